Source: an optimization exercise on an open RTL-to-GDS flow (aim: small area, a short achievable clock period and few clock cycles per item). Production flows keep margins and buffers that such runs may drop.
At most, simulation tests tie the RTL to the original design; equivalence was not proved.
The runs stand in the order in which they began. Some may have run side by side, so a run need not build on the results above it, and the first need not be the original design.
Some runs may be left out. An edit can pass the tests and still lose a function that they never use.
The RTL of runs 2 to 5 and 9 was laid out without a check of its function.
No activity file was given, so power comes from the tool's default toggle rates. The flow treats the clock pin as an ideal source, which a real chip does not have.

===== design/flow/constraint.sdc =====
create_clock -name core_clock -period 11.0 [get_ports {aclk}]
set_input_delay 2.2000 -clock core_clock [delete_from_list [all_inputs] [get_ports {aclk}]]
set_output_delay 2.2000 -clock core_clock [all_outputs]
set_load 0.01 [all_outputs]

===== design/flow/run.sh =====
#!/bin/bash
# synth_recipe.tcl (not shown) runs the flow's synth.tcl, then flattens the netlist and writes it again
# the make line also repeats each setting of config.mk as NAME=value (left out here)
make -C /OpenROAD-flow-scripts/flow DESIGN_CONFIG=/design/flow/config.mk WORK_HOME=/design/flow/orfs CLKGATE_MAP_FILE= SYNTH_SCRIPT=/design/flow/synth_recipe.tcl finish

===== design/flow/config.mk =====
export PLATFORM = sky130hd
export DESIGN_NAME = softmax_normalizer
export DESIGN_NICKNAME = softmax_normalizer
export VERILOG_FILES = /design/flow/design.v
export SDC_FILE = /design/flow/constraint.sdc
export NUM_CORES = 4
export LEC_CHECK = 0
export CAP_MARGIN = 20
export CORE_MARGIN = 2
export CORE_UTILIZATION = 40
export SLEW_MARGIN = 20

===== design/flow/design.v =====
package smx_pkg;
    localparam int MaxRows = 64;
    localparam int IdxW = $clog2(MaxRows);
    localparam int CntW = $clog2(MaxRows + 1);
    localparam int SumW = 23;
    typedef struct packed {
        logic load;
        logic clear;
        logic sum_start;
        logic sum_acc;
        logic emit_start;
        logic div_start;
        logic out_load;
    } smx_cmd_t;
    typedef struct packed {
        logic div_done;
        logic last_idx;
        logic out_free;
    } smx_sts_t;
    function automatic logic [16:0] pow2_lut(input logic [3:0] j);
        logic [16:0] v;
        unique case (j)
            4'd0: v = 17'd65536;   4'd1: v = 17'd62757;
            4'd2: v = 17'd60097;   4'd3: v = 17'd57549;
            4'd4: v = 17'd55109;   4'd5: v = 17'd52773;
            4'd6: v = 17'd50535;   4'd7: v = 17'd48393;
            4'd8: v = 17'd46341;   4'd9: v = 17'd44376;
            4'd10: v = 17'd42495;  4'd11: v = 17'd40693;
            4'd12: v = 17'd38968;  4'd13: v = 17'd37316;
            4'd14: v = 17'd35734;  default: v = 17'd34219;
        endcase
        pow2_lut = v;
    endfunction
endpackage
module smx_ctrl (
    input  logic              aclk,
    input  logic              aresetn,
    input  logic              in_fire,
    input  logic              in_last,
    input  smx_pkg::smx_sts_t sts,
    output logic              in_ready,
    output smx_pkg::smx_cmd_t cmd
);
    localparam logic [2:0] StLoad = 3'd0;
    localparam logic [2:0] StRead = 3'd1;
    localparam logic [2:0] StSum  = 3'd2;
    localparam logic [2:0] StEmit = 3'd3;
    localparam logic [2:0] StDiv  = 3'd4;
    localparam logic [2:0] StOut  = 3'd5;
    logic [2:0] state_reg, state_next;
    always_ff @(posedge aclk) begin
        if (!aresetn) begin
            state_reg <= StLoad;
        end else begin
            state_reg <= state_next;
        end
    end
    always_comb begin
        state_next = state_reg;
        cmd        = '0;
        in_ready   = 1'b0;
        unique case (state_reg)
            StLoad: begin
                in_ready = 1'b1;
                cmd.load = in_fire;
                if (in_fire && in_last) begin
                    state_next = StRead;
                end
            end
            StRead: begin
                cmd.sum_start = 1'b1;
                state_next    = StSum;
            end
            StSum: begin
                cmd.sum_acc = 1'b1;
                if (sts.last_idx) begin
                    state_next     = StEmit;
                    cmd.emit_start = 1'b1;
                end
            end
            StEmit: begin
                cmd.div_start = 1'b1;
                state_next    = StDiv;
            end
            StDiv: begin
                if (sts.div_done) begin
                    state_next = StOut;
                end
            end
            StOut: begin
                if (sts.out_free) begin
                    cmd.out_load = 1'b1;
                    if (sts.last_idx) begin
                        cmd.clear  = 1'b1;
                        state_next = StLoad;
                    end else begin
                        state_next = StEmit;
                    end
                end
            end
            default: state_next = StLoad;
        endcase
    end
endmodule
module smx_datapath (
    input  logic              aclk,
    input  logic              aresetn,
    input  smx_pkg::smx_cmd_t cmd,
    input  logic [15:0]       in_sample,
    output smx_pkg::smx_sts_t sts,
    output logic              m_tvalid,
    input  logic              m_tready,
    output logic [15:0]       m_prob,
    output logic              m_last,
    output logic              m_ovf
);
    localparam int IW = smx_pkg::IdxW;
    localparam int CW = smx_pkg::CntW;
    localparam int SW = smx_pkg::SumW;
    logic [15:0]   mem [smx_pkg::MaxRows];
    logic [15:0]   rd_reg;
    logic [IW-1:0] rd_addr;
    logic signed [15:0] max_reg;
    logic [CW-1:0] cnt_reg;
    logic [IW-1:0] ptr_reg;
    logic          ovf_reg;
    logic [SW-1:0] sum_reg;
    logic [24:0]   d_mul;
    logic [16:0]   t;
    logic [16:0]   e_comb;
    logic [15:0]   d;
    logic          full;
    logic [32:0] rem_reg;
    logic [32:0] quo_reg;
    logic [5:0]  it_reg;
    logic        busy_reg;
    logic        done_reg;
    logic [33:0] trial;
    logic        ov_reg;
    logic [15:0] prob_reg;
    logic        last_reg, ovf_out_reg;
    assign full = (cnt_reg == CW'(smx_pkg::MaxRows));
    assign rd_addr = cmd.sum_start ? '0 : (cmd.emit_start ? '0 : ptr_reg);
    always_ff @(posedge aclk) begin
        if (cmd.load && !full) begin
            mem[cnt_reg[IW-1:0]] <= in_sample;
        end
        rd_reg <= mem[rd_addr];
    end
    assign d     = 16'($signed({max_reg[15], max_reg}) - $signed({rd_reg[15], rd_reg}));
    assign d_mul = 25'(d) * 25'd369 + 25'd128;
    assign t     = d_mul[24:8];
    always_comb begin
        if (t[16:8] >= 9'd17) begin
            e_comb = '0;
        end else begin
            e_comb = smx_pkg::pow2_lut(t[7:4]) >> t[12:8];
        end
    end
    always_ff @(posedge aclk) begin
        if (!aresetn || cmd.clear) begin
            max_reg <= 16'sh8000;
            cnt_reg <= '0;
            ovf_reg <= 1'b0;
            ptr_reg <= '0;
            sum_reg <= '0;
        end else begin
            if (cmd.load) begin
                if (full) begin
                    ovf_reg <= 1'b1;
                end else begin
                    cnt_reg <= cnt_reg + 1'b1;
                    if ($signed(in_sample) > max_reg) begin
                        max_reg <= in_sample;
                    end
                end
            end
            if (cmd.sum_start || cmd.emit_start) begin
                ptr_reg <= IW'(1);
            end else if (cmd.sum_acc || cmd.out_load) begin
                ptr_reg <= ptr_reg + 1'b1;
            end
            if (cmd.sum_start) begin
                sum_reg <= '0;
            end else if (cmd.sum_acc) begin
                sum_reg <= sum_reg + SW'(e_comb);
            end
        end
    end
    logic [IW-1:0] cur_idx_reg;
    always_ff @(posedge aclk) begin
        if (cmd.sum_start || cmd.emit_start) begin
            cur_idx_reg <= '0;
        end else if (cmd.sum_acc) begin
            cur_idx_reg <= cur_idx_reg + 1'b1;
        end else if (cmd.out_load) begin
            cur_idx_reg <= cur_idx_reg + 1'b1;
        end
    end
    assign sts.last_idx = ({1'b0, cur_idx_reg} + 1'b1) == CW'(cnt_reg);
    assign trial = {rem_reg, quo_reg[32]} - {11'd0, sum_reg};
    always_ff @(posedge aclk) begin
        if (!aresetn) begin
            busy_reg <= 1'b0;
            done_reg <= 1'b0;
        end else if (cmd.div_start) begin
            busy_reg <= 1'b1;
            done_reg <= 1'b0;
            rem_reg  <= '0;
            quo_reg  <= {e_comb, 16'd0};
            it_reg   <= 6'd33;
        end else if (busy_reg) begin
            if (trial[33]) begin
                rem_reg <= {rem_reg[31:0], quo_reg[32]};
                quo_reg <= {quo_reg[31:0], 1'b0};
            end else begin
                rem_reg <= trial[32:0];
                quo_reg <= {quo_reg[31:0], 1'b1};
            end
            it_reg <= it_reg - 1'b1;
            if (it_reg == 6'd1) begin
                busy_reg <= 1'b0;
                done_reg <= 1'b1;
            end
        end else if (cmd.out_load) begin
            done_reg <= 1'b0;
        end
    end
    assign sts.div_done = done_reg;
    always_ff @(posedge aclk) begin
        if (!aresetn) begin
            ov_reg <= 1'b0;
        end else if (cmd.out_load) begin
            ov_reg <= 1'b1;
        end else if (m_tready) begin
            ov_reg <= 1'b0;
        end
        if (cmd.out_load) begin
            if (sum_reg == '0) begin
                prob_reg <= '0;
            end else if (quo_reg[32:16] != '0) begin
                prob_reg <= 16'hFFFF;
            end else begin
                prob_reg <= quo_reg[15:0];
            end
            last_reg    <= sts.last_idx;
            ovf_out_reg <= ovf_reg;
        end
    end
    assign sts.out_free = !ov_reg || m_tready;
    assign m_tvalid = ov_reg;
    assign m_prob   = prob_reg;
    assign m_last   = last_reg;
    assign m_ovf    = ovf_out_reg;
endmodule
module softmax_normalizer (
    input  logic        aclk,
    input  logic        aresetn,
    input  logic        s_tvalid,
    output logic        s_tready,
    input  logic [15:0] s_tdata,    
    input  logic        s_tlast,    
    output logic        m_tvalid,
    input  logic        m_tready,
    output logic [15:0] m_tdata,    
    output logic        m_tlast,    
    output logic        m_tuser     
);
    smx_pkg::smx_cmd_t cmd;
    smx_pkg::smx_sts_t sts;
    logic              in_fire;
    assign in_fire = s_tvalid && s_tready;
    smx_ctrl u_ctrl (
        .aclk     (aclk),
        .aresetn  (aresetn),
        .in_fire  (in_fire),
        .in_last  (s_tlast),
        .sts      (sts),
        .in_ready (s_tready),
        .cmd      (cmd)
    );
    smx_datapath u_dp (
        .aclk      (aclk),
        .aresetn   (aresetn),
        .cmd       (cmd),
        .in_sample (s_tdata),
        .sts       (sts),
        .m_tvalid  (m_tvalid),
        .m_tready  (m_tready),
        .m_prob    (m_tdata),
        .m_last    (m_tlast),
        .m_ovf     (m_tuser)
    );
endmodule

==> results of run 1 <==
final timing paths:
path / depth (start not counted) / slack, ps / start / endpoint
max reg2reg: 47 / 610 / u_dp.rd_reg[1] / u_dp.sum_reg[17]
max: 47 / 610 / u_dp.rd_reg[1] / u_dp.sum_reg[17]
min: 2 / 470 / u_dp.done_reg / u_dp.done_reg
min reg2reg: 2 / 470 / u_dp.done_reg / u_dp.done_reg
worst min-delay path, delay by kind of cell, from the launching register on:
kind	cells	cell delay [ps]
flip-flops	1	310
AO/OA/AOI/OAI	2	130
final cells by class:
cell class                 instances  area share, %
multi-input combinational       2604           29.6
timing repair buffer             203           2.59
clock buffer                     143           5.03
tap                             1781           3.61
sequential                      1195           56.8
clock inverter                    80           1.34
antenna                            1        0.00405
inverter                         175           1.07
per-stage QoR:
stage,hold slack (ps),worst slack [ps]
final,474,614
after floorplan,409,1140
after CTS,474,27.3
after global placement,467,299
after detailed placement,465,160
after global routing,500,11.5
layout by cell type (no fill, tap or decap), types with 19 or more instances in the layout:
cell / netlist / final
a2111oi_0: 116 / 114
a211oi_1: 31 / 30
a21o_1: 34 / 33
a21oi_1: 145 / 144
a22oi_1: 51 / 51
and2_1: 25 / 25
buf_4: 1 / 159
clkbuf_1: 205 / 21
clkbuf_16: 0 / 120
clkdlybuf4s50_1: 0 / 24
clkinv_1: 1 / 39
dfxtp_1: 81 / 78
edfxtp_1: 1114 / 1114
fa_1: 41 / 40
ha_1: 163 / 158
inv_1: 173 / 172
mux2i_1: 297 / 297
nand2_1: 127 / 125
nand2b_1: 20 / 19
nand3_1: 56 / 55
nor2_1: 581 / 577
nor2b_1: 98 / 98
nor3_1: 118 / 114
nor4_1: 21 / 21
o21a_1: 32 / 31
o21ai_0: 165 / 162
o22ai_1: 87 / 87
o311ai_0: 34 / 28
o31ai_1: 33 / 31
xnor2_1: 72 / 67
xor2_1: 35 / 32
repair_timing:
| action | in CTS | in global routing |
|---|---|---|
| setup buffers | 0 | 2 |
| resized for setup | 0 | 39 |
| endpoints found under the setup margin | 0 | 11 |
logic make-up after synthesis:
| group | Yosys count |
|---|---|
| adders and majority gates | 204 |
| xor gates and xnor gates | 107 |
| buffers and inverters | 418 |
| AOI/OAI and AO/OA | 857 |
| muxes | 309 |
| DFF | 1195 |
| and+or+nand+nor | 1127 |
metal layers:
layer  track usage [%]  part of all wire, %
met5                 0                0.012
met4              7.17                  3.4
met3              3.16                  6.8
met2              33.3                   46
met1              29.4                   43
==> results.py, run 1 <==
metrics = {
    "status": {
        "status": "finished clean",
    },
    "synthesis": {
        "synth.top_cell.area_share_pct": 61.2,
        "yosysWarnings": 2,
        "synthSimpleGateAreaFrac_pct": 9.35,
        "synthMostInstantiatedCell": "edfxtp_1",
        "async_flop_share_pct": 0,
        "synth_comb_area_leader": "compound AO/OA/AOI/OAI gates",
        "synth_cells": 4217,
        "synth_cell_types": 93,
        "synth_compound_area_share_pct": 10.9,
        "synth-xor-area-share_pct": 1.71,
        "synth_common_cells": "edfxtp_1 (1114), nor2_1 (581), mux2i_1 (297)",
        "synth.largest_area_cell": "edfxtp_1",
        "syn_area_sq_um": 54700,
        "synth_flop_cell": "edfxtp_1",
        "synthMuxAreaShare_pct": 5.73,
        "yosysSeqAreaShare_pct": 64.2,
        "synth_seq_cells": 1195,
        "syn_area_per_cell_sq_um": 13.0,
        "synth-edff-count": 1114,
        "yosys.area_share.adder_pct": 5.23,
        "ys_top_cells_by_area": "edfxtp_1 (61%), mux2i_1 (5.4%), nor2_1 (4.0%)",
    },
    "route": {
        "drc": 0,
        "wirelength_um": 150000,
        "avgViaCountPerCell": 5.70,
        "ant_nets": 0,
        "dr.pass1.iters": 8,
        "vias": 35200,
        "wl_per_cell_um": 24.2,
        "drt_iter0_markers": 3401,
    },
    "global_route": {
        "grt-ovfl-total": 0,
        "grt_pass1_vias": 33600,
        "grt_max_degree": 129,
        "grt_pass1_wl_um": 221000,
        "grt_usage_pct": 21.0,
        "antenna_found_initial": 2,
    },
    "clocking": {
        "cts_num_sinks": 1195,
        "htreeDepth": 3,
        "cts_hold_buf": 0,
        "clockBufferDepth": 3,
        "cts_made_buffers": 120,
        "cts_tree": "built",
        "path_clk_slew_ps": 70,
        "cts_root_buf": "clkbuf_16",
        "clk_latency_ps": 780,
    },
    "setup_path": {
        "criticalPathCategory": "flop to flop",
        "slowest_delay_ps": 670,
        "worstPathMaxFanout": 6,
        "critPathBufInv": 6,
        "start_kind": "flop",
        "crit_family": "compound AO/OA/AOI/OAI gates",
        "critPathSlowestCell": "a2111oi_0",
        "worstPathRequired_ps": 11530,
        "worstSetupEndpointType": "flop",
        "worst-endpoint-arrival_ps": 10920,
    },
    "die": {
        "core_sq_um": 136000,
        "ioPinCount": 41,
        "die_h_um": 374,
        "start_util_pct": 40.3,
        "num_rows": 135,
        "die-area_sq_um": 140000,
        "die_w_um": 374,
    },
    "timing": {
        "rsz0062_at_grt": "no",
        "finalSetupTns_ps": 0,
        "relSlewSlack_pct": 27.1,
        "hold_violations": 0,
        "report.final.slew_viol_count": 0,
        "finalClockSkew_ps": 88.7,
        "period_needed_ps": 10390,
        "min_period_over_period_pct": 94.4,
        "setup_viol": 0,
        "worst_slew_pin_slew_ps": 1080,
        "fmax_ghz": 0.0963,
    },
    "placed_design": {
        "dp.cells": 5955,
        "gp_congestion": 0.863,
        "dp_hpwl_um": 89200,
        "io_buffers": 40,
        "dpl_cell_area_sq_um": 57700,
    },
    "cells_and_area": {
        "num-fill-cells": 12200,
        "multi_input_area_sq_um": 18300,
        "largest_reg_flops": 1024,
        "syn2layout_area_growth_pct": 13.0,
        "seq_area_sq_um": 35100,
        "design_area_sq_um": 61800,
        "fin_nets": 4524,
        "layout.cells.non_filler": 6182,
        "drive_above_1_share_pct": 9.93,
        "fin_util_pct": 45.6,
    },
    "min_path": {
        "hp-class": "flop to flop",
    },
    "flow_run": {
        "maxCapViolCount": 0,
    },
}
Testbench counts, summed over its fixed seeds: cycles 412,894, items 10,857.
Power of run 1 is not shown: default switching activity piles up to over one toggle a cycle in this logic, so the estimate is an artifact.
==> run 2: changes to the inputs <==
==> design/flow/design.v (replaced) <==
package smx_pkg;
    localparam int MaxRows = 64;
    localparam int SumW    = 23;
    function automatic logic [16:0] pow2_lut(input logic [3:0] j);
        logic [16:0] v;
        unique case (j)
            4'd0: v = 17'd65536;   4'd1: v = 17'd62757;
            4'd2: v = 17'd60097;   4'd3: v = 17'd57549;
            4'd4: v = 17'd55109;   4'd5: v = 17'd52773;
            4'd6: v = 17'd50535;   4'd7: v = 17'd48393;
            4'd8: v = 17'd46341;   4'd9: v = 17'd44376;
            4'd10: v = 17'd42495;  4'd11: v = 17'd40693;
            4'd12: v = 17'd38968;  4'd13: v = 17'd37316;
            4'd14: v = 17'd35734;  default: v = 17'd34219;
        endcase
        pow2_lut = v;
    endfunction
    function automatic logic [8:0] exp_code(input logic [15:0] g);
        logic [21:0] p;
        p = 22'(g[11:0]) * 22'd369 + 22'd128;
        if (g[15:12] != 4'd0) begin
            exp_code = 9'h1FF;
        end else begin
            exp_code = p[20:12];
        end
    endfunction
    function automatic logic [16:0] exp_dec(input logic [8:0] c);
        logic [16:0] v;
        v = pow2_lut(c[3:0]) >> c[8:4];
        if (c[8:4] >= 5'd17) begin
            v = '0;
        end
        exp_dec = v;
    endfunction
endpackage
module smx_datapath #(
    parameter logic [15:0] REG_MASK = 16'b1010_1010_1010_1010
) (
    input  logic        aclk,
    input  logic        aresetn,
    input  logic        adv,        
    input  logic        in_v,
    input  logic [16:0] in_e,
    input  logic        in_tag,
    input  logic        in_last,
    input  logic        in_ovf,
    input  logic [22:0] s0,
    input  logic [22:0] s1,
    output logic        out_v,
    output logic [15:0] out_q,
    output logic        out_tag,
    output logic        out_last,
    output logic        out_ovf
);
    logic [22:0] r_c   [17];
    logic [15:0] q_c   [17];
    logic        v_c   [17];
    logic        tag_c [17];
    logic        lst_c [17];
    logic        ovf_c [17];
    assign r_c[0]   = 23'(in_e);
    assign q_c[0]   = '0;
    assign v_c[0]   = in_v;
    assign tag_c[0] = in_tag;
    assign lst_c[0] = in_last;
    assign ovf_c[0] = in_ovf;
    for (genvar i = 0; i < 16; i++) begin : g_step
        logic [22:0] r_i;
        logic [15:0] q_i;
        logic        v_i, tag_i, lst_i, ovf_i;
        if (i > 0 && REG_MASK[i-1]) begin : g_reg
            logic [22:0] r_q;
            logic [15:0] q_q;
            logic        v_q, tag_q, lst_q, ovf_q;
            always_ff @(posedge aclk) begin
                if (!aresetn) begin
                    v_q <= 1'b0;
                end else if (adv) begin
                    v_q <= v_c[i];
                end
                if (adv) begin
                    r_q   <= r_c[i];
                    q_q   <= q_c[i];
                    tag_q <= tag_c[i];
                    lst_q <= lst_c[i];
                    ovf_q <= ovf_c[i];
                end
            end
            assign r_i = r_q;   assign q_i = q_q;   assign v_i = v_q;
            assign tag_i = tag_q; assign lst_i = lst_q; assign ovf_i = ovf_q;
        end else begin : g_wire
            assign r_i = r_c[i];   assign q_i = q_c[i];   assign v_i = v_c[i];
            assign tag_i = tag_c[i]; assign lst_i = lst_c[i]; assign ovf_i = ovf_c[i];
        end
        logic [22:0] s_i;
        logic [23:0] d_i;
        assign s_i = tag_i ? s1 : s0;
        assign d_i = {r_i, 1'b0} - {1'b0, s_i};
        assign r_c[i+1]   = d_i[23] ? {r_i[21:0], 1'b0} : d_i[22:0];
        assign q_c[i+1]   = {q_i[14:0], ~d_i[23]};
        assign v_c[i+1]   = v_i;
        assign tag_c[i+1] = tag_i;
        assign lst_c[i+1] = lst_i;
        assign ovf_c[i+1] = ovf_i;
    end
    assign out_v    = v_c[16];
    assign out_q    = q_c[16];
    assign out_tag  = tag_c[16];
    assign out_last = lst_c[16];
    assign out_ovf  = ovf_c[16];
endmodule
module softmax_normalizer (
    input  logic        aclk,
    input  logic        aresetn,
    input  logic        s_tvalid,
    output logic        s_tready,
    input  logic [15:0] s_tdata,    
    input  logic        s_tlast,    
    output logic        m_tvalid,
    input  logic        m_tready,
    output logic [15:0] m_tdata,    
    output logic        m_tlast,    
    output logic        m_tuser     
);
    localparam int D1 = 4;    
    localparam int P1 = $clog2(D1);
    localparam int D2 = 3;    
    localparam int P2 = $clog2(D2 + 1);
    logic        rdy_q;
    logic [6:0]  cin_q;         
    logic [15:0] x_q;
    logic        st_q, dr_q, cl_q;
    logic [6:0]  occa_q;        
    logic [P1:0] q1res_q;       
    logic        acc;
    logic        st_in;
    logic        rd_a;          
    logic        pop1;          
    assign acc   = s_tvalid && rdy_q;
    assign st_in = acc && !cin_q[6];
    logic [6:0]  occa_n;
    logic [P1:0] q1res_n;
    logic [6:0]  cin_n;
    assign occa_n  = occa_q + 7'(st_in) - 7'(rd_a);
    assign q1res_n = q1res_q + (P1+1)'(acc && s_tlast) - (P1+1)'(pop1);
    assign cin_n   = !acc ? cin_q : (s_tlast ? 7'd0 : (cin_q[6] ? cin_q : cin_q + 7'd1));
    always_ff @(posedge aclk) begin
        x_q <= s_tdata;
        if (!aresetn) begin
            rdy_q   <= 1'b0;
            cin_q   <= '0;
            st_q    <= 1'b0;
            dr_q    <= 1'b0;
            cl_q    <= 1'b0;
            occa_q  <= '0;
            q1res_q <= '0;
        end else begin
            st_q    <= st_in;
            dr_q    <= acc && cin_q[6];
            cl_q    <= acc && s_tlast;
            cin_q   <= cin_n;
            occa_q  <= occa_n;
            q1res_q <= q1res_n;
            rdy_q   <= (q1res_n < (P1+1)'(D1)) && (!occa_n[6] || cin_n[6]);
        end
    end
    assign s_tready = rdy_q;
    logic [15:0] mema [64];
    logic [5:0]  wpa_q;
    logic [15:0] lmax_q;
    logic [6:0]  ln_q;
    logic        lovf_q;
    logic [15:0] lmax_n;
    logic [6:0]  ln_n;
    logic        lovf_n;
    assign lmax_n = (st_q && ($signed(x_q) > $signed(lmax_q))) ? x_q : lmax_q;
    assign ln_n   = ln_q + 7'(st_q);
    assign lovf_n = lovf_q || dr_q;
    logic [15:0] q1max [D1];
    logic [5:0]  q1nm1 [D1];
    logic        q1ovf [D1];
    logic [P1-1:0] q1wp_q, q1rp_q;
    always_ff @(posedge aclk) begin
        if (st_q) begin
            mema[wpa_q] <= x_q;
        end
        if (cl_q) begin
            q1max[q1wp_q] <= lmax_n;
            q1nm1[q1wp_q] <= 6'(ln_n - 7'd1);
            q1ovf[q1wp_q] <= lovf_n;
        end
        if (!aresetn) begin
            wpa_q  <= '0;
            lmax_q <= 16'h8000;
            ln_q   <= '0;
            lovf_q <= 1'b0;
            q1wp_q <= '0;
        end else begin
            if (st_q) begin
                wpa_q <= wpa_q + 6'd1;
            end
            if (cl_q) begin
                lmax_q <= 16'h8000;
                ln_q   <= '0;
                lovf_q <= 1'b0;
                q1wp_q <= (q1wp_q == P1'(D1 - 1)) ? '0 : q1wp_q + 1'b1;
            end else begin
                lmax_q <= lmax_n;
                ln_q   <= ln_n;
                lovf_q <= lovf_n;
            end
        end
    end
    logic [P1:0] q1cnt_q;       
    logic [5:0]  rpa_q;
    logic [5:0]  sidx_q;
    logic [6:0]  occb_q;        
    logic [P2-1:0] q2res_q;     
    logic        ret2;          
    logic        rd_b;          
    logic        s_last;
    logic        s_ok;
    assign s_last = (sidx_q == q1nm1[q1rp_q]);
    assign s_ok   = (q1cnt_q != '0) && !occb_q[6] && (!s_last || (q2res_q != P2'(D2)));
    assign rd_a   = s_ok;
    assign pop1   = s_ok && s_last;
    logic [15:0] sx_q, smx_q;
    logic        s1v_q, s1l_q, s1o_q;
    logic [5:0]  s1n_q;
    logic [8:0]  s2c_q;
    logic        s2v_q, s2l_q, s2o_q;
    logic [5:0]  s2n_q;
    logic [22:0] sacc_q;
    logic [16:0] s2e;
    logic [22:0] ssum;
    assign s2e  = smx_pkg::exp_dec(s2c_q);
    assign ssum = sacc_q + 23'(s2e);
    always_ff @(posedge aclk) begin
        if (s_ok) begin
            sx_q  <= mema[rpa_q];
            smx_q <= q1max[q1rp_q];
            s1l_q <= s_last;
            s1n_q <= q1nm1[q1rp_q];
            s1o_q <= q1ovf[q1rp_q];
        end
        s2c_q <= smx_pkg::exp_code(16'(smx_q - sx_q));
        s2l_q <= s1l_q;
        s2n_q <= s1n_q;
        s2o_q <= s1o_q;
        if (!aresetn) begin
            q1cnt_q <= '0;
            q1rp_q  <= '0;
            rpa_q   <= '0;
            sidx_q  <= '0;
            s1v_q   <= 1'b0;
            s2v_q   <= 1'b0;
            sacc_q  <= '0;
        end else begin
            q1cnt_q <= q1cnt_q + (P1+1)'(cl_q) - (P1+1)'(pop1);
            if (s_ok) begin
                rpa_q  <= rpa_q + 6'd1;
                sidx_q <= s_last ? 6'd0 : sidx_q + 6'd1;
                if (s_last) begin
                    q1rp_q <= (q1rp_q == P1'(D1 - 1)) ? '0 : q1rp_q + 1'b1;
                end
            end
            s1v_q <= s_ok;
            s2v_q <= s1v_q;
            if (s2v_q) begin
                sacc_q <= s2l_q ? 23'd0 : ssum;
            end
        end
    end
    logic [8:0]  memb [64];
    logic [5:0]  wpb_q;
    logic [22:0] q2s   [D2];
    logic [5:0]  q2nm1 [D2];
    logic        q2ovf [D2];
    logic [P2-1:0] q2wp_q, q2rp_q;
    logic        push2;
    logic        pop2;
    assign push2 = s2v_q && s2l_q;
    always_ff @(posedge aclk) begin
        if (s2v_q) begin
            memb[wpb_q] <= s2c_q;
        end
        if (push2) begin
            q2s[q2wp_q]   <= ssum;
            q2nm1[q2wp_q] <= s2n_q;
            q2ovf[q2wp_q] <= s2o_q;
        end
        if (!aresetn) begin
            wpb_q   <= '0;
            q2wp_q  <= '0;
            occb_q  <= '0;
            q2res_q <= '0;
        end else begin
            if (s2v_q) begin
                wpb_q <= wpb_q + 6'd1;
            end
            if (push2) begin
                q2wp_q <= (q2wp_q == P2'(D2 - 1)) ? '0 : q2wp_q + 1'b1;
            end
            occb_q  <= occb_q + 7'(s_ok) - 7'(rd_b);
            q2res_q <= q2res_q + P2'(s_ok && s_last) - P2'(pop2);
        end
    end
    logic        adv;
    logic [P2-1:0] q2cnt_q;     
    logic [5:0]  rpb_q;
    logic [5:0]  eidx_q;
    logic        e_last;
    logic        e_first;
    logic        e_ok;
    logic        ov_q;
    logic        adv_q;
    logic [1:0]  infl_q;        
    logic        etag_q;        
    logic [22:0] sslot [2];
    assign adv     = adv_q;
    assign e_last  = (eidx_q == q2nm1[q2rp_q]);
    assign e_first = (eidx_q == 6'd0);
    assign e_ok    = adv && (q2cnt_q != '0) && (!e_first || !infl_q[1]);
    assign rd_b    = e_ok;
    assign pop2    = e_ok && e_last;
    logic [8:0]  ec_q;
    logic        e1v_q, e1t_q, e1l_q, e1o_q;
    always_ff @(posedge aclk) begin
        if (e_ok) begin
            ec_q  <= memb[rpb_q];
            e1t_q <= e_first ? ~etag_q : etag_q;
            e1l_q <= e_last;
            e1o_q <= q2ovf[q2rp_q];
        end
        if (e_ok && e_first) begin
            sslot[~etag_q] <= q2s[q2rp_q];
        end
        if (!aresetn) begin
            q2cnt_q <= '0;
            q2rp_q  <= '0;
            rpb_q   <= '0;
            eidx_q  <= '0;
            e1v_q   <= 1'b0;
            infl_q  <= '0;
            etag_q  <= 1'b0;
        end else begin
            q2cnt_q <= q2cnt_q + P2'(push2) - P2'(pop2);
            infl_q  <= infl_q + 2'(e_ok && e_first) - 2'(ret2);
            if (e_ok) begin
                rpb_q  <= rpb_q + 6'd1;
                eidx_q <= e_last ? 6'd0 : eidx_q + 6'd1;
                if (e_first) begin
                    etag_q <= ~etag_q;
                end
                if (e_last) begin
                    q2rp_q <= (q2rp_q == P2'(D2 - 1)) ? '0 : q2rp_q + 1'b1;
                end
            end
            if (adv) begin
                e1v_q <= e_ok;
            end
        end
    end
    logic        dv, dt, dl, dovf;
    logic [15:0] dq;
    smx_datapath u_div (
        .aclk     (aclk),
        .aresetn  (aresetn),
        .adv      (adv),
        .in_v     (e1v_q),
        .in_e     (smx_pkg::exp_dec(ec_q)),
        .in_tag   (e1t_q),
        .in_last  (e1l_q),
        .in_ovf   (e1o_q),
        .s0       (sslot[0]),
        .s1       (sslot[1]),
        .out_v    (dv),
        .out_q    (dq),
        .out_tag  (dt),
        .out_last (dl),
        .out_ovf  (dovf)
    );
    assign ret2 = adv && dv && dl;
    logic [15:0] op_q, kp_q;
    logic        ol_q, oo_q, kl_q, ko_q;
    logic        kv_q;
    logic        push_o, pop_o;
    logic [1:0]  ocnt, ocnt_n;
    assign push_o = adv && dv;
    assign pop_o  = ov_q && m_tready;
    assign ocnt   = {ov_q && kv_q, ov_q ^ kv_q};
    assign ocnt_n = ocnt + 2'(push_o) - 2'(pop_o);
    always_ff @(posedge aclk) begin
        if (!aresetn) begin
            ov_q  <= 1'b0;
            kv_q  <= 1'b0;
            adv_q <= 1'b1;
        end else begin
            ov_q  <= ocnt_n != 2'd0;
            kv_q  <= ocnt_n == 2'd2;
            adv_q <= ocnt_n != 2'd2;
        end
        if (!ov_q || pop_o) begin
            if (kv_q) begin
                op_q <= kp_q;
                ol_q <= kl_q;
                oo_q <= ko_q;
            end else begin
                op_q <= dq;
                ol_q <= dl;
                oo_q <= dovf;
            end
        end
        if (push_o) begin
            kp_q <= dq;
            kl_q <= dl;
            ko_q <= dovf;
        end
    end
    assign m_tvalid = ov_q;
    assign m_tdata  = op_q;
    assign m_tlast  = ol_q;
    assign m_tuser  = oo_q;
endmodule
==> run 2 against run 1 <==
Global-route usage decreased by 2.3 points. Cell area is 110% higher. Critical path depth shrank 21. Worst hold slack worse by 140 ps. Count of clock-buffer cells in the layout rose by 197. Core utilization down 0.61 points. Non-clock buffer count rose by 9. Fmax increased by 19%. Register-to-register slack improved by 1700 ps. First-iteration DRC count increased by 65%. Clock skew decreased by 24 ps.
==> results.py, run 2 <==
metrics = {
    "synthesis": {
        "syn_area_sq_um": 114000,
        "synth_flop_cell": "edfxtp_1",
        "yosysWarnings": 8,
        "async_flop_share_pct": 0,
        "synth_seq_cells": 2349,
        "synth_cell_types": 100,
        "synth_common_cells": "edfxtp_1 (2154), mux4_2 (555), ha_1 (517)",
        "syn_area_per_cell_sq_um": 15.1,
        "synthMostInstantiatedCell": "edfxtp_1",
        "ys_top_cells_by_area": "edfxtp_1 (57%), mux4_2 (11%), ha_1 (5.7%)",
        "synth.largest_area_cell": "edfxtp_1",
        "yosysSeqAreaShare_pct": 59.9,
        "synth-edff-count": 2154,
        "synth_cells": 7603,
        "synth.top_cell.area_share_pct": 56.5,
    },
    "cells_and_area": {
        "layout.cells.non_filler": 11700,
        "fin_nets": 8330,
        "final_cell_mix": "edfxtp_1 (2154), mux4_2 (555), ha_1 (517)",
        "drive_above_1_share_pct": 18.1,
        "fin_util_pct": 45.0,
        "layout_commonest_cell": "edfxtp_1",
        "syn2layout_area_growth_pct": 11.9,
        "largest_reg_flops": 1024,
    },
    "placed_design": {
        "dp.cells": 11200,
        "gp_congestion": 0.875,
        "dp_hpwl_um": 183000,
        "io_buffers": 40,
    },
    "power_and_ir_drop": {
        "p_leak_nw": 43.5,
        "vdd_drop_max_mv": 0.448,
        "p_per_area_nw_per_um2": 265,
        "power_w": 0.0339,
    },
    "global_route": {
        "antenna_found_initial": 7,
        "grt_pass1_wl_um": 418000,
        "grt-ovfl-total": 0,
        "grt_pass1_vias": 66200,
        "grt_usage_pct": 18.7,
        "grt_max_degree": 113,
    },
    "die": {
        "core_sq_um": 285000,
        "die-area_sq_um": 290000,
        "die_h_um": 539,
        "die_w_um": 539,
        "ioPinCount": 41,
        "start_util_pct": 40.2,
        "num_rows": 196,
    },
    "setup_path": {
        "crit_family": "compound AO/OA/AOI/OAI gates",
        "slowest_delay_ps": 860,
        "criticalPathCategory": "flop to flop",
        "start_kind": "flop",
        "worst-endpoint-arrival_ps": 9270,
        "worstPathMaxFanout": 24,
        "worstSetupEndpointType": "flop",
        "crit_top_cell": "a21o_1",
        "worstPathRequired_ps": 11580,
        "critPathSlowestCell": "edfxtp_1",
        "critPathBufInv": 3,
    },
    "clocking": {
        "cts_made_buffers": 263,
        "cts_setup_buffers": 0,
        "path_clk_slew_ps": 60,
        "cts_hold_buf": 0,
        "clockBufferDepth": 4,
        "cts_tree": "built",
        "cts_num_sinks": 2349,
        "cts_root_buf": "clkbuf_16",
        "clk_latency_ps": 890,
        "htreeDepth": 5,
        "cts_resized": 0,
    },
    "timing": {
        "min_period_over_period_pct": 79.0,
        "holdWs_ps": 338,
        "report.final.slew_viol_count": 0,
        "rsz0062_at_grt": "no",
        "finalClockSkew_ps": 65.0,
        "worst_slew_pin_slew_ps": 1120,
        "relSlewSlack_pct": 25.0,
        "period_needed_ps": 8690,
        "fmax_ghz": 0.115,
        "hold_violations": 0,
        "finalSetupTns_ps": 0,
        "setup_viol": 0,
    },
    "route": {
        "ant_nets": 0,
        "drt_iter0_markers": 5602,
        "dr.pass1.iters": 8,
        "vias": 65600,
        "wl_per_cell_um": 23.6,
        "drc": 0,
        "avgViaCountPerCell": 5.59,
        "wirelength_um": 276000,
    },
    "status": {
        "status": "finished clean",
    },
    "flow_run": {
        "maxCapViolCount": 0,
    },
    "min_path": {
        "hp-class": "flop to flop",
    },
}
==> run 2: changes by cell type after synthesis, moves of 114 or more <==
cell and delta:
edfxtp_1 +1040, mux2_2 +198, ha_1 +354, a21oi_1 +221, xnor2_1 +171, dfxtp_1 +114
a21o_1 +119, mux4_2 +554, nand2_1 +161
==> run 2: cells by family after synthesis <==
| group | count (synthesis) | share of synthesized area, % |
|---|---|---|
| AOI/OAI and AO/OA | 1213 | 6.75 |
| DFF | 2349 | 59.9 |
| adders and majority gates | 557 | 6.35 |
| and+or+nand+nor | 1404 | 5.85 |
| other | 1 | 0.00328 |
| xor gates and xnor gates | 396 | 3.07 |
| muxes | 1113 | 16.1 |
| buffers and inverters | 570 | 1.90 |
==> run 2: layer usage <==
| layer | track usage, % | share of wire, % |
|---|---|---|
| met1 | 25.2 | 43 |
| met2 | 31.8 | 49 |
| met3 | 2.29 | 5.2 |
| met4 | 5.36 | 2.7 |
| met5 | 0 | 0 |
==> run 2: path summary, 6_finish.rpt <==
path / from / slack [ps] / cells after the start / endpoint
worst max-delay path: ec_q[3] / 2310 / 26 / u_div.g_step[2].g_reg.r_q[9]
worst min register to register: s1n_q[5] / 340 / 0 / s2n_q[5]
worst max register to register: ec_q[3] / 2310 / 26 / u_div.g_step[2].g_reg.r_q[9]
worst min-delay path: s1n_q[5] / 340 / 0 / s2n_q[5]
==> run 2: final cells by class <==
class	count	area (sq um)
clock inverters	129	1160
multi-input cells	4685	43800
diodes	4	10.0
inverters	241	907
fillers	24800	157000
well taps	3762	4710
flip-flops and latches	2349	68600
repair buffers	212	1720
clock buffers	340	7110
==> run 2: report_power, final <==
part           switching (W)  leakage [nW]  internal (W)
Combinational        0.00787          18.9       0.00620
Clock                0.00354          4.03       0.00492
Sequential          0.000389          20.5        0.0110
Total                 0.0118          43.5        0.0221
==> run 2: stage by stage <==
| stage | setup WS [ps] | area [sq um] |
|---|---|---|
| after detailed placement | 2270 | 120000 |
| final | 2310 | 128000 |
| after CTS | 2210 | 128000 |
| after floorplan | 1920 | 114000 |
| after global routing | 1460 | 128000 |
| after global placement | 2360 | 120000 |
==> run 3: changes to the inputs <==
--- a/design/flow/design.v
+++ b/design/flow/design.v
@@ -128,2 +128,3 @@
     localparam int P2 = $clog2(D2 + 1);
+    localparam logic [15:0] DIV_MASK = 16'b0010_1010_1010_1010;   
     logic        rdy_q;
@@ -140,8 +141,25 @@
     assign st_in = acc && !cin_q[6];
-    logic [6:0]  occa_n;
-    logic [P1:0] q1res_n;
+    logic [6:0]  occa_b, occa_n;
+    logic [P1:0] q1res_b, q1res_n;
     logic [6:0]  cin_n;
-    assign occa_n  = occa_q + 7'(st_in) - 7'(rd_a);
-    assign q1res_n = q1res_q + (P1+1)'(acc && s_tlast) - (P1+1)'(pop1);
-    assign cin_n   = !acc ? cin_q : (s_tlast ? 7'd0 : (cin_q[6] ? cin_q : cin_q + 7'd1));
+    logic        occa_ok0, occa_ok1, q1_ok0, q1_ok1, cin_sat1, rdy_n;
+    assign occa_b   = occa_q - 7'(rd_a);
+    assign q1res_b  = q1res_q - (P1+1)'(pop1);
+    assign occa_n   = occa_b + 7'(st_in);
+    assign q1res_n  = q1res_b + (P1+1)'(acc && s_tlast);
+    assign cin_n    = !acc ? cin_q : (s_tlast ? 7'd0 : (cin_q[6] ? cin_q : cin_q + 7'd1));
+    assign occa_ok0 = occa_b < 7'd64;
+    assign occa_ok1 = occa_b < 7'd63;
+    assign q1_ok0   = q1res_b < (P1+1)'(D1);
+    assign q1_ok1   = q1res_b < (P1+1)'(D1 - 1);
+    assign cin_sat1 = cin_q[6] || (cin_q == 7'd63);
+    always_comb begin
+        if (!acc) begin
+            rdy_n = q1_ok0 && (occa_ok0 || cin_q[6]);
+        end else if (s_tlast) begin
+            rdy_n = q1_ok1 && (cin_q[6] ? occa_ok0 : occa_ok1);
+        end else begin
+            rdy_n = q1_ok0 && (cin_q[6] ? 1'b1 : (occa_ok1 || cin_sat1));
+        end
+    end
     always_ff @(posedge aclk) begin
@@ -163,3 +181,3 @@
             q1res_q <= q1res_n;
-            rdy_q   <= (q1res_n < (P1+1)'(D1)) && (!occa_n[6] || cin_n[6]);
+            rdy_q   <= rdy_n;
         end
@@ -325,3 +343,3 @@
     assign pop2    = e_ok && e_last;
-    logic [8:0]  ec_q;
+    logic [16:0] ee_q;
     logic        e1v_q, e1t_q, e1l_q, e1o_q;
@@ -329,3 +347,3 @@
         if (e_ok) begin
-            ec_q  <= memb[rpb_q];
+            ee_q  <= smx_pkg::exp_dec(memb[rpb_q]);
             e1t_q <= e_first ? ~etag_q : etag_q;
@@ -365,3 +383,3 @@
     logic [15:0] dq;
-    smx_datapath u_div (
+    smx_datapath #(.REG_MASK(DIV_MASK)) u_div (
         .aclk     (aclk),
@@ -370,3 +388,3 @@
         .in_v     (e1v_q),
-        .in_e     (smx_pkg::exp_dec(ec_q)),
+        .in_e     (ee_q),
         .in_tag   (e1t_q),
--- a/design/flow/config.mk
+++ b/design/flow/config.mk
@@ -7,2 +7,3 @@
 export LEC_CHECK = 0
+export ABC_CLOCK_PERIOD_IN_PS = 4500
 export CAP_MARGIN = 20
==> run 3 against run 2 <==
Register-to-register slack worse by 160 ps. Power increased by 3.6%. Die area is 0.32% higher. Flip-flop and latch count up 14. Largest cell class unchanged. Clock power up 3.8%. Cell area is 0.52% higher. Still clean on timing, DRC and antenna. Sequential power is essentially flat. Worst setup slack got worse by 160 ps.
==> results.py, run 3 <==
metrics = {
    "synthesis": {
        "synth_seq_cells": 2363,
        "synthMostInstantiatedCell": "edfxtp_1",
        "synth_flop_cell": "edfxtp_1",
        "yosysWarnings": 8,
        "synth_cells": 7717,
        "yosysSeqAreaShare_pct": 60.0,
        "synth-xor-area-share_pct": 3.06,
        "syn_area_per_cell_sq_um": 14.9,
        "synth.largest_area_cell": "edfxtp_1",
        "synth_compound_area_share_pct": 6.79,
        "synth-edff-count": 2162,
        "ys_top_cells_by_area": "edfxtp_1 (57%), mux4_2 (10%), ha_1 (5.5%)",
        "synth_common_cells": "edfxtp_1 (2162), mux4_2 (534), ha_1 (509)",
        "yosys.area_share.adder_pct": 6.23,
        "synthSimpleGateAreaFrac_pct": 6.55,
        "synth.top_cell.area_share_pct": 56.5,
        "synth_comb_area_leader": "multiplexers",
        "synthMuxAreaShare_pct": 15.3,
        "syn_area_sq_um": 115000,
        "synth_cell_types": 92,
        "async_flop_share_pct": 0,
    },
    "route": {
        "drt_iter0_markers": 5515,
        "ant_nets": 0,
        "vias": 66700,
        "dr.pass1.iters": 5,
        "wirelength_um": 284000,
        "wl_per_cell_um": 24.0,
        "avgViaCountPerCell": 5.63,
        "drc": 0,
    },
    "clocking": {
        "cts_setup_buffers": 0,
        "clk_latency_ps": 900,
        "cts_hold_buf": 0,
        "htreeDepth": 5,
        "cts_tree": "built",
        "clockBufferDepth": 4,
        "cts_root_buf": "clkbuf_16",
        "cts_made_buffers": 267,
        "path_clk_slew_ps": 60,
        "cts_num_sinks": 2363,
        "cts_resized": 0,
    },
    "cells_and_area": {
        "largest_reg_flops": 1024,
        "fin_nets": 8444,
        "fin_util_pct": 45.1,
        "layout_commonest_cell": "edfxtp_1",
        "num-fill-cells": 24900,
        "syn2layout_area_growth_pct": 12.1,
        "final_cell_mix": "edfxtp_1 (2162), mux4_2 (534), ha_1 (509)",
        "drive_above_1_share_pct": 17.3,
        "layout.cells.non_filler": 11800,
    },
    "placed_design": {
        "dp.cells": 11400,
        "io_buffers": 40,
        "gp_congestion": 0.895,
        "dp_hpwl_um": 189000,
    },
    "setup_path": {
        "crit_family": "compound AO/OA/AOI/OAI gates",
        "cp-startpoint": "u_div.g_step[8].g_reg.tag_q",
        "worstPathMaxFanout": 26,
        "critPathSlowestCell": "edfxtp_1",
        "worstSetupEndpointType": "flop",
        "criticalPathCategory": "flop to flop",
        "start_kind": "flop",
        "reg2reg_depth": 27,
        "endpoint": "u_div.g_step[10].g_reg.r_q[15]",
        "worst-path-stages": 27,
        "crit_top_cell": "buf_4",
        "rrSetupSlack_ps": 2140,
        "worstPathRequired_ps": 11600,
        "regToRegStartpoint": "u_div.g_step[8].g_reg.tag_q",
        "worst-endpoint-arrival_ps": 9460,
        "r2r-end": "u_div.g_step[10].g_reg.r_q[15]",
        "critPathBufInv": 3,
        "slowest_delay_ps": 770,
    },
    "global_route": {
        "grt_pass1_vias": 66800,
        "grt_max_degree": 143,
        "grt-ovfl-total": 0,
        "antenna_found_initial": 3,
        "grt_usage_pct": 19.1,
        "grt_pass1_wl_um": 425000,
    },
    "timing": {
        "hold_violations": 0,
        "worst_slew_pin_slew_ps": 1200,
        "finalClockSkew_ps": 96.6,
        "min_period_over_period_pct": 80.5,
        "fmax_ghz": 0.113,
        "relSlewSlack_pct": 19.8,
        "period_needed_ps": 8860,
        "finalSetupTns_ps": 0,
        "setup_viol": 0,
        "holdWs_ps": 337,
        "report.final.slew_viol_count": 0,
        "rsz0062_at_grt": "no",
    },
    "die": {
        "die_h_um": 540,
        "start_util_pct": 40.2,
        "core_sq_um": 285000,
        "die-area_sq_um": 291000,
        "num_rows": 196,
        "die_w_um": 540,
        "ioPinCount": 41,
    },
    "flow_run": {
        "maxCapViolCount": 0,
    },
    "power_and_ir_drop": {
        "p_leak_nw": 44.0,
        "vdd_drop_max_mv": 0.378,
        "p_per_area_nw_per_um2": 273,
    },
    "status": {
        "status": "finished clean",
    },
    "min_path": {
        "hp-class": "flop to flop",
    },
}
-- run 3: layer usage --
metal / routed length (um) / track usage [%] / vias up
li1: - / - / 30400
met1: 123000 / 25.7 / 34200
met2: 139000 / 32.3 / 1683
met3: 13500 / 2.38 / 432
met4: 8640 / 5.89 / 0
met5: 0 / 0 / -
-- run 3: power breakdown --
group / total [W] / switching [W] / leakage [nW] / internal (W)
Sequential: 0.0116 / 0.000451 / 20.8 / 0.0111
Combinational: 0.0147 / 0.00836 / 19.1 / 0.00639
Clock: 0.00878 / 0.00363 / 4.19 / 0.00515
-- run 3: final cells by class --
class	count	area, sq um	area share, %
clock buffers	334	7100	5.51
inverters	245	920	0.714
diodes	1	2.50	0.00194
well taps	3762	4710	3.66
flip-flops and latches	2363	69000	53.6
multi-input cells	4778	43800	34.0
clock inverters	143	1470	1.14
repair buffers	221	1810	1.40
-- run 3: how the worst min path moves through the flow --
stage	startpoint	end	slack, ps	cells after the start
detailed placement	s1n_q[4]	s2n_q[4]	330	0
CTS	s1n_q[4]	s2n_q[4]	340	0
finish	s1l_q	s2l_q	340	0
global route	s1n_q[5]	s2n_q[5]	350	0
floorplan	s1l_q	s2l_q	320	0
global placement	s1n_q[2]	s2n_q[2]	330	0
-- run 3: cell families (layout without fill, tap and decap cells) --
logic type / Yosys count / after routing
other cells: 1 / 3
flops: 2363 / 2363
buf+inv: 577 / 943
mux: 1064 / 1064
simple gates: 1541 / 1541
fa+ha+maj: 549 / 549
xor+xnor: 397 / 397
compound gates: 1225 / 1225
-- run 3: stage by stage --
step | setup WS (ps) | cell area (sq um) | power (W)
after global routing | 1620 | 129000 | 0.0373
after global placement | 2140 | 120000 | 0.0261
after CTS | 2150 | 129000 | 0.0353
after detailed placement | 2190 | 120000 | 0.0263
after floorplan | 1590 | 115000 | 0.0229
final | 2140 | 129000 | 0.0351
==> run 4: changes to the inputs <==
--- a/design/flow/config.mk
+++ b/design/flow/config.mk
@@ -11,2 +11,3 @@
 export CORE_UTILIZATION = 40
+export SETUP_SLACK_MARGIN = 5
 export SLEW_MARGIN = 20
==> run 4 against run 3 <==
Core utilization grew 3.2 points. Critical path depth grew 2. Clock power grew 1%. Synthesized area is the same. Still clean. Die area is the same. Non-clock buffer count grew 432. Register-to-register slack gained 1800 ps. Largest cell class unchanged. Sequential share of layout area shrank 3.5 points. Routed wire length grew 5.5%. Cell area grew 7.1%. Highest routed layer is now met5.
==> results.py, run 4 <==
metrics = {
    "placed_design": {
        "gp_congestion": 0.877,
        "dp.cells": 11400,
        "io_buffers": 40,
        "dp_hpwl_um": 186000,
        "dpl_worst_slack_ps": 3180,
    },
    "die": {
        "die_h_um": 540,
        "num_rows": 196,
        "ioPinCount": 41,
        "core_sq_um": 285000,
        "die_w_um": 540,
        "start_util_pct": 40.2,
        "die-area_sq_um": 291000,
    },
    "clocking": {
        "clk_latency_ps": 900,
        "path_clk_slew_ps": 60,
        "clockBufferDepth": 4,
        "cts_hold_buf": 0,
        "htreeDepth": 5,
        "cts_made_buffers": 265,
        "cts_root_buf": "clkbuf_16",
        "cts_num_sinks": 2363,
        "cts_tree": "built",
    },
    "cells_and_area": {
        "num-fill-cells": 23900,
        "final_cell_mix": "edfxtp_1 (2162), mux4_2 (534), buf_4 (482)",
        "layout_commonest_cell": "edfxtp_1",
        "syn2layout_area_growth_pct": 20.1,
        "fin_nets": 8883,
        "drive_above_1_share_pct": 27.6,
        "largest_reg_flops": 1024,
        "layout.cells.non_filler": 12300,
    },
    "timing": {
        "relSlewSlack_pct": 25.5,
        "setup_viol": 0,
        "min_period_over_period_pct": 63.8,
        "rsz0062_at_grt": "yes",
        "finalClockSkew_ps": 90.0,
        "report.final.slew_viol_count": 0,
        "worst_slew_pin_slew_ps": 1120,
        "period_needed_ps": 7010,
        "hold_violations": 0,
        "fmax_ghz": 0.143,
        "holdWs_ps": 342,
        "finalSetupTns_ps": 0,
        "final.setup.worst_slack_ps": 3990,
    },
    "global_route": {
        "grt_max_degree": 124,
        "grt_pass1_wl_um": 437000,
        "grt_pass1_vias": 68800,
        "grt-ovfl-total": 0,
        "antenna_found_initial": 7,
        "grt_usage_pct": 19.6,
    },
    "synthesis": {
        "synth_cells": 7717,
        "synth.top_cell.area_share_pct": 56.5,
        "synthMostInstantiatedCell": "edfxtp_1",
        "synth_common_cells": "edfxtp_1 (2162), mux4_2 (534), ha_1 (509)",
        "synth-edff-count": 2162,
        "synth.largest_area_cell": "edfxtp_1",
        "ys_top_cells_by_area": "edfxtp_1 (57%), mux4_2 (10%), ha_1 (5.5%)",
        "synth_flop_cell": "edfxtp_1",
        "syn_area_sq_um": 115000,
        "yosysWarnings": 8,
        "synth_seq_cells": 2363,
        "yosysSeqAreaShare_pct": 60.0,
        "async_flop_share_pct": 0,
        "synth_cell_types": 92,
        "syn_area_per_cell_sq_um": 14.9,
    },
    "setup_path": {
        "reg2reg_depth": 29,
        "regToRegStartpoint": "u_div.g_step[8].g_reg.tag_q",
        "start_kind": "flop",
        "worst-endpoint-arrival_ps": 7580,
        "worstSetupEndpointType": "flop",
        "worstPathMaxFanout": 7,
        "rrSetupSlack_ps": 3990,
        "criticalPathCategory": "flop to flop",
        "critPathSlowestCell": "edfxtp_1",
        "r2r-end": "u_div.g_step[10].g_reg.r_q[13]",
        "worstPathRequired_ps": 11570,
        "slowest_delay_ps": 430,
    },
    "min_path": {
        "worstHoldPathCells": 0,
        "worstHoldEndpoint": "s2n_q[3]",
        "hp-class": "flop to flop",
        "hold_start": "s1n_q[3]",
    },
    "power_and_ir_drop": {
        "power_w": 0.0440,
        "vdd_drop_max_mv": 0.547,
        "p_sw_w": 0.0159,
        "internal_power_w": 0.0281,
        "power.share.combinational_pct": 53.4,
        "power_switching_share_pct": 36.1,
        "p_per_area_nw_per_um2": 319,
        "seq_power_share_pct": 26.4,
        "p_leak_nw": 47.3,
        "p_clk_share_pct": 20.2,
    },
    "status": {
        "status": "finished clean",
    },
    "route": {
        "vias": 69600,
        "drc": 0,
        "drt_iter0_markers": 5692,
        "wl_per_cell_um": 24.4,
        "dr.pass1.iters": 6,
        "wirelength_um": 300000,
        "avgViaCountPerCell": 5.67,
        "ant_nets": 0,
    },
    "flow_run": {
        "maxCapViolCount": 0,
    },
}
## run 4: routing by layer
layer  vias to the layer above  global-route usage [%]  share of wire, %
met2                      2046                    32.7                48
li1                      31400                       -                 -
met5                         -                       0             0.011
met4                         6                    7.24               4.1
met1                     35600                    26.3                42
met3                       617                    2.56               5.4
## run 4: power groups by stage
stage / logic, W / registers, W / clock network (W)
floorplan: 0.0120 / 0.0117 / 0
global placement: 0.0148 / 0.0118 / 0
detailed placement: 0.0151 / 0.0117 / 0
CTS: 0.0190 / 0.0116 / 0.00906
global route: 0.0252 / 0.0117 / 0.00940
finish: 0.0235 / 0.0116 / 0.00887
## run 4: repair_timing
action	CTS	global route
cloned	26	23
gates resized for setup	370	439
endpoints found under the setup margin	196	201
setup buffers	214	173
pin swaps	88	132
## run 4: worst max-delay path: cells and delay by family (launching register included)
| family | cells | cell delay [ps] |
|---|---|---|
| multiplexers | 3 | 920 |
| flip-flops | 1 | 430 |
| AO/OA/AOI/OAI | 13 | 3140 |
| AND/OR/NAND/NOR | 5 | 730 |
| buffers and inverters | 4 | 640 |
| XOR/XNOR | 2 | 400 |
| adder cells (fa/ha/maj) | 2 | 490 |
## run 4: worst max-delay path by stage
| stage | startpoint | to | slack (ps) | cells past startpoint |
|---|---|---|---|---|
| after global routing | u_div.g_step[8].g_reg.tag_q | u_div.g_step[10].g_reg.r_q[13] | 3730 | 29 |
| after CTS | u_div.g_step[8].g_reg.tag_q | u_div.g_step[10].g_reg.r_q[13] | 4120 | 29 |
| after detailed placement | u_div.g_step[8].g_reg.tag_q | u_div.g_step[10].g_reg.r_q[2] | 3180 | 27 |
| after global placement | u_div.g_step[2].g_reg.tag_q | u_div.g_step[4].g_reg.r_q[21] | 3280 | 23 |
| final | u_div.g_step[8].g_reg.tag_q | u_div.g_step[10].g_reg.r_q[13] | 3990 | 29 |
| after floorplan | u_div.g_step[8].g_reg.tag_q | u_div.g_step[10].g_reg.r_q[10] | 4140 | 29 |
## run 4: cell families after synthesis
family	Yosys count	share of synthesized area, %
multiplexers	1064	15.3
buffers and inverters	577	2.00
flip-flops	2363	60.0
other	1	0.00327
adder cells (fa/ha/maj)	549	6.23
AO/OA/AOI/OAI	1225	6.79
XOR/XNOR	397	3.06
AND/OR/NAND/NOR	1541	6.55
## run 4: area by class of cell
cell class | count | area [sq um] | share of cell area [%]
diodes | 3 | 7.51 | 0.00545
clock buffers | 334 | 7060 | 5.12
clock inverters | 141 | 1590 | 1.16
inverters | 245 | 973 | 0.706
multi-input cells | 4787 | 48000 | 34.8
flip-flops and latches | 2363 | 69000 | 50.1
well taps | 3762 | 4710 | 3.41
repair buffers | 653 | 6490 | 4.70
## run 4: per-stage QoR
| stage | utilization, % | instance area, sq um |
|---|---|---|
| floorplan | - | 116000 |
| CTS | 46.8 | 134000 |
| global placement | 42.3 | 121000 |
| finish | 48.3 | 138000 |
| detailed placement | 42.3 | 121000 |
| global route | 48.3 | 138000 |
==> run 5: changes to the inputs <==
--- a/design/flow/design.v
+++ b/design/flow/design.v
@@ -36,3 +36,3 @@
 module smx_datapath #(
-    parameter logic [15:0] REG_MASK = 16'b1010_1010_1010_1010
+    parameter logic [15:0] REG_MASK = 16'hFFFE
 ) (
@@ -43,10 +43,7 @@
     input  logic [16:0] in_e,
-    input  logic        in_tag,
+    input  logic [22:0] in_s,
     input  logic        in_last,
     input  logic        in_ovf,
-    input  logic [22:0] s0,
-    input  logic [22:0] s1,
     output logic        out_v,
     output logic [15:0] out_q,
-    output logic        out_tag,
     output logic        out_last,
@@ -55,5 +52,5 @@
     logic [22:0] r_c   [17];
+    logic [22:0] s_c   [17];
     logic [15:0] q_c   [17];
     logic        v_c   [17];
-    logic        tag_c [17];
     logic        lst_c [17];
@@ -61,5 +58,5 @@
     assign r_c[0]   = 23'(in_e);
+    assign s_c[0]   = in_s;
     assign q_c[0]   = '0;
     assign v_c[0]   = in_v;
-    assign tag_c[0] = in_tag;
     assign lst_c[0] = in_last;
@@ -67,9 +64,9 @@
     for (genvar i = 0; i < 16; i++) begin : g_step
-        logic [22:0] r_i;
+        logic [22:0] r_i, s_i;
         logic [15:0] q_i;
-        logic        v_i, tag_i, lst_i, ovf_i;
-        if (i > 0 && REG_MASK[i-1]) begin : g_reg
-            logic [22:0] r_q;
-            logic [15:0] q_q;
-            logic        v_q, tag_q, lst_q, ovf_q;
+        logic        v_i, lst_i, ovf_i;
+        if (i > 0 && REG_MASK[i]) begin : g_reg
+            logic [22:0] r_q, s_q;
+            logic [i-1:0] q_q;
+            logic        v_q, lst_q, ovf_q;
             always_ff @(posedge aclk) begin
@@ -82,4 +79,4 @@
                     r_q   <= r_c[i];
-                    q_q   <= q_c[i];
-                    tag_q <= tag_c[i];
+                    s_q   <= s_c[i];
+                    q_q   <= q_c[i][i-1:0];
                     lst_q <= lst_c[i];
@@ -88,16 +85,14 @@
             end
-            assign r_i = r_q;   assign q_i = q_q;   assign v_i = v_q;
-            assign tag_i = tag_q; assign lst_i = lst_q; assign ovf_i = ovf_q;
+            assign r_i = r_q;   assign s_i = s_q;   assign q_i = 16'(q_q);
+            assign v_i = v_q;   assign lst_i = lst_q; assign ovf_i = ovf_q;
         end else begin : g_wire
-            assign r_i = r_c[i];   assign q_i = q_c[i];   assign v_i = v_c[i];
-            assign tag_i = tag_c[i]; assign lst_i = lst_c[i]; assign ovf_i = ovf_c[i];
+            assign r_i = r_c[i];   assign s_i = s_c[i];   assign q_i = q_c[i];
+            assign v_i = v_c[i];   assign lst_i = lst_c[i]; assign ovf_i = ovf_c[i];
         end
-        logic [22:0] s_i;
         logic [23:0] d_i;
-        assign s_i = tag_i ? s1 : s0;
         assign d_i = {r_i, 1'b0} - {1'b0, s_i};
         assign r_c[i+1]   = d_i[23] ? {r_i[21:0], 1'b0} : d_i[22:0];
+        assign s_c[i+1]   = s_i;
         assign q_c[i+1]   = {q_i[14:0], ~d_i[23]};
         assign v_c[i+1]   = v_i;
-        assign tag_c[i+1] = tag_i;
         assign lst_c[i+1] = lst_i;
@@ -107,3 +102,2 @@
     assign out_q    = q_c[16];
-    assign out_tag  = tag_c[16];
     assign out_last = lst_c[16];
@@ -128,3 +122,3 @@
     localparam int P2 = $clog2(D2 + 1);
-    localparam logic [15:0] DIV_MASK = 16'b0010_1010_1010_1010;   
+    localparam logic [15:0] DIV_MASK = 16'hFFFE;   
     logic        rdy_q;
@@ -236,3 +230,2 @@
     logic [P2-1:0] q2res_q;     
-    logic        ret2;          
     logic        rd_b;          
@@ -247,10 +240,15 @@
     logic [5:0]  s1n_q;
-    logic [8:0]  s2c_q;
+    logic [15:0] g_q;
     logic        s2v_q, s2l_q, s2o_q;
     logic [5:0]  s2n_q;
+    logic [8:0]  s3c_q;
+    logic        s3v_q, s3l_q, s3o_q;
+    logic [5:0]  s3n_q;
+    logic [8:0]  s4c_q;
+    logic [16:0] s4e_q;
+    logic        s4v_q, s4l_q, s4o_q;
+    logic [5:0]  s4n_q;
     logic [22:0] sacc_q;
-    logic [16:0] s2e;
     logic [22:0] ssum;
-    assign s2e  = smx_pkg::exp_dec(s2c_q);
-    assign ssum = sacc_q + 23'(s2e);
+    assign ssum = sacc_q + 23'(s4e_q);
     always_ff @(posedge aclk) begin
@@ -263,3 +261,3 @@
         end
-        s2c_q <= smx_pkg::exp_code(16'(smx_q - sx_q));
+        g_q   <= smx_q - sx_q;
         s2l_q <= s1l_q;
@@ -267,2 +265,11 @@
         s2o_q <= s1o_q;
+        s3c_q <= smx_pkg::exp_code(g_q);
+        s3l_q <= s2l_q;
+        s3n_q <= s2n_q;
+        s3o_q <= s2o_q;
+        s4c_q <= s3c_q;
+        s4e_q <= smx_pkg::exp_dec(s3c_q);
+        s4l_q <= s3l_q;
+        s4n_q <= s3n_q;
+        s4o_q <= s3o_q;
         if (!aresetn) begin
@@ -274,2 +281,4 @@
             s2v_q   <= 1'b0;
+            s3v_q   <= 1'b0;
+            s4v_q   <= 1'b0;
             sacc_q  <= '0;
@@ -286,4 +295,6 @@
             s2v_q <= s1v_q;
-            if (s2v_q) begin
-                sacc_q <= s2l_q ? 23'd0 : ssum;
+            s3v_q <= s2v_q;
+            s4v_q <= s3v_q;
+            if (s4v_q) begin
+                sacc_q <= s4l_q ? 23'd0 : ssum;
             end
@@ -298,7 +309,7 @@
     logic        push2;
-    logic        pop2;
-    assign push2 = s2v_q && s2l_q;
+    logic        rel2;          
+    assign push2 = s4v_q && s4l_q;
     always_ff @(posedge aclk) begin
-        if (s2v_q) begin
-            memb[wpb_q] <= s2c_q;
+        if (s4v_q) begin
+            memb[wpb_q] <= s4c_q;
         end
@@ -306,4 +317,4 @@
             q2s[q2wp_q]   <= ssum;
-            q2nm1[q2wp_q] <= s2n_q;
-            q2ovf[q2wp_q] <= s2o_q;
+            q2nm1[q2wp_q] <= s4n_q;
+            q2ovf[q2wp_q] <= s4o_q;
         end
@@ -315,3 +326,3 @@
         end else begin
-            if (s2v_q) begin
+            if (s4v_q) begin
                 wpb_q <= wpb_q + 6'd1;
@@ -322,3 +333,3 @@
             occb_q  <= occb_q + 7'(s_ok) - 7'(rd_b);
-            q2res_q <= q2res_q + P2'(s_ok && s_last) - P2'(pop2);
+            q2res_q <= q2res_q + P2'(s_ok && s_last) - P2'(rel2);
         end
@@ -330,3 +341,2 @@
     logic        e_last;
-    logic        e_first;
     logic        e_ok;
@@ -334,17 +344,17 @@
     logic        adv_q;
-    logic [1:0]  infl_q;        
-    logic        etag_q;        
-    logic [22:0] sslot [2];
-    assign adv     = adv_q;
-    assign e_last  = (eidx_q == q2nm1[q2rp_q]);
-    assign e_first = (eidx_q == 6'd0);
-    assign e_ok    = adv && (q2cnt_q != '0) && (!e_first || !infl_q[1]);
-    assign rd_b    = e_ok;
-    assign pop2    = e_ok && e_last;
-    logic [16:0] ee_q;
-    logic        e1v_q, e1t_q, e1l_q, e1o_q;
+    assign adv    = adv_q;
+    assign e_last = (eidx_q == q2nm1[q2rp_q]);
+    assign e_ok   = adv && (q2cnt_q != '0);
+    assign rd_b   = e_ok;
+    logic [8:0]    ec_q;
+    logic [P2-1:0] e1i_q;
+    logic          e1v_q, e1l_q, e1o_q;
+    logic [16:0]   ee_q;
+    logic [22:0]   es_q;
+    logic          e2v_q, e2l_q, e2o_q;
+    assign rel2 = adv && e1v_q && e1l_q;
     always_ff @(posedge aclk) begin
         if (e_ok) begin
-            ee_q  <= smx_pkg::exp_dec(memb[rpb_q]);
-            e1t_q <= e_first ? ~etag_q : etag_q;
+            ec_q  <= memb[rpb_q];
+            e1i_q <= q2rp_q;
             e1l_q <= e_last;
@@ -352,4 +362,7 @@
         end
-        if (e_ok && e_first) begin
-            sslot[~etag_q] <= q2s[q2rp_q];
+        if (adv) begin
+            ee_q  <= smx_pkg::exp_dec(ec_q);
+            es_q  <= q2s[e1i_q];
+            e2l_q <= e1l_q;
+            e2o_q <= e1o_q;
         end
@@ -361,7 +374,5 @@
             e1v_q   <= 1'b0;
-            infl_q  <= '0;
-            etag_q  <= 1'b0;
+            e2v_q   <= 1'b0;
         end else begin
-            q2cnt_q <= q2cnt_q + P2'(push2) - P2'(pop2);
-            infl_q  <= infl_q + 2'(e_ok && e_first) - 2'(ret2);
+            q2cnt_q <= q2cnt_q + P2'(push2) - P2'(e_ok && e_last);
             if (e_ok) begin
@@ -369,5 +380,2 @@
                 eidx_q <= e_last ? 6'd0 : eidx_q + 6'd1;
-                if (e_first) begin
-                    etag_q <= ~etag_q;
-                end
                 if (e_last) begin
@@ -378,2 +386,3 @@
                 e1v_q <= e_ok;
+                e2v_q <= e1v_q;
             end
@@ -381,3 +390,3 @@
     end
-    logic        dv, dt, dl, dovf;
+    logic        dv, dl, dovf;
     logic [15:0] dq;
@@ -387,12 +396,9 @@
         .adv      (adv),
-        .in_v     (e1v_q),
+        .in_v     (e2v_q),
         .in_e     (ee_q),
-        .in_tag   (e1t_q),
-        .in_last  (e1l_q),
-        .in_ovf   (e1o_q),
-        .s0       (sslot[0]),
-        .s1       (sslot[1]),
+        .in_s     (es_q),
+        .in_last  (e2l_q),
+        .in_ovf   (e2o_q),
         .out_v    (dv),
         .out_q    (dq),
-        .out_tag  (dt),
         .out_last (dl),
@@ -400,3 +406,2 @@
     );
-    assign ret2 = adv && dv && dl;
     logic [15:0] op_q, kp_q;
--- a/design/flow/config.mk
+++ b/design/flow/config.mk
@@ -7,3 +7,2 @@
 export LEC_CHECK = 0
-export ABC_CLOCK_PERIOD_IN_PS = 4500
 export CAP_MARGIN = 20
@@ -11,3 +10,2 @@
 export CORE_UTILIZATION = 40
-export SETUP_SLACK_MARGIN = 5
 export SLEW_MARGIN = 20
==> run 5 against run 4 <==
Worst setup slack improved by 1000 ps. Combinational power fell by 53%. Fmax rose by 17%. Core utilization fell by 3.0 points. Synthesized cell count rose by 6.9%. Clock skew fell by 4.2 ps. Largest cell class unchanged. Worst hold slack got worse by 14 ps. Register-to-register slack improved by 1000 ps. First-iteration DRC count fell by 0.42%.
==> results.py, run 5 <==
metrics = {
    "synthesis": {
        "synth.largest_area_cell": "edfxtp_1",
        "yosys.area_share.adder_pct": 5.48,
        "synth_compound_area_share_pct": 5.43,
        "synth.top_cell.area_share_pct": 62.2,
        "synthMuxAreaShare_pct": 13.0,
        "yosysWarnings": 8,
        "syn_area_sq_um": 133000,
        "syn_area_per_cell_sq_um": 16.1,
        "synth_seq_cells": 3014,
        "synth-xor-area-share_pct": 2.53,
        "synthMostInstantiatedCell": "edfxtp_1",
        "synthSimpleGateAreaFrac_pct": 5.07,
        "yosysSeqAreaShare_pct": 66.1,
        "ys_top_cells_by_area": "edfxtp_1 (62%), mux4_2 (9.4%), ha_1 (4.8%)",
        "synth_cells": 8251,
        "synth_comb_area_leader": "multiplexers",
        "async_flop_share_pct": 0,
        "synth_flop_cell": "edfxtp_1",
        "synth-edff-count": 2753,
        "synth_common_cells": "edfxtp_1 (2753), inv_1 (558), mux4_2 (554)",
        "synth_cell_types": 92,
    },
    "route": {
        "dr.pass1.iters": 5,
        "ant_nets": 0,
        "drc": 0,
        "vias": 70200,
        "wl_per_cell_um": 21.7,
        "wirelength_um": 285000,
        "avgViaCountPerCell": 5.33,
        "drt_iter0_markers": 5668,
    },
    "cells_and_area": {
        "largest_reg_flops": 1024,
        "layout_commonest_cell": "edfxtp_1",
        "final_cell_mix": "edfxtp_1 (2753), inv_1 (558), mux4_2 (554)",
        "syn2layout_area_growth_pct": 12.7,
        "num-fill-cells": 28400,
        "fin_nets": 9099,
        "seq_area_sq_um": 88000,
        "drive_above_1_share_pct": 18.3,
        "multi_input_area_sq_um": 42100,
    },
    "flow_run": {
        "maxCapViolCount": 0,
    },
    "setup_path": {
        "cp_cell_sequence": "ha_1, inv_1, fa_1, inv_1, fa_1, inv_1, fa_1, inv_1, ha_1, ha_1, a2111oi_0, o21ai_0, a31oi_1, o21bai_1, a21oi_1, xnor2_1, nor2_1, inv_1, nand2_1, nor2_1, nor3_1",
        "reg2reg_depth": 21,
        "worstPathRequired_ps": 11800,
        "crit_top_cell": "inv_1",
        "slowest_delay_ps": 590,
        "critPathSlowestCell": "nor2_1",
        "criticalPathCategory": "flop to flop",
        "worst-endpoint-arrival_ps": 6790,
        "start_kind": "flop",
        "worstPathMaxFanout": 13,
        "worstSetupEndpointType": "flop",
    },
    "status": {
        "status": "finished clean",
    },
    "global_route": {
        "grt_pass1_wl_um": 436000,
        "antenna_found_initial": 8,
        "grt_usage_pct": 16.7,
        "grt_pass1_vias": 71600,
        "grt_max_degree": 185,
        "grt-ovfl-total": 0,
    },
    "power_and_ir_drop": {
        "power_w": 0.0375,
        "p_per_area_nw_per_um2": 250,
        "vdd_drop_max_mv": 0.150,
        "p_leak_nw": 53.1,
    },
    "timing": {
        "setup_viol": 0,
        "finalClockSkew_ps": 85.8,
        "relSlewSlack_pct": 23.4,
        "hold_violations": 0,
        "worst_slew_pin_slew_ps": 1150,
        "finalSetupTns_ps": 0,
        "rsz0062_at_grt": "no",
        "period_needed_ps": 6000,
        "report.final.slew_viol_count": 0,
        "fmax_ghz": 0.167,
        "min_period_over_period_pct": 54.5,
    },
    "clocking": {
        "cts_setup_buffers": 0,
        "path_clk_slew_ps": 60,
        "cts_tree": "built",
        "cts_resized": 0,
        "clk_latency_ps": 950,
        "cts_num_sinks": 3014,
        "cts_made_buffers": 328,
        "clockBufferDepth": 4,
        "cts_root_buf": "clkbuf_16",
        "htreeDepth": 5,
        "cts_hold_buf": 0,
    },
    "placed_design": {
        "io_buffers": 40,
        "gp_congestion": 0.848,
        "dp_hpwl_um": 181000,
    },
    "die": {
        "num_rows": 211,
        "ioPinCount": 41,
        "die_h_um": 581,
        "core_sq_um": 331000,
        "die-area_sq_um": 337000,
        "start_util_pct": 40.2,
        "die_w_um": 581,
    },
    "min_path": {
        "worstHoldPathCells": 0,
        "hp-class": "flop to flop",
    },
}
[run 5: kinds of logic after synthesis]
group / count (synthesis)
flops: 3014
simple gates: 1390
compound gates: 1110
mux: 979
buf+inv: 820
fa+ha+maj: 555
xor+xnor: 382
other cells: 1
[run 5: per-layer routing]
metal	vias up	GRT usage [%]	wire length (um)
met1	35800	22.3	123000
met3	428	1.97	12500
met5	-	0	0
met2	1578	28.5	142000
li1	32400	-	-
met4	0	4.79	7370
[run 5: worst paths after layout]
kind	endpoint	startpoint	slack [ps]
worst min register to register	s3n_q[1]	s2n_q[1]	330
worst min-delay path	s3n_q[1]	s2n_q[1]	330
worst max-delay path	flop	g_q[5]	5000
worst max register to register	flop	g_q[5]	5000
[run 5: cell type report]
type	instances	area share, %
Antenna cell	6	0.0100
Clock buffer	420	5.89
Clock inverter	189	1.14
Inverter	562	1.41
Multi-Input combinational cell	4418	28.1
Sequential cell	3014	58.7
Tap cell	4366	3.64
Timing Repair Buffer	199	1.12
[run 5: worst max-delay path, delay by kind of cell (launching register included)]
kind / cells / cell delay, ps
xor gates and xnor gates: 1 / 100
and+or+nand+nor: 4 / 1110
DFF: 1 / 390
adders and majority gates: 6 / 2340
buffers and inverters: 5 / 590
AOI/OAI and AO/OA: 5 / 1330
[run 5: through the flow]
stage                     hold slack (ps)  instance area [sq um]  setup WS, ps  utilization [%]  std cells
after global placement                318                 139000          4920             42.1      12600
final                                 328                 150000          5000             45.3      13200
after detailed placement              316                 139000          5060             42.1      12600
after CTS                             333                 150000          5030             45.3      13200
after global routing                  336                 150000          4390             45.3      13200
after floorplan                       310                 133000           445                -       8252
[run 5: power breakdown]
part           switching, W  internal, W  total, W
sequential         0.000894       0.0148    0.0157
clock               0.00456      0.00617    0.0107
combinational       0.00560      0.00541    0.0110
==> run 6: changes to the inputs <==
--- a/design/flow/design.v
+++ b/design/flow/design.v
@@ -243,3 +243,5 @@
     logic [5:0]  s2n_q;
-    logic [8:0]  s3c_q;
+    logic [14:0] ga_q;          
+    logic [17:0] gb_q;          
+    logic        gs_q;          
     logic        s3v_q, s3l_q, s3o_q;
@@ -247,8 +249,13 @@
     logic [8:0]  s4c_q;
-    logic [16:0] s4e_q;
     logic        s4v_q, s4l_q, s4o_q;
     logic [5:0]  s4n_q;
+    logic [8:0]  s5c_q;
+    logic [16:0] s5e_q;
+    logic        s5v_q, s5l_q, s5o_q;
+    logic [5:0]  s5n_q;
     logic [22:0] sacc_q;
     logic [22:0] ssum;
-    assign ssum = sacc_q + 23'(s4e_q);
+    logic [20:0] gp;
+    assign ssum = sacc_q + 23'(s5e_q);
+    assign gp   = {ga_q, 6'd0} + 21'(gb_q);
     always_ff @(posedge aclk) begin
@@ -265,3 +272,5 @@
         s2o_q <= s1o_q;
-        s3c_q <= smx_pkg::exp_code(g_q);
+        ga_q  <= {1'b0, g_q[11:0], 2'b00} + 15'(g_q[11:0]);
+        gb_q  <= {14'(g_q[11:0]) + {1'b0, g_q[11:0], 1'b0}, 4'd0} + 18'(g_q[11:0]) + 18'd128;
+        gs_q  <= g_q[15:12] != 4'd0;
         s3l_q <= s2l_q;
@@ -269,4 +278,3 @@
         s3o_q <= s2o_q;
-        s4c_q <= s3c_q;
-        s4e_q <= smx_pkg::exp_dec(s3c_q);
+        s4c_q <= gs_q ? 9'h1FF : gp[20:12];
         s4l_q <= s3l_q;
@@ -274,2 +282,7 @@
         s4o_q <= s3o_q;
+        s5c_q <= s4c_q;
+        s5e_q <= smx_pkg::exp_dec(s4c_q);
+        s5l_q <= s4l_q;
+        s5n_q <= s4n_q;
+        s5o_q <= s4o_q;
         if (!aresetn) begin
@@ -283,2 +296,3 @@
             s4v_q   <= 1'b0;
+            s5v_q   <= 1'b0;
             sacc_q  <= '0;
@@ -297,4 +311,5 @@
             s4v_q <= s3v_q;
-            if (s4v_q) begin
-                sacc_q <= s4l_q ? 23'd0 : ssum;
+            s5v_q <= s4v_q;
+            if (s5v_q) begin
+                sacc_q <= s5l_q ? 23'd0 : ssum;
             end
@@ -310,6 +325,6 @@
     logic        rel2;          
-    assign push2 = s4v_q && s4l_q;
+    assign push2 = s5v_q && s5l_q;
     always_ff @(posedge aclk) begin
-        if (s4v_q) begin
-            memb[wpb_q] <= s4c_q;
+        if (s5v_q) begin
+            memb[wpb_q] <= s5c_q;
         end
@@ -317,4 +332,4 @@
             q2s[q2wp_q]   <= ssum;
-            q2nm1[q2wp_q] <= s4n_q;
-            q2ovf[q2wp_q] <= s4o_q;
+            q2nm1[q2wp_q] <= s5n_q;
+            q2ovf[q2wp_q] <= s5o_q;
         end
@@ -326,3 +341,3 @@
         end else begin
-            if (s4v_q) begin
+            if (s5v_q) begin
                 wpb_q <= wpb_q + 6'd1;
==> design/flow/flow/run.sh (new file) <==
#!/bin/bash
# Layout flow: the standard flow (standard.sh), with the standard synthesis run
# unchanged, and the timing repair of the later steps aiming below the clock period
# (a setup margin of REPAIR_MARGIN ns). Each step's output goes to a log of its own.
set -euo pipefail
REPAIR_MARGIN=6.5
bash standard.sh synth > synth.log 2>&1
bash standard.sh SETUP_SLACK_MARGIN=$REPAIR_MARGIN finish > layout.log 2>&1
==> design/flow/standard.sh (new file) <==
#!/bin/bash
# synth_recipe.tcl (not shown) runs the flow's synth.tcl, then flattens the netlist and writes it again
# the make line also repeats each setting of config.mk as NAME=value (left out here)
make -C /OpenROAD-flow-scripts/flow DESIGN_CONFIG=/design/flow/config.mk WORK_HOME=/design/flow/orfs CLKGATE_MAP_FILE= SYNTH_SCRIPT=/design/flow/synth_recipe.tcl "${@:-finish}"
removed: design/flow/run.sh
==> run 6 against run 5 <==
Via count up 5.3%. Worst hold slack got worse by 52 ps. Sequential share of layout area decreased by 0.67 points. Die area rose by 2.0%. Clock power about the same. Power is 2.1% higher. Synthesized cell count increased by 5.1%. Fmax up 40%. Flip-flop and latch count grew 37. Non-clock buffer count decreased by 9. Clock skew grew 16 ps. Combinational power grew 5%. Critical path type is now flop to primary output. Largest power group unchanged.
==> results.py, run 6 <==
metrics = {
    "setup_path": {
        "worstPathMaxFanout": 4,
        "start_kind": "flop",
        "crit_family": "buffers and inverters",
        "worstPathRequired_ps": 8800,
        "worstSetupEndpointType": "primary output",
        "cp_cell_sequence": "clkdlybuf4s50_1",
        "worst-endpoint-arrival_ps": 2070,
        "slowest_delay_ps": 620,
        "criticalPathCategory": "flop to primary output",
        "critPathSlowestCell": "clkdlybuf4s50_1",
        "cp-startpoint": "ov_q",
        "critPathBufInv": 1,
    },
    "clocking": {
        "clockBufferDepth": 4,
        "cts_tree": "built",
        "path_clk_slew_ps": 70,
        "cts_root_buf": "clkbuf_16",
        "clk_latency_ps": 970,
        "cts_resized": 0,
        "cts_made_buffers": 334,
        "cts_num_sinks": 3051,
        "cts_hold_buf": 0,
        "htreeDepth": 5,
        "cts_setup_buffers": 0,
    },
    "synthesis": {
        "ys_top_cells_by_area": "edfxtp_1 (61%), mux4_2 (9.1%), ha_1 (4.6%)",
        "syn_area_sq_um": 136000,
        "synth.largest_area_cell": "edfxtp_1",
        "synth_common_cells": "edfxtp_1 (2753), inv_1 (573), mux4_2 (551)",
        "synth.top_cell.area_share_pct": 60.9,
        "synthMostInstantiatedCell": "edfxtp_1",
        "synth_seq_cells": 3051,
        "synth_cells": 8673,
        "synth-edff-count": 2753,
        "syn_area_per_cell_sq_um": 15.7,
        "yosysWarnings": 8,
        "synth_flop_cell": "edfxtp_1",
        "synth_cell_types": 99,
        "async_flop_share_pct": 0,
        "yosysSeqAreaShare_pct": 65.3,
    },
    "route": {
        "ant_nets": 0,
        "drt_iter0_markers": 5846,
        "dr.pass1.iters": 5,
        "drc": 0,
        "wl_per_cell_um": 21.3,
        "wirelength_um": 292000,
        "vias": 73900,
        "avgViaCountPerCell": 5.39,
    },
    "timing": {
        "min_period_over_period_pct": 38.8,
        "fmax_ghz": 0.234,
        "rsz0062_at_grt": "no",
        "report.final.slew_viol_count": 0,
        "holdWs_ps": 275,
        "final.setup.worst_slack_ps": 6730,
        "hold_violations": 0,
        "relSlewSlack_pct": 22.6,
        "worst_slew_pin_slew_ps": 1160,
        "finalSetupTns_ps": 0,
        "finalClockSkew_ps": 102,
        "period_needed_ps": 4270,
        "setup_viol": 0,
    },
    "global_route": {
        "grt_max_degree": 184,
        "antenna_found_initial": 8,
        "grt-ovfl-total": 0,
        "grt_usage_pct": 16.6,
        "grt_pass1_wl_um": 447000,
        "grt_pass1_vias": 75000,
    },
    "cells_and_area": {
        "final_cell_mix": "edfxtp_1 (2753), inv_1 (569), mux4_2 (551)",
        "fin_util_pct": 45.4,
        "drive_above_1_share_pct": 18.0,
        "num-fill-cells": 28900,
        "fin_nets": 9453,
        "layout_commonest_cell": "edfxtp_1",
        "largest_reg_flops": 1024,
        "syn2layout_area_growth_pct": 12.6,
    },
    "die": {
        "core_sq_um": 337000,
        "ioPinCount": 41,
        "die_h_um": 587,
        "num_rows": 213,
        "die_w_um": 587,
        "die-area_sq_um": 344000,
        "start_util_pct": 40.3,
    },
    "status": {
        "status": "finished clean",
    },
    "placed_design": {
        "gp_congestion": 0.831,
        "dp_hpwl_um": 183000,
        "io_buffers": 40,
        "dpl_worst_slack_ps": 6610,
    },
    "min_path": {
        "hold_start": "s4c_q[1]",
        "hp-class": "flop to flop",
    },
    "power_and_ir_drop": {
        "vdd_drop_max_mv": 0.141,
        "p_leak_nw": 53.0,
        "p_per_area_nw_per_um2": 250,
    },
    "flow_run": {
        "maxCapViolCount": 0,
    },
}
[run 6: per-layer routing]
layer | track usage [%] | share of wire, % | vias up
met2 | 28.5 | 50 | 1777
li1 | - | - | 34000
met1 | 22.1 | 43 | 37600
met4 | 4.46 | 2.4 | 2
met3 | 2.33 | 5.1 | 442
met5 | 0 | 0.0044 | -
[run 6: path summary, 6_finish.rpt]
path         cells past startpoint  slack (ps)        end
max                              1        6730   m_tvalid
min                              0         280   s5c_q[1]
max reg2reg                     16        7060  occb_q[6]
min reg2reg                      0         280   s5c_q[1]
[run 6: kinds of logic (layout without fill, tap and decap cells)]
group	after synthesis	after routing	share of synthesized area, %
buf+inv	861	1373	2.49
fa+ha+maj	516	516	4.88
mux	1001	1001	12.8
xor+xnor	382	382	2.49
compound gates	1312	1312	6.39
other cells	1	6	0.00276
simple gates	1549	1549	5.63
flops	3051	3051	65.3
[run 6: cell type report]
cell class	count	area (sq um)	area share [%]
multi-input combinational	4762	44000	28.8
tap	4515	5650	3.69
clock buffer	440	9110	5.96
clock inverter	166	1610	1.05
antenna	4	10.0	0.00655
inverter	577	2180	1.43
sequential	3051	88700	58.0
timing repair buffer	190	1610	1.05
[run 6: stage by stage]
step | instance area, sq um | cells | total power [W]
after floorplan | 136000 | 8674 | 0.0249
after global placement | 142000 | 13100 | 0.0272
after detailed placement | 142000 | 13100 | 0.0275
after CTS | 153000 | 13700 | 0.0386
after global routing | 153000 | 13700 | 0.0404
final | 153000 | 13700 | 0.0383
[run 6: where the power goes]
group          switching [W]  internal, W
logic                0.00599      0.00547
clock network        0.00457      0.00635
registers           0.000880       0.0150
total                 0.0114       0.0268
Testbench counts for the RTL of run 6, summed over its fixed seeds: cycles 12,425, items 10,857.
==> run 7: changes to the inputs <==
==> design/flow/run.sh (new file) <==
#!/bin/bash
# synth_recipe.tcl (not shown) runs the flow's synth.tcl, then flattens the netlist and writes it again
# the make line also repeats each setting of config.mk as NAME=value (left out here)
make -C /OpenROAD-flow-scripts/flow DESIGN_CONFIG=/design/flow/config.mk WORK_HOME=/design/flow/orfs CLKGATE_MAP_FILE= SYNTH_SCRIPT=/design/flow/synth_recipe.tcl finish
--- a/design/flow/config.mk
+++ b/design/flow/config.mk
@@ -10,2 +10,3 @@
 export CORE_UTILIZATION = 40
+export SETUP_SLACK_MARGIN = 5
 export SLEW_MARGIN = 20
removed: design/flow/flow/run.sh
removed: design/flow/standard.sh
==> run 7 against run 6 <==
Cell area unchanged. Non-clock buffer count did not move. Highest routed layer unchanged. Core utilization did not move. Clock skew did not move. Flip-flop and latch count did not move. Register-to-register slack barely moved. Worst hold slack is the same. Via count unchanged. Synthesized cell count unchanged. Critical path depth is the same.
==> results.py, run 7 <==
metrics = {
    "clocking": {
        "cts_tree": "built",
        "clk_latency_ps": 970,
        "htreeDepth": 5,
        "cts_setup_buffers": 0,
        "cts_root_buf": "clkbuf_16",
        "path_clk_slew_ps": 70,
        "clockBufferDepth": 4,
        "cts_num_sinks": 3051,
        "cts_hold_buf": 0,
        "cts_made_buffers": 334,
        "cts_resized": 0,
    },
    "route": {
        "avgViaCountPerCell": 5.39,
        "dr.pass1.iters": 5,
        "wl_per_cell_um": 21.3,
        "vias": 73900,
        "drt_iter0_markers": 5846,
        "ant_nets": 0,
        "drc": 0,
        "wirelength_um": 292000,
    },
    "placed_design": {
        "gp_congestion": 0.831,
        "io_buffers": 40,
        "dpl_worst_slack_ps": 6610,
        "dp.cells": 13100,
        "dp_hpwl_um": 183000,
    },
    "setup_path": {
        "crit_family": "buffers and inverters",
        "worst-endpoint-arrival_ps": 2070,
        "criticalPathCategory": "flop to primary output",
        "worstPathRequired_ps": 8800,
        "slowest_delay_ps": 620,
        "start_kind": "flop",
        "cp_cell_sequence": "clkdlybuf4s50_1",
        "critPathBufInv": 1,
        "worstSetupEndpointType": "primary output",
        "worstPathMaxFanout": 4,
        "critPathSlowestCell": "clkdlybuf4s50_1",
    },
    "die": {
        "start_util_pct": 40.3,
        "die_w_um": 587,
        "die-area_sq_um": 344000,
        "die_h_um": 587,
        "num_rows": 213,
        "core_sq_um": 337000,
        "ioPinCount": 41,
    },
    "min_path": {
        "hp-class": "flop to flop",
    },
    "timing": {
        "rsz0062_at_grt": "no",
        "report.final.slew_viol_count": 0,
        "setup_viol": 0,
        "holdWs_ps": 275,
        "hold_violations": 0,
        "finalSetupTns_ps": 0,
        "fmax_ghz": 0.234,
        "finalClockSkew_ps": 102,
        "worst_slew_pin_slew_ps": 1160,
        "min_period_over_period_pct": 38.8,
        "period_needed_ps": 4270,
        "relSlewSlack_pct": 22.6,
        "final.setup.worst_slack_ps": 6730,
    },
    "synthesis": {
        "ys_top_cells_by_area": "edfxtp_1 (61%), mux4_2 (9.1%), ha_1 (4.6%)",
        "syn_area_per_cell_sq_um": 15.7,
        "synth.top_cell.area_share_pct": 60.9,
        "synth-edff-count": 2753,
        "synth_cells": 8673,
        "synthMostInstantiatedCell": "edfxtp_1",
        "synth_flop_cell": "edfxtp_1",
        "yosysWarnings": 8,
        "syn_area_sq_um": 136000,
        "yosysSeqAreaShare_pct": 65.3,
        "synth_cell_types": 99,
        "synth_seq_cells": 3051,
        "async_flop_share_pct": 0,
        "synth.largest_area_cell": "edfxtp_1",
        "synth_common_cells": "edfxtp_1 (2753), inv_1 (573), mux4_2 (551)",
    },
    "status": {
        "status": "finished clean",
    },
    "global_route": {
        "grt-ovfl-total": 0,
        "grt_pass1_vias": 75000,
        "grt_usage_pct": 16.6,
        "grt_max_degree": 184,
        "grt_pass1_wl_um": 447000,
        "antenna_found_initial": 8,
    },
    "cells_and_area": {
        "layout.cells.non_filler": 13700,
        "largest_reg_flops": 1024,
        "syn2layout_area_growth_pct": 12.6,
        "fin_nets": 9453,
        "layout_commonest_cell": "edfxtp_1",
        "drive_above_1_share_pct": 18.0,
        "final_cell_mix": "edfxtp_1 (2753), inv_1 (569), mux4_2 (551)",
        "num-fill-cells": 28900,
    },
    "power_and_ir_drop": {
        "vdd_drop_max_mv": 0.141,
        "p_leak_nw": 53.0,
        "p_per_area_nw_per_um2": 250,
    },
    "flow_run": {
        "maxCapViolCount": 0,
    },
}
## run 7: logic make-up after synthesis
| logic type | share of synthesized area (%) |
|---|---|
| AND/OR/NAND/NOR | 5.63 |
| AO/OA/AOI/OAI | 6.39 |
| flip-flops | 65.3 |
| other | 0.00276 |
| XOR/XNOR | 2.49 |
| adder cells (fa/ha/maj) | 4.88 |
| multiplexers | 12.8 |
| buffers and inverters | 2.49 |
## run 7: path summary, 6_finish.rpt
check | start | to | slack [ps] | cells past startpoint
max | ov_q | m_tvalid | 6730 | 1
min | s4c_q[1] | s5c_q[1] | 280 | 0
max reg2reg | flop | occb_q[6] | 7060 | 16
min reg2reg | s4c_q[1] | s5c_q[1] | 280 | 0
## run 7: area by class of cell
type                    instances  area (sq um)  area share [%]
clock inverters               166          1610            1.05
inverters                     577          2180            1.43
well taps                    4515          5650            3.69
diodes                          4          10.0         0.00655
multi-input cells            4762         44000            28.8
repair buffers                190          1610            1.05
clock buffers                 440          9110            5.96
flip-flops and latches       3051         88700            58.0
## run 7: routing by layer
| layer | track usage (%) | vias to the layer above | part of all wire [%] | wire [um] |
|---|---|---|---|---|
| met1 | 22.1 | 37600 | 43 | 126000 |
| met4 | 4.46 | 2 | 2.4 | 7120 |
| met2 | 28.5 | 1777 | 50 | 145000 |
| li1 | - | 34000 | - | - |
| met5 | 0 | - | 0.0044 | 13 |
| met3 | 2.33 | 442 | 5.1 | 14800 |
## run 7: power by group
part	internal (W)	switching, W	leakage [nW]	total [W]
logic	0.00547	0.00599	20.3	0.0115
registers	0.0150	0.000880	27.5	0.0159
clock network	0.00635	0.00457	5.21	0.0109
## run 7: per-stage QoR
step	total power [W]	util [%]	instance area [sq um]
after floorplan	0.0249	-	136000
after global placement	0.0272	42.1	142000
after detailed placement	0.0275	42.1	142000
after CTS	0.0386	45.3	153000
after global routing	0.0404	45.3	153000
final	0.0383	45.4	153000
==> run 8: changes to the inputs <==
==> design/flow/flow/run.sh (new file) <==
#!/bin/bash
# Layout flow: the standard flow (standard.sh), with the standard synthesis run
# unchanged. Two changes to how the layout is made: the port buffers that placement
# inserts on every input and output are buf_4 cells, and the timing repair of the later
# steps aims below the clock period (a setup margin of REPAIR_MARGIN ns).
# Each step's output goes to a log of its own.
set -euo pipefail
REPAIR_MARGIN=7.2
bash standard.sh synth > synth.log 2>&1
bash standard.sh SETUP_SLACK_MARGIN=$REPAIR_MARGIN "BUFFER_PORTS_ARGS=-buffer_cell sky130_fd_sc_hd__buf_4" finish > layout.log 2>&1
==> design/flow/standard.sh (new file) <==
#!/bin/bash
# synth_recipe.tcl (not shown) runs the flow's synth.tcl, then flattens the netlist and writes it again
# the make line also repeats each setting of config.mk as NAME=value (left out here)
make -C /OpenROAD-flow-scripts/flow DESIGN_CONFIG=/design/flow/config.mk WORK_HOME=/design/flow/orfs CLKGATE_MAP_FILE= SYNTH_SCRIPT=/design/flow/synth_recipe.tcl "${@:-finish}"
--- a/design/flow/config.mk
+++ b/design/flow/config.mk
@@ -10,3 +10,2 @@
 export CORE_UTILIZATION = 40
-export SETUP_SLACK_MARGIN = 5
 export SLEW_MARGIN = 20
removed: design/flow/run.sh
==> run 8 against run 7 <==
Still clean. Critical path depth rose by 4. Clock power about the same. Routed wire length down 0.46%. Power shrank 0.12%. Non-clock buffer count rose by 11. Die area unchanged. Flip-flop and latch count unchanged. Sequential power barely moved. Fmax rose by 15%. Core utilization about the same. Highest routed layer is now met4.
==> results.py, run 8 <==
metrics = {
    "placed_design": {
        "dpl_cell_area_sq_um": 142000,
        "dp_hpwl_um": 182000,
        "gp_congestion": 0.837,
        "dp.cells": 13100,
        "io_buffers": 40,
    },
    "min_path": {
        "hp-class": "flop to flop",
        "hold_start": "s4c_q[0]",
        "worstHoldEndpoint": "s5c_q[0]",
        "worstHoldPathCells": 0,
    },
    "timing": {
        "setup_viol": 0,
        "finalClockSkew_ps": 80.0,
        "min_period_over_period_pct": 33.6,
        "hold_violations": 0,
        "fmax_ghz": 0.270,
        "report.final.slew_viol_count": 0,
        "relSlewSlack_pct": 26.5,
        "worst_slew_pin_slew_ps": 1100,
        "rsz0062_at_grt": "yes",
        "finalSetupTns_ps": 0,
        "period_needed_ps": 3700,
    },
    "status": {
        "status": "finished clean",
    },
    "setup_path": {
        "slowest_delay_ps": 770,
        "crit_family": "multiplexers",
        "worstSetupEndpointType": "flop",
        "start_kind": "flop",
        "r2r-end": "sx_q[4]",
        "worst-endpoint-arrival_ps": 4290,
        "regToRegStartpoint": "rpa_q[1]",
        "critPathBufInv": 2,
        "crit_top_cell": "mux4_2",
        "worstPathRequired_ps": 11580,
        "worstPathMaxFanout": 72,
        "reg2reg_depth": 5,
        "critPathSlowestCell": "dfxtp_4",
        "rrSetupSlack_ps": 7300,
        "cp_cell_sequence": "buf_8, buf_8, mux4_2, mux4_2, mux4_2",
        "criticalPathCategory": "flop to flop",
    },
    "synthesis": {
        "synth_flop_cell": "edfxtp_1",
        "syn_area_per_cell_sq_um": 15.7,
        "synth.largest_area_cell": "edfxtp_1",
        "synth_cell_types": 99,
        "synth_seq_cells": 3051,
        "async_flop_share_pct": 0,
        "syn_area_sq_um": 136000,
        "ys_top_cells_by_area": "edfxtp_1 (61%), mux4_2 (9.1%), ha_1 (4.6%)",
        "synth_cells": 8673,
        "synth.top_cell.area_share_pct": 60.9,
        "yosysSeqAreaShare_pct": 65.3,
        "yosysWarnings": 8,
        "synth-edff-count": 2753,
        "synthMostInstantiatedCell": "edfxtp_1",
        "synth_common_cells": "edfxtp_1 (2753), inv_1 (573), mux4_2 (551)",
    },
    "die": {
        "start_util_pct": 40.3,
        "core_sq_um": 337000,
        "die_w_um": 587,
        "die-area_sq_um": 344000,
        "die_h_um": 587,
        "ioPinCount": 41,
        "num_rows": 213,
    },
    "cells_and_area": {
        "layout.cells.non_filler": 13700,
        "multi_input_area_sq_um": 44100,
        "drive_above_1_share_pct": 18.7,
        "design_area_sq_um": 153000,
        "final_cell_mix": "edfxtp_1 (2753), inv_1 (569), mux4_2 (551)",
        "largest_reg_flops": 1024,
        "fin_nets": 9463,
        "layout_commonest_cell": "edfxtp_1",
        "num-fill-cells": 28900,
        "seq_area_sq_um": 88700,
        "syn2layout_area_growth_pct": 12.7,
    },
    "clocking": {
        "path_clk_slew_ps": 60,
        "clk_latency_ps": 940,
        "htreeDepth": 5,
        "cts_root_buf": "clkbuf_16",
        "cts_num_sinks": 3051,
        "clockBufferDepth": 4,
        "cts_made_buffers": 333,
        "cts_tree": "built",
    },
    "power_and_ir_drop": {
        "internal_power_w": 0.0268,
        "power_switching_share_pct": 29.7,
        "vdd_drop_max_mv": 0.120,
        "seq_power_share_pct": 41.6,
        "p_leak_nw": 53.2,
        "p_clk_share_pct": 28.6,
        "p_sw_w": 0.0114,
        "power.share.combinational_pct": 29.8,
        "p_per_area_nw_per_um2": 250,
    },
    "global_route": {
        "antenna_found_initial": 6,
        "grt_max_degree": 200,
        "grt_pass1_wl_um": 448000,
        "grt_usage_pct": 16.6,
        "grt-ovfl-total": 0,
        "grt_pass1_vias": 74900,
    },
    "flow_run": {
        "maxCapViolCount": 0,
    },
    "route": {
        "drt_iter0_markers": 5965,
        "wirelength_um": 291000,
        "avgViaCountPerCell": 5.35,
        "ant_nets": 0,
        "vias": 73300,
        "dr.pass1.iters": 6,
        "wl_per_cell_um": 21.2,
        "drc": 0,
    },
}
## run 8: cell types whose count changed in the layout (fill, tap and decap cells not counted), moves of 7 or more
cell,delta
buf_4,+36
buf_8,+7
bufinv_16,+7
clkbuf_1,-13
clkbuf_8,-13
clkdlybuf4s50_1,-39
clkinv_2,+7
clkinvlp_4,+7
dfxtp_4,+7
## run 8: layer usage
layer | part of all wire (%) | wire [um] | global-route usage [%]
met1 | 43 | 124000 | 22.0
met5 | 0 | 0 | 0
met3 | 5.2 | 15200 | 2.21
met2 | 50 | 145000 | 28.7
met4 | 2.4 | 6890 | 4.45
## run 8: kinds of logic after synthesis
family	synth area share (%)
mux	12.8
flops	65.3
other cells	0.00276
fa+ha+maj	4.88
compound gates	6.39
xor+xnor	2.49
simple gates	5.63
buf+inv	2.49
## run 8: power groups by stage
stage | sequential, W | clock (W) | combinational, W
2_1_floorplan | 0.0158 | 0 | 0.00904
3_3_place_gp | 0.0162 | 0 | 0.0110
3_5_place_dp | 0.0162 | 0 | 0.0112
4_1_cts | 0.0159 | 0.0113 | 0.0114
5_1_grt | 0.0161 | 0.0117 | 0.0127
6_report | 0.0159 | 0.0109 | 0.0114
## run 8: worst max-delay path by stage
stage	startpoint	endpoint	cells after the start
floorplan	adv_q	occb_q[6]	14
global placement	rpa_q[0]	sx_q[3]	5
detailed placement	rpa_q[1]	sx_q[4]	5
CTS	rpa_q[1]	sx_q[4]	5
global route	g_q[1]	gb_q[17]	16
finish	rpa_q[1]	sx_q[4]	5
## run 8: cell type report
cell class | count | share of cell area [%]
Sequential cell | 3051 | 58.0
Multi-Input combinational cell | 4762 | 28.8
Clock inverter | 184 | 1.19
Clock buffer | 412 | 5.79
Timing Repair Buffer | 201 | 1.13
Tap cell | 4515 | 3.69
Inverter | 577 | 1.43
Antenna cell | 3 | 0.00490
## run 8: per-stage QoR
step / worst slack, ps / hold slack (ps) / utilization (%) / power (W)
final: 7300 / 314 / 45.4 / 0.0382
after global routing: 7090 / 320 / 45.4 / 0.0404
after CTS: 7210 / 321 / 45.3 / 0.0386
after detailed placement: 6320 / 312 / 42.1 / 0.0274
after global placement: 6360 / 310 / 42.1 / 0.0272
after floorplan: 1480 / 310 / - / 0.0249
## run 8: repair_timing
item	CTS	global route
hold endpoints to repair	0	0
cloned	0	0
hold buffers	0	0
resized for setup	20	20
setup buffers	4	0
pin swaps	1	0
endpoints found under the setup margin	209	256
## run 8: worst register-to-register path, stage by stage (launching register included)
cell and delay, ps:
dfxtp_4 770, buf_8 560, buf_8 600, mux4_2 440
mux4_2 520, mux4_2 480
==> run 9: changes to the inputs <==
--- a/design/flow/design.v
+++ b/design/flow/design.v
@@ -233,3 +233,13 @@
     logic        s_ok;
-    assign s_last = (sidx_q == q1nm1[q1rp_q]);
+    logic          slast_q;
+    logic [5:0]    sidx_n;
+    logic [P1-1:0] q1rp_n;
+    logic [5:0]    hnm1_n;
+    assign s_last = slast_q;
+    assign sidx_n = !s_ok ? sidx_q : (s_last ? 6'd0 : sidx_q + 6'd1);
+    assign q1rp_n = !(s_ok && s_last) ? q1rp_q : ((q1rp_q == P1'(D1 - 1)) ? '0 : q1rp_q + 1'b1);
+    assign hnm1_n = (cl_q && (q1wp_q == q1rp_n)) ? 6'(ln_n - 7'd1) : q1nm1[q1rp_n];
+    always_ff @(posedge aclk) begin
+        slast_q <= sidx_n == hnm1_n;
+    end
     assign s_ok   = (q1cnt_q != '0) && !occb_q[6] && (!s_last || (q2res_q != P2'(D2)));
==> run 9 against run 8 <==
Flip-flop and latch count decreased by 1. Power increased by 4.8%. Clock skew increased by 14 ps. Sequential share of layout area increased by 0.25 points. Routed wire length decreased by 1.1%. Cell count decreased by 2.9%. Die area decreased by 1.3%. Clock power about the same. Worst setup slack got worse by 79 ps. Via count decreased by 2.8%. Register-to-register slack got worse by 80 ps. Critical path type unchanged. Critical endpoint is now u_div.g_step[9].g_reg.r_q[4]. Largest power group unchanged. Highest routed layer is now met5.
==> results.py, run 9 <==
metrics = {
    "synthesis": {
        "synth.top_cell.area_share_pct": 61.7,
        "synth_cell_types": 98,
        "synth_seq_cells": 3050,
        "syn_area_per_cell_sq_um": 16.1,
        "synth_flop_cell": "edfxtp_1",
        "yosysSeqAreaShare_pct": 66.1,
        "ys_top_cells_by_area": "edfxtp_1 (62%), mux4_2 (9.4%), ha_1 (4.6%)",
        "synth_common_cells": "edfxtp_1 (2753), mux4_2 (559), inv_1 (550)",
        "syn_area_sq_um": 134000,
        "synthMostInstantiatedCell": "edfxtp_1",
        "async_flop_share_pct": 0,
        "yosysWarnings": 8,
        "synth_cells": 8316,
        "synth.largest_area_cell": "edfxtp_1",
        "synth-edff-count": 2753,
    },
    "die": {
        "die_h_um": 583,
        "start_util_pct": 40.2,
        "die-area_sq_um": 340000,
        "ioPinCount": 41,
        "num_rows": 212,
        "core_sq_um": 333000,
        "die_w_um": 583,
    },
    "route": {
        "ant_nets": 0,
        "avgViaCountPerCell": 5.35,
        "dr.pass1.iters": 8,
        "wirelength_um": 288000,
        "drc": 0,
        "wl_per_cell_um": 21.6,
        "drt_iter0_markers": 5281,
        "vias": 71200,
    },
    "setup_path": {
        "worstPathMaxFanout": 6,
        "worst-endpoint-arrival_ps": 4410,
        "start_kind": "flop",
        "rrSetupSlack_ps": 7220,
        "worstPathRequired_ps": 11630,
        "criticalPathCategory": "flop to flop",
        "slowest_delay_ps": 490,
        "critPathSlowestCell": "a2111o_1",
        "worstSetupEndpointType": "flop",
        "cp_cell_sequence": "inv_1, ha_1, nor2b_4, o31a_1, o2111ai_4, a31oi_4, a2111o_1, a41oi_2, o21ai_2, a21oi_4, xnor2_4, clkbuf_16, mux2_4",
    },
    "cells_and_area": {
        "largest_reg_flops": 1024,
        "final_cell_mix": "edfxtp_1 (2753), mux4_2 (559), inv_1 (545)",
        "fin_nets": 9178,
        "drive_above_1_share_pct": 20.8,
        "num-fill-cells": 28300,
        "syn2layout_area_growth_pct": 13.7,
        "layout_commonest_cell": "edfxtp_1",
    },
    "timing": {
        "worst_slew_pin_slew_ps": 1280,
        "period_needed_ps": 3780,
        "hold_violations": 0,
        "finalClockSkew_ps": 94.0,
        "report.final.slew_viol_count": 0,
        "relSlewSlack_pct": 14.6,
        "fmax_ghz": 0.265,
        "rsz0062_at_grt": "yes",
        "setup_viol": 0,
        "holdWs_ps": 314,
        "min_period_over_period_pct": 34.4,
        "finalSetupTns_ps": 0,
    },
    "clocking": {
        "cts_num_sinks": 3050,
        "path_clk_slew_ps": 60,
        "cts_hold_buf": 0,
        "cts_root_buf": "clkbuf_16",
        "clk_latency_ps": 940,
        "cts_made_buffers": 334,
        "cts_tree": "built",
        "clockBufferDepth": 4,
        "htreeDepth": 5,
    },
    "placed_design": {
        "gp_congestion": 0.821,
        "io_buffers": 40,
        "dp_hpwl_um": 177000,
    },
    "power_and_ir_drop": {
        "vdd_drop_max_mv": 0.172,
        "power_w": 0.0401,
        "p_leak_nw": 53.3,
        "p_per_area_nw_per_um2": 263,
    },
    "global_route": {
        "grt-ovfl-total": 0,
        "grt_pass1_vias": 73500,
        "grt_usage_pct": 16.7,
        "grt_max_degree": 193,
        "grt_pass1_wl_um": 440000,
        "antenna_found_initial": 9,
    },
    "status": {
        "status": "finished clean",
    },
    "flow_run": {
        "maxCapViolCount": 0,
    },
    "min_path": {
        "hp-class": "flop to flop",
    },
}
run 9: cell count changes after synthesis, sizes merged, moves of 15 or more:
cell,previous run,this run
nor2,472,425
a311oi,24,8
buf,99,80
o211ai,62,19
a21o,121,167
a22oi,2,22
nand3,101,86
nand3b,28,8
inv,575,551
nand2,306,236
a21oi,367,307
and2,85,110
xor2,106,124
run 9: critical path: cells and delay by family, from the launching register on:
family,cells,cell delay (ps)
AO/OA/AOI/OAI,7,1880
XOR/XNOR,1,230
adder cells (fa/ha/maj),1,230
buffers and inverters,2,340
flip-flops,1,420
multiplexers,1,300
AND/OR/NAND/NOR,1,130
run 9: cell type report:
class | count | area, sq um | share of cell area, %
clock inverters | 181 | 1680 | 1.10
clock buffers | 435 | 9010 | 5.92
repair buffers | 234 | 2100 | 1.38
diodes | 3 | 7.51 | 0.00493
multi-input cells | 4468 | 43300 | 28.4
inverters | 553 | 2090 | 1.37
flip-flops and latches | 3050 | 88700 | 58.2
well taps | 4387 | 5490 | 3.60
run 9: cell families after synthesis:
family	count (synthesis)	synth area share, %
flops	3050	66.1
simple gates	1376	5.08
compound gates	1143	5.54
mux	1020	13.3
buf+inv	804	2.33
fa+ha+maj	516	4.94
xor+xnor	406	2.69
other cells	1	0.00280
run 9: final timing paths:
kind                                start                            to  cells past startpoint
max reg2reg  u_div.g_step[8].g_reg.s_q[1]  u_div.g_step[9].g_reg.r_q[4]                     13
min reg2reg                      s4c_q[1]                      s5c_q[1]                      0
min                              s4c_q[1]                      s5c_q[1]                      0
max          u_div.g_step[8].g_reg.s_q[1]  u_div.g_step[9].g_reg.r_q[4]                     13
run 9: timing repair:
item,CTS,global route
pin swaps,11,34
setup endpoints to repair,402,512
setup buffers,7,22
resized for setup,54,104
gates cloned,3,7
run 9: through the flow:
step | utilization [%] | setup WS (ps) | cells | instance area, sq um
final | 45.7 | 7220 | 13300 | 152000
after global routing | 45.7 | 7050 | 13300 | 152000
after CTS | 45.4 | 7160 | 13300 | 152000
after detailed placement | 42.1 | 6390 | 12700 | 140000
after global placement | 42.1 | 6400 | 12700 | 140000
after floorplan | - | 1470 | 8317 | 134000
run 9: power by group:
part | leakage (nW) | total, W | switching, W | internal, W
Combinational | 20.3 | 0.0130 | 0.00642 | 0.00663
Clock | 5.23 | 0.0109 | 0.00458 | 0.00633
Sequential | 27.7 | 0.0161 | 0.000944 | 0.0152
run 9: layer usage:
metal	part of all wire (%)	GRT usage [%]	wire length (um)	vias up
li1	-	-	-	32800
met1	42	21.6	121000	36300
met2	50	29.3	145000	1617
met3	4.7	2.21	13400	520
met4	2.7	4.76	7740	4
met5	0.010	0	29	-
==> run 10: changes to the inputs <==
--- a/design/flow/design.v
+++ b/design/flow/design.v
@@ -51,3 +51,3 @@
 );
-    logic [22:0] r_c   [17];
+    logic [23:0] p_c   [17];
     logic [22:0] s_c   [17];
@@ -57,3 +57,3 @@
     logic        ovf_c [17];
-    assign r_c[0]   = 23'(in_e);
+    assign p_c[0]   = 24'(in_e);
     assign s_c[0]   = in_s;
@@ -64,3 +64,4 @@
     for (genvar i = 0; i < 16; i++) begin : g_step
-        logic [22:0] r_i, s_i;
+        logic [23:0] p_i;
+        logic [22:0] s_i;
         logic [15:0] q_i;
@@ -68,3 +69,4 @@
         if (i > 0 && REG_MASK[i]) begin : g_reg
-            logic [22:0] r_q, s_q;
+            logic [23:0] p_q;
+            logic [22:0] s_q;
             logic [i-1:0] q_q;
@@ -78,3 +80,3 @@
                 if (adv) begin
-                    r_q   <= r_c[i];
+                    p_q   <= p_c[i];
                     s_q   <= s_c[i];
@@ -85,13 +87,17 @@
             end
-            assign r_i = r_q;   assign s_i = s_q;   assign q_i = 16'(q_q);
+            assign p_i = p_q;   assign s_i = s_q;   assign q_i = 16'(q_q);
             assign v_i = v_q;   assign lst_i = lst_q; assign ovf_i = ovf_q;
         end else begin : g_wire
-            assign r_i = r_c[i];   assign s_i = s_c[i];   assign q_i = q_c[i];
+            assign p_i = p_c[i];   assign s_i = s_c[i];   assign q_i = q_c[i];
             assign v_i = v_c[i];   assign lst_i = lst_c[i]; assign ovf_i = ovf_c[i];
         end
-        logic [23:0] d_i;
-        assign d_i = {r_i, 1'b0} - {1'b0, s_i};
-        assign r_c[i+1]   = d_i[23] ? {r_i[21:0], 1'b0} : d_i[22:0];
+        logic        sub_i;
+        logic [25:0] a_i, b_i, y_i;
+        assign sub_i = !p_i[23];
+        assign a_i   = {p_i, 1'b0, 1'b1};
+        assign b_i   = {{2'b00, s_i} ^ {25{sub_i}}, sub_i};
+        assign y_i   = a_i + b_i;
+        assign p_c[i+1]   = y_i[24:1];
         assign s_c[i+1]   = s_i;
-        assign q_c[i+1]   = {q_i[14:0], ~d_i[23]};
+        assign q_c[i+1]   = {q_i[14:0], !y_i[24]};
         assign v_c[i+1]   = v_i;
@@ -118,5 +124,5 @@
 );
-    localparam int D1 = 4;    
+    localparam int D1 = 5;    
     localparam int P1 = $clog2(D1);
-    localparam int D2 = 3;    
+    localparam int D2 = 4;    
     localparam int P2 = $clog2(D2 + 1);
==> run 10 against run 9 <==
Still clean on timing, DRC and antenna. First-iteration DRC count fell by 3.8%. Core utilization fell by 0.054 points. Cell area rose by 1.1%. Cell count rose by 0.17%.
==> results.py, run 10 <==
metrics = {
    "setup_path": {
        "cp_cell_sequence": "buf_4",
        "worstPathRequired_ps": 8800,
        "critPathSlowestCell": "dfxtp_2",
        "worstPathMaxFanout": 4,
        "rrSetupSlack_ps": 7370,
        "worstSetupEndpointType": "primary output",
        "worst-endpoint-arrival_ps": 1460,
        "slowest_delay_ps": 420,
        "critPathBufInv": 1,
        "criticalPathCategory": "flop to primary output",
        "start_kind": "flop",
        "crit_family": "flip-flops",
    },
    "timing": {
        "hold_violations": 0,
        "finalClockSkew_ps": 64.9,
        "rsz0062_at_grt": "no",
        "relSlewSlack_pct": 23.7,
        "final.setup.worst_slack_ps": 7340,
        "period_needed_ps": 3660,
        "report.final.slew_viol_count": 0,
        "min_period_over_period_pct": 33.3,
        "fmax_ghz": 0.273,
        "setup_viol": 0,
        "worst_slew_pin_slew_ps": 1140,
        "finalSetupTns_ps": 0,
        "holdWs_ps": 313,
    },
    "synthesis": {
        "yosysSeqAreaShare_pct": 66.8,
        "synthMostInstantiatedCell": "edfxtp_1",
        "synth_flop_cell": "edfxtp_1",
        "synth_common_cells": "edfxtp_1 (2820), xnor2_1 (662), mux4_2 (583)",
        "yosysWarnings": 8,
        "synth_cells": 8264,
        "synth.largest_area_cell": "edfxtp_1",
        "syn_area_per_cell_sq_um": 16.4,
        "ys_top_cells_by_area": "edfxtp_1 (62%), mux4_2 (9.7%), ha_1 (4.7%)",
        "async_flop_share_pct": 0,
        "synth_cell_types": 96,
        "synth-edff-count": 2820,
        "syn_area_sq_um": 136000,
        "synth_seq_cells": 3125,
        "synth.top_cell.area_share_pct": 62.4,
    },
    "cells_and_area": {
        "final_cell_mix": "edfxtp_1 (2820), xnor2_1 (660), mux4_2 (583)",
        "drive_above_1_share_pct": 17.4,
        "num-fill-cells": 29000,
        "layout.cells.non_filler": 13300,
        "largest_reg_flops": 1024,
        "syn2layout_area_growth_pct": 13.4,
        "layout_commonest_cell": "edfxtp_1",
        "fin_nets": 9075,
    },
    "route": {
        "avgViaCountPerCell": 5.29,
        "wirelength_um": 281000,
        "drt_iter0_markers": 5082,
        "vias": 70600,
        "ant_nets": 0,
        "wl_per_cell_um": 21.1,
        "drc": 0,
        "dr.pass1.iters": 6,
    },
    "flow_run": {
        "maxCapViolCount": 0,
    },
    "global_route": {
        "grt_max_degree": 197,
        "grt_pass1_vias": 73100,
        "grt_usage_pct": 16.1,
        "antenna_found_initial": 10,
        "grt_pass1_wl_um": 434000,
        "grt-ovfl-total": 0,
    },
    "clocking": {
        "htreeDepth": 5,
        "clockBufferDepth": 4,
        "cts_num_sinks": 3125,
        "cts_tree": "built",
        "cts_root_buf": "clkbuf_16",
        "path_clk_slew_ps": 60,
        "clk_latency_ps": 920,
        "cts_made_buffers": 343,
    },
    "die": {
        "core_sq_um": 337000,
        "die_w_um": 587,
        "die-area_sq_um": 344000,
        "start_util_pct": 40.3,
        "ioPinCount": 41,
        "num_rows": 213,
        "die_h_um": 587,
    },
    "power_and_ir_drop": {
        "vdd_drop_max_mv": 0.156,
        "p_leak_nw": 51.9,
        "p_per_area_nw_per_um2": 279,
    },
    "placed_design": {
        "io_buffers": 40,
        "dpl_worst_slack_ps": 6780,
        "dp_hpwl_um": 178000,
        "gp_congestion": 0.823,
        "dp.cells": 12700,
    },
    "status": {
        "status": "finished clean",
    },
    "min_path": {
        "hp-class": "flop to flop",
    },
}
-- run 10: logic make-up after synthesis --
family,Yosys count,synth area share (%)
AOI/OAI and AO/OA,1167,5.66
xor gates and xnor gates,812,5.24
adders and majority gates,524,4.88
buffers and inverters,527,1.50
DFF,3125,66.8
muxes,738,10.9
and+or+nand+nor,1371,4.99
-- run 10: layer usage --
layer | vias up | routed length [um] | GRT usage [%]
li1 | 32700 | - | -
met1 | 36000 | 122000 | 21.2
met2 | 1468 | 139000 | 27.5
met3 | 421 | 13700 | 2.39
met4 | 4 | 7160 | 4.56
met5 | - | 27 | 0
-- run 10: cell type report --
cell class	instances	area [sq um]	share of cell area (%)
inverters	237	890	0.578
well taps	4515	5650	3.67
flip-flops and latches	3125	90900	59.0
diodes	2	5.00	0.00325
clock buffers	449	9350	6.07
repair buffers	211	1800	1.17
clock inverters	182	1990	1.29
multi-input cells	4612	43400	28.2
-- run 10: final timing paths --
path | cells after the start | startpoint | endpoint
worst max-delay path | 1 | ov_q | m_tvalid
worst min-delay path | 0 | s2l_q | s3l_q
worst max register to register | 12 | u_div.g_step[9].g_reg.p_q[23] | u_div.g_step[10].g_reg.q_q[0]
worst min register to register | 0 | s2l_q | s3l_q
-- run 10: through the flow --
step	cell area (sq um)	total power (W)	util, %
finish	154000	0.0429	45.6
global placement	142000	0.0311	42.1
CTS	154000	0.0432	45.5
global route	154000	0.0457	45.6
detailed placement	142000	0.0314	42.1
floorplan	136000	0.0283	-
-- run 10: repair_timing --
action                                  in CTS  in global routing
endpoints found under the hold margin        0                  0
pin swaps                                    0                  4
setup buffers                                0                  5
endpoints found under the setup margin      26                287
resized for setup                           15                 60
hold buffers                                 0                  0
-- run 10: where the power goes --
| part | switching [W] | leakage, nW | internal (W) |
|---|---|---|---|
| logic | 0.00795 | 18.0 | 0.00680 |
| clock network | 0.00467 | 5.54 | 0.00686 |
| registers | 0.000805 | 28.3 | 0.0158 |
Testbench counts for the RTL of run 10, summed over its fixed seeds: cycles 12,162, items 10,857.
==> run 11: changes to the inputs <==
--- a/design/flow/config.mk
+++ b/design/flow/config.mk
@@ -9,3 +9,4 @@
 export CORE_MARGIN = 2
-export CORE_UTILIZATION = 40
+export CORE_UTILIZATION = 60
+export PLACE_DENSITY = 0.7
 export SLEW_MARGIN = 20
==> run 11 against run 10 <==
Register-to-register slack lost 80 ps. First-iteration DRC count increased by 25%. Largest power group unchanged. Flip-flop and latch count unchanged. Count of clock-buffer cells in the layout decreased by 41.
==> results.py, run 11 <==
metrics = {
    "cells_and_area": {
        "layout_commonest_cell": "edfxtp_1",
        "largest_reg_flops": 1024,
        "final_cell_mix": "edfxtp_1 (2820), xnor2_1 (660), mux4_2 (583)",
        "syn2layout_area_growth_pct": 11.5,
        "drive_above_1_share_pct": 17.4,
        "fin_nets": 9063,
        "num-fill-cells": 14800,
        "design_area_sq_um": 151000,
    },
    "route": {
        "wl_per_cell_um": 24.1,
        "dr.pass1.iters": 8,
        "ant_nets": 0,
        "avgViaCountPerCell": 6.09,
        "vias": 71600,
        "drt_iter0_markers": 6371,
        "drc": 0,
        "wirelength_um": 284000,
    },
    "global_route": {
        "grt_usage_pct": 24.8,
        "grt_max_degree": 172,
        "grt_pass1_vias": 73200,
        "antenna_found_initial": 9,
        "grt-ovfl-total": 0,
        "grt_pass1_wl_um": 434000,
    },
    "power_and_ir_drop": {
        "p_sw_w": 0.0133,
        "power_switching_share_pct": 31.4,
        "internal_power_w": 0.0290,
        "power.share.combinational_pct": 34.9,
        "p_per_area_nw_per_um2": 279,
        "p_clk_share_pct": 25.5,
        "p_leak_nw": 51.5,
        "seq_power_share_pct": 39.6,
        "vdd_drop_max_mv": 0.191,
    },
    "placed_design": {
        "io_buffers": 40,
        "dpl_cell_area_sq_um": 140000,
        "gp_congestion": 0.847,
        "dp_hpwl_um": 179000,
    },
    "timing": {
        "relSlewSlack_pct": 23.7,
        "min_period_over_period_pct": 33.7,
        "report.final.slew_viol_count": 0,
        "hold_violations": 0,
        "fmax_ghz": 0.269,
        "worst_slew_pin_slew_ps": 1140,
        "rsz0062_at_grt": "no",
        "finalClockSkew_ps": 50.6,
        "finalSetupTns_ps": 0,
        "period_needed_ps": 3710,
        "setup_viol": 0,
    },
    "synthesis": {
        "synth.top_cell.area_share_pct": 62.4,
        "yosysWarnings": 8,
        "yosysSeqAreaShare_pct": 66.8,
        "synth.largest_area_cell": "edfxtp_1",
        "syn_area_sq_um": 136000,
        "synth_flop_cell": "edfxtp_1",
        "synth_common_cells": "edfxtp_1 (2820), xnor2_1 (662), mux4_2 (583)",
        "synth_seq_cells": 3125,
        "synthMostInstantiatedCell": "edfxtp_1",
        "synth-edff-count": 2820,
        "syn_area_per_cell_sq_um": 16.4,
        "ys_top_cells_by_area": "edfxtp_1 (62%), mux4_2 (9.7%), ha_1 (4.7%)",
        "async_flop_share_pct": 0,
        "synth_cell_types": 96,
        "synth_cells": 8264,
    },
    "setup_path": {
        "cp_cell_sequence": "buf_8, buf_8, mux4_2, mux4_2, mux4_2",
        "crit_top_cell": "mux4_2",
        "slowest_delay_ps": 810,
        "worstPathRequired_ps": 11670,
        "worstSetupEndpointType": "flop",
        "start_kind": "flop",
        "worstPathMaxFanout": 71,
        "worst-endpoint-arrival_ps": 4380,
        "criticalPathCategory": "flop to flop",
        "critPathSlowestCell": "dfxtp_4",
    },
    "die": {
        "ioPinCount": 41,
        "die-area_sq_um": 230000,
        "die_w_um": 480,
        "die_h_um": 480,
        "start_util_pct": 60.4,
        "num_rows": 174,
        "core_sq_um": 225000,
    },
    "clocking": {
        "cts_tree": "built",
        "htreeDepth": 5,
        "path_clk_slew_ps": 60,
        "cts_made_buffers": 332,
        "cts_num_sinks": 3125,
        "cts_root_buf": "clkbuf_16",
        "clockBufferDepth": 4,
        "clk_latency_ps": 960,
    },
    "status": {
        "status": "finished clean",
    },
    "min_path": {
        "hp-class": "flop to flop",
    },
    "flow_run": {
        "maxCapViolCount": 0,
    },
}
-- run 11: worst max-delay path, delay by kind of cell (launching register included) --
kind,cells,cell delay [ps]
DFF,1,810
buffers and inverters,2,1010
muxes,3,1480
-- run 11: layout make-up --
cell class / instances / area [sq um] / share of cell area, %
sequential: 3125 / 90900 / 60.0
clock inverter: 175 / 1630 / 1.07
timing repair buffer: 210 / 1940 / 1.28
multi-input combinational: 4612 / 43500 / 28.7
tap: 2992 / 3740 / 2.47
antenna: 5 / 12.5 / 0.00826
clock buffer: 408 / 8840 / 5.84
inverter: 237 / 891 / 0.588
-- run 11: what timing repair did --
item                       in CTS  in global routing
gates cloned                    1                  0
hold buffers                    0                  0
setup endpoints to repair      46                 62
gates resized for setup        24                 48
pin swaps                       0                  1
setup buffers                   4                  0
-- run 11: worst paths after layout --
path,start,end,slack [ps],cells past startpoint
min reg2reg,s4c_q[0],s5c_q[0],310,0
max reg2reg,rpa_q[1],sx_q[11],7290,5
min,s4c_q[0],s5c_q[0],310,0
max,rpa_q[1],sx_q[11],7290,5
-- run 11: kinds of logic (layout without fill, tap and decap cells) --
group           count (synthesis)  count (layout)  synth area share [%]
compound gates               1167            1167                  5.66
xor+xnor                      812             812                  5.24
fa+ha+maj                     524             524                  4.88
buf+inv                       527            1030                  1.50
flops                        3125            3125                  66.8
mux                           738             738                  10.9
other cells                     0               5                     0
simple gates                 1371            1371                  4.99
-- run 11: power by group through the flow --
stage	registers [W]	logic, W	clock network (W)
final	0.0167	0.0147	0.0108
after global routing	0.0169	0.0164	0.0114
after CTS	0.0168	0.0146	0.0110
after detailed placement	0.0170	0.0144	0
after global placement	0.0170	0.0141	0
after floorplan	0.0167	0.0116	0
-- run 11: layer usage --
metal | routed length (um) | track usage [%] | up-vias
met1 | 110000 | 31.2 | 36200
met5 | 69 | 0 | -
met2 | 148000 | 44.1 | 2182
li1 | - | - | 32600
met3 | 16300 | 3.44 | 591
met4 | 10300 | 8.93 | 10
-- run 11: through the flow --
stage | power, W | setup slack, ps | std cells | utilization (%) | hold WS, ps
2_1_floorplan | 0.0283 | 2260 | 8264 | - | 310
3_3_place_gp | 0.0310 | 6380 | 11200 | 62.4 | 311
3_5_place_dp | 0.0314 | 6340 | 11200 | 62.4 | 312
4_1_cts | 0.0423 | 7200 | 11800 | 67.2 | 311
5_1_grt | 0.0447 | 7200 | 11800 | 67.3 | 315
6_report | 0.0423 | 7290 | 11800 | 67.3 | 313
==> run 12: changes to the inputs <==
--- a/design/flow/config.mk
+++ b/design/flow/config.mk
@@ -9,4 +9,4 @@
 export CORE_MARGIN = 2
-export CORE_UTILIZATION = 60
-export PLACE_DENSITY = 0.7
+export CORE_UTILIZATION = 40
+export CTS_BUF_LIST = sky130_fd_sc_hd__clkbuf_4 sky130_fd_sc_hd__clkbuf_8
 export SLEW_MARGIN = 20
==> run 12 against run 11 <==
Clock power is essentially flat. Sequential share of layout area shrank 0.79 points. Register-to-register slack gained 80 ps. Still clean. Routed wire length shrank 0.28%. Worst setup slack lost 120 ps. Die area grew 50%. Critical path depth shrank 4. Synthesized cell count is the same. Clock skew grew 53 ps. Synthesized area is the same. Fmax shrank 3.1%.
==> results.py, run 12 <==
metrics = {
    "status": {
        "status": "finished clean",
    },
    "placed_design": {
        "dp_hpwl_um": 178000,
        "gp_congestion": 0.823,
        "io_buffers": 40,
        "dpl_worst_slack_ps": 6780,
        "dp.cells": 12700,
    },
    "die": {
        "die_h_um": 587,
        "start_util_pct": 40.3,
        "die-area_sq_um": 344000,
        "ioPinCount": 41,
        "core_sq_um": 337000,
        "die_w_um": 587,
        "num_rows": 213,
    },
    "route": {
        "vias": 71800,
        "avgViaCountPerCell": 5.26,
        "drc": 0,
        "dr.pass1.iters": 6,
        "wl_per_cell_um": 20.7,
        "wirelength_um": 283000,
        "drt_iter0_markers": 5244,
        "ant_nets": 0,
    },
    "synthesis": {
        "synth.top_cell.area_share_pct": 62.4,
        "syn_area_sq_um": 136000,
        "synth_common_cells": "edfxtp_1 (2820), xnor2_1 (662), mux4_2 (583)",
        "synth_seq_cells": 3125,
        "synthMostInstantiatedCell": "edfxtp_1",
        "async_flop_share_pct": 0,
        "synth_flop_cell": "edfxtp_1",
        "synth_cells": 8264,
        "yosysSeqAreaShare_pct": 66.8,
        "synth_cell_types": 96,
        "syn_area_per_cell_sq_um": 16.4,
        "ys_top_cells_by_area": "edfxtp_1 (62%), mux4_2 (9.7%), ha_1 (4.7%)",
        "yosysWarnings": 8,
        "synth-edff-count": 2820,
        "synth.largest_area_cell": "edfxtp_1",
    },
    "power_and_ir_drop": {
        "p_per_area_nw_per_um2": 273,
        "p_leak_nw": 52.0,
        "vdd_drop_max_mv": 0.123,
    },
    "setup_path": {
        "critPathSlowestCell": "edfxtp_1",
        "cp_cell_sequence": "buf_4",
        "worstPathMaxFanout": 1,
        "worstSetupEndpointType": "primary output",
        "criticalPathCategory": "flop to primary output",
        "start_kind": "flop",
        "regToRegStartpoint": "rpa_q[0]",
        "rrSetupSlack_ps": 7370,
        "critPathBufInv": 1,
        "crit_family": "flip-flops",
        "worst-endpoint-arrival_ps": 1630,
        "slowest_delay_ps": 380,
        "cp-startpoint": "op_q[13]",
        "worstPathRequired_ps": 8800,
    },
    "timing": {
        "finalSetupTns_ps": 0,
        "report.final.slew_viol_count": 0,
        "fmax_ghz": 0.261,
        "final.setup.worst_slack_ps": 7170,
        "hold_violations": 0,
        "finalClockSkew_ps": 103,
        "setup_viol": 0,
        "min_period_over_period_pct": 34.8,
        "rsz0062_at_grt": "yes",
        "relSlewSlack_pct": 22.6,
        "period_needed_ps": 3830,
        "worst_slew_pin_slew_ps": 1160,
    },
    "global_route": {
        "grt-ovfl-total": 0,
        "grt_pass1_wl_um": 437000,
        "grt_pass1_vias": 74600,
        "grt_usage_pct": 16.2,
        "antenna_found_initial": 10,
        "grt_max_degree": 197,
    },
    "clocking": {
        "cts_tree": "built",
        "path_clk_slew_ps": 60,
        "cts_made_buffers": 540,
        "cts_root_buf": "clkbuf_8",
        "cts_hold_buf": 0,
        "clk_latency_ps": 1170,
        "htreeDepth": 6,
        "clockBufferDepth": 4,
        "cts_num_sinks": 3125,
    },
    "cells_and_area": {
        "largest_reg_flops": 1024,
        "layout.cells.non_filler": 13700,
        "fin_nets": 9272,
        "layout_commonest_cell": "edfxtp_1",
        "fin_util_pct": 45.5,
        "num-fill-cells": 29300,
        "drive_above_1_share_pct": 20.9,
        "syn2layout_area_growth_pct": 13.0,
        "final_cell_mix": "edfxtp_1 (2820), xnor2_1 (660), mux4_2 (583)",
    },
    "min_path": {
        "hp-class": "flop to flop",
        "hold_start": "s4c_q[3]",
    },
    "flow_run": {
        "maxCapViolCount": 0,
    },
}
-- run 12: cell counts after synthesis --
No cell type changed its count.
-- run 12: area by class of cell --
cell class	count	area [sq um]	area share, %
diodes	5	12.5	0.00815
clock buffers	759	9260	6.04
clock inverters	195	1470	0.956
inverters	237	890	0.580
multi-input cells	4612	43400	28.3
flip-flops and latches	3125	90900	59.2
well taps	4515	5650	3.68
repair buffers	211	1870	1.22
-- run 12: power breakdown --
part,total [W],internal [W],switching [W]
sequential,0.0167,0.0159,0.000810
clock,0.0105,0.00580,0.00469
combinational,0.0147,0.00682,0.00793
-- run 12: worst paths after layout --
| kind | endpoint | cells after the start |
|---|---|---|
| setup / recovery | m_tdata[13] | 1 |
| hold / removal | s5c_q[3] | 0 |
| setup reg to reg | sx_q[3] | 4 |
| hold reg to reg | s5c_q[3] | 0 |
-- run 12: per-stage QoR --
stage	area, sq um	hold slack, ps	total power, W
after detailed placement	142000	312	0.0314
after CTS	153000	310	0.0422
after global routing	153000	325	0.0448
after floorplan	136000	310	0.0283
final	153000	310	0.0419
after global placement	142000	311	0.0311
-- run 12: cells by family after synthesis --
family          count (synthesis)  share of synthesized area [%]
flops                        3125                           66.8
xor+xnor                      812                           5.24
mux                           738                           10.9
buf+inv                       527                           1.50
compound gates               1167                           5.66
fa+ha+maj                     524                           4.88
simple gates                 1371                           4.99
-- run 12: repair_timing --
item                       CTS  global route
setup endpoints to repair   46           281
pin swaps                    0             4
gates resized for setup     23            72
setup buffers                1             6
-- run 12: layer usage --
| layer | GRT usage, % | vias up | routed length, um |
|---|---|---|---|
| li1 | - | 33100 | - |
| met1 | 21.1 | 36300 | 121000 |
| met2 | 27.6 | 1793 | 140000 |
| met3 | 2.66 | 522 | 14500 |
| met4 | 5.01 | 2 | 7640 |
| met5 | 0 | - | 13 |
==> run 13: changes to the inputs <==
--- a/design/flow/flow/run.sh
+++ b/design/flow/flow/run.sh
@@ -7,3 +7,3 @@
 set -euo pipefail
-REPAIR_MARGIN=7.2
+REPAIR_MARGIN=7.6
 bash standard.sh synth > synth.log 2>&1
--- a/design/flow/config.mk
+++ b/design/flow/config.mk
@@ -10,3 +10,2 @@
 export CORE_UTILIZATION = 40
-export CTS_BUF_LIST = sky130_fd_sc_hd__clkbuf_4 sky130_fd_sc_hd__clkbuf_8
 export SLEW_MARGIN = 20
==> run 13 against run 12 <==
Core utilization is 0.69 points higher. Combinational power increased by 11%. First-iteration DRC count up 8.4%. Die area is the same. Fmax grew 5.6%. Largest power group unchanged. Highest routed layer unchanged.
==> results.py, run 13 <==
metrics = {
    "status": {
        "status": "finished clean",
    },
    "power_and_ir_drop": {
        "vdd_drop_max_mv": 0.158,
        "p_per_area_nw_per_um2": 283,
        "p_leak_nw": 52.6,
    },
    "die": {
        "die_h_um": 587,
        "die_w_um": 587,
        "die-area_sq_um": 344000,
        "ioPinCount": 41,
        "core_sq_um": 337000,
        "num_rows": 213,
        "start_util_pct": 40.3,
    },
    "synthesis": {
        "syn_area_sq_um": 136000,
        "synth_cell_types": 96,
        "yosysSeqAreaShare_pct": 66.8,
        "synthMostInstantiatedCell": "edfxtp_1",
        "synth_cells": 8264,
        "synth_common_cells": "edfxtp_1 (2820), xnor2_1 (662), mux4_2 (583)",
        "synth.largest_area_cell": "edfxtp_1",
        "syn_area_per_cell_sq_um": 16.4,
        "synth_flop_cell": "edfxtp_1",
        "synth_seq_cells": 3125,
        "synth.top_cell.area_share_pct": 62.4,
        "yosysWarnings": 8,
        "ys_top_cells_by_area": "edfxtp_1 (62%), mux4_2 (9.7%), ha_1 (4.7%)",
        "async_flop_share_pct": 0,
        "synth-edff-count": 2820,
    },
    "setup_path": {
        "rrSetupSlack_ps": 7570,
        "worstSetupEndpointType": "primary output",
        "regToRegStartpoint": "u_div.g_step[6].g_reg.p_q[23]",
        "cp_cell_sequence": "buf_6",
        "critPathSlowestCell": "edfxtp_1",
        "slowest_delay_ps": 380,
        "worstPathMaxFanout": 1,
        "start_kind": "flop",
        "r2r-end": "u_div.g_step[7].g_reg.p_q[22]",
        "criticalPathCategory": "flop to primary output",
        "worstPathRequired_ps": 8800,
        "critPathBufInv": 1,
        "reg2reg_depth": 12,
        "crit_family": "flip-flops",
        "worst-endpoint-arrival_ps": 1430,
    },
    "clocking": {
        "cts_tree": "built",
        "clk_latency_ps": 930,
        "cts_made_buffers": 340,
        "clockBufferDepth": 4,
        "path_clk_slew_ps": 60,
        "htreeDepth": 5,
        "cts_num_sinks": 3125,
        "cts_root_buf": "clkbuf_16",
    },
    "global_route": {
        "grt_pass1_vias": 73000,
        "grt_max_degree": 162,
        "grt-ovfl-total": 0,
        "antenna_found_initial": 11,
        "grt_pass1_wl_um": 441000,
        "grt_usage_pct": 16.5,
    },
    "cells_and_area": {
        "multi_input_area_sq_um": 44300,
        "largest_reg_flops": 1024,
        "design_area_sq_um": 156000,
        "drive_above_1_share_pct": 19.7,
        "layout_commonest_cell": "edfxtp_1",
        "fin_nets": 9182,
        "seq_area_sq_um": 90900,
        "num-fill-cells": 28700,
        "final_cell_mix": "edfxtp_1 (2820), xnor2_1 (653), mux4_2 (583)",
        "syn2layout_area_growth_pct": 14.7,
    },
    "route": {
        "vias": 71600,
        "wirelength_met1_um": 123000,
        "wl_met3_um": 17200,
        "wirelength_um": 294000,
        "ant_nets": 0,
        "drc": 0,
        "wl_per_cell_um": 21.9,
        "dr.pass1.iters": 6,
        "top_layer_used": "met5",
        "avgViaCountPerCell": 5.33,
        "drt_iter0_markers": 5684,
        "wl_met2_um": 146000,
    },
    "timing": {
        "min_period_over_period_pct": 33.0,
        "worst_slew_pin_slew_ps": 1090,
        "report.final.slew_viol_count": 0,
        "rsz0062_at_grt": "yes",
        "fmax_ghz": 0.276,
        "finalSetupTns_ps": 0,
        "period_needed_ps": 3630,
        "setup_viol": 0,
        "relSlewSlack_pct": 27.2,
        "finalClockSkew_ps": 61.4,
        "hold_violations": 0,
    },
    "min_path": {
        "worstHoldEndpoint": "s4l_q",
        "worstHoldPathCells": 0,
        "hold_start": "s3l_q",
        "hp-class": "flop to flop",
    },
    "flow_run": {
        "maxCapViolCount": 0,
    },
    "placed_design": {
        "dpl_cell_area_sq_um": 142000,
        "gp_congestion": 0.809,
        "io_buffers": 40,
        "dp_hpwl_um": 178000,
    },
}
run 13: cell counts after synthesis:
Identical to the previous run, type by type.
run 13: what timing repair did:
item                                    in CTS  in global routing
hold buffers                                 0                  0
endpoints found under the setup margin     505                325
pin swaps                                   44                104
endpoints found under the hold margin        0                  0
resized for setup                          169                168
gates cloned                                 7                  6
setup buffers                               35                 72
run 13: metal layers:
| metal | vias to the layer above | GRT usage (%) |
|---|---|---|
| met4 | 4 | 4.54 |
| met2 | 1714 | 28.2 |
| met3 | 466 | 3.10 |
| met5 | - | 0 |
| met1 | 36500 | 21.5 |
| li1 | 32900 | - |
run 13: final cells by class:
class | instances | area share (%)
sequential | 3125 | 58.3
multi-input combinational | 4612 | 28.4
clock buffer | 450 | 5.87
tap | 4515 | 3.63
timing repair buffer | 321 | 2.07
clock inverter | 164 | 1.09
inverter | 237 | 0.571
antenna | 3 | 0.00482
run 13: cell families (layout without fill, tap and decap cells):
family          count (synthesis)  after routing  share of synthesized area (%)
other cells                     0              3                              0
flops                        3125           3125                           66.8
xor+xnor                      812            812                           5.24
compound gates               1167           1167                           5.66
simple gates                 1371           1371                           4.99
buf+inv                       527           1172                           1.50
fa+ha+maj                     524            524                           4.88
mux                           738            738                           10.9
run 13: where the power goes:
group / total [W] / switching (W) / internal, W
Sequential: 0.0167 / 0.000854 / 0.0158
Clock: 0.0111 / 0.00468 / 0.00639
Combinational: 0.0163 / 0.00855 / 0.00773
Total: 0.0441 / 0.0141 / 0.0300
run 13: worst max path at each step:
stage / start / to / cells past startpoint
2_1_floorplan: adv_q / occb_q[6] / 14
3_3_place_gp: rpa_q[0] / sx_q[5] / 5
3_5_place_dp: rpa_q[0] / sx_q[5] / 5
4_1_cts: op_q[3] / m_tdata[3] / 1
5_1_grt: op_q[10] / m_tdata[10] / 1
6_report: op_q[3] / m_tdata[3] / 1
run 13: stage by stage:
stage	std cells	power (W)	worst slack, ps	hold WS, ps	util, %
after floorplan	8264	0.0284	2260	310	-
after global placement	12700	0.0312	6460	311	42.1
after detailed placement	12700	0.0314	6380	312	42.1
after CTS	13300	0.0434	7260	302	45.7
after global routing	13400	0.0468	7270	309	46.2
final	13400	0.0441	7370	304	46.2
==> run 14: changes to the inputs <==
==> design/flow/flow/run.sh (replaced) <==
#!/bin/bash
# Layout flow: the standard flow (standard.sh), with the standard synthesis run
# unchanged. Changes to how the layout is made: the port buffers that placement
# inserts on every input and output are buf_4 cells; clock tree synthesis uses larger
# sink clusters and no dummy balancing loads; and the timing repair of the later steps
# aims below the clock period (a setup margin of REPAIR_MARGIN ns).
# Each step's output goes to a log of its own.
set -euo pipefail
REPAIR_MARGIN=7.6
bash standard.sh synth > synth.log 2>&1
bash standard.sh SETUP_SLACK_MARGIN=$REPAIR_MARGIN \
    "BUFFER_PORTS_ARGS=-buffer_cell sky130_fd_sc_hd__buf_4" \
    "CTS_ARGS=-sink_clustering_enable -repair_clock_nets -dont_use_dummy_load -sink_clustering_size 30" \
    finish > layout.log 2>&1
==> run 14 against run 13 <==
Combinational power about the same. Fmax about the same. Core utilization decreased by 0.69 points. Critical path type unchanged. Largest cell class unchanged. Largest power group unchanged.
==> results.py, run 14 <==
metrics = {
    "status": {
        "status": "finished clean",
    },
    "die": {
        "die_w_um": 587,
        "die-area_sq_um": 344000,
        "ioPinCount": 41,
        "die_h_um": 587,
        "start_util_pct": 40.3,
        "num_rows": 213,
        "core_sq_um": 337000,
    },
    "route": {
        "drt_iter0_markers": 5523,
        "vias": 70800,
        "drc": 0,
        "wirelength_um": 292000,
        "wl_per_cell_um": 22.2,
        "dr.pass1.iters": 6,
        "ant_nets": 0,
        "avgViaCountPerCell": 5.39,
    },
    "timing": {
        "final.setup.worst_slack_ps": 7370,
        "fmax_ghz": 0.276,
        "report.final.slew_viol_count": 0,
        "worst_slew_pin_slew_ps": 1050,
        "period_needed_ps": 3630,
        "min_period_over_period_pct": 33.0,
        "finalClockSkew_ps": 108,
        "hold_violations": 0,
        "holdWs_ps": 284,
        "finalSetupTns_ps": 0,
        "relSlewSlack_pct": 29.6,
        "rsz0062_at_grt": "yes",
        "setup_viol": 0,
    },
    "setup_path": {
        "crit_family": "flip-flops",
        "criticalPathCategory": "flop to primary output",
        "rrSetupSlack_ps": 7590,
        "critPathBufInv": 1,
        "worst-endpoint-arrival_ps": 1430,
        "worstPathMaxFanout": 1,
        "critPathSlowestCell": "edfxtp_1",
        "slowest_delay_ps": 390,
        "worstSetupEndpointType": "primary output",
        "start_kind": "flop",
        "worstPathRequired_ps": 8800,
        "cp_cell_sequence": "buf_6",
    },
    "power_and_ir_drop": {
        "vdd_drop_max_mv": 0.146,
        "p_per_area_nw_per_um2": 277,
        "p_leak_nw": 51.5,
    },
    "global_route": {
        "antenna_found_initial": 14,
        "grt_pass1_wl_um": 439000,
        "grt_max_degree": 162,
        "grt_pass1_vias": 72600,
        "grt-ovfl-total": 0,
        "grt_usage_pct": 16.5,
    },
    "synthesis": {
        "ys_top_cells_by_area": "edfxtp_1 (62%), mux4_2 (9.7%), ha_1 (4.7%)",
        "synth_flop_cell": "edfxtp_1",
        "synth-edff-count": 2820,
        "syn_area_sq_um": 136000,
        "synth.top_cell.area_share_pct": 62.4,
        "synth.largest_area_cell": "edfxtp_1",
        "yosysSeqAreaShare_pct": 66.8,
        "synth_seq_cells": 3125,
        "synth_cell_types": 96,
        "synth_common_cells": "edfxtp_1 (2820), xnor2_1 (662), mux4_2 (583)",
        "syn_area_per_cell_sq_um": 16.4,
        "yosysWarnings": 8,
        "synthMostInstantiatedCell": "edfxtp_1",
        "async_flop_share_pct": 0,
        "synth_cells": 8264,
    },
    "clocking": {
        "cts_hold_buf": 0,
        "cts_num_sinks": 3125,
        "clockBufferDepth": 4,
        "clk_latency_ps": 940,
        "htreeDepth": 5,
        "cts_made_buffers": 340,
        "path_clk_slew_ps": 60,
        "cts_root_buf": "clkbuf_16",
        "cts_tree": "built",
    },
    "flow_run": {
        "maxCapViolCount": 0,
    },
    "cells_and_area": {
        "final_cell_mix": "edfxtp_1 (2820), xnor2_1 (648), mux4_2 (583)",
        "layout_commonest_cell": "edfxtp_1",
        "largest_reg_flops": 1024,
        "drive_above_1_share_pct": 18.7,
        "syn2layout_area_growth_pct": 13.0,
        "fin_nets": 9172,
    },
    "placed_design": {
        "dp_hpwl_um": 178000,
        "io_buffers": 40,
        "gp_congestion": 0.809,
        "dpl_worst_slack_ps": 6380,
    },
    "min_path": {
        "hp-class": "flop to flop",
    },
}
[run 14: cell counts after synthesis]
No cell type changed its count.
[run 14: cell type report]
class                   count  area (sq um)
fillers                 28800        184000
clock buffers             340          8510
well taps                4515          5650
repair buffers            311          3150
multi-input cells        4612         44400
inverters                 237           890
flip-flops and latches   3125         90900
diodes                      6          15.0
[run 14: final timing paths]
check | start | end | cells after the start
setup / recovery | op_q[15] | m_tdata[15] | 1
hold / removal | s1n_q[5] | s2n_q[5] | 0
setup reg to reg | u_div.g_step[6].g_reg.p_q[23] | u_div.g_step[7].g_reg.p_q[22] | 12
hold reg to reg | s1n_q[5] | s2n_q[5] | 0
[run 14: timing repair]
item	4_1_cts	5_1_grt
pin swaps	41	105
endpoints found under the setup margin	453	325
setup buffers	34	63
resized for setup	165	173
gates cloned	7	7
[run 14: cells by family after synthesis]
kind of cell	count (synthesis)	share of synthesized area, %
buffers and inverters	527	1.50
flip-flops	3125	66.8
AO/OA/AOI/OAI	1167	5.66
AND/OR/NAND/NOR	1371	4.99
multiplexers	738	10.9
adder cells (fa/ha/maj)	524	4.88
XOR/XNOR	812	5.24
[run 14: metrics by stage]
step           std cells  cell area (sq um)  utilization [%]  power [W]
4_1_cts            13100             152000             45.0     0.0418
6_report           13100             153000             45.5     0.0425
5_1_grt            13100             153000             45.5     0.0452
3_3_place_gp       12700             142000             42.1     0.0312
3_5_place_dp       12700             142000             42.1     0.0314
2_1_floorplan       8264             136000                -     0.0284
[run 14: metal layers]
layer	GRT usage [%]	vias to the layer above	wire [um]
met5	0	-	34
met4	4.32	6	7260
met3	3.08	438	17700
met2	28.2	1689	145000
met1	21.4	36100	122000
li1	-	32600	-
[run 14: where the power goes]
| part | internal (W) | total [W] | switching (W) | leakage [nW] |
|---|---|---|---|---|
| logic | 0.00772 | 0.0163 | 0.00855 | 19.0 |
| clock network | 0.00539 | 0.00951 | 0.00413 | 4.19 |
| registers | 0.0159 | 0.0167 | 0.000854 | 28.3 |
| total | 0.0290 | 0.0425 | 0.0135 | 51.5 |
==> run 15: changes to the inputs <==
--- a/design/flow/flow/run.sh
+++ b/design/flow/flow/run.sh
@@ -12,3 +12,3 @@
     "BUFFER_PORTS_ARGS=-buffer_cell sky130_fd_sc_hd__buf_4" \
-    "CTS_ARGS=-sink_clustering_enable -repair_clock_nets -dont_use_dummy_load -sink_clustering_size 30" \
+    "CTS_ARGS=-sink_clustering_enable -repair_clock_nets -dont_use_dummy_load -sink_clustering_size 30 -sink_clustering_max_diameter 150" \
     finish > layout.log 2>&1
==> run 15 against run 14 <==
Global-route usage shrank 0.27 points. Largest cell class unchanged. Die area is the same. Flip-flop and latch count is the same. Critical path type unchanged. Routed wire length shrank 2.0%.
==> results.py, run 15 <==
metrics = {
    "cells_and_area": {
        "fin_nets": 8949,
        "layout.cells.non_filler": 12900,
        "num-fill-cells": 29300,
        "drive_above_1_share_pct": 16.5,
        "syn2layout_area_growth_pct": 8.82,
        "final_cell_mix": "edfxtp_1 (2820), xnor2_1 (652), mux4_2 (583)",
        "largest_reg_flops": 1024,
        "layout_commonest_cell": "edfxtp_1",
    },
    "global_route": {
        "antenna_found_initial": 8,
        "grt_max_degree": 162,
        "grt-ovfl-total": 0,
        "grt_usage_pct": 16.2,
        "grt_pass1_vias": 70800,
        "grt_pass1_wl_um": 433000,
    },
    "synthesis": {
        "ys_top_cells_by_area": "edfxtp_1 (62%), mux4_2 (9.7%), ha_1 (4.7%)",
        "syn_area_per_cell_sq_um": 16.4,
        "synth.top_cell.area_share_pct": 62.4,
        "yosysWarnings": 8,
        "async_flop_share_pct": 0,
        "synth_cell_types": 96,
        "yosysSeqAreaShare_pct": 66.8,
        "synth-edff-count": 2820,
        "synth_cells": 8264,
        "synth.largest_area_cell": "edfxtp_1",
        "synth_flop_cell": "edfxtp_1",
        "synth_common_cells": "edfxtp_1 (2820), xnor2_1 (662), mux4_2 (583)",
        "synthMostInstantiatedCell": "edfxtp_1",
        "syn_area_sq_um": 136000,
        "synth_seq_cells": 3125,
    },
    "timing": {
        "report.final.slew_viol_count": 0,
        "finalSetupTns_ps": 0,
        "worst_slew_pin_slew_ps": 1060,
        "setup_viol": 0,
        "relSlewSlack_pct": 29.1,
        "min_period_over_period_pct": 33.4,
        "fmax_ghz": 0.272,
        "rsz0062_at_grt": "yes",
        "finalClockSkew_ps": 114,
        "hold_violations": 0,
        "period_needed_ps": 3670,
    },
    "route": {
        "dr.pass1.iters": 7,
        "drt_iter0_markers": 5597,
        "ant_nets": 0,
        "wirelength_um": 286000,
        "wl_per_cell_um": 22.2,
        "vias": 69500,
        "drc": 0,
        "avgViaCountPerCell": 5.38,
    },
    "setup_path": {
        "criticalPathCategory": "flop to primary output",
        "worstPathMaxFanout": 2,
        "crit_family": "flip-flops",
        "cp_cell_sequence": "buf_6",
        "start_kind": "flop",
        "worstSetupEndpointType": "primary output",
        "regToRegStartpoint": "u_div.g_step[6].g_reg.p_q[23]",
        "critPathBufInv": 1,
        "worst-path-stages": 1,
        "worst-endpoint-arrival_ps": 1470,
        "endpoint": "m_tvalid",
        "cp-startpoint": "ov_q",
        "r2r-end": "u_div.g_step[7].g_reg.p_q[22]",
        "slowest_delay_ps": 420,
        "worstPathRequired_ps": 8800,
        "rrSetupSlack_ps": 7550,
        "reg2reg_depth": 12,
        "critPathSlowestCell": "dfxtp_4",
    },
    "power_and_ir_drop": {
        "p_per_area_nw_per_um2": 258,
        "p_leak_nw": 48.8,
        "vdd_drop_max_mv": 0.155,
    },
    "clocking": {
        "path_clk_slew_ps": 110,
        "clk_latency_ps": 920,
        "cts_made_buffers": 118,
        "cts_hold_buf": 0,
        "cts_root_buf": "clkbuf_16",
        "htreeDepth": 3,
        "clockBufferDepth": 4,
        "cts_tree": "built",
        "cts_num_sinks": 3125,
    },
    "status": {
        "status": "finished clean",
    },
    "die": {
        "num_rows": 213,
        "start_util_pct": 40.3,
        "die_h_um": 587,
        "core_sq_um": 337000,
        "die_w_um": 587,
        "ioPinCount": 41,
        "die-area_sq_um": 344000,
    },
    "flow_run": {
        "maxCapViolCount": 0,
    },
    "placed_design": {
        "dp_hpwl_um": 178000,
        "dp.cells": 12700,
        "gp_congestion": 0.809,
        "io_buffers": 40,
    },
    "min_path": {
        "worstHoldPathCells": 0,
        "hp-class": "flop to flop",
        "hold_start": "s3o_q",
    },
}
run 15: cell types whose count changed in the layout (fill, tap and decap cells not counted), moves of 4 or more:
cell / previous run / this run
buf_4: 233 / 237
clkbuf_16: 347 / 120
ha_1: 492 / 498
xnor2_1: 648 / 652
run 15: worst min path at each step:
stage,endpoint,slack [ps]
global placement,s5n_q[4],310
detailed placement,s3n_q[2],310
CTS,s4n_q[3],320
floorplan,s3l_q,310
global route,s4n_q[3],330
finish,s4o_q,320
run 15: logic make-up after synthesis:
kind of cell    share of synthesized area [%]
compound gates                           5.66
fa+ha+maj                                4.88
mux                                      10.9
xor+xnor                                 5.24
simple gates                             4.99
flops                                    66.8
buf+inv                                  1.50
run 15: metal layers:
metal	vias to the layer above	track usage (%)	wire (um)
li1	32100	-	-
met1	35800	21.8	123000
met2	1327	28.3	144000
met3	246	1.81	12900
met4	2	3.18	5650
met5	-	0	13
run 15: report_power, final:
part           leakage [nW]  internal (W)  switching [W]
Combinational          19.0       0.00768        0.00853
Clock                  1.45       0.00193        0.00340
Sequential             28.3        0.0158       0.000845
Total                  48.8        0.0254         0.0128
run 15: cell type report:
class                   instances  area [sq um]  area share (%)
multi-input cells            4612         44300            30.0
diodes                          3          7.51         0.00508
clock buffers                 118          2950            2.00
inverters                     237           890           0.602
well taps                    4515          5650            3.82
flip-flops and latches       3125         90900            61.5
repair buffers                310          3070            2.08
run 15: metrics by stage:
stage	area [sq um]	hold slack [ps]	util (%)	total power [W]	setup WS, ps
floorplan	136000	310	-	0.0284	2260
global placement	142000	311	42.1	0.0312	6460
detailed placement	142000	312	42.1	0.0314	6380
CTS	146000	325	43.4	0.0375	7220
global route	148000	335	43.8	0.0408	7240
finish	148000	324	43.8	0.0382	7330
run 15: timing repair:
item                       in CTS  in global routing
gates cloned                    8                  2
pin swaps                      47                 93
resized for setup             171                164
setup buffers                  37                 63
setup endpoints to repair     592                450
==> run 16: changes to the inputs <==
--- a/design/flow/flow/run.sh
+++ b/design/flow/flow/run.sh
@@ -12,3 +12,3 @@
     "BUFFER_PORTS_ARGS=-buffer_cell sky130_fd_sc_hd__buf_4" \
-    "CTS_ARGS=-sink_clustering_enable -repair_clock_nets -dont_use_dummy_load -sink_clustering_size 30 -sink_clustering_max_diameter 150" \
+    "CTS_ARGS=-sink_clustering_enable -repair_clock_nets -dont_use_dummy_load -sink_clustering_size 30 -sink_clustering_max_diameter 100" \
     finish > layout.log 2>&1
==> run 16 against run 15 <==
Non-clock buffer count rose by 6. Clock power is 7.1% higher. Register-to-register slack about the same. Fmax increased by 1.8%. Critical path type unchanged. Highest routed layer is now met4.
==> results.py, run 16 <==
metrics = {
    "setup_path": {
        "worstPathRequired_ps": 8800,
        "crit_family": "flip-flops",
        "critPathSlowestCell": "dfxtp_4",
        "cp_cell_sequence": "buf_6",
        "slowest_delay_ps": 420,
        "worstPathMaxFanout": 2,
        "rrSetupSlack_ps": 7560,
        "start_kind": "flop",
        "worst-endpoint-arrival_ps": 1410,
        "r2r-end": "u_div.g_step[7].g_reg.p_q[22]",
        "reg2reg_depth": 12,
        "worstSetupEndpointType": "primary output",
        "regToRegStartpoint": "u_div.g_step[6].g_reg.p_q[23]",
        "criticalPathCategory": "flop to primary output",
        "critPathBufInv": 1,
    },
    "flow_run": {
        "maxCapViolCount": 0,
    },
    "min_path": {
        "worstHoldEndpoint": "s4l_q",
        "worstHoldPathCells": 0,
        "hold_start": "s3l_q",
        "hp-class": "flop to flop",
    },
    "cells_and_area": {
        "seq_area_sq_um": 90900,
        "drive_above_1_share_pct": 16.8,
        "design_area_sq_um": 148000,
        "final_cell_mix": "edfxtp_1 (2820), xnor2_1 (652), mux4_2 (583)",
        "num-fill-cells": 29300,
        "layout_commonest_cell": "edfxtp_1",
        "largest_reg_flops": 1024,
        "syn2layout_area_growth_pct": 9.20,
        "fin_nets": 8974,
        "multi_input_area_sq_um": 44300,
    },
    "synthesis": {
        "synth_cells": 8264,
        "synthMostInstantiatedCell": "edfxtp_1",
        "async_flop_share_pct": 0,
        "yosysSeqAreaShare_pct": 66.8,
        "synth.largest_area_cell": "edfxtp_1",
        "synth_cell_types": 96,
        "syn_area_per_cell_sq_um": 16.4,
        "synth.top_cell.area_share_pct": 62.4,
        "synth_common_cells": "edfxtp_1 (2820), xnor2_1 (662), mux4_2 (583)",
        "ys_top_cells_by_area": "edfxtp_1 (62%), mux4_2 (9.7%), ha_1 (4.7%)",
        "yosysWarnings": 8,
        "synth_seq_cells": 3125,
        "syn_area_sq_um": 136000,
        "synth_flop_cell": "edfxtp_1",
        "synth-edff-count": 2820,
    },
    "status": {
        "status": "finished clean",
    },
    "die": {
        "die_w_um": 587,
        "ioPinCount": 41,
        "die-area_sq_um": 344000,
        "die_h_um": 587,
        "num_rows": 213,
        "start_util_pct": 40.3,
        "core_sq_um": 337000,
    },
    "timing": {
        "period_needed_ps": 3610,
        "relSlewSlack_pct": 28.4,
        "fmax_ghz": 0.277,
        "hold_violations": 0,
        "finalSetupTns_ps": 0,
        "setup_viol": 0,
        "rsz0062_at_grt": "yes",
        "min_period_over_period_pct": 32.8,
        "worst_slew_pin_slew_ps": 1070,
        "report.final.slew_viol_count": 0,
        "finalClockSkew_ps": 103,
    },
    "power_and_ir_drop": {
        "p_per_area_nw_per_um2": 260,
        "p_leak_nw": 49.0,
        "vdd_drop_max_mv": 0.136,
        "power_w": 0.0386,
    },
    "placed_design": {
        "dp_hpwl_um": 178000,
        "dpl_cell_area_sq_um": 142000,
        "gp_congestion": 0.809,
        "io_buffers": 40,
    },
    "global_route": {
        "grt-ovfl-total": 0,
        "grt_usage_pct": 16.2,
        "antenna_found_initial": 8,
        "grt_pass1_wl_um": 433000,
        "grt_max_degree": 162,
        "grt_pass1_vias": 70700,
    },
    "clocking": {
        "cts_made_buffers": 137,
        "htreeDepth": 4,
        "clk_latency_ps": 890,
        "cts_num_sinks": 3125,
        "path_clk_slew_ps": 110,
        "cts_root_buf": "clkbuf_16",
        "cts_tree": "built",
        "clockBufferDepth": 4,
    },
    "route": {
        "drc": 0,
        "vias": 69500,
        "ant_nets": 0,
        "dr.pass1.iters": 5,
        "wirelength_um": 287000,
        "avgViaCountPerCell": 5.37,
        "wl_per_cell_um": 22.2,
        "drt_iter0_markers": 5844,
    },
}
run 16: worst reg2reg max path, stage by stage (launching register included):
cell and delay [ps]:
edfxtp_1 450, buf_12 170, xnor2_1 140, ha_1 310, nor3b_1 160, o21a_1 170, o21a_1 210, a211o_1 330
a221o_1 390, o41a_1 360, a41o_1 240, o211ai_2 190, xnor2_1 90
run 16: final cells by class:
| class | instances | share of cell area [%] |
|---|---|---|
| multi-input combinational | 4612 | 29.9 |
| clock buffer | 137 | 2.31 |
| sequential | 3125 | 61.3 |
| tap | 4515 | 3.81 |
| timing repair buffer | 316 | 2.12 |
| inverter | 237 | 0.600 |
| antenna | 3 | 0.00506 |
run 16: kinds of logic (layout without fill, tap and decap cells):
family                   count (synthesis)  count (layout)  share of synthesized area, %
adder cells (fa/ha/maj)                524             524                          4.88
XOR/XNOR                               812             812                          5.24
AO/OA/AOI/OAI                         1167            1167                          5.66
AND/OR/NAND/NOR                       1371            1371                          4.99
buffers and inverters                  527             690                          1.50
other                                    0               3                             0
flip-flops                            3125            3125                          66.8
multiplexers                           738             738                          10.9
run 16: power by group:
part           switching (W)  internal (W)  total (W)
registers           0.000845        0.0158     0.0167
clock network        0.00345       0.00225    0.00571
logic                0.00852       0.00768     0.0162
run 16: what timing repair did:
item                                    4_1_cts  5_1_grt
endpoints found under the setup margin      612      387
pin swaps                                    47       98
hold endpoints to repair                      0        0
gates cloned                                  7        4
resized for setup                           177      165
hold buffers                                  0        0
setup buffers                                39       66
run 16: how the worst max path moves through the flow:
stage,from,to,slack (ps),depth (start not counted)
2_1_floorplan,adv_q,occb_q[6],2260,14
3_3_place_gp,rpa_q[0],sx_q[5],6460,5
3_5_place_dp,rpa_q[0],sx_q[5],6380,5
4_1_cts,ov_q,m_tvalid,7290,1
5_1_grt,op_q[10],m_tdata[10],7300,1
6_report,ov_q,m_tvalid,7390,1
run 16: stage by stage:
stage	cells	setup WS [ps]	util [%]	hold WS, ps
final	12900	7390	44.0	310
after global routing	12900	7300	44.0	326
after CTS	12900	7290	43.5	320
after detailed placement	12700	6380	42.1	312
after global placement	12700	6460	42.1	311
after floorplan	8264	2260	-	310
run 16: layer usage:
| layer | GRT usage (%) | wire length [um] | vias up |
|---|---|---|---|
| met3 | 1.99 | 13200 | 259 |
| met4 | 3.26 | 5510 | 0 |
| met5 | 0 | 0 | - |
| li1 | - | - | 32100 |
| met2 | 28.2 | 144000 | 1332 |
| met1 | 21.7 | 124000 | 35800 |
==> run 17: changes to the inputs <==
--- a/design/flow/config.mk
+++ b/design/flow/config.mk
@@ -9,3 +9,4 @@
 export CORE_MARGIN = 2
-export CORE_UTILIZATION = 40
+export CORE_UTILIZATION = 60
+export PLACE_DENSITY = 0.7
 export SLEW_MARGIN = 20
==> run 17 against run 16 <==
Non-clock buffer count shrank 9. Routed wire length decreased by 2.1%. Clock power shrank 4.2%. Synthesized area is the same. Count of clock-buffer cells in the layout is 7 lower. Clock skew fell by 11 ps. Cell count shrank 12%. Largest cell class unchanged.
==> results.py, run 17 <==
metrics = {
    "status": {
        "status": "finished clean",
    },
    "route": {
        "drt_iter0_markers": 6429,
        "wirelength_um": 281000,
        "ant_nets": 0,
        "dr.pass1.iters": 5,
        "wl_per_cell_um": 24.6,
        "vias": 70400,
        "drc": 0,
        "avgViaCountPerCell": 6.17,
    },
    "synthesis": {
        "synth-edff-count": 2820,
        "synthMuxAreaShare_pct": 10.9,
        "synthMostInstantiatedCell": "edfxtp_1",
        "synthSimpleGateAreaFrac_pct": 4.99,
        "yosysSeqAreaShare_pct": 66.8,
        "synth_flop_cell": "edfxtp_1",
        "synth_compound_area_share_pct": 5.66,
        "synth_comb_area_leader": "multiplexers",
        "async_flop_share_pct": 0,
        "synth.largest_area_cell": "edfxtp_1",
        "syn_area_per_cell_sq_um": 16.4,
        "synth.top_cell.area_share_pct": 62.4,
        "synth_seq_cells": 3125,
        "yosysWarnings": 8,
        "synth_common_cells": "edfxtp_1 (2820), xnor2_1 (662), mux4_2 (583)",
        "synth-xor-area-share_pct": 5.24,
        "synth_cells": 8264,
        "ys_top_cells_by_area": "edfxtp_1 (62%), mux4_2 (9.7%), ha_1 (4.7%)",
        "synth_cell_types": 96,
        "yosys.area_share.adder_pct": 4.88,
        "syn_area_sq_um": 136000,
    },
    "setup_path": {
        "slowest_delay_ps": 450,
        "regToRegStartpoint": "u_div.g_step[6].g_reg.p_q[23]",
        "worstPathMaxFanout": 1,
        "critPathBufInv": 1,
        "worst-endpoint-arrival_ps": 1390,
        "cp_cell_sequence": "buf_6",
        "rrSetupSlack_ps": 7580,
        "criticalPathCategory": "flop to primary output",
        "worstSetupEndpointType": "primary output",
        "critPathSlowestCell": "edfxtp_1",
        "worstPathRequired_ps": 8800,
        "start_kind": "flop",
        "r2r-end": "u_div.g_step[7].g_reg.p_q[22]",
        "reg2reg_depth": 12,
        "crit_family": "flip-flops",
    },
    "global_route": {
        "grt_max_degree": 183,
        "grt_pass1_vias": 71000,
        "grt-ovfl-total": 0,
        "grt_usage_pct": 24.2,
        "antenna_found_initial": 9,
        "grt_pass1_wl_um": 424000,
    },
    "cells_and_area": {
        "syn2layout_area_growth_pct": 7.77,
        "largest_reg_flops": 1024,
        "drive_above_1_share_pct": 17.1,
        "layout_commonest_cell": "edfxtp_1",
        "final_cell_mix": "edfxtp_1 (2820), xnor2_1 (649), mux4_2 (583)",
        "fin_nets": 8958,
        "design_area_sq_um": 146000,
    },
    "timing": {
        "report.final.slew_viol_count": 0,
        "finalClockSkew_ps": 92.0,
        "relSlewSlack_pct": 19.3,
        "min_period_over_period_pct": 32.6,
        "fmax_ghz": 0.279,
        "finalSetupTns_ps": 0,
        "rsz0062_at_grt": "yes",
        "period_needed_ps": 3590,
        "setup_viol": 0,
        "hold_violations": 0,
        "worst_slew_pin_slew_ps": 1210,
    },
    "die": {
        "num_rows": 174,
        "start_util_pct": 60.4,
        "core_sq_um": 225000,
        "die-area_sq_um": 230000,
        "ioPinCount": 41,
        "die_w_um": 480,
        "die_h_um": 480,
    },
    "clocking": {
        "path_clk_slew_ps": 100,
        "htreeDepth": 4,
        "cts_num_sinks": 3125,
        "cts_hold_buf": 0,
        "clk_latency_ps": 840,
        "clockBufferDepth": 3,
        "cts_tree": "built",
        "cts_root_buf": "clkbuf_16",
        "cts_made_buffers": 130,
    },
    "min_path": {
        "hp-class": "flop to flop",
        "worstHoldPathCells": 0,
        "worstHoldEndpoint": "s3n_q[1]",
        "hold_start": "s2n_q[1]",
    },
    "flow_run": {
        "maxCapViolCount": 0,
    },
    "placed_design": {
        "dpl_cell_area_sq_um": 140000,
        "io_buffers": 40,
        "dp_hpwl_um": 178000,
        "gp_congestion": 0.850,
    },
    "power_and_ir_drop": {
        "p_per_area_nw_per_um2": 261,
        "vdd_drop_max_mv": 0.178,
        "p_leak_nw": 48.8,
    },
}
==> run 17: final cells by class <==
cell class,instances,area [sq um]
antenna,2,5.00
sequential,3125,90900
timing repair buffer,307,3080
clock buffer,130,3250
fill,15400,78500
multi-input combinational,4612,44500
tap,2992,3740
inverter,237,892
==> run 17: power breakdown <==
part / total, W / switching (W) / internal (W) / leakage (nW)
clock: 0.00547 / 0.00333 / 0.00213 / 1.60
combinational: 0.0160 / 0.00848 / 0.00756 / 18.9
sequential: 0.0167 / 0.000871 / 0.0158 / 28.3
total: 0.0382 / 0.0127 / 0.0255 / 48.8
==> run 17: what timing repair did <==
action | in CTS | in global routing
pin swaps | 31 | 94
gates resized for setup | 162 | 162
cloned | 4 | 7
setup endpoints to repair | 299 | 198
setup buffers | 24 | 80
==> run 17: worst max path at each step <==
stage / from / to / slack (ps) / cells after the start
6_report: op_q[7] / m_tdata[7] / 7410 / 1
3_3_place_gp: rpa_q[0] / sx_q[8] / 6420 / 5
4_1_cts: op_q[7] / m_tdata[7] / 7330 / 1
2_1_floorplan: adv_q / occb_q[6] / 2260 / 14
3_5_place_dp: rpa_q[0] / sx_q[2] / 6360 / 5
5_1_grt: op_q[7] / m_tdata[7] / 7360 / 1
==> run 17: metrics by stage <==
step                worst slack [ps]  utilization (%)  std cells  hold slack (ps)  power, W
finish                          7410             65.1      11400              281    0.0382
global route                    7360             65.1      11400              292    0.0406
CTS                             7330             64.3      11300              285    0.0375
detailed placement              6360             62.4      11200              312    0.0314
global placement                6420             62.3      11100              310    0.0310
floorplan                       2260                -       8264              310    0.0284
==> run 17: logic make-up (layout without fill, tap and decap cells) <==
logic type | count (synthesis) | count (layout)
and+or+nand+nor | 1371 | 1371
adders and majority gates | 524 | 524
DFF | 3125 | 3125
other | 0 | 2
xor gates and xnor gates | 812 | 812
buffers and inverters | 527 | 674
muxes | 738 | 738
AOI/OAI and AO/OA | 1167 | 1167
==> run 17: layer usage <==
layer  global-route usage (%)  part of all wire (%)  vias up
met5                        0                 0.027        -
met4                     7.17                   3.3       12
met3                     3.01                   4.9      430
met2                     43.8                    53     1814
met1                     30.6                    39    36000
li1                         -                     -    32100
==> run 17: worst reg2reg max path, cell delays in order, from the launching register on <==
cell,delay (ps)
edfxtp_1,440
buf_12,170
xnor2_1,140
ha_1,320
nor3b_1,160
o21a_1,180
o21a_1,220
a211o_1,330
a221o_1,360
o41a_1,360
a41o_1,230
o211ai_2,190
xnor2_1,90

[port drivers added, routing unchanged]
The flow's constraints put no driver on any port. The routed layouts listed below were extracted and timed again, unchanged, in two steps.
Step 1 (the two cells are an assumption about what drives the block):
set clk [get_ports {aclk}]
set_driving_cell -lib_cell sky130_fd_sc_hd__clkbuf_16 $clk
set_driving_cell -lib_cell sky130_fd_sc_hd__buf_2 [delete_from_list [all_inputs] $clk]
Step 2 adds t to the input delays and takes it off the output delays; t is the mean of the earliest and latest rising clock arrival at the registers after step 1. Input paths then give back, and output paths get back, about the clock's delay inside the block.
Slacks: ideal / step 1 / step 2; pairs: ideal / step 1.
run	t, ns	setup slack, ns	latest minus earliest clock arrival (ns)	worst data-port slew with drivers (ns)	pins driven straight from the clock port
run 1	0.817	0.614 / 0.614 / 0.614	0.088 / 0.088	0.04	1
run 2	0.949	2.306 / 2.306 / 2.306	0.080 / 0.079	0.04	1
run 3	0.953	2.142 / 2.142 / 2.142	0.105 / 0.106	0.04	1
run 4	0.947	3.986 / 3.986 / 3.986	0.095 / 0.095	0.04	1
run 5	1.000	5.005 / 5.005 / 5.005	0.105 / 0.105	0.12	1
run 6	1.008	6.732 / 6.637 / 6.588	0.120 / 0.121	0.04	1
run 7	1.008	6.732 / 6.637 / 6.588	0.120 / 0.121	0.04	1
run 8	0.981	7.299 / 7.264 / 6.797	0.099 / 0.100	0.07	1
run 9	0.989	7.220 / 7.220 / 6.980	0.096 / 0.095	0.09	1
run 10	0.986	7.338 / 7.245 / 6.944	0.085 / 0.085	0.04	1
run 11	1.012	7.289 / 7.219 / 6.755	0.070 / 0.070	0.03	1
run 12	1.206	7.169 / 7.077 / 6.940	0.117 / 0.117	0.04	1
run 13	1.002	7.371 / 7.278 / 6.857	0.078 / 0.077	0.06	1
run 14	0.972	7.374 / 7.281 / 6.851	0.124 / 0.124	0.06	1
run 15	0.973	7.330 / 7.236 / 6.888	0.135 / 0.135	0.06	1
run 16	0.933	7.395 / 7.297 / 6.952	0.109 / 0.108	0.06	1
run 17	0.873	7.412 / 7.327 / 7.076	0.109 / 0.109	0.10	1
After both steps setup and hold are still met in every run listed. The setup slack of run 11, which loses most, moves by -0.070 ns with the drivers and by -0.534 ns with both steps.
